What follows belongs to an exercise in optimizing a design on an open flow for small area, a short achievable clock period and few clock cycles per item; a production flow would make more cautious choices. Where RTL was checked, it was by simulation tests only, not by an equivalence proof against the original. The runs stand in the order in which they began. Some may have run side by side, so a run need not build on the results above it, and the first need not be the original design. Not every run is shown, and edits may drop behaviour that the tests do not exercise. No functional check of the RTL was part of runs 5 to 10 and 20.

===== design/flow/design.v =====
package bch_542_pkg;
    localparam int MSG_W = 512;
    localparam int PAR_W = 30;
    localparam int CW_W  = 542;
    localparam int M     = 10;
    localparam logic [M:0] PRIM_POLY = 11'h409;
    localparam logic [PAR_W:0] GEN_POLY = 31'h50A91113;
    localparam logic [PAR_W-1:0] G_LOW = GEN_POLY[PAR_W-1:0];
    function automatic logic [PAR_W-1:0] lfsr_step_n(input logic [PAR_W-1:0] rem,
                                                     input logic [255:0] data, input int n);
        logic [PAR_W-1:0] r;
        logic             fb;
        r = rem;
        for (int i = 255; i >= 0; i--) begin
            if (i < n) begin
                fb = r[PAR_W-1] ^ data[i];
                r  = {r[PAR_W-2:0], 1'b0} ^ (fb ? G_LOW : '0);
            end
        end
        lfsr_step_n = r;
    endfunction
endpackage
import bch_542_pkg::*;
module bch_par_lfsr
#(
    parameter int BEAT_W = 128
) (
    input  logic [PAR_W-1:0]  rem_i,
    input  logic [BEAT_W-1:0] data_i,
    output logic [PAR_W-1:0]  rem_o
);
    logic [PAR_W-1:0] r;
    logic             fb;
    always_comb begin
        r = rem_i;
        for (int i = BEAT_W - 1; i >= 0; i--) begin
            fb = r[PAR_W-1] ^ data_i[i];
            r  = {r[PAR_W-2:0], 1'b0} ^ (fb ? G_LOW : '0);
        end
        rem_o = r;
    end
endmodule
import bch_542_pkg::*;
module bch_encoder_seq
#(
    parameter int BEAT_W = 128
) (
    input  logic              clk,
    input  logic              rst_n,
    input  logic              in_valid,
    output logic              in_ready,
    input  logic [BEAT_W-1:0] in_data,
    output logic              out_valid,
    input  logic              out_ready,
    output logic [CW_W-1:0]   out_codeword,
    output logic              busy
);
    localparam int NB    = MSG_W / BEAT_W;
    localparam int CNT_W = $clog2(NB);
    typedef enum logic [1:0] {ST_IDLE, ST_ACCUM, ST_OUT} enc_state_e;
    enc_state_e         state_q;
    logic [CNT_W-1:0]   beat_cnt_q;
    logic [PAR_W-1:0]   rem_q, rem_d, rem_src;
    logic [MSG_W-1:0]   msg_buf_q, msg_d;
    logic [CW_W-1:0]    cw_q, cw_d, inj;
    logic               out_valid_q, last;
    assign inj = '0;
    assign rem_src = (state_q == ST_IDLE) ? '0 : rem_q;
    bch_par_lfsr #(.BEAT_W(BEAT_W)) u_lfsr (
        .rem_i  (rem_src),
        .data_i (in_data),
        .rem_o  (rem_d)
    );
    assign msg_d = {msg_buf_q[MSG_W-BEAT_W-1:0], in_data};
    assign cw_d  = {msg_d, rem_d} ^ inj;
    assign last  = (beat_cnt_q == CNT_W'(NB - 1));
    always_ff @(posedge clk or negedge rst_n) begin
        if (!rst_n) begin
            state_q     <= ST_IDLE;
            beat_cnt_q  <= '0;
            rem_q       <= '0;
            msg_buf_q   <= '0;
            cw_q        <= '0;
            out_valid_q <= 1'b0;
        end else begin
            case (state_q)
                ST_IDLE: if (in_valid) begin
                    rem_q      <= rem_d;
                    msg_buf_q  <= msg_d;
                    beat_cnt_q <= CNT_W'(1);
                    state_q    <= ST_ACCUM;
                end
                ST_ACCUM: if (in_valid) begin
                    rem_q      <= rem_d;
                    msg_buf_q  <= msg_d;
                    beat_cnt_q <= beat_cnt_q + CNT_W'(1);
                    if (last) begin
                        state_q     <= ST_OUT;
                        out_valid_q <= 1'b1;
                        cw_q        <= cw_d;
                    end
                end
                ST_OUT: if (out_ready) begin
                    state_q     <= ST_IDLE;
                    out_valid_q <= 1'b0;
                end
                default: state_q <= ST_IDLE;
            endcase
        end
    end
    assign in_ready     = (state_q != ST_OUT);
    assign busy         = (state_q != ST_IDLE);
    assign out_valid    = out_valid_q;
    assign out_codeword = cw_q;
endmodule

===== design/flow/run.sh =====
#!/bin/bash
# synth_recipe.tcl (not shown) runs the flow's synth.tcl, then flattens the netlist and writes it again
# the make line also repeats each setting of config.mk as NAME=value (left out here)
make -C /OpenROAD-flow-scripts/flow DESIGN_CONFIG=/design/flow/config.mk WORK_HOME=/design/flow/orfs CLKGATE_MAP_FILE= SYNTH_SCRIPT=/design/flow/synth_recipe.tcl finish

===== design/flow/config.mk =====
export PLATFORM = sky130hd
export DESIGN_NAME = bch_encoder_seq
export DESIGN_NICKNAME = bch_encoder_seq
export VERILOG_FILES = /design/flow/design.v
export SDC_FILE = /design/flow/constraint.sdc
export NUM_CORES = 4
export LEC_CHECK = 0
export CAP_MARGIN = 20
export CORE_MARGIN = 2
export CORE_UTILIZATION = 40
export SLEW_MARGIN = 20

===== design/flow/constraint.sdc =====
create_clock -name core_clock -period 14.0 [get_ports {clk}]
set_input_delay 2.8000 -clock core_clock [delete_from_list [all_inputs] [get_ports {clk}]]
set_output_delay 2.8000 -clock core_clock [all_outputs]
set_load 0.01 [all_outputs]

==> results of run 1 <==
routing by layer:
layer | vias to the layer above | share of wire [%] | global-route usage [%]
met5 | - | 0.0092 | 0
met4 | 2 | 3.7 | 8.500
met3 | 214 | 5.0 | 4.198
met2 | 671 | 48 | 36.27
met1 | 16070 | 43 | 29.01
li1 | 15230 | - | -
final timing paths:
check	from	to	slack (ns)	cells after the start
setup / recovery	in_data[127]	rem_q[2]$_DFFE_PN0P_	0.35	36
hold / removal	msg_buf_q[129]$_DFFE_PN0P_	msg_buf_q[257]$_DFFE_PN0P_	0.46	2
setup reg to reg	state_q[1]$_DFFE_PN0P_	rem_q[2]$_DFFE_PN0P_	1.81	33
hold reg to reg	msg_buf_q[129]$_DFFE_PN0P_	msg_buf_q[257]$_DFFE_PN0P_	0.46	2
max in group asynchronous	rst_n	cw_q[324]$_DFFE_PN0P_	9.08	4
min in group asynchronous	rst_n	msg_buf_q[374]$_DFFE_PN0P_	2.09	1
final cells by class:
class                           count  area (µm²)  share of cell area [%]
Multi-Input combinational cell   2866       25650                   39.09
Clock buffer                      148        2998                   4.568
Clock inverter                     40       581.8                  0.8866
Timing Repair Buffer             1121       10250                   15.62
Tap cell                         1650        2064                   3.146
Sequential cell                   961       24050                   36.65
Antenna cell                        2       5.005                0.007626
Inverter                            7       26.28                 0.04004
placed cells by master, fill, tap and decap left out, types with 2 or more instances in the layout:
master | Yosys | layout
nand2_1 | 1219 | 1219
dfrtp_1 | 961 | 961
clkdlybuf4s50_1 | 0 | 675
mux2_2 | 509 | 509
xnor2_1 | 453 | 447
buf_4 | 3 | 434
xnor3_1 | 288 | 285
xor2_1 | 163 | 161
clkbuf_16 | 0 | 104
o21ai_0 | 62 | 62
xor3_1 | 62 | 61
xnor2_2 | 24 | 28
xnor3_2 | 24 | 27
clkbuf_8 | 0 | 23
nor2_1 | 21 | 21
clkbuf_1 | 161 | 21
clkinv_2 | 0 | 18
xor2_2 | 10 | 12
bufinv_16 | 0 | 12
o21ai_1 | 10 | 10
buf_12 | 0 | 9
inv_1 | 6 | 6
xor3_2 | 5 | 6
xnor2_4 | 2 | 4
inv_6 | 0 | 3
diode_2 | 0 | 2
nand3_1 | 2 | 2
xor2_4 | 2 | 2
inv_8 | 0 | 2
through the flow:
| stage | std cells | utilization [%] | cell area (µm²) |
|---|---|---|---|
| CTS | 6792 | 52.32 | 65530 |
| global placement | 6604 | 49.46 | 61950 |
| floorplan | 4006 | - | 50320 |
| global route | 6794 | 52.39 | 65620 |
| finish | 6795 | 52.40 | 65620 |
| detailed placement | 6604 | 49.46 | 61950 |
registers in the layout, summed over array words and instances (netlist names):
register and cells:
beat_cnt_q 2, cw_q 542, rem_q 30, state_q 2
out_valid_q 1, msg_buf_q 384
worst reg2reg max path, delay by kind of cell (launching register included):
kind | cells | cell delay [ns]
xor gates and xnor gates | 24 | 9.50
buffers and inverters | 6 | 1.20
and+or+nand+nor | 2 | 0.66
DFF | 1 | 0.59
AOI/OAI and AO/OA | 1 | 0.15
logic make-up after synthesis:
| family | count (synthesis) |
|---|---|
| and+or+nand+nor | 1246 |
| xor gates and xnor gates | 1033 |
| DFF | 961 |
| muxes | 509 |
| buffers and inverters | 179 |
| AOI/OAI and AO/OA | 77 |
| adders and majority gates | 1 |
==> results.sh, run 1 <==
export IMPL_yosys_area_share_xor_xnor_pct=29.26
export IMPL_clk_path_buf_depth=3
export IMPL_grt_max_degree=189
export IMPL_cp_start_kind="input pin"
export IMPL_die_h_um=358.6
export IMPL_synth_most_common_cell="nand2_1"
export IMPL_crit_buf_inv=10
export IMPL_synth_largest_area_cell="dfrtp_1"
export IMPL_start_util_pct=40.15
export IMPL_status="no timing/DRC/antenna violations"
export IMPL_clk_pin_slew_worst_paths_ns=0.06
export IMPL_die_w_um=358.6
export IMPL_fin_nets=5192
export IMPL_area_growth_pct=30.49
export IMPL_path_class="in -> reg"
export IMPL_grt_pass1_wl_um=212800
export IMPL_synthTopCellsByArea="dfrtp_1 (48%), xnor3_1 (13%), mux2_2 (11%)"
export IMPL_hold_viol=0
export IMPL_setup_viol=0
export IMPL_synth_edff_count=0
export IMPL_crit_arrival_ns=14.30
export IMPL_htreeDepth=3
export IMPL_wire_per_inst_um=20.89
export IMPL_synth_fa_ha_area_share_pct=0.02488
export IMPL_ys_seq_area_share_pct=47.82
export IMPL_globalRoute_totalOverflow=0
export IMPL_ctsHoldBuffers=0
export IMPL_portBuffers=676
export IMPL_syn_avg_cell_area_um2=12.55
export IMPL_crit_family="XOR/XNOR gates"
export IMPL_vias_per_cell=4.737
export IMPL_min_period_ns=13.65
export IMPL_setup_tns_final_ns=0
export IMPL_synth_cell_area_um2=50290
export IMPL_maxSlewHeadroom_pct=11.38
export IMPL_cts_setup_buffers=0
export IMPL_drive_gt1_share_pct=23.43
export IMPL_worstSetupEndpointType="register"
export IMPL_postRouteAntennaNets=0
export IMPL_clockRootBuffer="clkbuf_16"
export IMPL_async_reset_ff_share_pct=100.0
export IMPL_cp_slowest_stage_delay_ns=0.55
export IMPL_synth_compound_area_share_pct=0.7937
export IMPL_synth_warnings=2
export IMPL_numClockSinks=961
export IMPL_clock_latency_ns=0.73
export IMPL_dr_pass1_iters=7
export IMPL_finalMaxSlewViolations=0
export IMPL_ios=677
export IMPL_holdWs_ns=0.4649
export IMPL_rsz0062_at_grt="false"
export IMPL_routabilityCongestion=0.8781
export IMPL_synth_nets=4139
export IMPL_cts_buffers=102
export IMPL_synthTopCellsByCount="nand2_1 (1,219), dfrtp_1 (961), mux2_2 (509), xnor2_1 (453), xnor3_1 (288)"
export IMPL_post_dp_hpwl_um=104800
export IMPL_tightest_slew_ns=1.329
export IMPL_cts_tree="done"
export IMPL_max_freq_mhz=73.24
export IMPL_crit_slowest_cell="clkdlybuf4s50_1"
export IMPL_synthMuxAreaShare_pct=11.40
export IMPL_grt_usage_pct=22.08
export IMPL_antenna_found_initial=3
export IMPL_ctsResizeCount=0
export IMPL_cap_violations=0
export IMPL_drt_total_wl_um=141900
export IMPL_coreArea_um2=125200
export IMPL_synth_top_area_share_pct=47.82
export IMPL_cp_max_fo=5
export IMPL_grt_pass1_vias=33270
export IMPL_cp_data_required_time_ns=14.64
export IMPL_hold_class="reg -> reg"
export IMPL_fin_skew_ns=0.04078
export IMPL_synth_cells=4006
export IMPL_synthSimpleGateAreaFrac_pct=9.330
export IMPL_n_fill_cell=10960
export IMPL_dominantRegCellSynth="dfrtp_1"
export IMPL_synth_comb_area_leader="XOR/XNOR gates"
export IMPL_period_share_pct=97.52
export IMPL_rows=130
export IMPL_drt_first_iter_violations=1950
export IMPL_die_area_um2=128600
export IMPL_crit_top_cell="xnor3_1"
export IMPL_setup_slack_ns=0.3470
export IMPL_remaining_drc_errors=0
export IMPL_routed_via_count=32190
export IMPL_yosysUniqueCellTypes=32
export IMPL_ys_ff_latch=961
export IMPL_dpl_worst_slack_ns=-0.4317
Testbench counts, summed over its fixed seeds: cycles 2,560, items 512.
Power of run 1 is not shown: default switching activity piles up to over one toggle a cycle in this logic, so the estimate is an artifact.
==> run 2: changes to the inputs <==
==> design/flow/design.v (replaced) <==
package bch_542_pkg;
    localparam int MSG_W = 512;
    localparam int PAR_W = 30;
    localparam int CW_W  = 542;
    localparam int M     = 10;
    localparam logic [M:0] PRIM_POLY = 11'h409;
    localparam logic [PAR_W:0] GEN_POLY = 31'h50A91113;
    localparam logic [PAR_W-1:0] G_LOW = GEN_POLY[PAR_W-1:0];
    function automatic logic [PAR_W-1:0] lfsr_step_n(input logic [PAR_W-1:0] rem,
                                                     input logic [255:0] data, input int n);
        logic [PAR_W-1:0] r;
        logic             fb;
        r = rem;
        for (int i = 255; i >= 0; i--) begin
            if (i < n) begin
                fb = r[PAR_W-1] ^ data[i];
                r  = {r[PAR_W-2:0], 1'b0} ^ (fb ? G_LOW : '0);
            end
        end
        lfsr_step_n = r;
    endfunction
endpackage
import bch_542_pkg::*;
module bch_par_lfsr
#(
    parameter int BEAT_W = 128
) (
    input  logic [PAR_W-1:0]  rem_i,
    input  logic [BEAT_W-1:0] data_i,
    output logic [PAR_W-1:0]  rem_o
);
    logic [127:0] dx;
    assign dx = data_i ^ {rem_i, 98'b0};
    logic t128, t129, t130, t131, t132, t133, t134, t135, t136, t137, t138, t139, t140, t141, t142, t143, t144, t145, t146, t147, t148, t149, t150, t151, t152, t153, t154, t155, t156, t157, t158, t159, t160, t161, t162, t163, t164, t165, t166, t167, t168, t169, t170, t171, t172, t173, t174, t175, t176, t177, t178, t179, t180, t181, t182, t183, t184, t185, t186, t187, t188, t189, t190, t191, t192, t193, t194, t195, t196, t197, t198, t199, t200, t201, t202, t203, t204, t205, t206, t207, t208, t209, t210, t211, t212, t213, t214, t215, t216, t217, t218, t219, t220, t221, t222, t223, t224, t225, t226, t227, t228, t229, t230, t231, t232, t233, t234, t235, t236, t237, t238, t239, t240, t241, t242, t243, t244, t245, t246, t247, t248, t249, t250, t251, t252, t253, t254, t255, t256, t257, t258, t259, t260, t261, t262, t263, t264, t265, t266, t267, t268, t269, t270, t271, t272, t273, t274, t275, t276, t277, t278, t279, t280, t281, t282, t283, t284, t285, t286, t287, t288, t289, t290, t291, t292, t293, t294, t295, t296, t297, t298, t299, t300, t301, t302, t303, t304, t305, t306, t307, t308, t309, t310, t311, t312, t313, t314, t315, t316, t317, t318, t319, t320, t321, t322, t323, t324, t325, t326, t327, t328, t329, t330, t331, t332, t333, t334, t335, t336, t337, t338, t339, t340, t341, t342, t343, t344, t345, t346, t347, t348, t349, t350, t351, t352, t353, t354, t355, t356, t357, t358, t359, t360, t361, t362, t363, t364, t365, t366, t367, t368, t369, t370, t371, t372, t373, t374, t375, t376, t377, t378, t379, t380, t381, t382, t383, t384, t385, t386, t387, t388, t389, t390, t391, t392, t393, t394, t395, t396, t397, t398, t399, t400, t401, t402, t403, t404, t405, t406, t407, t408, t409, t410, t411, t412, t413, t414, t415, t416, t417, t418, t419, t420, t421, t422, t423, t424, t425, t426, t427, t428, t429, t430, t431, t432, t433, t434, t435, t436, t437, t438, t439, t440, t441, t442, t443, t444, t445, t446, t447, t448, t449, t450, t451, t452, t453, t454, t455, t456, t457, t458, t459, t460, t461, t462, t463, t464, t465, t466, t467, t468, t469, t470, t471, t472, t473, t474, t475, t476, t477, t478, t479, t480, t481, t482, t483, t484, t485, t486, t487, t488, t489, t490, t491, t492, t493, t494, t495, t496, t497, t498, t499, t500, t501, t502, t503, t504, t505, t506, t507, t508, t509, t510, t511, t512, t513, t514, t515, t516, t517, t518, t519, t520, t521, t522, t523, t524, t525, t526, t527, t528, t529, t530, t531, t532, t533, t534, t535, t536, t537, t538, t539, t540, t541, t542, t543, t544, t545, t546, t547, t548, t549, t550, t551, t552, t553, t554, t555, t556, t557, t558, t559, t560, t561, t562, t563, t564, t565, t566, t567, t568, t569, t570, t571, t572, t573, t574, t575, t576, t577, t578, t579, t580, t581, t582, t583, t584, t585, t586, t587, t588, t589, t590, t591, t592, t593, t594, t595, t596, t597, t598, t599, t600, t601, t602, t603, t604, t605, t606, t607, t608, t609, t610, t611, t612, t613, t614, t615, t616, t617, t618, t619, t620, t621, t622, t623, t624, t625, t626, t627, t628, t629, t630, t631, t632, t633, t634, t635, t636, t637, t638, t639, t640, t641, t642, t643, t644, t645, t646, t647, t648, t649, t650, t651, t652, t653, t654, t655, t656, t657, t658, t659, t660, t661, t662, t663, t664, t665, t666, t667, t668, t669, t670, t671, t672, t673, t674, t675, t676, t677, t678, t679, t680, t681, t682, t683, t684, t685, t686, t687, t688, t689, t690, t691, t692, t693, t694, t695, t696, t697, t698, t699, t700, t701, t702, t703, t704, t705, t706, t707, t708, t709, t710, t711, t712, t713, t714, t715, t716, t717, t718, t719, t720, t721, t722, t723, t724, t725, t726, t727, t728, t729, t730, t731, t732, t733, t734, t735, t736, t737, t738, t739, t740, t741, t742, t743, t744, t745, t746, t747, t748, t749, t750, t751, t752, t753, t754, t755, t756, t757, t758, t759, t760, t761, t762, t763, t764, t765, t766, t767, t768, t769, t770, t771, t772, t773, t774, t775, t776, t777, t778, t779, t780, t781, t782, t783, t784, t785, t786, t787, t788, t789, t790, t791, t792, t793, t794, t795, t796, t797, t798, t799, t800, t801, t802, t803, t804, t805, t806, t807, t808, t809, t810, t811, t812, t813, t814, t815, t816, t817, t818, t819, t820, t821, t822, t823, t824, t825, t826, t827, t828, t829, t830, t831, t832, t833, t834, t835, t836, t837, t838, t839, t840, t841, t842, t843, t844, t845, t846, t847, t848, t849, t850, t851, t852, t853, t854, t855, t856, t857, t858, t859, t860, t861, t862, t863, t864, t865, t866, t867, t868, t869, t870, t871, t872, t873, t874, t875;
    assign t128 = dx[12] ^ dx[99];
    assign t129 = dx[113] ^ dx[114];
    assign t130 = dx[26] ^ dx[115];
    assign t131 = dx[88] ^ dx[112];
    assign t132 = dx[10] ^ dx[50];
    assign t133 = dx[11] ^ dx[51];
    assign t134 = dx[36] ^ dx[53];
    assign t135 = dx[58] ^ dx[91];
    assign t136 = dx[79] ^ dx[82];
    assign t137 = dx[80] ^ dx[83];
    assign t138 = dx[13] ^ dx[100];
    assign t139 = dx[3] ^ dx[59];
    assign t140 = dx[4] ^ dx[60];
    assign t141 = dx[5] ^ dx[61];
    assign t142 = dx[25] ^ dx[27];
    assign t143 = dx[44] ^ dx[93];
    assign t144 = dx[81] ^ dx[90];
    assign t145 = dx[92] ^ dx[98];
    assign t146 = dx[52] ^ t128;
    assign t147 = dx[8] ^ dx[64];
    assign t148 = dx[32] ^ dx[37];
    assign t149 = dx[35] ^ dx[45];
    assign t150 = dx[87] ^ dx[89];
    assign t151 = dx[2] ^ dx[42];
    assign t152 = dx[6] ^ dx[46];
    assign t153 = dx[70] ^ dx[97];
    assign t154 = dx[86] ^ dx[120];
    assign t155 = dx[23] ^ t131;
    assign t156 = dx[24] ^ t129;
    assign t157 = dx[7] ^ dx[63];
    assign t158 = dx[9] ^ dx[49];
    assign t159 = dx[33] ^ dx[38];
    assign t160 = dx[71] ^ dx[125];
    assign t161 = dx[72] ^ dx[126];
    assign t162 = dx[121] ^ t137;
    assign t163 = t140 ^ t143;
    assign t164 = dx[116] ^ t138;
    assign t165 = dx[28] ^ dx[62];
    assign t166 = dx[19] ^ dx[122];
    assign t167 = dx[20] ^ dx[123];
    assign t168 = dx[21] ^ dx[124];
    assign t169 = dx[43] ^ t133;
    assign t170 = dx[48] ^ dx[110];
    assign t171 = dx[54] ^ dx[106];
    assign t172 = dx[56] ^ t136;
    assign t173 = dx[84] ^ t144;
    assign t174 = dx[68] ^ t130;
    assign t175 = t139 ^ t145;
    assign t176 = t146 ^ t151;
    assign t177 = dx[0] ^ dx[40];
    assign t178 = dx[1] ^ dx[41];
    assign t179 = dx[18] ^ dx[57];
    assign t180 = dx[30] ^ dx[69];
    assign t181 = dx[17] ^ dx[104];
    assign t182 = dx[22] ^ dx[111];
    assign t183 = dx[29] ^ t147;
    assign t184 = dx[31] ^ t134;
    assign t185 = dx[34] ^ t149;
    assign t186 = dx[47] ^ dx[109];
    assign t187 = dx[65] ^ t132;
    assign t188 = dx[78] ^ t135;
    assign t189 = dx[85] ^ t141;
    assign t190 = dx[94] ^ dx[127];
    assign t191 = dx[77] ^ t155;
    assign t192 = dx[66] ^ dx[67];
    assign t193 = dx[14] ^ dx[101];
    assign t194 = dx[15] ^ dx[102];
    assign t195 = dx[16] ^ dx[103];
    assign t196 = dx[55] ^ t159;
    assign t197 = dx[73] ^ dx[118];
    assign t198 = dx[74] ^ dx[119];
    assign t199 = dx[76] ^ t150;
    assign t200 = dx[105] ^ t142;
    assign t201 = dx[107] ^ t148;
    assign t202 = dx[108] ^ t152;
    assign t203 = dx[117] ^ t153;
    assign t204 = dx[75] ^ t160;
    assign t205 = t154 ^ t172;
    assign t206 = t157 ^ t163;
    assign t207 = t158 ^ t187;
    assign t208 = t162 ^ t179;
    assign t209 = t169 ^ t175;
    assign t210 = dx[27] ^ t189;
    assign t211 = dx[99] ^ t183;
    assign t212 = dx[115] ^ t171;
    assign t213 = t165 ^ t166;
    assign t214 = t170 ^ t177;
    assign t215 = t182 ^ t199;
    assign t216 = dx[89] ^ t156;
    assign t217 = dx[95] ^ t174;
    assign t218 = t164 ^ t173;
    assign t219 = t176 ^ t188;
    assign t220 = t178 ^ t209;
    assign t221 = dx[9] ^ dx[96];
    assign t222 = dx[79] ^ dx[104];
    assign t223 = dx[97] ^ t135;
    assign t224 = dx[103] ^ t180;
    assign t225 = dx[110] ^ dx[116];
    assign t226 = t133 ^ t192;
    assign t227 = dx[54] ^ t202;
    assign t228 = dx[60] ^ t168;
    assign t229 = dx[82] ^ t161;
    assign t230 = dx[92] ^ t196;
    assign t231 = dx[109] ^ t130;
    assign t232 = dx[111] ^ t181;
    assign t233 = dx[112] ^ t200;
    assign t234 = dx[121] ^ t167;
    assign t235 = t134 ^ t161;
    assign t236 = t139 ^ t197;
    assign t237 = t185 ^ t194;
    assign t238 = t195 ^ t198;
    assign t239 = dx[62] ^ t191;
    assign t240 = dx[95] ^ t218;
    assign t241 = dx[2] ^ dx[55];
    assign t242 = dx[12] ^ dx[52];
    assign t243 = dx[15] ^ dx[75];
    assign t244 = dx[23] ^ dx[24];
    assign t245 = dx[31] ^ dx[45];
    assign t246 = dx[34] ^ dx[35];
    assign t247 = dx[53] ^ dx[80];
    assign t248 = dx[63] ^ dx[76];
    assign t249 = dx[30] ^ dx[122];
    assign t250 = dx[37] ^ dx[107];
    assign t251 = dx[46] ^ t136;
    assign t252 = dx[48] ^ t158;
    assign t253 = dx[61] ^ dx[106];
    assign t254 = dx[65] ^ t221;
    assign t255 = dx[66] ^ dx[100];
    assign t256 = dx[67] ^ t142;
    assign t257 = dx[69] ^ t157;
    assign t258 = dx[72] ^ t152;
    assign t259 = dx[81] ^ dx[120];
    assign t260 = dx[85] ^ t132;
    assign t261 = dx[94] ^ t137;
    assign t262 = dx[122] ^ t148;
    assign t263 = dx[124] ^ t143;
    assign t264 = dx[25] ^ t190;
    assign t265 = dx[39] ^ t186;
    assign t266 = dx[40] ^ t154;
    assign t267 = dx[57] ^ t201;
    assign t268 = dx[86] ^ t184;
    assign t269 = dx[123] ^ t166;
    assign t270 = dx[125] ^ t259;
    assign t271 = t140 ^ t173;
    assign t272 = t141 ^ t250;
    assign t273 = t142 ^ t181;
    assign t274 = t149 ^ t167;
    assign t275 = t165 ^ t190;
    assign t276 = t168 ^ t193;
    assign t277 = dx[13] ^ t208;
    assign t278 = dx[33] ^ t205;
    assign t279 = dx[50] ^ t156;
    assign t280 = dx[78] ^ t164;
    assign t281 = dx[83] ^ t236;
    assign t282 = dx[84] ^ t204;
    assign t283 = dx[102] ^ t207;
    assign t284 = dx[105] ^ t210;
    assign t285 = dx[117] ^ t229;
    assign t286 = t129 ^ t213;
    assign t287 = t131 ^ t238;
    assign t288 = t144 ^ t212;
    assign t289 = t203 ^ t214;
    assign t290 = t211 ^ t241;
    assign t291 = dx[108] ^ t216;
    assign t292 = dx[114] ^ t176;
    assign t293 = t155 ^ t219;
    assign t294 = dx[0] ^ dx[96];
    assign t295 = dx[1] ^ dx[91];
    assign t296 = dx[3] ^ dx[71];
    assign t297 = dx[6] ^ dx[16];
    assign t298 = dx[8] ^ dx[36];
    assign t299 = dx[11] ^ dx[90];
    assign t300 = dx[14] ^ dx[26];
    assign t301 = dx[17] ^ dx[64];
    assign t302 = dx[22] ^ dx[47];
    assign t303 = dx[24] ^ dx[58];
    assign t304 = dx[28] ^ dx[88];
    assign t305 = dx[29] ^ dx[41];
    assign t306 = dx[34] ^ dx[51];
    assign t307 = dx[38] ^ dx[91];
    assign t308 = dx[43] ^ dx[47];
    assign t309 = dx[44] ^ dx[74];
    assign t310 = dx[56] ^ dx[73];
    assign t311 = dx[71] ^ dx[97];
    assign t312 = dx[77] ^ dx[87];
    assign t313 = dx[10] ^ dx[114];
    assign t314 = dx[19] ^ t192;
    assign t315 = dx[28] ^ t153;
    assign t316 = dx[31] ^ dx[115];
    assign t317 = dx[39] ^ t159;
    assign t318 = dx[43] ^ t136;
    assign t319 = dx[59] ^ dx[98];
    assign t320 = dx[61] ^ dx[101];
    assign t321 = dx[68] ^ dx[108];
    assign t322 = dx[70] ^ dx[118];
    assign t323 = dx[73] ^ t303;
    assign t324 = dx[81] ^ t153;
    assign t325 = dx[86] ^ t245;
    assign t326 = dx[87] ^ dx[124];
    assign t327 = dx[89] ^ dx[101];
    assign t328 = dx[90] ^ dx[126];
    assign t329 = dx[96] ^ dx[112];
    assign t330 = dx[107] ^ t151;
    assign t331 = dx[113] ^ t244;
    assign t332 = dx[113] ^ t246;
    assign t333 = dx[119] ^ t307;
    assign t334 = dx[126] ^ t306;
    assign t335 = dx[127] ^ t150;
    assign t336 = t177 ^ t242;
    assign t337 = t178 ^ t179;
    assign t338 = t180 ^ t247;
    assign t339 = t248 ^ t297;
    assign t340 = dx[7] ^ t224;
    assign t341 = dx[18] ^ t130;
    assign t342 = dx[20] ^ t196;
    assign t343 = dx[23] ^ t163;
    assign t344 = dx[30] ^ t189;
    assign t345 = dx[42] ^ t249;
    assign t346 = dx[55] ^ t186;
    assign t347 = dx[80] ^ t172;
    assign t348 = dx[88] ^ t193;
    assign t349 = dx[93] ^ t128;
    assign t350 = dx[94] ^ t162;
    assign t351 = dx[98] ^ t226;
    assign t352 = dx[102] ^ t223;
    assign t353 = dx[105] ^ t160;
    assign t354 = dx[123] ^ t169;
    assign t355 = t132 ^ t198;
    assign t356 = t135 ^ t199;
    assign t357 = t138 ^ t148;
    assign t358 = t145 ^ t184;
    assign t359 = t147 ^ t203;
    assign t360 = t150 ^ t185;
    assign t361 = t154 ^ t183;
    assign t362 = t167 ^ t257;
    assign t363 = t168 ^ t253;
    assign t364 = t170 ^ t328;
    assign t365 = t171 ^ t186;
    assign t366 = t182 ^ t184;
    assign t367 = t188 ^ t256;
    assign t368 = t197 ^ t201;
    assign t369 = t200 ^ t202;
    assign t370 = t201 ^ t243;
    assign t371 = t222 ^ t316;
    assign t372 = t225 ^ t324;
    assign t373 = t255 ^ t304;
    assign t374 = t260 ^ t262;
    assign t375 = t261 ^ t308;
    assign t376 = dx[21] ^ t214;
    assign t377 = dx[29] ^ t146;
    assign t378 = dx[37] ^ t207;
    assign t379 = dx[39] ^ t231;
    assign t380 = dx[49] ^ t264;
    assign t381 = dx[54] ^ t174;
    assign t382 = dx[66] ^ t232;
    assign t383 = dx[67] ^ t156;
    assign t384 = dx[74] ^ t234;
    assign t385 = dx[75] ^ t206;
    assign t386 = dx[125] ^ t235;
    assign t387 = dx[127] ^ t233;
    assign t388 = t134 ^ t274;
    assign t389 = t147 ^ t174;
    assign t390 = t175 ^ t258;
    assign t391 = t185 ^ t267;
    assign t392 = t194 ^ t353;
    assign t393 = t195 ^ t210;
    assign t394 = t204 ^ t317;
    assign t395 = t205 ^ t228;
    assign t396 = t206 ^ t273;
    assign t397 = t215 ^ t270;
    assign t398 = t215 ^ t320;
    assign t399 = t223 ^ t237;
    assign t400 = t227 ^ t265;
    assign t401 = t228 ^ t364;
    assign t402 = t230 ^ t269;
    assign t403 = t230 ^ t275;
    assign t404 = t231 ^ t326;
    assign t405 = t233 ^ t337;
    assign t406 = t251 ^ t266;
    assign t407 = t276 ^ t343;
    assign t408 = dx[25] ^ t286;
    assign t409 = dx[96] ^ t280;
    assign t410 = t191 ^ t289;
    assign t411 = t206 ^ t217;
    assign t412 = t208 ^ t285;
    assign t413 = t213 ^ t287;
    assign t414 = t225 ^ t277;
    assign t415 = t272 ^ t399;
    assign t416 = t278 ^ t294;
    assign t417 = t279 ^ t386;
    assign t418 = t284 ^ t318;
    assign t419 = t288 ^ t407;
    assign t420 = t290 ^ t296;
    assign t421 = dx[69] ^ t240;
    assign t422 = t219 ^ t237;
    assign t423 = t220 ^ t239;
    assign t424 = t239 ^ t268;
    assign t425 = t291 ^ t401;
    assign t426 = t292 ^ t421;
    assign t427 = t293 ^ t397;
    assign t428 = dx[35] ^ dx[36];
    assign t429 = dx[79] ^ t428;
    assign t430 = t193 ^ t323;
    assign t431 = t429 ^ t361;
    assign t432 = t430 ^ t378;
    assign t433 = t396 ^ t400;
    assign t434 = t403 ^ t431;
    assign t435 = t410 ^ t432;
    assign t436 = t433 ^ t434;
    assign t437 = t435 ^ t436;
    assign t438 = t426 ^ t437;
    assign t439 = dx[116] ^ dx[121];
    assign t440 = t309 ^ t311;
    assign t441 = t129 ^ t197;
    assign t442 = t335 ^ t338;
    assign t443 = t439 ^ t440;
    assign t444 = t227 ^ t271;
    assign t445 = t341 ^ t441;
    assign t446 = t442 ^ t443;
    assign t447 = t284 ^ t382;
    assign t448 = t444 ^ t445;
    assign t449 = t446 ^ t416;
    assign t450 = t447 ^ t448;
    assign t451 = t422 ^ t423;
    assign t452 = t449 ^ t450;
    assign t453 = t451 ^ t452;
    assign t454 = t295 ^ t203;
    assign t455 = t208 ^ t268;
    assign t456 = t346 ^ t360;
    assign t457 = t454 ^ t176;
    assign t458 = t280 ^ t288;
    assign t459 = t383 ^ t385;
    assign t460 = t390 ^ t455;
    assign t461 = t456 ^ t413;
    assign t462 = t418 ^ t457;
    assign t463 = t458 ^ t459;
    assign t464 = t460 ^ t461;
    assign t465 = t462 ^ t463;
    assign t466 = t464 ^ t465;
    assign t467 = dx[68] ^ dx[117];
    assign t468 = t141 ^ t152;
    assign t469 = t145 ^ t170;
    assign t470 = t181 ^ t467;
    assign t471 = t468 ^ t205;
    assign t472 = t212 ^ t348;
    assign t473 = t356 ^ t368;
    assign t474 = t375 ^ t469;
    assign t475 = t470 ^ t218;
    assign t476 = t385 ^ t388;
    assign t477 = t471 ^ t472;
    assign t478 = t473 ^ t474;
    assign t479 = t408 ^ t420;
    assign t480 = t475 ^ t476;
    assign t481 = t477 ^ t478;
    assign t482 = t479 ^ t480;
    assign t483 = t481 ^ t482;
    assign t484 = dx[72] ^ dx[110];
    assign t485 = t244 ^ t194;
    assign t486 = t315 ^ t330;
    assign t487 = t336 ^ t484;
    assign t488 = t232 ^ t236;
    assign t489 = t274 ^ t344;
    assign t490 = t355 ^ t356;
    assign t491 = t485 ^ t486;
    assign t492 = t487 ^ t277;
    assign t493 = t379 ^ t387;
    assign t494 = t395 ^ t488;
    assign t495 = t489 ^ t490;
    assign t496 = t491 ^ t492;
    assign t497 = t493 ^ t494;
    assign t498 = t495 ^ t496;
    assign t499 = t497 ^ t498;
    assign t500 = dx[29] ^ dx[113];
    assign t501 = t300 ^ t312;
    assign t502 = t323 ^ t500;
    assign t503 = t501 ^ t204;
    assign t504 = t266 ^ t271;
    assign t505 = t363 ^ t366;
    assign t506 = t369 ^ t502;
    assign t507 = t503 ^ t504;
    assign t508 = t505 ^ t506;
    assign t509 = t220 ^ t413;
    assign t510 = t414 ^ t507;
    assign t511 = t508 ^ t509;
    assign t512 = t510 ^ t511;
    assign t513 = dx[59] ^ dx[84];
    assign t514 = t300 ^ t305;
    assign t515 = t513 ^ t514;
    assign t516 = t344 ^ t365;
    assign t517 = t370 ^ t515;
    assign t518 = t285 ^ t286;
    assign t519 = t384 ^ t396;
    assign t520 = t516 ^ t517;
    assign t521 = t518 ^ t519;
    assign t522 = t520 ^ t521;
    assign t523 = t427 ^ t522;
    assign t524 = dx[53] ^ dx[107];
    assign t525 = t243 ^ t138;
    assign t526 = t183 ^ t325;
    assign t527 = t339 ^ t524;
    assign t528 = t234 ^ t341;
    assign t529 = t345 ^ t525;
    assign t530 = t526 ^ t527;
    assign t531 = t191 ^ t281;
    assign t532 = t403 ^ t528;
    assign t533 = t529 ^ t530;
    assign t534 = t418 ^ t531;
    assign t535 = t532 ^ t533;
    assign t536 = t425 ^ t534;
    assign t537 = t535 ^ t536;
    assign t538 = dx[16] ^ t180;
    assign t539 = t298 ^ t310;
    assign t540 = t332 ^ t538;
    assign t541 = t539 ^ t355;
    assign t542 = t357 ^ t363;
    assign t543 = t371 ^ t375;
    assign t544 = t540 ^ t289;
    assign t545 = t402 ^ t541;
    assign t546 = t542 ^ t543;
    assign t547 = t544 ^ t545;
    assign t548 = t546 ^ t547;
    assign t549 = t427 ^ t548;
    assign t550 = dx[17] ^ dx[105];
    assign t551 = dx[120] ^ dx[126];
    assign t552 = t246 ^ t193;
    assign t553 = t252 ^ t263;
    assign t554 = t322 ^ t550;
    assign t555 = t551 ^ t267;
    assign t556 = t347 ^ t366;
    assign t557 = t552 ^ t553;
    assign t558 = t554 ^ t216;
    assign t559 = t384 ^ t394;
    assign t560 = t555 ^ t556;
    assign t561 = t557 ^ t240;
    assign t562 = t558 ^ t559;
    assign t563 = t560 ^ t423;
    assign t564 = t561 ^ t562;
    assign t565 = t563 ^ t564;
    assign t566 = dx[36] ^ dx[40];
    assign t567 = dx[119] ^ t248;
    assign t568 = t566 ^ t329;
    assign t569 = t567 ^ t374;
    assign t570 = t568 ^ t380;
    assign t571 = t394 ^ t569;
    assign t572 = t291 ^ t412;
    assign t573 = t419 ^ t570;
    assign t574 = t571 ^ t422;
    assign t575 = t572 ^ t573;
    assign t576 = t574 ^ t575;
    assign t577 = dx[22] ^ dx[41];
    assign t578 = dx[64] ^ dx[76];
    assign t579 = dx[77] ^ t577;
    assign t580 = t578 ^ t169;
    assign t581 = t195 ^ t579;
    assign t582 = t264 ^ t580;
    assign t583 = t581 ^ t281;
    assign t584 = t379 ^ t402;
    assign t585 = t406 ^ t582;
    assign t586 = t240 ^ t415;
    assign t587 = t417 ^ t583;
    assign t588 = t584 ^ t585;
    assign t589 = t586 ^ t587;
    assign t590 = t588 ^ t589;
    assign t591 = dx[24] ^ dx[41];
    assign t592 = t144 ^ t591;
    assign t593 = t138 ^ t188;
    assign t594 = t252 ^ t260;
    assign t595 = t315 ^ t319;
    assign t596 = t334 ^ t592;
    assign t597 = t350 ^ t362;
    assign t598 = t593 ^ t594;
    assign t599 = t595 ^ t596;
    assign t600 = t287 ^ t290;
    assign t601 = t404 ^ t597;
    assign t602 = t598 ^ t599;
    assign t603 = t416 ^ t600;
    assign t604 = t601 ^ t602;
    assign t605 = t603 ^ t604;
    assign t606 = dx[52] ^ dx[57];
    assign t607 = dx[95] ^ dx[100];
    assign t608 = t133 ^ t295;
    assign t609 = t606 ^ t162;
    assign t610 = t332 ^ t335;
    assign t611 = t607 ^ t608;
    assign t612 = t175 ^ t207;
    assign t613 = t211 ^ t273;
    assign t614 = t345 ^ t348;
    assign t615 = t372 ^ t609;
    assign t616 = t610 ^ t611;
    assign t617 = t282 ^ t395;
    assign t618 = t612 ^ t613;
    assign t619 = t614 ^ t615;
    assign t620 = t616 ^ t617;
    assign t621 = t618 ^ t619;
    assign t622 = t620 ^ t621;
    assign t623 = dx[26] ^ dx[2];
    assign t624 = dx[35] ^ dx[58];
    assign t625 = dx[85] ^ dx[93];
    assign t626 = dx[114] ^ t221;
    assign t627 = t623 ^ t624;
    assign t628 = t625 ^ t187;
    assign t629 = t249 ^ t626;
    assign t630 = t627 ^ t146;
    assign t631 = t271 ^ t354;
    assign t632 = t358 ^ t373;
    assign t633 = t628 ^ t629;
    assign t634 = t392 ^ t398;
    assign t635 = t630 ^ t631;
    assign t636 = t632 ^ t633;
    assign t637 = t412 ^ t634;
    assign t638 = t635 ^ t636;
    assign t639 = t637 ^ t638;
    assign t640 = dx[10] ^ t173;
    assign t641 = t190 ^ t226;
    assign t642 = t263 ^ t327;
    assign t643 = t212 ^ t229;
    assign t644 = t269 ^ t352;
    assign t645 = t357 ^ t640;
    assign t646 = t641 ^ t642;
    assign t647 = t281 ^ t377;
    assign t648 = t393 ^ t643;
    assign t649 = t644 ^ t645;
    assign t650 = t646 ^ t647;
    assign t651 = t648 ^ t649;
    assign t652 = t424 ^ t650;
    assign t653 = t651 ^ t652;
    assign t654 = dx[11] ^ dx[32];
    assign t655 = dx[83] ^ dx[85];
    assign t656 = t150 ^ t654;
    assign t657 = t655 ^ t129;
    assign t658 = t198 ^ t251;
    assign t659 = t263 ^ t319;
    assign t660 = t321 ^ t330;
    assign t661 = t656 ^ t211;
    assign t662 = t265 ^ t270;
    assign t663 = t340 ^ t367;
    assign t664 = t657 ^ t658;
    assign t665 = t659 ^ t660;
    assign t666 = t283 ^ t388;
    assign t667 = t661 ^ t662;
    assign t668 = t663 ^ t664;
    assign t669 = t665 ^ t410;
    assign t670 = t666 ^ t667;
    assign t671 = t668 ^ t669;
    assign t672 = t670 ^ t671;
    assign t673 = dx[33] ^ dx[78];
    assign t674 = dx[104] ^ dx[111];
    assign t675 = t245 ^ t298;
    assign t676 = t673 ^ t128;
    assign t677 = t186 ^ t224;
    assign t678 = t322 ^ t674;
    assign t679 = t675 ^ t350;
    assign t680 = t373 ^ t676;
    assign t681 = t677 ^ t678;
    assign t682 = t282 ^ t378;
    assign t683 = t381 ^ t406;
    assign t684 = t679 ^ t680;
    assign t685 = t681 ^ t220;
    assign t686 = t682 ^ t683;
    assign t687 = t684 ^ t425;
    assign t688 = t685 ^ t686;
    assign t689 = t687 ^ t688;
    assign t690 = dx[34] ^ dx[46];
    assign t691 = dx[70] ^ t158;
    assign t692 = t305 ^ t690;
    assign t693 = t160 ^ t161;
    assign t694 = t162 ^ t163;
    assign t695 = t170 ^ t226;
    assign t696 = t333 ^ t691;
    assign t697 = t692 ^ t346;
    assign t698 = t371 ^ t374;
    assign t699 = t693 ^ t694;
    assign t700 = t695 ^ t696;
    assign t701 = t387 ^ t398;
    assign t702 = t697 ^ t698;
    assign t703 = t699 ^ t700;
    assign t704 = t701 ^ t702;
    assign t705 = t703 ^ t704;
    assign t706 = t426 ^ t705;
    assign t707 = dx[45] ^ dx[109];
    assign t708 = t177 ^ t180;
    assign t709 = t171 ^ t189;
    assign t710 = t254 ^ t262;
    assign t711 = t707 ^ t708;
    assign t712 = t232 ^ t235;
    assign t713 = t347 ^ t352;
    assign t714 = t354 ^ t369;
    assign t715 = t709 ^ t710;
    assign t716 = t711 ^ t383;
    assign t717 = t712 ^ t713;
    assign t718 = t714 ^ t715;
    assign t719 = t411 ^ t420;
    assign t720 = t716 ^ t717;
    assign t721 = t718 ^ t719;
    assign t722 = t720 ^ t721;
    assign t723 = dx[44] ^ dx[4];
    assign t724 = dx[123] ^ dx[124];
    assign t725 = t137 ^ t242;
    assign t726 = t310 ^ t723;
    assign t727 = t196 ^ t254;
    assign t728 = t255 ^ t313;
    assign t729 = t325 ^ t724;
    assign t730 = t725 ^ t726;
    assign t731 = t272 ^ t275;
    assign t732 = t340 ^ t365;
    assign t733 = t372 ^ t727;
    assign t734 = t728 ^ t729;
    assign t735 = t730 ^ t389;
    assign t736 = t390 ^ t405;
    assign t737 = t731 ^ t732;
    assign t738 = t733 ^ t734;
    assign t739 = t735 ^ t736;
    assign t740 = t737 ^ t738;
    assign t741 = t739 ^ t740;
    assign t742 = dx[14] ^ dx[5];
    assign t743 = dx[100] ^ dx[111];
    assign t744 = t299 ^ t301;
    assign t745 = t309 ^ t742;
    assign t746 = t160 ^ t171;
    assign t747 = t314 ^ t336;
    assign t748 = t743 ^ t744;
    assign t749 = t745 ^ t358;
    assign t750 = t746 ^ t747;
    assign t751 = t748 ^ t191;
    assign t752 = t278 ^ t279;
    assign t753 = t380 ^ t391;
    assign t754 = t404 ^ t749;
    assign t755 = t750 ^ t751;
    assign t756 = t752 ^ t753;
    assign t757 = t754 ^ t755;
    assign t758 = t756 ^ t757;
    assign t759 = dx[51] ^ dx[65];
    assign t760 = dx[101] ^ t178;
    assign t761 = t759 ^ t131;
    assign t762 = t760 ^ t227;
    assign t763 = t342 ^ t349;
    assign t764 = t360 ^ t367;
    assign t765 = t370 ^ t761;
    assign t766 = t217 ^ t762;
    assign t767 = t763 ^ t764;
    assign t768 = t765 ^ t414;
    assign t769 = t417 ^ t766;
    assign t770 = t767 ^ t768;
    assign t771 = t769 ^ t770;
    assign t772 = dx[56] ^ dx[59];
    assign t773 = dx[62] ^ dx[77];
    assign t774 = t153 ^ t772;
    assign t775 = t773 ^ t128;
    assign t776 = t163 ^ t166;
    assign t777 = t327 ^ t329;
    assign t778 = t331 ^ t334;
    assign t779 = t339 ^ t774;
    assign t780 = t361 ^ t775;
    assign t781 = t776 ^ t777;
    assign t782 = t778 ^ t779;
    assign t783 = t217 ^ t283;
    assign t784 = t376 ^ t382;
    assign t785 = t780 ^ t781;
    assign t786 = t782 ^ t783;
    assign t787 = t784 ^ t785;
    assign t788 = t786 ^ t787;
    assign t789 = dx[52] ^ dx[60];
    assign t790 = dx[90] ^ t141;
    assign t791 = t149 ^ t157;
    assign t792 = t301 ^ t311;
    assign t793 = t312 ^ t789;
    assign t794 = t182 ^ t190;
    assign t795 = t224 ^ t790;
    assign t796 = t791 ^ t792;
    assign t797 = t793 ^ t156;
    assign t798 = t234 ^ t351;
    assign t799 = t794 ^ t795;
    assign t800 = t796 ^ t283;
    assign t801 = t405 ^ t797;
    assign t802 = t798 ^ t799;
    assign t803 = t409 ^ t800;
    assign t804 = t801 ^ t802;
    assign t805 = t803 ^ t804;
    assign t806 = dx[18] ^ dx[103];
    assign t807 = t184 ^ t187;
    assign t808 = t222 ^ t253;
    assign t809 = t258 ^ t806;
    assign t810 = t276 ^ t351;
    assign t811 = t359 ^ t807;
    assign t812 = t808 ^ t809;
    assign t813 = t217 ^ t810;
    assign t814 = t811 ^ t812;
    assign t815 = t408 ^ t813;
    assign t816 = t814 ^ t293;
    assign t817 = t815 ^ t816;
    assign t818 = dx[27] ^ dx[62];
    assign t819 = t247 ^ t302;
    assign t820 = t818 ^ t222;
    assign t821 = t254 ^ t314;
    assign t822 = t819 ^ t164;
    assign t823 = t362 ^ t368;
    assign t824 = t820 ^ t821;
    assign t825 = t209 ^ t216;
    assign t826 = t377 ^ t381;
    assign t827 = t392 ^ t822;
    assign t828 = t823 ^ t824;
    assign t829 = t825 ^ t826;
    assign t830 = t827 ^ t828;
    assign t831 = t829 ^ t830;
    assign t832 = dx[28] ^ dx[48];
    assign t833 = dx[63] ^ t192;
    assign t834 = t832 ^ t161;
    assign t835 = t200 ^ t313;
    assign t836 = t321 ^ t338;
    assign t837 = t833 ^ t146;
    assign t838 = t164 ^ t238;
    assign t839 = t342 ^ t359;
    assign t840 = t834 ^ t835;
    assign t841 = t836 ^ t837;
    assign t842 = t838 ^ t839;
    assign t843 = t840 ^ t419;
    assign t844 = t841 ^ t842;
    assign t845 = t843 ^ t844;
    assign t846 = dx[8] ^ dx[106];
    assign t847 = dx[118] ^ t132;
    assign t848 = t159 ^ t299;
    assign t849 = t302 ^ t145;
    assign t850 = t172 ^ t202;
    assign t851 = t256 ^ t846;
    assign t852 = t847 ^ t848;
    assign t853 = t849 ^ t850;
    assign t854 = t851 ^ t852;
    assign t855 = t282 ^ t376;
    assign t856 = t853 ^ t854;
    assign t857 = t292 ^ t411;
    assign t858 = t415 ^ t855;
    assign t859 = t856 ^ t424;
    assign t860 = t857 ^ t858;
    assign t861 = t859 ^ t860;
    assign t862 = t165 ^ t252;
    assign t863 = t257 ^ t261;
    assign t864 = t331 ^ t333;
    assign t865 = t215 ^ t235;
    assign t866 = t349 ^ t862;
    assign t867 = t863 ^ t864;
    assign t868 = t389 ^ t391;
    assign t869 = t393 ^ t400;
    assign t870 = t865 ^ t866;
    assign t871 = t867 ^ t220;
    assign t872 = t409 ^ t868;
    assign t873 = t869 ^ t870;
    assign t874 = t871 ^ t872;
    assign t875 = t873 ^ t874;
    assign rem_o[0] = t438;
    assign rem_o[1] = t453;
    assign rem_o[2] = t466;
    assign rem_o[3] = t483;
    assign rem_o[4] = t499;
    assign rem_o[5] = t512;
    assign rem_o[6] = t523;
    assign rem_o[7] = t537;
    assign rem_o[8] = t549;
    assign rem_o[9] = t565;
    assign rem_o[10] = t576;
    assign rem_o[11] = t590;
    assign rem_o[12] = t605;
    assign rem_o[13] = t622;
    assign rem_o[14] = t639;
    assign rem_o[15] = t653;
    assign rem_o[16] = t672;
    assign rem_o[17] = t689;
    assign rem_o[18] = t706;
    assign rem_o[19] = t722;
    assign rem_o[20] = t741;
    assign rem_o[21] = t758;
    assign rem_o[22] = t771;
    assign rem_o[23] = t788;
    assign rem_o[24] = t805;
    assign rem_o[25] = t817;
    assign rem_o[26] = t831;
    assign rem_o[27] = t845;
    assign rem_o[28] = t861;
    assign rem_o[29] = t875;
endmodule
import bch_542_pkg::*;
module bch_encoder_seq
#(
    parameter int BEAT_W = 128
) (
    input  logic              clk,
    input  logic              rst_n,
    input  logic              in_valid,
    output logic              in_ready,
    input  logic [BEAT_W-1:0] in_data,
    output logic              out_valid,
    input  logic              out_ready,
    output logic [CW_W-1:0]   out_codeword,
    output logic              busy
);
    logic [1:0]        cnt_q, cnt_d;      
    logic              pend_q, pend_d;    
    logic              rdy_q, busy_q;
    logic              in_fire;
    logic [BEAT_W-1:0] skid_q, m0_q, m1_q, m2_q, m3_q;
    logic [PAR_W-1:0]  rem_q, par_q, rem_src, rem_d;
    assign in_fire = in_valid & rdy_q;
    assign rem_src = (cnt_q == 2'd0) ? '0 : rem_q;
    bch_par_lfsr #(.BEAT_W(BEAT_W)) u_lfsr (
        .rem_i  (rem_src),
        .data_i (in_data),
        .rem_o  (rem_d)
    );
    assign cnt_d  = cnt_q + {1'b0, in_fire};
    assign pend_d = (pend_q & ~out_ready) | (in_fire & (cnt_q == 2'd3));
    always_ff @(posedge clk or negedge rst_n) begin
        if (!rst_n) begin
            cnt_q  <= 2'd0;
            pend_q <= 1'b0;
            rdy_q  <= 1'b1;
            busy_q <= 1'b0;
        end else begin
            cnt_q  <= cnt_d;
            pend_q <= pend_d;
            rdy_q  <= (cnt_d == 2'd0) | ~pend_d;
            busy_q <= (cnt_d != 2'd0) | pend_d;
        end
    end
    always_ff @(posedge clk) begin
        if (cnt_q == 2'd0)            skid_q <= in_data;
        if (!pend_q)                  m0_q   <= skid_q;
        if (!pend_q && cnt_q == 2'd1) m1_q   <= in_data;
        if (!pend_q && cnt_q == 2'd2) m2_q   <= in_data;
        if (!pend_q && cnt_q == 2'd3) m3_q   <= in_data;
        if (in_fire)                  rem_q  <= rem_d;
        if (in_fire && cnt_q == 2'd3) par_q  <= rem_d;
    end
    assign in_ready     = rdy_q;
    assign busy         = busy_q;
    assign out_valid    = pend_q;
    assign out_codeword = {m0_q, m1_q, m2_q, m3_q, par_q};
endmodule
==> run 2 against run 1 <==
Compared with the run above:
- synthesized area shrank 39%
- largest cell class is now flip-flops and latches
- cell area shrank 37%
- clock-buffer cell count shrank 60
- highest routed layer unchanged
- hold slack lost 0.070 ns
- critical endpoint is now par_q[12]$_DFFE_PP_
- sequential share of layout area grew 15 points
- synthesized cell count shrank 63%
- critical path depth shrank 29
- register-to-register slack gained 7.8 ns
- final cell count shrank 52%
==> results.sh, run 2 <==
export IMPL_status="no timing/DRC/antenna violations"
export IMPL_ctsResizeCount=0
export IMPL_grt_pass1_vias=16570
export IMPL_clk_path_buf_depth=3
export IMPL_synthTopCellsByCount="edfxtp_1 (700), xnor2_1 (370), xnor3_1 (155), xor2_1 (122), xor3_1 (20)"
export IMPL_antenna_found_initial=1
export IMPL_remaining_drc_errors=0
export IMPL_vias_per_cell=5.016
export IMPL_drt_total_wl_um=105800
export IMPL_hold_class="reg -> reg"
export IMPL_grt_pass1_wl_um=141500
export IMPL_ys_seq_area_share_pct=69.36
export IMPL_drt_first_iter_violations=1472
export IMPL_layout_common_cells="edfxtp_1 (700), clkdlybuf4s50_1 (676), xnor2_1 (370)"
export IMPL_ctsHoldBuffers=0
export IMPL_path_depth=7
export IMPL_synth_top_area_share_pct=68.94
export IMPL_start_util_pct=40.28
export IMPL_synth_most_common_cell="edfxtp_1"
export IMPL_grt_usage_pct=26.58
export IMPL_reg2reg_depth=7
export IMPL_cp_slowest_stage_delay_ns=0.82
export IMPL_min_path_cells=0
export IMPL_synthTopCellsByArea="edfxtp_1 (69%), xnor3_1 (11%), xnor2_1 (11%)"
export IMPL_worstSetupEndpointType="register"
export IMPL_rsz0062_at_grt="false"
export IMPL_portBuffers=676
export IMPL_cp_cell_sequence="clkdlybuf4s50_1 > xor3_2 > xor3_1 > xnor3_1 > xnor3_1 > xnor3_1 > xnor2_1"
export IMPL_crit_buf_inv=1
export IMPL_clock_latency_ns=0.64
export IMPL_yosysUniqueCellTypes=31
export IMPL_clk_pin_slew_worst_paths_ns=0.06
export IMPL_hold_viol=0
export IMPL_max_freq_mhz=158.9
export IMPL_post_dp_hpwl_um=80150
export IMPL_synth_cell_area_um2=30490
export IMPL_die_w_um=280.1
export IMPL_syn_avg_cell_area_um2=20.50
export IMPL_grt_max_degree=129
export IMPL_maxSlewHeadroom_pct=25.89
export IMPL_crit_top_cell="xnor3_1"
export IMPL_final_common_cell="edfxtp_1"
export IMPL_fin_skew_ns=0.03893
export IMPL_routed_via_count=16490
export IMPL_finalMaxSlewViolations=0
export IMPL_period_share_pct=44.96
export IMPL_crit_slowest_cell="clkdlybuf4s50_1"
export IMPL_crit_family="XOR/XNOR gates"
export IMPL_postRouteAntennaNets=0
export IMPL_cap_violations=0
export IMPL_routabilityCongestion=0.9954
export IMPL_rows=101
export IMPL_dominantRegCellSynth="edfxtp_1"
export IMPL_r2r_slack_ns=9.65
export IMPL_area_growth_pct=35.26
export IMPL_cp_max_fo=8
export IMPL_crit_arrival_ns=6.71
export IMPL_synth_warnings=1
export IMPL_cts_buffers=77
export IMPL_cp_data_required_time_ns=14.42
export IMPL_r2r_start="cnt_q[0]$_DFF_PN0_"
export IMPL_coreArea_um2=75700
export IMPL_tightest_slew_ns=1.104
export IMPL_htreeDepth=3
export IMPL_die_h_um=280.1
export IMPL_async_reset_ff_share_pct=0.7092
export IMPL_globalRoute_totalOverflow=0
export IMPL_synth_edff_count=700
export IMPL_diodes=0
export IMPL_cts_setup_buffers=0
export IMPL_synth_nets=1620
export IMPL_ys_ff_latch=705
export IMPL_setup_viol=0
export IMPL_synth_largest_area_cell="edfxtp_1"
export IMPL_clockRootBuffer="clkbuf_16"
export IMPL_path_class="in -> reg"
export IMPL_wire_per_inst_um=32.17
export IMPL_synth_cells=1487
export IMPL_cp_start_kind="input pin"
export IMPL_r2r_end="par_q[29]$_DFFE_PP_"
export IMPL_die_area_um2=78450
export IMPL_ios=677
export IMPL_min_to="m0_q[71]$_DFFE_PN_"
export IMPL_dr_pass1_iters=5
export IMPL_drive_gt1_share_pct=8.359
export IMPL_fin_nets=2379
export IMPL_cts_tree="done"
export IMPL_min_delay_start="skid_q[71]$_DFFE_PP_"
export IMPL_min_period_ns=6.294
export IMPL_setup_tns_final_ns=0
export IMPL_numClockSinks=705
## run 2: worst max-delay path by stage
stage,from,endpoint,slack [ns]
2_1_floorplan,cnt_q[1]$_DFF_PN0_,m2_q[0]$_DFFE_PP_,3.04
3_3_place_gp,in_data[60],par_q[19]$_DFFE_PP_,7.03
3_5_place_dp,in_data[53],par_q[9]$_DFFE_PP_,7.09
4_1_cts,in_data[53],par_q[9]$_DFFE_PP_,7.77
5_1_grt,in_data[53],par_q[9]$_DFFE_PP_,7.68
6_report,in_data[58],par_q[12]$_DFFE_PP_,7.71
## run 2: metal layers
layer	part of all wire [%]	GRT usage (%)
met1	40	34.49
met2	50	44.94
met3	7.4	5.729
met4	2.9	7.871
met5	0.011	0
## run 2: kinds of logic (layout without fill, tap and decap cells)
logic type	count (synthesis)	in the layout	share of synthesized area [%]
buffers and inverters	35	857	0.5704
xor gates and xnor gates	694	694	28.90
and+or+nand+nor	20	20	0.3119
DFF	705	705	69.36
AOI/OAI and AO/OA	32	32	0.8207
adders and majority gates	1	1	0.04103
## run 2: worst register-to-register path: stages, from the launching register on
cell and delay (ns):
dfrtp_1 0.33, buf_4 0.53, o21ai_1 0.49, xnor2_1 0.84, xnor3_1 0.54, xnor2_1 0.41
xnor3_1 0.50, xnor3_1 0.43
## run 2: per-stage QoR
step	setup WS, ns	instances	util [%]	hold slack (ns)	instance area (µm²)
after floorplan	3.043	1487	-	0.4003	30490
after global placement	7.029	3145	51.05	0.4006	38650
after detailed placement	7.088	3145	51.05	0.4045	38650
after CTS	7.770	3287	54.48	0.4001	41240
after global routing	7.678	3287	54.48	0.4080	41240
final	7.706	3287	54.48	0.3947	41240
## run 2: area by class of cell
cell class | count | area, µm²
fill | 5947 | 34460
timing repair buffer | 714 | 7077
clock buffer | 88 | 1968
inverter | 1 | 8.758
sequential | 705 | 21150
tap | 978 | 1224
clock inverter | 54 | 626.9
multi-input combinational | 747 | 9190
Testbench counts for the RTL of run 2, summed over its fixed seeds: cycles 2,056, items 512.
Power of run 2 is not shown: the default activity estimate is doubtful for this run.
==> run 3: changes to the inputs <==
==> design/flow/flow/run.sh (new file) <==
#!/bin/bash
# Standard layout, with single-drive port buffers and a tighter setup target for repair.
set -euo pipefail
export BUFFER_PORTS_ARGS="-buffer_cell sky130_fd_sc_hd__buf_1"
export SETUP_SLACK_MARGIN=0
bash standard.sh > standard.log 2>&1
==> design/flow/standard.sh (new file) <==
#!/bin/bash
# synth_recipe.tcl (not shown) runs the flow's synth.tcl, then flattens the netlist and writes it again
# the make line also repeats each setting of config.mk as NAME=value (left out here)
make -C /OpenROAD-flow-scripts/flow DESIGN_CONFIG=/design/flow/config.mk WORK_HOME=/design/flow/orfs CLKGATE_MAP_FILE= SYNTH_SCRIPT=/design/flow/synth_recipe.tcl "${@:-finish}"
removed: design/flow/run.sh
==> run 3 against run 2 <==
Compared with the run above:
- critical path depth unchanged
- synthesized area unchanged
- hold slack better by 0.0026 ns
- routed wire length shrank 5.6%
- clock skew is 0.011 ns lower
- critical path type unchanged
- critical endpoint is now par_q[0]$_DFFE_PP_
- highest routed layer is now met4
==> results.sh, run 3 <==
export IMPL_status="no timing/DRC/antenna violations"
export IMPL_cp_data_required_time_ns=14.38
export IMPL_antenna_found_initial=2
export IMPL_rows=101
export IMPL_globalRoute_totalOverflow=0
export IMPL_synth_cells=1487
export IMPL_coreArea_um2=75700
export IMPL_start_util_pct=40.28
export IMPL_final_common_cell="edfxtp_1"
export IMPL_syn_avg_cell_area_um2=20.50
export IMPL_dominantRegCellSynth="edfxtp_1"
export IMPL_yosysUniqueCellTypes=31
export IMPL_wire_per_inst_um=30.31
export IMPL_cap_violations=0
export IMPL_fin_nets=2392
export IMPL_postRouteAntennaNets=0
export IMPL_synthTopCellsByArea="edfxtp_1 (69%), xnor3_1 (11%), xnor2_1 (11%)"
export IMPL_cts_buffers=76
export IMPL_ios=677
export IMPL_layout_common_cells="edfxtp_1 (700), buf_1 (675), xnor2_1 (370)"
export IMPL_die_h_um=280.1
export IMPL_diodes=0
export IMPL_drt_total_wl_um=99880
export IMPL_tightest_slew_ns=1.134
export IMPL_synth_most_common_cell="edfxtp_1"
export IMPL_hold_viol=0
export IMPL_synth_largest_area_cell="edfxtp_1"
export IMPL_setup_tns_final_ns=0
export IMPL_synth_edff_count=700
export IMPL_fin_skew_ns=0.02751
export IMPL_die_w_um=280.1
export IMPL_numClockSinks=705
export IMPL_ctsResizeCount=0
export IMPL_synthTopCellsByCount="edfxtp_1 (700), xnor2_1 (370), xnor3_1 (155), xor2_1 (122), xor3_1 (20)"
export IMPL_synth_warnings=1
export IMPL_async_reset_ff_share_pct=0.7092
export IMPL_finalMaxSlewViolations=0
export IMPL_cts_setup_buffers=0
export IMPL_cts_tree="done"
export IMPL_die_area_um2=78450
export IMPL_hold_class="reg -> reg"
export IMPL_period_share_pct=40.02
export IMPL_htreeDepth=3
export IMPL_synth_top_area_share_pct=68.94
export IMPL_post_dp_hpwl_um=76220
export IMPL_grt_usage_pct=25.01
export IMPL_cp_start_kind="input pin"
export IMPL_max_freq_mhz=178.5
export IMPL_clockRootBuffer="clkbuf_16"
export IMPL_r2r_slack_ns=9.94
export IMPL_min_period_ns=5.603
export IMPL_grt_pass1_wl_um=134100
export IMPL_drt_first_iter_violations=1532
export IMPL_synth_nets=1620
export IMPL_ys_seq_area_share_pct=69.36
export IMPL_ys_ff_latch=705
export IMPL_routed_via_count=16470
export IMPL_worstSetupEndpointType="register"
export IMPL_remaining_drc_errors=0
export IMPL_area_growth_pct=21.00
export IMPL_cp_max_fo=6
export IMPL_vias_per_cell=4.998
export IMPL_routabilityCongestion=1.004
export IMPL_clock_latency_ns=0.64
export IMPL_dr_pass1_iters=5
export IMPL_grt_max_degree=63
export IMPL_clk_path_buf_depth=3
export IMPL_grt_pass1_vias=16520
export IMPL_maxSlewHeadroom_pct=23.85
export IMPL_drive_gt1_share_pct=8.761
export IMPL_n_fill_cell=6459
export IMPL_rsz0062_at_grt="false"
export IMPL_setup_viol=0
export IMPL_synth_cell_area_um2=30490
export IMPL_path_class="in -> reg"
export IMPL_ctsHoldBuffers=0
export IMPL_portBuffers=676
export IMPL_crit_arrival_ns=5.98
export IMPL_clk_pin_slew_worst_paths_ns=0.06
-- run 3: layout make-up --
class	instances	area, µm²	area share [%]
Tap cell	978	1224	3.317
Clock inverter	43	429.2	1.163
Inverter	1	8.758	0.02374
Timing Repair Buffer	728	2929	7.939
Multi-Input combinational cell	747	9190	24.91
Clock buffer	93	1966	5.328
Sequential cell	705	21150	57.32
-- run 3: metal layers --
| metal | part of all wire, % | wire length [µm] | GRT usage (%) |
|---|---|---|---|
| met1 | 40 | 39720 | 32.13 |
| met2 | 49 | 49110 | 41.50 |
| met3 | 6.7 | 6738 | 4.988 |
| met4 | 4.3 | 4305 | 10.53 |
| met5 | 0 | 0 | 0 |
-- run 3: critical path, stage by stage --
cell	delay [ns]
buf_1	0.47
xnor2_1	0.25
xnor2_2	0.54
xnor3_2	0.54
xnor3_1	0.47
xnor3_1	0.52
xnor2_1	0.38
-- run 3: metrics by stage --
step	cells	worst slack (ns)	utilization [%]	cell area [µm²]	hold slack (ns)
global placement	3159	7.745	45.57	34500	0.4006
floorplan	1487	3.043	-	30490	0.4003
detailed placement	3159	7.759	45.57	34500	0.4045
CTS	3295	8.404	48.74	36890	0.3963
finish	3295	8.397	48.74	36890	0.3973
global route	3295	8.365	48.74	36890	0.4098
-- run 3: logic make-up after synthesis --
logic type / count (synthesis) / synth area share (%)
compound gates: 32 / 0.8207
xor+xnor: 694 / 28.90
fa+ha+maj: 1 / 0.04103
buf+inv: 35 / 0.5704
flops: 705 / 69.36
simple gates: 20 / 0.3119
-- run 3: worst paths after layout --
check	from	end	cells past startpoint
worst min-delay path	skid_q[98]$_DFFE_PP_	m0_q[98]$_DFFE_PN_	0
max in group asynchronous	rst_n	rdy_q$_DFF_PN1_	1
min in group asynchronous	rst_n	busy_q$_DFF_PN0_	1
worst max register to register	cnt_q[0]$_DFF_PN0_	rem_q[29]$_DFFE_PP_	7
worst max-delay path	in_data[13]	par_q[0]$_DFFE_PP_	7
worst min register to register	skid_q[98]$_DFFE_PP_	m0_q[98]$_DFFE_PN_	0
Power of run 3 is not shown: the default activity estimate is doubtful for this run.
==> run 4: changes to the inputs <==
--- a/design/flow/flow/run.sh
+++ b/design/flow/flow/run.sh
@@ -4,3 +4,3 @@
 export BUFFER_PORTS_ARGS="-buffer_cell sky130_fd_sc_hd__buf_1"
-export SETUP_SLACK_MARGIN=0
+export SETUP_SLACK_MARGIN=9
 bash standard.sh > standard.log 2>&1
==> run 4 against run 3 <==
Compared with the run above:
- still clean
- global-route usage grew 0.10 points
- final cell count grew 0.52%
- routed wire length is essentially flat
- hold slack gained 0.0082 ns
- synthesized area is the same
- clock skew shrank 0.010 ns
- first-iteration DRC count shrank 5.7%
- cell area grew 2.8%
- die area is the same
- critical endpoint is now rem_q[15]$_DFFE_PP_
==> results.sh, run 4 <==
export IMPL_clk_path_buf_depth=3
export IMPL_n_fill_cell=6346
export IMPL_finalMaxSlewViolations=0
export IMPL_synth_nets=1620
export IMPL_max_freq_mhz=195.7
export IMPL_path_class="in -> reg"
export IMPL_crit_arrival_ns=5.46
export IMPL_drive_gt1_share_pct=14.91
export IMPL_cp_start_kind="input pin"
export IMPL_setup_tns_final_ns=0
export IMPL_fin_skew_ns=0.01725
export IMPL_async_reset_ff_share_pct=0.7092
export IMPL_vias_per_cell=4.990
export IMPL_ctsHoldBuffers=0
export IMPL_synth_top_area_share_pct=68.94
export IMPL_portBuffers=676
export IMPL_diodes=0
export IMPL_drt_total_wl_um=99940
export IMPL_wl_met3_um=6486
export IMPL_start_util_pct=40.28
export IMPL_r2r_slack_ns=10.06
export IMPL_htreeDepth=3
export IMPL_ys_seq_area_share_pct=69.36
export IMPL_die_h_um=280.1
export IMPL_grt_pass1_vias=16650
export IMPL_die_w_um=280.1
export IMPL_cap_violations=0
export IMPL_remaining_drc_errors=0
export IMPL_globalRoute_totalOverflow=0
export IMPL_post_dp_hpwl_um=76360
export IMPL_top_layer="met4"
export IMPL_maxSlewHeadroom_pct=31.56
export IMPL_clockRootBuffer="clkbuf_16"
export IMPL_setup_viol=0
export IMPL_worstSetupEndpointType="register"
export IMPL_syn_avg_cell_area_um2=20.50
export IMPL_wl_met1_um=40070
export IMPL_period_share_pct=36.49
export IMPL_route_met2_wl_um=48870
export IMPL_dr_pass1_iters=7
export IMPL_yosysUniqueCellTypes=31
export IMPL_area_growth_pct=24.35
export IMPL_synth_edff_count=700
export IMPL_numClockSinks=705
export IMPL_dominantRegCellSynth="edfxtp_1"
export IMPL_status="no timing/DRC/antenna violations"
export IMPL_postRouteAntennaNets=0
export IMPL_synthTopCellsByArea="edfxtp_1 (69%), xnor3_1 (11%), xnor2_1 (11%)"
export IMPL_tightest_slew_ns=1.027
export IMPL_wire_per_inst_um=30.17
export IMPL_synth_cells=1487
export IMPL_synthTopCellsByCount="edfxtp_1 (700), xnor2_1 (370), xnor3_1 (155), xor2_1 (122), xor3_1 (20)"
export IMPL_antenna_found_initial=2
export IMPL_ys_ff_latch=705
export IMPL_cp_data_required_time_ns=14.35
export IMPL_clock_latency_ns=0.63
export IMPL_rsz0062_at_grt="true"
export IMPL_ios=677
export IMPL_rows=101
export IMPL_place_area_um2=34620
export IMPL_finalInstanceArea_um2=37910
export IMPL_drt_first_iter_violations=1445
export IMPL_cts_buffers=75
export IMPL_synth_largest_area_cell="edfxtp_1"
export IMPL_synth_cell_area_um2=30490
export IMPL_routabilityCongestion=0.9730
export IMPL_synth_warnings=1
export IMPL_grt_usage_pct=25.11
export IMPL_fin_nets=2409
export IMPL_min_period_ns=5.109
export IMPL_die_area_um2=78450
export IMPL_hold_viol=0
export IMPL_synth_most_common_cell="edfxtp_1"
export IMPL_cts_tree="done"
export IMPL_layout_common_cells="edfxtp_1 (700), buf_1 (623), xnor2_1 (329)"
export IMPL_cp_max_fo=8
export IMPL_clk_pin_slew_worst_paths_ns=0.06
export IMPL_final_common_cell="edfxtp_1"
export IMPL_grt_pass1_wl_um=134200
export IMPL_routed_via_count=16530
export IMPL_hold_class="reg -> reg"
export IMPL_grt_max_degree=69
export IMPL_coreArea_um2=75700
run 4: cell counts after synthesis:
No cell type changed its count.
run 4: layout make-up:
| class | instances | area, µm² | area share (%) |
|---|---|---|---|
| timing repair buffer | 746 | 3173 | 8.369 |
| multi-input combinational | 747 | 9908 | 26.13 |
| inverter | 1 | 7.507 | 0.01980 |
| sequential | 705 | 21150 | 55.78 |
| clock inverter | 54 | 534.3 | 1.409 |
| clock buffer | 81 | 1921 | 5.066 |
| tap | 978 | 1224 | 3.227 |
run 4: worst paths after layout:
kind                                 startpoint  depth (start not counted)                  end
max reg2reg                  cnt_q[0]$_DFF_PN0_                          8   par_q[4]$_DFFE_PP_
min reg2reg                skid_q[79]$_DFFE_PP_                          0   m0_q[79]$_DFFE_PN_
min in group asynchronous                 rst_n                          1     busy_q$_DFF_PN0_
min                        skid_q[79]$_DFFE_PP_                          0   m0_q[79]$_DFFE_PN_
max in group asynchronous                 rst_n                          1      rdy_q$_DFF_PN1_
max                                 in_data[51]                          7  rem_q[15]$_DFFE_PP_
run 4: kinds of logic (layout without fill, tap and decap cells):
group,Yosys count,count (layout),synth area share [%]
xor gates and xnor gates,694,694,28.90
and+or+nand+nor,20,20,0.3119
buffers and inverters,35,882,0.5704
adders and majority gates,1,1,0.04103
DFF,705,705,69.36
AOI/OAI and AO/OA,32,32,0.8207
run 4: timing repair:
action	CTS	global route
pin swaps	9	11
setup endpoints to repair	58	46
setup buffers	10	7
resized for setup	107	38
run 4: worst max-delay path: stages:
cell,delay [ns]
buf_1,0.24
xnor2_1,0.70
xnor2_1,0.24
xnor3_1,0.29
xnor2_1,0.42
xnor2_1,0.29
xnor3_1,0.45
run 4: routing by layer:
layer / GRT usage, % / up-vias
li1: - / 7044
met1: 32.10 / 8532
met2: 41.62 / 767
met3: 5.321 / 184
met4: 10.59 / 0
met5: 0 / -
run 4: metrics by stage:
stage	setup slack (ns)	cells	util, %	hold slack [ns]
CTS	9.004	3305	49.73	0.3977
finish	8.891	3312	50.09	0.4055
floorplan	9.005	1487	-	0.4003
global route	8.905	3312	50.09	0.4105
detailed placement	7.458	3160	45.73	0.4045
global placement	7.475	3160	45.73	0.4002
Power of run 4 is not shown: the default activity estimate is doubtful for this run.
==> run 5: changes to the inputs <==
==> design/flow/design.v (replaced) <==
package bch_542_pkg;
    localparam int MSG_W = 512;
    localparam int PAR_W = 30;
    localparam int CW_W  = 542;
    localparam int M     = 10;
    localparam logic [M:0] PRIM_POLY = 11'h409;
    localparam logic [PAR_W:0] GEN_POLY = 31'h50A91113;
    localparam logic [PAR_W-1:0] G_LOW = GEN_POLY[PAR_W-1:0];
    function automatic logic [PAR_W-1:0] lfsr_step_n(input logic [PAR_W-1:0] rem,
                                                     input logic [255:0] data, input int n);
        logic [PAR_W-1:0] r;
        logic             fb;
        r = rem;
        for (int i = 255; i >= 0; i--) begin
            if (i < n) begin
                fb = r[PAR_W-1] ^ data[i];
                r  = {r[PAR_W-2:0], 1'b0} ^ (fb ? G_LOW : '0);
            end
        end
        lfsr_step_n = r;
    endfunction
endpackage
import bch_542_pkg::*;
module bch_xor2 (
    input  logic a,
    input  logic b,
    output logic y
);
    assign y = a ^ b;
endmodule
module bch_par_lfsr
#(
    parameter int BEAT_W = 128
) (
    input  logic [PAR_W-1:0]  rem_i,
    input  logic [BEAT_W-1:0] data_i,
    output logic [PAR_W-1:0]  rem_o
);
    logic [127:0] dx;
    logic [774:0] t;
    assign dx[97:0] = data_i[97:0];
    bch_xor2 u_f0 (.a(data_i[98]), .b(rem_i[0]), .y(dx[98]));
    bch_xor2 u_f1 (.a(data_i[99]), .b(rem_i[1]), .y(dx[99]));
    bch_xor2 u_f2 (.a(data_i[100]), .b(rem_i[2]), .y(dx[100]));
    bch_xor2 u_f3 (.a(data_i[101]), .b(rem_i[3]), .y(dx[101]));
    bch_xor2 u_f4 (.a(data_i[102]), .b(rem_i[4]), .y(dx[102]));
    bch_xor2 u_f5 (.a(data_i[103]), .b(rem_i[5]), .y(dx[103]));
    bch_xor2 u_f6 (.a(data_i[104]), .b(rem_i[6]), .y(dx[104]));
    bch_xor2 u_f7 (.a(data_i[105]), .b(rem_i[7]), .y(dx[105]));
    bch_xor2 u_f8 (.a(data_i[106]), .b(rem_i[8]), .y(dx[106]));
    bch_xor2 u_f9 (.a(data_i[107]), .b(rem_i[9]), .y(dx[107]));
    bch_xor2 u_f10 (.a(data_i[108]), .b(rem_i[10]), .y(dx[108]));
    bch_xor2 u_f11 (.a(data_i[109]), .b(rem_i[11]), .y(dx[109]));
    bch_xor2 u_f12 (.a(data_i[110]), .b(rem_i[12]), .y(dx[110]));
    bch_xor2 u_f13 (.a(data_i[111]), .b(rem_i[13]), .y(dx[111]));
    bch_xor2 u_f14 (.a(data_i[112]), .b(rem_i[14]), .y(dx[112]));
    bch_xor2 u_f15 (.a(data_i[113]), .b(rem_i[15]), .y(dx[113]));
    bch_xor2 u_f16 (.a(data_i[114]), .b(rem_i[16]), .y(dx[114]));
    bch_xor2 u_f17 (.a(data_i[115]), .b(rem_i[17]), .y(dx[115]));
    bch_xor2 u_f18 (.a(data_i[116]), .b(rem_i[18]), .y(dx[116]));
    bch_xor2 u_f19 (.a(data_i[117]), .b(rem_i[19]), .y(dx[117]));
    bch_xor2 u_f20 (.a(data_i[118]), .b(rem_i[20]), .y(dx[118]));
    bch_xor2 u_f21 (.a(data_i[119]), .b(rem_i[21]), .y(dx[119]));
    bch_xor2 u_f22 (.a(data_i[120]), .b(rem_i[22]), .y(dx[120]));
    bch_xor2 u_f23 (.a(data_i[121]), .b(rem_i[23]), .y(dx[121]));
    bch_xor2 u_f24 (.a(data_i[122]), .b(rem_i[24]), .y(dx[122]));
    bch_xor2 u_f25 (.a(data_i[123]), .b(rem_i[25]), .y(dx[123]));
    bch_xor2 u_f26 (.a(data_i[124]), .b(rem_i[26]), .y(dx[124]));
    bch_xor2 u_f27 (.a(data_i[125]), .b(rem_i[27]), .y(dx[125]));
    bch_xor2 u_f28 (.a(data_i[126]), .b(rem_i[28]), .y(dx[126]));
    bch_xor2 u_f29 (.a(data_i[127]), .b(rem_i[29]), .y(dx[127]));
    bch_xor2 u_x0 (.a(dx[99]), .b(dx[115]), .y(t[0]));
    bch_xor2 u_x1 (.a(dx[12]), .b(dx[52]), .y(t[1]));
    bch_xor2 u_x2 (.a(dx[113]), .b(dx[114]), .y(t[2]));
    bch_xor2 u_x3 (.a(dx[88]), .b(dx[112]), .y(t[3]));
    bch_xor2 u_x4 (.a(dx[10]), .b(dx[50]), .y(t[4]));
    bch_xor2 u_x5 (.a(dx[79]), .b(dx[82]), .y(t[5]));
    bch_xor2 u_x6 (.a(dx[83]), .b(dx[89]), .y(t[6]));
    bch_xor2 u_x7 (.a(dx[36]), .b(dx[53]), .y(t[7]));
    bch_xor2 u_x8 (.a(dx[11]), .b(dx[51]), .y(t[8]));
    bch_xor2 u_x9 (.a(dx[58]), .b(dx[91]), .y(t[9]));
    bch_xor2 u_x10 (.a(dx[92]), .b(dx[100]), .y(t[10]));
    bch_xor2 u_x11 (.a(dx[25]), .b(dx[27]), .y(t[11]));
    bch_xor2 u_x12 (.a(dx[44]), .b(dx[93]), .y(t[12]));
    bch_xor2 u_x13 (.a(dx[60]), .b(dx[90]), .y(t[13]));
    bch_xor2 u_x14 (.a(dx[5]), .b(dx[61]), .y(t[14]));
    bch_xor2 u_x15 (.a(dx[3]), .b(dx[59]), .y(t[15]));
    bch_xor2 u_x16 (.a(dx[80]), .b(dx[81]), .y(t[16]));
    bch_xor2 u_x17 (.a(dx[35]), .b(dx[87]), .y(t[17]));
    bch_xor2 u_x18 (.a(dx[32]), .b(dx[37]), .y(t[18]));
    bch_xor2 u_x19 (.a(dx[8]), .b(dx[64]), .y(t[19]));
    bch_xor2 u_x20 (.a(dx[13]), .b(dx[24]), .y(t[20]));
    bch_xor2 u_x21 (.a(dx[45]), .b(t[2]), .y(t[21]));
    bch_xor2 u_x22 (.a(dx[86]), .b(dx[97]), .y(t[22]));
    bch_xor2 u_x23 (.a(dx[6]), .b(dx[62]), .y(t[23]));
    bch_xor2 u_x24 (.a(dx[2]), .b(dx[42]), .y(t[24]));
    bch_xor2 u_x25 (.a(dx[26]), .b(dx[98]), .y(t[25]));
    bch_xor2 u_x26 (.a(dx[23]), .b(t[1]), .y(t[26]));
    bch_xor2 u_x27 (.a(dx[54]), .b(t[0]), .y(t[27]));
    bch_xor2 u_x28 (.a(dx[9]), .b(dx[49]), .y(t[28]));
    bch_xor2 u_x29 (.a(dx[7]), .b(dx[63]), .y(t[29]));
    bch_xor2 u_x30 (.a(dx[33]), .b(dx[38]), .y(t[30]));
    bch_xor2 u_x31 (.a(dx[120]), .b(t[5]), .y(t[31]));
    bch_xor2 u_x32 (.a(dx[4]), .b(t[13]), .y(t[32]));
    bch_xor2 u_x33 (.a(dx[70]), .b(t[4]), .y(t[33]));
    bch_xor2 u_x34 (.a(dx[71]), .b(t[8]), .y(t[34]));
    bch_xor2 u_x35 (.a(dx[46]), .b(t[7]), .y(t[35]));
    bch_xor2 u_x36 (.a(dx[72]), .b(dx[126]), .y(t[36]));
    bch_xor2 u_x37 (.a(dx[43]), .b(t[10]), .y(t[37]));
    bch_xor2 u_x38 (.a(dx[116]), .b(t[20]), .y(t[38]));
    bch_xor2 u_x39 (.a(dx[121]), .b(t[6]), .y(t[39]));
    bch_xor2 u_x40 (.a(dx[123]), .b(t[14]), .y(t[40]));
    bch_xor2 u_x41 (.a(dx[106]), .b(dx[122]), .y(t[41]));
    bch_xor2 u_x42 (.a(dx[110]), .b(t[11]), .y(t[42]));
    bch_xor2 u_x43 (.a(dx[22]), .b(dx[125]), .y(t[43]));
    bch_xor2 u_x44 (.a(dx[21]), .b(dx[124]), .y(t[44]));
    bch_xor2 u_x45 (.a(t[3]), .b(t[9]), .y(t[45]));
    bch_xor2 u_x46 (.a(dx[65]), .b(dx[68]), .y(t[46]));
    bch_xor2 u_x47 (.a(dx[47]), .b(dx[48]), .y(t[47]));
    bch_xor2 u_x48 (.a(dx[0]), .b(dx[56]), .y(t[48]));
    bch_xor2 u_x49 (.a(dx[18]), .b(dx[57]), .y(t[49]));
    bch_xor2 u_x50 (.a(dx[30]), .b(dx[69]), .y(t[50]));
    bch_xor2 u_x51 (.a(dx[1]), .b(dx[41]), .y(t[51]));
    bch_xor2 u_x52 (.a(dx[118]), .b(t[15]), .y(t[52]));
    bch_xor2 u_x53 (.a(dx[101]), .b(t[12]), .y(t[53]));
    bch_xor2 u_x54 (.a(dx[105]), .b(dx[111]), .y(t[54]));
    bch_xor2 u_x55 (.a(dx[20]), .b(dx[107]), .y(t[55]));
    bch_xor2 u_x56 (.a(dx[28]), .b(t[19]), .y(t[56]));
    bch_xor2 u_x57 (.a(dx[17]), .b(dx[104]), .y(t[57]));
    bch_xor2 u_x58 (.a(dx[94]), .b(dx[127]), .y(t[58]));
    bch_xor2 u_x59 (.a(dx[34]), .b(t[16]), .y(t[59]));
    bch_xor2 u_x60 (.a(dx[85]), .b(dx[109]), .y(t[60]));
    bch_xor2 u_x61 (.a(t[24]), .b(t[26]), .y(t[61]));
    bch_xor2 u_x62 (.a(dx[77]), .b(dx[84]), .y(t[62]));
    bch_xor2 u_x63 (.a(dx[31]), .b(dx[66]), .y(t[63]));
    bch_xor2 u_x64 (.a(t[34]), .b(t[54]), .y(t[64]));
    bch_xor2 u_x65 (.a(t[21]), .b(t[27]), .y(t[65]));
    bch_xor2 u_x66 (.a(dx[40]), .b(dx[108]), .y(t[66]));
    bch_xor2 u_x67 (.a(dx[15]), .b(dx[102]), .y(t[67]));
    bch_xor2 u_x68 (.a(dx[16]), .b(dx[103]), .y(t[68]));
    bch_xor2 u_x69 (.a(dx[55]), .b(t[30]), .y(t[69]));
    bch_xor2 u_x70 (.a(dx[74]), .b(dx[119]), .y(t[70]));
    bch_xor2 u_x71 (.a(dx[78]), .b(t[17]), .y(t[71]));
    bch_xor2 u_x72 (.a(t[28]), .b(t[33]), .y(t[72]));
    bch_xor2 u_x73 (.a(t[18]), .b(t[36]), .y(t[73]));
    bch_xor2 u_x74 (.a(dx[19]), .b(t[41]), .y(t[74]));
    bch_xor2 u_x75 (.a(dx[14]), .b(dx[75]), .y(t[75]));
    bch_xor2 u_x76 (.a(dx[29]), .b(dx[73]), .y(t[76]));
    bch_xor2 u_x77 (.a(t[22]), .b(t[23]), .y(t[77]));
    bch_xor2 u_x78 (.a(dx[117]), .b(t[32]), .y(t[78]));
    bch_xor2 u_x79 (.a(dx[96]), .b(t[25]), .y(t[79]));
    bch_xor2 u_x80 (.a(dx[67]), .b(t[35]), .y(t[80]));
    bch_xor2 u_x81 (.a(dx[76]), .b(t[37]), .y(t[81]));
    bch_xor2 u_x82 (.a(t[40]), .b(t[58]), .y(t[82]));
    bch_xor2 u_x83 (.a(t[31]), .b(t[52]), .y(t[83]));
    bch_xor2 u_x84 (.a(t[39]), .b(t[44]), .y(t[84]));
    bch_xor2 u_x85 (.a(t[45]), .b(t[61]), .y(t[85]));
    bch_xor2 u_x86 (.a(dx[97]), .b(t[50]), .y(t[86]));
    bch_xor2 u_x87 (.a(t[29]), .b(t[38]), .y(t[87]));
    bch_xor2 u_x88 (.a(dx[95]), .b(t[42]), .y(t[88]));
    bch_xor2 u_x89 (.a(dx[60]), .b(t[57]), .y(t[89]));
    bch_xor2 u_x90 (.a(dx[29]), .b(t[60]), .y(t[90]));
    bch_xor2 u_x91 (.a(dx[84]), .b(dx[88]), .y(t[91]));
    bch_xor2 u_x92 (.a(dx[35]), .b(dx[39]), .y(t[92]));
    bch_xor2 u_x93 (.a(dx[121]), .b(t[51]), .y(t[93]));
    bch_xor2 u_x94 (.a(t[6]), .b(t[47]), .y(t[94]));
    bch_xor2 u_x95 (.a(dx[112]), .b(t[49]), .y(t[95]));
    bch_xor2 u_x96 (.a(dx[103]), .b(t[46]), .y(t[96]));
    bch_xor2 u_x97 (.a(t[56]), .b(t[69]), .y(t[97]));
    bch_xor2 u_x98 (.a(t[43]), .b(t[67]), .y(t[98]));
    bch_xor2 u_x99 (.a(t[68]), .b(t[70]), .y(t[99]));
    bch_xor2 u_x100 (.a(dx[67]), .b(dx[100]), .y(t[100]));
    bch_xor2 u_x101 (.a(dx[90]), .b(dx[124]), .y(t[101]));
    bch_xor2 u_x102 (.a(dx[48]), .b(dx[126]), .y(t[102]));
    bch_xor2 u_x103 (.a(dx[40]), .b(t[48]), .y(t[103]));
    bch_xor2 u_x104 (.a(dx[34]), .b(dx[107]), .y(t[104]));
    bch_xor2 u_x105 (.a(dx[37]), .b(dx[109]), .y(t[105]));
    bch_xor2 u_x106 (.a(dx[79]), .b(dx[104]), .y(t[106]));
    bch_xor2 u_x107 (.a(t[64]), .b(t[93]), .y(t[107]));
    bch_xor2 u_x108 (.a(t[53]), .b(t[78]), .y(t[108]));
    bch_xor2 u_x109 (.a(dx[26]), .b(t[55]), .y(t[109]));
    bch_xor2 u_x110 (.a(dx[31]), .b(t[3]), .y(t[110]));
    bch_xor2 u_x111 (.a(t[12]), .b(t[80]), .y(t[111]));
    bch_xor2 u_x112 (.a(dx[77]), .b(t[21]), .y(t[112]));
    bch_xor2 u_x113 (.a(dx[26]), .b(dx[95]), .y(t[113]));
    bch_xor2 u_x114 (.a(dx[27]), .b(dx[85]), .y(t[114]));
    bch_xor2 u_x115 (.a(dx[62]), .b(dx[89]), .y(t[115]));
    bch_xor2 u_x116 (.a(dx[12]), .b(dx[80]), .y(t[116]));
    bch_xor2 u_x117 (.a(dx[2]), .b(dx[55]), .y(t[117]));
    bch_xor2 u_x118 (.a(dx[24]), .b(dx[96]), .y(t[118]));
    bch_xor2 u_x119 (.a(dx[28]), .b(dx[30]), .y(t[119]));
    bch_xor2 u_x120 (.a(dx[53]), .b(dx[66]), .y(t[120]));
    bch_xor2 u_x121 (.a(dx[41]), .b(dx[87]), .y(t[121]));
    bch_xor2 u_x122 (.a(dx[25]), .b(dx[71]), .y(t[122]));
    bch_xor2 u_x123 (.a(dx[105]), .b(t[1]), .y(t[123]));
    bch_xor2 u_x124 (.a(dx[116]), .b(dx[127]), .y(t[124]));
    bch_xor2 u_x125 (.a(dx[114]), .b(t[47]), .y(t[125]));
    bch_xor2 u_x126 (.a(t[29]), .b(t[117]), .y(t[126]));
    bch_xor2 u_x127 (.a(dx[98]), .b(t[75]), .y(t[127]));
    bch_xor2 u_x128 (.a(t[62]), .b(t[76]), .y(t[128]));
    bch_xor2 u_x129 (.a(dx[111]), .b(dx[113]), .y(t[129]));
    bch_xor2 u_x130 (.a(t[17]), .b(t[91]), .y(t[130]));
    bch_xor2 u_x131 (.a(dx[116]), .b(t[16]), .y(t[131]));
    bch_xor2 u_x132 (.a(dx[102]), .b(t[19]), .y(t[132]));
    bch_xor2 u_x133 (.a(t[51]), .b(t[116]), .y(t[133]));
    bch_xor2 u_x134 (.a(dx[123]), .b(t[18]), .y(t[134]));
    bch_xor2 u_x135 (.a(t[7]), .b(t[63]), .y(t[135]));
    bch_xor2 u_x136 (.a(t[0]), .b(t[106]), .y(t[136]));
    bch_xor2 u_x137 (.a(t[71]), .b(t[94]), .y(t[137]));
    bch_xor2 u_x138 (.a(t[43]), .b(t[59]), .y(t[138]));
    bch_xor2 u_x139 (.a(t[25]), .b(t[66]), .y(t[139]));
    bch_xor2 u_x140 (.a(t[72]), .b(t[88]), .y(t[140]));
    bch_xor2 u_x141 (.a(t[73]), .b(t[90]), .y(t[141]));
    bch_xor2 u_x142 (.a(dx[65]), .b(dx[99]), .y(t[142]));
    bch_xor2 u_x143 (.a(dx[46]), .b(t[50]), .y(t[143]));
    bch_xor2 u_x144 (.a(dx[86]), .b(t[23]), .y(t[144]));
    bch_xor2 u_x145 (.a(dx[94]), .b(dx[110]), .y(t[145]));
    bch_xor2 u_x146 (.a(dx[73]), .b(dx[115]), .y(t[146]));
    bch_xor2 u_x147 (.a(dx[75]), .b(t[5]), .y(t[147]));
    bch_xor2 u_x148 (.a(dx[91]), .b(t[15]), .y(t[148]));
    bch_xor2 u_x149 (.a(t[8]), .b(t[68]), .y(t[149]));
    bch_xor2 u_x150 (.a(t[2]), .b(t[115]), .y(t[150]));
    bch_xor2 u_x151 (.a(dx[125]), .b(t[31]), .y(t[151]));
    bch_xor2 u_x152 (.a(t[63]), .b(t[96]), .y(t[152]));
    bch_xor2 u_x153 (.a(t[9]), .b(t[40]), .y(t[153]));
    bch_xor2 u_x154 (.a(t[11]), .b(t[86]), .y(t[154]));
    bch_xor2 u_x155 (.a(t[44]), .b(t[74]), .y(t[155]));
    bch_xor2 u_x156 (.a(dx[56]), .b(t[127]), .y(t[156]));
    bch_xor2 u_x157 (.a(dx[54]), .b(t[10]), .y(t[157]));
    bch_xor2 u_x158 (.a(dx[92]), .b(t[32]), .y(t[158]));
    bch_xor2 u_x159 (.a(dx[23]), .b(t[102]), .y(t[159]));
    bch_xor2 u_x160 (.a(dx[13]), .b(t[100]), .y(t[160]));
    bch_xor2 u_x161 (.a(t[62]), .b(t[83]), .y(t[161]));
    bch_xor2 u_x162 (.a(dx[4]), .b(t[89]), .y(t[162]));
    bch_xor2 u_x163 (.a(dx[69]), .b(t[87]), .y(t[163]));
    bch_xor2 u_x164 (.a(dx[15]), .b(t[109]), .y(t[164]));
    bch_xor2 u_x165 (.a(dx[9]), .b(t[79]), .y(t[165]));
    bch_xor2 u_x166 (.a(dx[61]), .b(t[136]), .y(t[166]));
    bch_xor2 u_x167 (.a(dx[59]), .b(t[72]), .y(t[167]));
    bch_xor2 u_x168 (.a(dx[125]), .b(t[65]), .y(t[168]));
    bch_xor2 u_x169 (.a(dx[47]), .b(dx[72]), .y(t[169]));
    bch_xor2 u_x170 (.a(dx[17]), .b(dx[74]), .y(t[170]));
    bch_xor2 u_x171 (.a(dx[10]), .b(dx[70]), .y(t[171]));
    bch_xor2 u_x172 (.a(dx[19]), .b(dx[67]), .y(t[172]));
    bch_xor2 u_x173 (.a(dx[81]), .b(dx[82]), .y(t[173]));
    bch_xor2 u_x174 (.a(dx[63]), .b(dx[76]), .y(t[174]));
    bch_xor2 u_x175 (.a(dx[36]), .b(dx[78]), .y(t[175]));
    bch_xor2 u_x176 (.a(dx[33]), .b(dx[44]), .y(t[176]));
    bch_xor2 u_x177 (.a(dx[30]), .b(dx[42]), .y(t[177]));
    bch_xor2 u_x178 (.a(dx[39]), .b(dx[45]), .y(t[178]));
    bch_xor2 u_x179 (.a(dx[76]), .b(dx[84]), .y(t[179]));
    bch_xor2 u_x180 (.a(dx[24]), .b(dx[86]), .y(t[180]));
    bch_xor2 u_x181 (.a(dx[34]), .b(dx[51]), .y(t[181]));
    bch_xor2 u_x182 (.a(dx[82]), .b(dx[85]), .y(t[182]));
    bch_xor2 u_x183 (.a(dx[50]), .b(dx[64]), .y(t[183]));
    bch_xor2 u_x184 (.a(dx[58]), .b(dx[61]), .y(t[184]));
    bch_xor2 u_x185 (.a(dx[8]), .b(dx[31]), .y(t[185]));
    bch_xor2 u_x186 (.a(dx[0]), .b(dx[81]), .y(t[186]));
    bch_xor2 u_x187 (.a(dx[120]), .b(t[75]), .y(t[187]));
    bch_xor2 u_x188 (.a(dx[106]), .b(dx[114]), .y(t[188]));
    bch_xor2 u_x189 (.a(dx[122]), .b(t[177]), .y(t[189]));
    bch_xor2 u_x190 (.a(dx[101]), .b(t[49]), .y(t[190]));
    bch_xor2 u_x191 (.a(dx[98]), .b(t[24]), .y(t[191]));
    bch_xor2 u_x192 (.a(dx[122]), .b(t[1]), .y(t[192]));
    bch_xor2 u_x193 (.a(dx[111]), .b(t[180]), .y(t[193]));
    bch_xor2 u_x194 (.a(dx[121]), .b(t[121]), .y(t[194]));
    bch_xor2 u_x195 (.a(dx[108]), .b(t[120]), .y(t[195]));
    bch_xor2 u_x196 (.a(dx[122]), .b(t[113]), .y(t[196]));
    bch_xor2 u_x197 (.a(t[46]), .b(t[118]), .y(t[197]));
    bch_xor2 u_x198 (.a(t[4]), .b(t[30]), .y(t[198]));
    bch_xor2 u_x199 (.a(t[9]), .b(t[92]), .y(t[199]));
    bch_xor2 u_x200 (.a(t[16]), .b(t[184]), .y(t[200]));
    bch_xor2 u_x201 (.a(t[20]), .b(t[22]), .y(t[201]));
    bch_xor2 u_x202 (.a(t[18]), .b(t[122]), .y(t[202]));
    bch_xor2 u_x203 (.a(dx[99]), .b(dx[117]), .y(t[203]));
    bch_xor2 u_x204 (.a(t[14]), .b(t[48]), .y(t[204]));
    bch_xor2 u_x205 (.a(t[3]), .b(t[58]), .y(t[205]));
    bch_xor2 u_x206 (.a(t[56]), .b(t[126]), .y(t[206]));
    bch_xor2 u_x207 (.a(t[59]), .b(t[124]), .y(t[207]));
    bch_xor2 u_x208 (.a(t[105]), .b(t[146]), .y(t[208]));
    bch_xor2 u_x209 (.a(t[39]), .b(t[192]), .y(t[209]));
    bch_xor2 u_x210 (.a(t[42]), .b(t[95]), .y(t[210]));
    bch_xor2 u_x211 (.a(t[77]), .b(t[143]), .y(t[211]));
    bch_xor2 u_x212 (.a(t[53]), .b(t[101]), .y(t[212]));
    bch_xor2 u_x213 (.a(t[41]), .b(t[66]), .y(t[213]));
    bch_xor2 u_x214 (.a(t[33]), .b(t[103]), .y(t[214]));
    bch_xor2 u_x215 (.a(t[131]), .b(t[188]), .y(t[215]));
    bch_xor2 u_x216 (.a(t[0]), .b(t[77]), .y(t[216]));
    bch_xor2 u_x217 (.a(t[38]), .b(t[69]), .y(t[217]));
    bch_xor2 u_x218 (.a(t[55]), .b(t[134]), .y(t[218]));
    bch_xor2 u_x219 (.a(t[35]), .b(t[104]), .y(t[219]));
    bch_xor2 u_x220 (.a(t[26]), .b(t[135]), .y(t[220]));
    bch_xor2 u_x221 (.a(t[132]), .b(t[197]), .y(t[221]));
    bch_xor2 u_x222 (.a(t[43]), .b(t[187]), .y(t[222]));
    bch_xor2 u_x223 (.a(t[70]), .b(t[86]), .y(t[223]));
    bch_xor2 u_x224 (.a(t[35]), .b(t[144]), .y(t[224]));
    bch_xor2 u_x225 (.a(t[39]), .b(t[71]), .y(t[225]));
    bch_xor2 u_x226 (.a(t[60]), .b(t[148]), .y(t[226]));
    bch_xor2 u_x227 (.a(t[130]), .b(t[142]), .y(t[227]));
    bch_xor2 u_x228 (.a(t[27]), .b(t[160]), .y(t[228]));
    bch_xor2 u_x229 (.a(t[82]), .b(t[208]), .y(t[229]));
    bch_xor2 u_x230 (.a(t[97]), .b(t[215]), .y(t[230]));
    bch_xor2 u_x231 (.a(t[110]), .b(t[159]), .y(t[231]));
    bch_xor2 u_x232 (.a(t[139]), .b(t[158]), .y(t[232]));
    bch_xor2 u_x233 (.a(t[64]), .b(t[209]), .y(t[233]));
    bch_xor2 u_x234 (.a(t[84]), .b(t[89]), .y(t[234]));
    bch_xor2 u_x235 (.a(t[137]), .b(t[223]), .y(t[235]));
    bch_xor2 u_x236 (.a(t[37]), .b(t[150]), .y(t[236]));
    bch_xor2 u_x237 (.a(t[149]), .b(t[219]), .y(t[237]));
    bch_xor2 u_x238 (.a(t[45]), .b(t[90]), .y(t[238]));
    bch_xor2 u_x239 (.a(t[45]), .b(t[73]), .y(t[239]));
    bch_xor2 u_x240 (.a(t[99]), .b(t[110]), .y(t[240]));
    bch_xor2 u_x241 (.a(t[157]), .b(t[205]), .y(t[241]));
    bch_xor2 u_x242 (.a(t[167]), .b(t[238]), .y(t[242]));
    bch_xor2 u_x243 (.a(t[65]), .b(t[111]), .y(t[243]));
    bch_xor2 u_x244 (.a(t[85]), .b(t[155]), .y(t[244]));
    bch_xor2 u_x245 (.a(t[141]), .b(t[162]), .y(t[245]));
    bch_xor2 u_x246 (.a(t[81]), .b(t[237]), .y(t[246]));
    bch_xor2 u_x247 (.a(t[107]), .b(t[161]), .y(t[247]));
    bch_xor2 u_x248 (.a(dx[16]), .b(dx[120]), .y(t[248]));
    bch_xor2 u_x249 (.a(t[129]), .b(t[248]), .y(t[249]));
    bch_xor2 u_x250 (.a(dx[22]), .b(t[28]), .y(t[250]));
    bch_xor2 u_x251 (.a(dx[57]), .b(t[170]), .y(t[251]));
    bch_xor2 u_x252 (.a(dx[18]), .b(t[114]), .y(t[252]));
    bch_xor2 u_x253 (.a(dx[83]), .b(t[15]), .y(t[253]));
    bch_xor2 u_x254 (.a(dx[28]), .b(t[49]), .y(t[254]));
    bch_xor2 u_x255 (.a(dx[63]), .b(dx[105]), .y(t[255]));
    bch_xor2 u_x256 (.a(dx[93]), .b(dx[108]), .y(t[256]));
    bch_xor2 u_x257 (.a(t[133]), .b(t[256]), .y(t[257]));
    bch_xor2 u_x258 (.a(dx[38]), .b(dx[119]), .y(t[258]));
    bch_xor2 u_x259 (.a(dx[68]), .b(dx[118]), .y(t[259]));
    bch_xor2 u_x260 (.a(dx[7]), .b(dx[124]), .y(t[260]));
    bch_xor2 u_x261 (.a(dx[11]), .b(dx[106]), .y(t[261]));
    bch_xor2 u_x262 (.a(t[104]), .b(t[261]), .y(t[262]));
    bch_xor2 u_x263 (.a(dx[112]), .b(t[53]), .y(t[263]));
    bch_xor2 u_x264 (.a(t[23]), .b(t[56]), .y(t[264]));
    bch_xor2 u_x265 (.a(t[52]), .b(t[76]), .y(t[265]));
    bch_xor2 u_x266 (.a(t[61]), .b(t[67]), .y(t[266]));
    bch_xor2 u_x267 (.a(t[36]), .b(t[98]), .y(t[267]));
    bch_xor2 u_x268 (.a(t[218]), .b(t[236]), .y(t[268]));
    bch_xor2 u_x269 (.a(dx[78]), .b(t[194]), .y(t[269]));
    bch_xor2 u_x270 (.a(dx[14]), .b(t[25]), .y(t[270]));
    bch_xor2 u_x271 (.a(dx[46]), .b(t[125]), .y(t[271]));
    bch_xor2 u_x272 (.a(dx[19]), .b(t[196]), .y(t[272]));
    bch_xor2 u_x273 (.a(dx[102]), .b(t[82]), .y(t[273]));
    bch_xor2 u_x274 (.a(t[74]), .b(t[173]), .y(t[274]));
    bch_xor2 u_x275 (.a(t[123]), .b(t[165]), .y(t[275]));
    bch_xor2 u_x276 (.a(dx[20]), .b(t[99]), .y(t[276]));
    bch_xor2 u_x277 (.a(dx[80]), .b(t[153]), .y(t[277]));
    bch_xor2 u_x278 (.a(dx[21]), .b(t[216]), .y(t[278]));
    bch_xor2 u_x279 (.a(dx[14]), .b(dx[36]), .y(t[279]));
    bch_xor2 u_x280 (.a(dx[58]), .b(dx[79]), .y(t[280]));
    bch_xor2 u_x281 (.a(dx[120]), .b(t[92]), .y(t[281]));
    bch_xor2 u_x282 (.a(t[186]), .b(t[279]), .y(t[282]));
    bch_xor2 u_x283 (.a(t[280]), .b(t[57]), .y(t[283]));
    bch_xor2 u_x284 (.a(t[66]), .b(t[77]), .y(t[284]));
    bch_xor2 u_x285 (.a(t[105]), .b(t[128]), .y(t[285]));
    bch_xor2 u_x286 (.a(t[142]), .b(t[281]), .y(t[286]));
    bch_xor2 u_x287 (.a(t[282]), .b(t[61]), .y(t[287]));
    bch_xor2 u_x288 (.a(t[97]), .b(t[271]), .y(t[288]));
    bch_xor2 u_x289 (.a(t[283]), .b(t[284]), .y(t[289]));
    bch_xor2 u_x290 (.a(t[285]), .b(t[286]), .y(t[290]));
    bch_xor2 u_x291 (.a(t[108]), .b(t[140]), .y(t[291]));
    bch_xor2 u_x292 (.a(t[163]), .b(t[241]), .y(t[292]));
    bch_xor2 u_x293 (.a(t[287]), .b(t[288]), .y(t[293]));
    bch_xor2 u_x294 (.a(t[289]), .b(t[290]), .y(t[294]));
    bch_xor2 u_x295 (.a(t[291]), .b(t[292]), .y(t[295]));
    bch_xor2 u_x296 (.a(t[293]), .b(t[294]), .y(t[296]));
    bch_xor2 u_x297 (.a(t[295]), .b(t[296]), .y(t[297]));
    bch_xor2 u_x298 (.a(dx[43]), .b(dx[73]), .y(t[298]));
    bch_xor2 u_x299 (.a(dx[74]), .b(dx[89]), .y(t[299]));
    bch_xor2 u_x300 (.a(t[176]), .b(t[298]), .y(t[300]));
    bch_xor2 u_x301 (.a(t[299]), .b(t[57]), .y(t[301]));
    bch_xor2 u_x302 (.a(t[67]), .b(t[71]), .y(t[302]));
    bch_xor2 u_x303 (.a(t[195]), .b(t[204]), .y(t[303]));
    bch_xor2 u_x304 (.a(t[252]), .b(t[300]), .y(t[304]));
    bch_xor2 u_x305 (.a(t[79]), .b(t[158]), .y(t[305]));
    bch_xor2 u_x306 (.a(t[207]), .b(t[211]), .y(t[306]));
    bch_xor2 u_x307 (.a(t[301]), .b(t[302]), .y(t[307]));
    bch_xor2 u_x308 (.a(t[303]), .b(t[304]), .y(t[308]));
    bch_xor2 u_x309 (.a(t[65]), .b(t[85]), .y(t[309]));
    bch_xor2 u_x310 (.a(t[305]), .b(t[306]), .y(t[310]));
    bch_xor2 u_x311 (.a(t[307]), .b(t[308]), .y(t[311]));
    bch_xor2 u_x312 (.a(t[247]), .b(t[309]), .y(t[312]));
    bch_xor2 u_x313 (.a(t[310]), .b(t[311]), .y(t[313]));
    bch_xor2 u_x314 (.a(t[312]), .b(t[313]), .y(t[314]));
    bch_xor2 u_x315 (.a(dx[1]), .b(dx[27]), .y(t[315]));
    bch_xor2 u_x316 (.a(dx[55]), .b(dx[70]), .y(t[316]));
    bch_xor2 u_x317 (.a(t[14]), .b(t[169]), .y(t[317]));
    bch_xor2 u_x318 (.a(t[315]), .b(t[316]), .y(t[318]));
    bch_xor2 u_x319 (.a(t[59]), .b(t[77]), .y(t[319]));
    bch_xor2 u_x320 (.a(t[123]), .b(t[147]), .y(t[320]));
    bch_xor2 u_x321 (.a(t[191]), .b(t[254]), .y(t[321]));
    bch_xor2 u_x322 (.a(t[317]), .b(t[318]), .y(t[322]));
    bch_xor2 u_x323 (.a(t[37]), .b(t[74]), .y(t[323]));
    bch_xor2 u_x324 (.a(t[78]), .b(t[87]), .y(t[324]));
    bch_xor2 u_x325 (.a(t[225]), .b(t[226]), .y(t[325]));
    bch_xor2 u_x326 (.a(t[319]), .b(t[320]), .y(t[326]));
    bch_xor2 u_x327 (.a(t[321]), .b(t[322]), .y(t[327]));
    bch_xor2 u_x328 (.a(t[240]), .b(t[323]), .y(t[328]));
    bch_xor2 u_x329 (.a(t[324]), .b(t[325]), .y(t[329]));
    bch_xor2 u_x330 (.a(t[326]), .b(t[327]), .y(t[330]));
    bch_xor2 u_x331 (.a(t[243]), .b(t[328]), .y(t[331]));
    bch_xor2 u_x332 (.a(t[329]), .b(t[330]), .y(t[332]));
    bch_xor2 u_x333 (.a(t[331]), .b(t[332]), .y(t[333]));
    bch_xor2 u_x334 (.a(dx[3]), .b(dx[13]), .y(t[334]));
    bch_xor2 u_x335 (.a(t[76]), .b(t[334]), .y(t[335]));
    bch_xor2 u_x336 (.a(t[31]), .b(t[55]), .y(t[336]));
    bch_xor2 u_x337 (.a(t[57]), .b(t[94]), .y(t[337]));
    bch_xor2 u_x338 (.a(t[130]), .b(t[131]), .y(t[338]));
    bch_xor2 u_x339 (.a(t[145]), .b(t[202]), .y(t[339]));
    bch_xor2 u_x340 (.a(t[259]), .b(t[335]), .y(t[340]));
    bch_xor2 u_x341 (.a(t[74]), .b(t[153]), .y(t[341]));
    bch_xor2 u_x342 (.a(t[156]), .b(t[206]), .y(t[342]));
    bch_xor2 u_x343 (.a(t[224]), .b(t[336]), .y(t[343]));
    bch_xor2 u_x344 (.a(t[337]), .b(t[338]), .y(t[344]));
    bch_xor2 u_x345 (.a(t[339]), .b(t[340]), .y(t[345]));
    bch_xor2 u_x346 (.a(t[65]), .b(t[81]), .y(t[346]));
    bch_xor2 u_x347 (.a(t[108]), .b(t[341]), .y(t[347]));
    bch_xor2 u_x348 (.a(t[342]), .b(t[343]), .y(t[348]));
    bch_xor2 u_x349 (.a(t[344]), .b(t[345]), .y(t[349]));
    bch_xor2 u_x350 (.a(t[346]), .b(t[347]), .y(t[350]));
    bch_xor2 u_x351 (.a(t[348]), .b(t[349]), .y(t[351]));
    bch_xor2 u_x352 (.a(t[350]), .b(t[351]), .y(t[352]));
    bch_xor2 u_x353 (.a(dx[72]), .b(dx[76]), .y(t[353]));
    bch_xor2 u_x354 (.a(dx[127]), .b(t[17]), .y(t[354]));
    bch_xor2 u_x355 (.a(t[119]), .b(t[178]), .y(t[355]));
    bch_xor2 u_x356 (.a(t[353]), .b(t[54]), .y(t[356]));
    bch_xor2 u_x357 (.a(t[60]), .b(t[70]), .y(t[357]));
    bch_xor2 u_x358 (.a(t[146]), .b(t[201]), .y(t[358]));
    bch_xor2 u_x359 (.a(t[354]), .b(t[355]), .y(t[359]));
    bch_xor2 u_x360 (.a(t[83]), .b(t[109]), .y(t[360]));
    bch_xor2 u_x361 (.a(t[210]), .b(t[214]), .y(t[361]));
    bch_xor2 u_x362 (.a(t[356]), .b(t[357]), .y(t[362]));
    bch_xor2 u_x363 (.a(t[358]), .b(t[359]), .y(t[363]));
    bch_xor2 u_x364 (.a(t[234]), .b(t[266]), .y(t[364]));
    bch_xor2 u_x365 (.a(t[277]), .b(t[360]), .y(t[365]));
    bch_xor2 u_x366 (.a(t[361]), .b(t[362]), .y(t[366]));
    bch_xor2 u_x367 (.a(t[363]), .b(t[364]), .y(t[367]));
    bch_xor2 u_x368 (.a(t[365]), .b(t[366]), .y(t[368]));
    bch_xor2 u_x369 (.a(t[367]), .b(t[368]), .y(t[369]));
    bch_xor2 u_x370 (.a(dx[43]), .b(dx[87]), .y(t[370]));
    bch_xor2 u_x371 (.a(dx[113]), .b(t[370]), .y(t[371]));
    bch_xor2 u_x372 (.a(t[38]), .b(t[42]), .y(t[372]));
    bch_xor2 u_x373 (.a(t[128]), .b(t[200]), .y(t[373]));
    bch_xor2 u_x374 (.a(t[253]), .b(t[254]), .y(t[374]));
    bch_xor2 u_x375 (.a(t[371]), .b(t[222]), .y(t[375]));
    bch_xor2 u_x376 (.a(t[224]), .b(t[372]), .y(t[376]));
    bch_xor2 u_x377 (.a(t[373]), .b(t[374]), .y(t[377]));
    bch_xor2 u_x378 (.a(t[107]), .b(t[155]), .y(t[378]));
    bch_xor2 u_x379 (.a(t[232]), .b(t[240]), .y(t[379]));
    bch_xor2 u_x380 (.a(t[375]), .b(t[376]), .y(t[380]));
    bch_xor2 u_x381 (.a(t[377]), .b(t[378]), .y(t[381]));
    bch_xor2 u_x382 (.a(t[379]), .b(t[380]), .y(t[382]));
    bch_xor2 u_x383 (.a(t[381]), .b(t[382]), .y(t[383]));
    bch_xor2 u_x384 (.a(dx[47]), .b(dx[54]), .y(t[384]));
    bch_xor2 u_x385 (.a(dx[59]), .b(dx[74]), .y(t[385]));
    bch_xor2 u_x386 (.a(dx[111]), .b(t[11]), .y(t[386]));
    bch_xor2 u_x387 (.a(t[12]), .b(t[29]), .y(t[387]));
    bch_xor2 u_x388 (.a(t[119]), .b(t[179]), .y(t[388]));
    bch_xor2 u_x389 (.a(t[384]), .b(t[385]), .y(t[389]));
    bch_xor2 u_x390 (.a(t[40]), .b(t[203]), .y(t[390]));
    bch_xor2 u_x391 (.a(t[386]), .b(t[387]), .y(t[391]));
    bch_xor2 u_x392 (.a(t[388]), .b(t[389]), .y(t[392]));
    bch_xor2 u_x393 (.a(t[150]), .b(t[222]), .y(t[393]));
    bch_xor2 u_x394 (.a(t[269]), .b(t[390]), .y(t[394]));
    bch_xor2 u_x395 (.a(t[391]), .b(t[392]), .y(t[395]));
    bch_xor2 u_x396 (.a(t[85]), .b(t[164]), .y(t[396]));
    bch_xor2 u_x397 (.a(t[274]), .b(t[393]), .y(t[397]));
    bch_xor2 u_x398 (.a(t[394]), .b(t[395]), .y(t[398]));
    bch_xor2 u_x399 (.a(t[245]), .b(t[396]), .y(t[399]));
    bch_xor2 u_x400 (.a(t[397]), .b(t[398]), .y(t[400]));
    bch_xor2 u_x401 (.a(t[399]), .b(t[400]), .y(t[401]));
    bch_xor2 u_x402 (.a(dx[16]), .b(dx[53]), .y(t[402]));
    bch_xor2 u_x403 (.a(dx[108]), .b(dx[110]), .y(t[403]));
    bch_xor2 u_x404 (.a(dx[115]), .b(t[13]), .y(t[404]));
    bch_xor2 u_x405 (.a(t[20]), .b(t[402]), .y(t[405]));
    bch_xor2 u_x406 (.a(t[144]), .b(t[147]), .y(t[406]));
    bch_xor2 u_x407 (.a(t[189]), .b(t[252]), .y(t[407]));
    bch_xor2 u_x408 (.a(t[255]), .b(t[403]), .y(t[408]));
    bch_xor2 u_x409 (.a(t[404]), .b(t[405]), .y(t[409]));
    bch_xor2 u_x410 (.a(t[82]), .b(t[84]), .y(t[410]));
    bch_xor2 u_x411 (.a(t[97]), .b(t[265]), .y(t[411]));
    bch_xor2 u_x412 (.a(t[406]), .b(t[407]), .y(t[412]));
    bch_xor2 u_x413 (.a(t[408]), .b(t[409]), .y(t[413]));
    bch_xor2 u_x414 (.a(t[81]), .b(t[112]), .y(t[414]));
    bch_xor2 u_x415 (.a(t[164]), .b(t[231]), .y(t[415]));
    bch_xor2 u_x416 (.a(t[410]), .b(t[411]), .y(t[416]));
    bch_xor2 u_x417 (.a(t[412]), .b(t[413]), .y(t[417]));
    bch_xor2 u_x418 (.a(t[414]), .b(t[415]), .y(t[418]));
    bch_xor2 u_x419 (.a(t[416]), .b(t[417]), .y(t[419]));
    bch_xor2 u_x420 (.a(t[418]), .b(t[419]), .y(t[420]));
    bch_xor2 u_x421 (.a(dx[13]), .b(dx[36]), .y(t[421]));
    bch_xor2 u_x422 (.a(dx[73]), .b(dx[117]), .y(t[422]));
    bch_xor2 u_x423 (.a(t[185]), .b(t[421]), .y(t[423]));
    bch_xor2 u_x424 (.a(t[69]), .b(t[134]), .y(t[424]));
    bch_xor2 u_x425 (.a(t[145]), .b(t[422]), .y(t[425]));
    bch_xor2 u_x426 (.a(t[423]), .b(t[138]), .y(t[426]));
    bch_xor2 u_x427 (.a(t[214]), .b(t[249]), .y(t[427]));
    bch_xor2 u_x428 (.a(t[424]), .b(t[425]), .y(t[428]));
    bch_xor2 u_x429 (.a(t[81]), .b(t[166]), .y(t[429]));
    bch_xor2 u_x430 (.a(t[235]), .b(t[426]), .y(t[430]));
    bch_xor2 u_x431 (.a(t[427]), .b(t[428]), .y(t[431]));
    bch_xor2 u_x432 (.a(t[244]), .b(t[429]), .y(t[432]));
    bch_xor2 u_x433 (.a(t[430]), .b(t[431]), .y(t[433]));
    bch_xor2 u_x434 (.a(t[432]), .b(t[433]), .y(t[434]));
    bch_xor2 u_x435 (.a(dx[70]), .b(dx[95]), .y(t[435]));
    bch_xor2 u_x436 (.a(t[7]), .b(t[28]), .y(t[436]));
    bch_xor2 u_x437 (.a(t[30]), .b(t[92]), .y(t[437]));
    bch_xor2 u_x438 (.a(t[435]), .b(t[38]), .y(t[438]));
    bch_xor2 u_x439 (.a(t[251]), .b(t[436]), .y(t[439]));
    bch_xor2 u_x440 (.a(t[437]), .b(t[138]), .y(t[440]));
    bch_xor2 u_x441 (.a(t[156]), .b(t[212]), .y(t[441]));
    bch_xor2 u_x442 (.a(t[438]), .b(t[439]), .y(t[442]));
    bch_xor2 u_x443 (.a(t[231]), .b(t[440]), .y(t[443]));
    bch_xor2 u_x444 (.a(t[441]), .b(t[442]), .y(t[444]));
    bch_xor2 u_x445 (.a(t[247]), .b(t[268]), .y(t[445]));
    bch_xor2 u_x446 (.a(t[443]), .b(t[444]), .y(t[446]));
    bch_xor2 u_x447 (.a(t[445]), .b(t[446]), .y(t[447]));
    bch_xor2 u_x448 (.a(dx[49]), .b(dx[119]), .y(t[448]));
    bch_xor2 u_x449 (.a(t[75]), .b(t[118]), .y(t[449]));
    bch_xor2 u_x450 (.a(t[122]), .b(t[174]), .y(t[450]));
    bch_xor2 u_x451 (.a(t[175]), .b(t[182]), .y(t[451]));
    bch_xor2 u_x452 (.a(t[58]), .b(t[59]), .y(t[452]));
    bch_xor2 u_x453 (.a(t[95]), .b(t[198]), .y(t[453]));
    bch_xor2 u_x454 (.a(t[199]), .b(t[448]), .y(t[454]));
    bch_xor2 u_x455 (.a(t[449]), .b(t[450]), .y(t[455]));
    bch_xor2 u_x456 (.a(t[451]), .b(t[73]), .y(t[456]));
    bch_xor2 u_x457 (.a(t[84]), .b(t[213]), .y(t[457]));
    bch_xor2 u_x458 (.a(t[452]), .b(t[453]), .y(t[458]));
    bch_xor2 u_x459 (.a(t[454]), .b(t[455]), .y(t[459]));
    bch_xor2 u_x460 (.a(t[108]), .b(t[266]), .y(t[460]));
    bch_xor2 u_x461 (.a(t[456]), .b(t[457]), .y(t[461]));
    bch_xor2 u_x462 (.a(t[458]), .b(t[459]), .y(t[462]));
    bch_xor2 u_x463 (.a(t[168]), .b(t[460]), .y(t[463]));
    bch_xor2 u_x464 (.a(t[461]), .b(t[462]), .y(t[464]));
    bch_xor2 u_x465 (.a(t[463]), .b(t[464]), .y(t[465]));
    bch_xor2 u_x466 (.a(dx[25]), .b(dx[40]), .y(t[466]));
    bch_xor2 u_x467 (.a(dx[41]), .b(dx[81]), .y(t[467]));
    bch_xor2 u_x468 (.a(dx[83]), .b(dx[90]), .y(t[468]));
    bch_xor2 u_x469 (.a(t[22]), .b(t[183]), .y(t[469]));
    bch_xor2 u_x470 (.a(t[466]), .b(t[467]), .y(t[470]));
    bch_xor2 u_x471 (.a(t[468]), .b(t[199]), .y(t[471]));
    bch_xor2 u_x472 (.a(t[469]), .b(t[470]), .y(t[472]));
    bch_xor2 u_x473 (.a(t[21]), .b(t[217]), .y(t[473]));
    bch_xor2 u_x474 (.a(t[272]), .b(t[471]), .y(t[474]));
    bch_xor2 u_x475 (.a(t[472]), .b(t[161]), .y(t[475]));
    bch_xor2 u_x476 (.a(t[229]), .b(t[267]), .y(t[476]));
    bch_xor2 u_x477 (.a(t[473]), .b(t[474]), .y(t[477]));
    bch_xor2 u_x478 (.a(t[246]), .b(t[475]), .y(t[478]));
    bch_xor2 u_x479 (.a(t[476]), .b(t[477]), .y(t[479]));
    bch_xor2 u_x480 (.a(t[478]), .b(t[479]), .y(t[480]));
    bch_xor2 u_x481 (.a(dx[33]), .b(dx[51]), .y(t[481]));
    bch_xor2 u_x482 (.a(dx[69]), .b(dx[83]), .y(t[482]));
    bch_xor2 u_x483 (.a(dx[94]), .b(dx[100]), .y(t[483]));
    bch_xor2 u_x484 (.a(dx[123]), .b(t[48]), .y(t[484]));
    bch_xor2 u_x485 (.a(t[481]), .b(t[482]), .y(t[485]));
    bch_xor2 u_x486 (.a(t[0]), .b(t[31]), .y(t[486]));
    bch_xor2 u_x487 (.a(t[59]), .b(t[101]), .y(t[487]));
    bch_xor2 u_x488 (.a(t[102]), .b(t[201]), .y(t[488]));
    bch_xor2 u_x489 (.a(t[483]), .b(t[484]), .y(t[489]));
    bch_xor2 u_x490 (.a(t[485]), .b(t[79]), .y(t[490]));
    bch_xor2 u_x491 (.a(t[206]), .b(t[269]), .y(t[491]));
    bch_xor2 u_x492 (.a(t[486]), .b(t[487]), .y(t[492]));
    bch_xor2 u_x493 (.a(t[488]), .b(t[489]), .y(t[493]));
    bch_xor2 u_x494 (.a(t[276]), .b(t[490]), .y(t[494]));
    bch_xor2 u_x495 (.a(t[491]), .b(t[492]), .y(t[495]));
    bch_xor2 u_x496 (.a(t[493]), .b(t[242]), .y(t[496]));
    bch_xor2 u_x497 (.a(t[494]), .b(t[495]), .y(t[497]));
    bch_xor2 u_x498 (.a(t[496]), .b(t[497]), .y(t[498]));
    bch_xor2 u_x499 (.a(dx[1]), .b(dx[29]), .y(t[499]));
    bch_xor2 u_x500 (.a(dx[52]), .b(dx[57]), .y(t[500]));
    bch_xor2 u_x501 (.a(dx[101]), .b(dx[113]), .y(t[501]));
    bch_xor2 u_x502 (.a(t[19]), .b(t[22]), .y(t[502]));
    bch_xor2 u_x503 (.a(t[499]), .b(t[500]), .y(t[503]));
    bch_xor2 u_x504 (.a(t[10]), .b(t[34]), .y(t[504]));
    bch_xor2 u_x505 (.a(t[148]), .b(t[189]), .y(t[505]));
    bch_xor2 u_x506 (.a(t[501]), .b(t[502]), .y(t[506]));
    bch_xor2 u_x507 (.a(t[503]), .b(t[151]), .y(t[507]));
    bch_xor2 u_x508 (.a(t[156]), .b(t[207]), .y(t[508]));
    bch_xor2 u_x509 (.a(t[227]), .b(t[504]), .y(t[509]));
    bch_xor2 u_x510 (.a(t[505]), .b(t[506]), .y(t[510]));
    bch_xor2 u_x511 (.a(t[140]), .b(t[234]), .y(t[511]));
    bch_xor2 u_x512 (.a(t[507]), .b(t[508]), .y(t[512]));
    bch_xor2 u_x513 (.a(t[509]), .b(t[510]), .y(t[513]));
    bch_xor2 u_x514 (.a(t[511]), .b(t[512]), .y(t[514]));
    bch_xor2 u_x515 (.a(t[513]), .b(t[514]), .y(t[515]));
    bch_xor2 u_x516 (.a(dx[2]), .b(dx[93]), .y(t[516]));
    bch_xor2 u_x517 (.a(dx[114]), .b(dx[123]), .y(t[517]));
    bch_xor2 u_x518 (.a(t[4]), .b(t[119]), .y(t[518]));
    bch_xor2 u_x519 (.a(t[182]), .b(t[516]), .y(t[519]));
    bch_xor2 u_x520 (.a(t[135]), .b(t[190]), .y(t[520]));
    bch_xor2 u_x521 (.a(t[200]), .b(t[517]), .y(t[521]));
    bch_xor2 u_x522 (.a(t[518]), .b(t[519]), .y(t[522]));
    bch_xor2 u_x523 (.a(t[78]), .b(t[227]), .y(t[523]));
    bch_xor2 u_x524 (.a(t[520]), .b(t[521]), .y(t[524]));
    bch_xor2 u_x525 (.a(t[522]), .b(t[81]), .y(t[525]));
    bch_xor2 u_x526 (.a(t[165]), .b(t[233]), .y(t[526]));
    bch_xor2 u_x527 (.a(t[267]), .b(t[523]), .y(t[527]));
    bch_xor2 u_x528 (.a(t[524]), .b(t[525]), .y(t[528]));
    bch_xor2 u_x529 (.a(t[526]), .b(t[527]), .y(t[529]));
    bch_xor2 u_x530 (.a(t[528]), .b(t[529]), .y(t[530]));
    bch_xor2 u_x531 (.a(dx[10]), .b(dx[62]), .y(t[531]));
    bch_xor2 u_x532 (.a(t[6]), .b(t[22]), .y(t[532]));
    bch_xor2 u_x533 (.a(t[114]), .b(t[531]), .y(t[533]));
    bch_xor2 u_x534 (.a(t[52]), .b(t[128]), .y(t[534]));
    bch_xor2 u_x535 (.a(t[532]), .b(t[533]), .y(t[535]));
    bch_xor2 u_x536 (.a(t[149]), .b(t[212]), .y(t[536]));
    bch_xor2 u_x537 (.a(t[220]), .b(t[534]), .y(t[537]));
    bch_xor2 u_x538 (.a(t[535]), .b(t[228]), .y(t[538]));
    bch_xor2 u_x539 (.a(t[239]), .b(t[273]), .y(t[539]));
    bch_xor2 u_x540 (.a(t[274]), .b(t[536]), .y(t[540]));
    bch_xor2 u_x541 (.a(t[537]), .b(t[538]), .y(t[541]));
    bch_xor2 u_x542 (.a(t[539]), .b(t[540]), .y(t[542]));
    bch_xor2 u_x543 (.a(t[541]), .b(t[542]), .y(t[543]));
    bch_xor2 u_x544 (.a(dx[11]), .b(dx[23]), .y(t[544]));
    bch_xor2 u_x545 (.a(dx[32]), .b(dx[39]), .y(t[545]));
    bch_xor2 u_x546 (.a(dx[123]), .b(t[186]), .y(t[546]));
    bch_xor2 u_x547 (.a(t[544]), .b(t[545]), .y(t[547]));
    bch_xor2 u_x548 (.a(t[42]), .b(t[55]), .y(t[548]));
    bch_xor2 u_x549 (.a(t[66]), .b(t[96]), .y(t[549]));
    bch_xor2 u_x550 (.a(t[132]), .b(t[191]), .y(t[550]));
    bch_xor2 u_x551 (.a(t[203]), .b(t[260]), .y(t[551]));
    bch_xor2 u_x552 (.a(t[546]), .b(t[547]), .y(t[552]));
    bch_xor2 u_x553 (.a(t[151]), .b(t[548]), .y(t[553]));
    bch_xor2 u_x554 (.a(t[549]), .b(t[550]), .y(t[554]));
    bch_xor2 u_x555 (.a(t[551]), .b(t[552]), .y(t[555]));
    bch_xor2 u_x556 (.a(t[111]), .b(t[112]), .y(t[556]));
    bch_xor2 u_x557 (.a(t[235]), .b(t[553]), .y(t[557]));
    bch_xor2 u_x558 (.a(t[554]), .b(t[555]), .y(t[558]));
    bch_xor2 u_x559 (.a(t[242]), .b(t[556]), .y(t[559]));
    bch_xor2 u_x560 (.a(t[557]), .b(t[558]), .y(t[560]));
    bch_xor2 u_x561 (.a(t[559]), .b(t[560]), .y(t[561]));
    bch_xor2 u_x562 (.a(dx[8]), .b(dx[28]), .y(t[562]));
    bch_xor2 u_x563 (.a(dx[33]), .b(dx[75]), .y(t[563]));
    bch_xor2 u_x564 (.a(dx[104]), .b(dx[126]), .y(t[564]));
    bch_xor2 u_x565 (.a(t[13]), .b(t[47]), .y(t[565]));
    bch_xor2 u_x566 (.a(t[91]), .b(t[175]), .y(t[566]));
    bch_xor2 u_x567 (.a(t[562]), .b(t[563]), .y(t[567]));
    bch_xor2 u_x568 (.a(t[34]), .b(t[105]), .y(t[568]));
    bch_xor2 u_x569 (.a(t[133]), .b(t[143]), .y(t[569]));
    bch_xor2 u_x570 (.a(t[145]), .b(t[193]), .y(t[570]));
    bch_xor2 u_x571 (.a(t[564]), .b(t[565]), .y(t[571]));
    bch_xor2 u_x572 (.a(t[566]), .b(t[567]), .y(t[572]));
    bch_xor2 u_x573 (.a(t[37]), .b(t[72]), .y(t[573]));
    bch_xor2 u_x574 (.a(t[83]), .b(t[84]), .y(t[574]));
    bch_xor2 u_x575 (.a(t[139]), .b(t[152]), .y(t[575]));
    bch_xor2 u_x576 (.a(t[568]), .b(t[569]), .y(t[576]));
    bch_xor2 u_x577 (.a(t[570]), .b(t[571]), .y(t[577]));
    bch_xor2 u_x578 (.a(t[572]), .b(t[573]), .y(t[578]));
    bch_xor2 u_x579 (.a(t[574]), .b(t[575]), .y(t[579]));
    bch_xor2 u_x580 (.a(t[576]), .b(t[577]), .y(t[580]));
    bch_xor2 u_x581 (.a(t[168]), .b(t[578]), .y(t[581]));
    bch_xor2 u_x582 (.a(t[579]), .b(t[580]), .y(t[582]));
    bch_xor2 u_x583 (.a(t[581]), .b(t[582]), .y(t[583]));
    bch_xor2 u_x584 (.a(dx[55]), .b(dx[69]), .y(t[584]));
    bch_xor2 u_x585 (.a(dx[91]), .b(t[24]), .y(t[585]));
    bch_xor2 u_x586 (.a(t[63]), .b(t[121]), .y(t[586]));
    bch_xor2 u_x587 (.a(t[179]), .b(t[584]), .y(t[587]));
    bch_xor2 u_x588 (.a(t[32]), .b(t[124]), .y(t[588]));
    bch_xor2 u_x589 (.a(t[258]), .b(t[585]), .y(t[589]));
    bch_xor2 u_x590 (.a(t[586]), .b(t[587]), .y(t[590]));
    bch_xor2 u_x591 (.a(t[138]), .b(t[160]), .y(t[591]));
    bch_xor2 u_x592 (.a(t[263]), .b(t[271]), .y(t[592]));
    bch_xor2 u_x593 (.a(t[588]), .b(t[589]), .y(t[593]));
    bch_xor2 u_x594 (.a(t[590]), .b(t[140]), .y(t[594]));
    bch_xor2 u_x595 (.a(t[141]), .b(t[166]), .y(t[595]));
    bch_xor2 u_x596 (.a(t[233]), .b(t[591]), .y(t[596]));
    bch_xor2 u_x597 (.a(t[592]), .b(t[593]), .y(t[597]));
    bch_xor2 u_x598 (.a(t[594]), .b(t[595]), .y(t[598]));
    bch_xor2 u_x599 (.a(t[596]), .b(t[597]), .y(t[599]));
    bch_xor2 u_x600 (.a(t[598]), .b(t[599]), .y(t[600]));
    bch_xor2 u_x601 (.a(dx[3]), .b(dx[6]), .y(t[601]));
    bch_xor2 u_x602 (.a(dx[9]), .b(dx[43]), .y(t[602]));
    bch_xor2 u_x603 (.a(t[5]), .b(t[48]), .y(t[603]));
    bch_xor2 u_x604 (.a(t[113]), .b(t[601]), .y(t[604]));
    bch_xor2 u_x605 (.a(t[602]), .b(t[126]), .y(t[605]));
    bch_xor2 u_x606 (.a(t[603]), .b(t[604]), .y(t[606]));
    bch_xor2 u_x607 (.a(t[64]), .b(t[154]), .y(t[607]));
    bch_xor2 u_x608 (.a(t[213]), .b(t[221]), .y(t[608]));
    bch_xor2 u_x609 (.a(t[605]), .b(t[606]), .y(t[609]));
    bch_xor2 u_x610 (.a(t[277]), .b(t[607]), .y(t[610]));
    bch_xor2 u_x611 (.a(t[608]), .b(t[609]), .y(t[611]));
    bch_xor2 u_x612 (.a(t[243]), .b(t[245]), .y(t[612]));
    bch_xor2 u_x613 (.a(t[610]), .b(t[611]), .y(t[613]));
    bch_xor2 u_x614 (.a(t[612]), .b(t[613]), .y(t[614]));
    bch_xor2 u_x615 (.a(dx[4]), .b(dx[44]), .y(t[615]));
    bch_xor2 u_x616 (.a(dx[45]), .b(dx[56]), .y(t[616]));
    bch_xor2 u_x617 (.a(dx[107]), .b(t[51]), .y(t[617]));
    bch_xor2 u_x618 (.a(t[169]), .b(t[171]), .y(t[618]));
    bch_xor2 u_x619 (.a(t[615]), .b(t[616]), .y(t[619]));
    bch_xor2 u_x620 (.a(t[253]), .b(t[260]), .y(t[620]));
    bch_xor2 u_x621 (.a(t[617]), .b(t[618]), .y(t[621]));
    bch_xor2 u_x622 (.a(t[619]), .b(t[152]), .y(t[622]));
    bch_xor2 u_x623 (.a(t[157]), .b(t[210]), .y(t[623]));
    bch_xor2 u_x624 (.a(t[211]), .b(t[620]), .y(t[624]));
    bch_xor2 u_x625 (.a(t[621]), .b(t[229]), .y(t[625]));
    bch_xor2 u_x626 (.a(t[230]), .b(t[622]), .y(t[626]));
    bch_xor2 u_x627 (.a(t[623]), .b(t[624]), .y(t[627]));
    bch_xor2 u_x628 (.a(t[275]), .b(t[625]), .y(t[628]));
    bch_xor2 u_x629 (.a(t[626]), .b(t[627]), .y(t[629]));
    bch_xor2 u_x630 (.a(t[628]), .b(t[629]), .y(t[630]));
    bch_xor2 u_x631 (.a(dx[5]), .b(dx[49]), .y(t[631]));
    bch_xor2 u_x632 (.a(dx[109]), .b(dx[115]), .y(t[632]));
    bch_xor2 u_x633 (.a(t[17]), .b(t[172]), .y(t[633]));
    bch_xor2 u_x634 (.a(t[176]), .b(t[183]), .y(t[634]));
    bch_xor2 u_x635 (.a(t[631]), .b(t[101]), .y(t[635]));
    bch_xor2 u_x636 (.a(t[103]), .b(t[193]), .y(t[636]));
    bch_xor2 u_x637 (.a(t[202]), .b(t[251]), .y(t[637]));
    bch_xor2 u_x638 (.a(t[632]), .b(t[633]), .y(t[638]));
    bch_xor2 u_x639 (.a(t[634]), .b(t[151]), .y(t[639]));
    bch_xor2 u_x640 (.a(t[220]), .b(t[262]), .y(t[640]));
    bch_xor2 u_x641 (.a(t[270]), .b(t[635]), .y(t[641]));
    bch_xor2 u_x642 (.a(t[636]), .b(t[637]), .y(t[642]));
    bch_xor2 u_x643 (.a(t[638]), .b(t[112]), .y(t[643]));
    bch_xor2 u_x644 (.a(t[241]), .b(t[639]), .y(t[644]));
    bch_xor2 u_x645 (.a(t[640]), .b(t[641]), .y(t[645]));
    bch_xor2 u_x646 (.a(t[642]), .b(t[643]), .y(t[646]));
    bch_xor2 u_x647 (.a(t[644]), .b(t[645]), .y(t[647]));
    bch_xor2 u_x648 (.a(t[646]), .b(t[647]), .y(t[648]));
    bch_xor2 u_x649 (.a(dx[6]), .b(dx[50]), .y(t[649]));
    bch_xor2 u_x650 (.a(dx[75]), .b(t[46]), .y(t[650]));
    bch_xor2 u_x651 (.a(t[181]), .b(t[649]), .y(t[651]));
    bch_xor2 u_x652 (.a(t[190]), .b(t[650]), .y(t[652]));
    bch_xor2 u_x653 (.a(t[651]), .b(t[80]), .y(t[653]));
    bch_xor2 u_x654 (.a(t[88]), .b(t[217]), .y(t[654]));
    bch_xor2 u_x655 (.a(t[225]), .b(t[257]), .y(t[655]));
    bch_xor2 u_x656 (.a(t[652]), .b(t[164]), .y(t[656]));
    bch_xor2 u_x657 (.a(t[239]), .b(t[653]), .y(t[657]));
    bch_xor2 u_x658 (.a(t[654]), .b(t[655]), .y(t[658]));
    bch_xor2 u_x659 (.a(t[168]), .b(t[656]), .y(t[659]));
    bch_xor2 u_x660 (.a(t[657]), .b(t[658]), .y(t[660]));
    bch_xor2 u_x661 (.a(t[659]), .b(t[660]), .y(t[661]));
    bch_xor2 u_x662 (.a(dx[12]), .b(dx[29]), .y(t[662]));
    bch_xor2 u_x663 (.a(dx[66]), .b(dx[77]), .y(t[663]));
    bch_xor2 u_x664 (.a(dx[89]), .b(dx[110]), .y(t[664]));
    bch_xor2 u_x665 (.a(t[174]), .b(t[181]), .y(t[665]));
    bch_xor2 u_x666 (.a(t[662]), .b(t[663]), .y(t[666]));
    bch_xor2 u_x667 (.a(t[103]), .b(t[664]), .y(t[667]));
    bch_xor2 u_x668 (.a(t[665]), .b(t[666]), .y(t[668]));
    bch_xor2 u_x669 (.a(t[159]), .b(t[221]), .y(t[669]));
    bch_xor2 u_x670 (.a(t[249]), .b(t[263]), .y(t[670]));
    bch_xor2 u_x671 (.a(t[272]), .b(t[667]), .y(t[671]));
    bch_xor2 u_x672 (.a(t[668]), .b(t[162]), .y(t[672]));
    bch_xor2 u_x673 (.a(t[167]), .b(t[278]), .y(t[673]));
    bch_xor2 u_x674 (.a(t[669]), .b(t[670]), .y(t[674]));
    bch_xor2 u_x675 (.a(t[671]), .b(t[672]), .y(t[675]));
    bch_xor2 u_x676 (.a(t[673]), .b(t[674]), .y(t[676]));
    bch_xor2 u_x677 (.a(t[675]), .b(t[676]), .y(t[677]));
    bch_xor2 u_x678 (.a(dx[17]), .b(dx[20]), .y(t[678]));
    bch_xor2 u_x679 (.a(dx[52]), .b(dx[64]), .y(t[679]));
    bch_xor2 u_x680 (.a(dx[65]), .b(dx[66]), .y(t[680]));
    bch_xor2 u_x681 (.a(dx[96]), .b(dx[98]), .y(t[681]));
    bch_xor2 u_x682 (.a(dx[103]), .b(t[4]), .y(t[682]));
    bch_xor2 u_x683 (.a(t[13]), .b(t[678]), .y(t[683]));
    bch_xor2 u_x684 (.a(t[679]), .b(t[680]), .y(t[684]));
    bch_xor2 u_x685 (.a(t[71]), .b(t[95]), .y(t[685]));
    bch_xor2 u_x686 (.a(t[100]), .b(t[250]), .y(t[686]));
    bch_xor2 u_x687 (.a(t[681]), .b(t[682]), .y(t[687]));
    bch_xor2 u_x688 (.a(t[683]), .b(t[684]), .y(t[688]));
    bch_xor2 u_x689 (.a(t[87]), .b(t[154]), .y(t[689]));
    bch_xor2 u_x690 (.a(t[685]), .b(t[686]), .y(t[690]));
    bch_xor2 u_x691 (.a(t[687]), .b(t[688]), .y(t[691]));
    bch_xor2 u_x692 (.a(t[107]), .b(t[112]), .y(t[692]));
    bch_xor2 u_x693 (.a(t[273]), .b(t[689]), .y(t[693]));
    bch_xor2 u_x694 (.a(t[690]), .b(t[691]), .y(t[694]));
    bch_xor2 u_x695 (.a(t[692]), .b(t[693]), .y(t[695]));
    bch_xor2 u_x696 (.a(t[694]), .b(t[695]), .y(t[696]));
    bch_xor2 u_x697 (.a(dx[18]), .b(dx[25]), .y(t[697]));
    bch_xor2 u_x698 (.a(dx[72]), .b(dx[78]), .y(t[698]));
    bch_xor2 u_x699 (.a(dx[95]), .b(dx[97]), .y(t[699]));
    bch_xor2 u_x700 (.a(dx[101]), .b(dx[117]), .y(t[700]));
    bch_xor2 u_x701 (.a(t[8]), .b(t[697]), .y(t[701]));
    bch_xor2 u_x702 (.a(t[698]), .b(t[699]), .y(t[702]));
    bch_xor2 u_x703 (.a(t[2]), .b(t[33]), .y(t[703]));
    bch_xor2 u_x704 (.a(t[700]), .b(t[701]), .y(t[704]));
    bch_xor2 u_x705 (.a(t[702]), .b(t[80]), .y(t[705]));
    bch_xor2 u_x706 (.a(t[152]), .b(t[264]), .y(t[706]));
    bch_xor2 u_x707 (.a(t[270]), .b(t[703]), .y(t[707]));
    bch_xor2 u_x708 (.a(t[704]), .b(t[166]), .y(t[708]));
    bch_xor2 u_x709 (.a(t[705]), .b(t[706]), .y(t[709]));
    bch_xor2 u_x710 (.a(t[707]), .b(t[244]), .y(t[710]));
    bch_xor2 u_x711 (.a(t[708]), .b(t[709]), .y(t[711]));
    bch_xor2 u_x712 (.a(t[710]), .b(t[711]), .y(t[712]));
    bch_xor2 u_x713 (.a(dx[27]), .b(dx[47]), .y(t[713]));
    bch_xor2 u_x714 (.a(dx[80]), .b(t[46]), .y(t[714]));
    bch_xor2 u_x715 (.a(t[120]), .b(t[172]), .y(t[715]));
    bch_xor2 u_x716 (.a(t[713]), .b(t[34]), .y(t[716]));
    bch_xor2 u_x717 (.a(t[106]), .b(t[714]), .y(t[717]));
    bch_xor2 u_x718 (.a(t[715]), .b(t[27]), .y(t[718]));
    bch_xor2 u_x719 (.a(t[98]), .b(t[265]), .y(t[719]));
    bch_xor2 u_x720 (.a(t[716]), .b(t[717]), .y(t[720]));
    bch_xor2 u_x721 (.a(t[163]), .b(t[718]), .y(t[721]));
    bch_xor2 u_x722 (.a(t[719]), .b(t[720]), .y(t[722]));
    bch_xor2 u_x723 (.a(t[268]), .b(t[275]), .y(t[723]));
    bch_xor2 u_x724 (.a(t[721]), .b(t[722]), .y(t[724]));
    bch_xor2 u_x725 (.a(t[723]), .b(t[724]), .y(t[725]));
    bch_xor2 u_x726 (.a(dx[14]), .b(dx[48]), .y(t[726]));
    bch_xor2 u_x727 (.a(dx[68]), .b(t[171]), .y(t[727]));
    bch_xor2 u_x728 (.a(t[726]), .b(t[26]), .y(t[728]));
    bch_xor2 u_x729 (.a(t[36]), .b(t[44]), .y(t[729]));
    bch_xor2 u_x730 (.a(t[195]), .b(t[255]), .y(t[730]));
    bch_xor2 u_x731 (.a(t[727]), .b(t[154]), .y(t[731]));
    bch_xor2 u_x732 (.a(t[728]), .b(t[729]), .y(t[732]));
    bch_xor2 u_x733 (.a(t[730]), .b(t[108]), .y(t[733]));
    bch_xor2 u_x734 (.a(t[228]), .b(t[230]), .y(t[734]));
    bch_xor2 u_x735 (.a(t[276]), .b(t[731]), .y(t[735]));
    bch_xor2 u_x736 (.a(t[732]), .b(t[733]), .y(t[736]));
    bch_xor2 u_x737 (.a(t[734]), .b(t[735]), .y(t[737]));
    bch_xor2 u_x738 (.a(t[736]), .b(t[737]), .y(t[738]));
    bch_xor2 u_x739 (.a(dx[35]), .b(dx[37]), .y(t[739]));
    bch_xor2 u_x740 (.a(dx[45]), .b(dx[71]), .y(t[740]));
    bch_xor2 u_x741 (.a(t[29]), .b(t[62]), .y(t[741]));
    bch_xor2 u_x742 (.a(t[185]), .b(t[739]), .y(t[742]));
    bch_xor2 u_x743 (.a(t[740]), .b(t[125]), .y(t[743]));
    bch_xor2 u_x744 (.a(t[147]), .b(t[198]), .y(t[744]));
    bch_xor2 u_x745 (.a(t[204]), .b(t[259]), .y(t[745]));
    bch_xor2 u_x746 (.a(t[741]), .b(t[742]), .y(t[746]));
    bch_xor2 u_x747 (.a(t[88]), .b(t[98]), .y(t[747]));
    bch_xor2 u_x748 (.a(t[262]), .b(t[743]), .y(t[748]));
    bch_xor2 u_x749 (.a(t[744]), .b(t[745]), .y(t[749]));
    bch_xor2 u_x750 (.a(t[746]), .b(t[85]), .y(t[750]));
    bch_xor2 u_x751 (.a(t[111]), .b(t[232]), .y(t[751]));
    bch_xor2 u_x752 (.a(t[278]), .b(t[747]), .y(t[752]));
    bch_xor2 u_x753 (.a(t[748]), .b(t[749]), .y(t[753]));
    bch_xor2 u_x754 (.a(t[750]), .b(t[751]), .y(t[754]));
    bch_xor2 u_x755 (.a(t[752]), .b(t[753]), .y(t[755]));
    bch_xor2 u_x756 (.a(t[754]), .b(t[755]), .y(t[756]));
    bch_xor2 u_x757 (.a(dx[23]), .b(dx[27]), .y(t[757]));
    bch_xor2 u_x758 (.a(dx[57]), .b(dx[68]), .y(t[758]));
    bch_xor2 u_x759 (.a(dx[94]), .b(t[14]), .y(t[759]));
    bch_xor2 u_x760 (.a(t[178]), .b(t[757]), .y(t[760]));
    bch_xor2 u_x761 (.a(t[758]), .b(t[129]), .y(t[761]));
    bch_xor2 u_x762 (.a(t[250]), .b(t[258]), .y(t[762]));
    bch_xor2 u_x763 (.a(t[759]), .b(t[760]), .y(t[763]));
    bch_xor2 u_x764 (.a(t[27]), .b(t[73]), .y(t[764]));
    bch_xor2 u_x765 (.a(t[79]), .b(t[137]), .y(t[765]));
    bch_xor2 u_x766 (.a(t[226]), .b(t[257]), .y(t[766]));
    bch_xor2 u_x767 (.a(t[264]), .b(t[761]), .y(t[767]));
    bch_xor2 u_x768 (.a(t[762]), .b(t[763]), .y(t[768]));
    bch_xor2 u_x769 (.a(t[163]), .b(t[764]), .y(t[769]));
    bch_xor2 u_x770 (.a(t[765]), .b(t[766]), .y(t[770]));
    bch_xor2 u_x771 (.a(t[767]), .b(t[768]), .y(t[771]));
    bch_xor2 u_x772 (.a(t[246]), .b(t[769]), .y(t[772]));
    bch_xor2 u_x773 (.a(t[770]), .b(t[771]), .y(t[773]));
    bch_xor2 u_x774 (.a(t[772]), .b(t[773]), .y(t[774]));
    assign rem_o[0] = t[297];
    assign rem_o[1] = t[314];
    assign rem_o[2] = t[333];
    assign rem_o[3] = t[352];
    assign rem_o[4] = t[369];
    assign rem_o[5] = t[383];
    assign rem_o[6] = t[401];
    assign rem_o[7] = t[420];
    assign rem_o[8] = t[434];
    assign rem_o[9] = t[447];
    assign rem_o[10] = t[465];
    assign rem_o[11] = t[480];
    assign rem_o[12] = t[498];
    assign rem_o[13] = t[515];
    assign rem_o[14] = t[530];
    assign rem_o[15] = t[543];
    assign rem_o[16] = t[561];
    assign rem_o[17] = t[583];
    assign rem_o[18] = t[600];
    assign rem_o[19] = t[614];
    assign rem_o[20] = t[630];
    assign rem_o[21] = t[648];
    assign rem_o[22] = t[661];
    assign rem_o[23] = t[677];
    assign rem_o[24] = t[696];
    assign rem_o[25] = t[712];
    assign rem_o[26] = t[725];
    assign rem_o[27] = t[738];
    assign rem_o[28] = t[756];
    assign rem_o[29] = t[774];
endmodule
import bch_542_pkg::*;
module bch_encoder_seq
#(
    parameter int BEAT_W = 128
) (
    input  logic              clk,
    input  logic              rst_n,
    input  logic              in_valid,
    output logic              in_ready,
    input  logic [BEAT_W-1:0] in_data,
    output logic              out_valid,
    input  logic              out_ready,
    output logic [CW_W-1:0]   out_codeword,
    output logic              busy
);
    logic [1:0]        cnt_q, cnt_d;      
    logic              pend_q, pend_d;    
    logic              rdy_q, busy_q;
    logic              in_fire;
    logic [BEAT_W-1:0] skid_q, m0_q, m1_q, m2_q, m3_q;
    logic [PAR_W-1:0]  rem_q, par_q, rem_src, rem_d;
    assign in_fire = in_valid & rdy_q;
    assign rem_src = (cnt_q == 2'd0) ? '0 : rem_q;
    bch_par_lfsr #(.BEAT_W(BEAT_W)) u_lfsr (
        .rem_i  (rem_src),
        .data_i (in_data),
        .rem_o  (rem_d)
    );
    assign cnt_d  = cnt_q + {1'b0, in_fire};
    assign pend_d = (pend_q & ~out_ready) | (in_fire & (cnt_q == 2'd3));
    always_ff @(posedge clk or negedge rst_n) begin
        if (!rst_n) begin
            cnt_q  <= 2'd0;
            pend_q <= 1'b0;
            rdy_q  <= 1'b1;
            busy_q <= 1'b0;
        end else begin
            cnt_q  <= cnt_d;
            pend_q <= pend_d;
            rdy_q  <= (cnt_d == 2'd0) | ~pend_d;
            busy_q <= (cnt_d != 2'd0) | pend_d;
        end
    end
    always_ff @(posedge clk) begin
        if (cnt_q == 2'd0)            skid_q <= in_data;
        if (!pend_q)                  m0_q   <= skid_q;
        if (!pend_q && cnt_q == 2'd1) m1_q   <= in_data;
        if (!pend_q && cnt_q == 2'd2) m2_q   <= in_data;
        if (!pend_q && cnt_q == 2'd3) m3_q   <= in_data;
        if (in_fire)                  rem_q  <= rem_d;
        if (in_fire && cnt_q == 2'd3) par_q  <= rem_d;
    end
    assign in_ready     = rdy_q;
    assign busy         = busy_q;
    assign out_valid    = pend_q;
    assign out_codeword = {m0_q, m1_q, m2_q, m3_q, par_q};
endmodule
--- a/design/flow/config.mk
+++ b/design/flow/config.mk
@@ -11 +11,3 @@
 export SLEW_MARGIN = 20
+export SYNTH_HIERARCHICAL = 1
+export SYNTH_MINIMUM_KEEP_SIZE = 0
==> run 5 against run 4 <==
Compared with the run above:
- still clean
- fmax grew 0.26%
- clock skew grew 0.0091 ns
- clock-buffer cell count grew 7
- global-route usage grew 0.068 points
- cell area shrank 2.7%
==> results.sh, run 5 <==
export IMPL_status="no timing/DRC/antenna violations"
export IMPL_max_freq_mhz=196.2
export IMPL_ios=677
export IMPL_remaining_drc_errors=0
export IMPL_cts_tree="done"
export IMPL_grt_max_degree=69
export IMPL_cap_violations=0
export IMPL_syn_avg_cell_area_um2=18.11
export IMPL_die_h_um=272.0
export IMPL_r2r_slack_ns=9.30
export IMPL_fin_skew_ns=0.02640
export IMPL_r2r_end="par_q[18]$_DFFE_PP_"
export IMPL_htreeDepth=3
export IMPL_ctsHoldBuffers=0
export IMPL_setup_viol=0
export IMPL_drt_first_iter_violations=1317
export IMPL_rows=98
export IMPL_dr_pass1_iters=7
export IMPL_portBuffers=676
export IMPL_synth_cell_area_um2=28720
export IMPL_globalRoute_totalOverflow=0
export IMPL_area_growth_pct=28.48
export IMPL_reg2reg_depth=11
export IMPL_ys_seq_area_share_pct=73.63
export IMPL_min_to="m0_q[20]$_DFFE_PN_"
export IMPL_hold_class="reg -> reg"
export IMPL_crit_slowest_cell="xor2_2"
export IMPL_die_area_um2=73960
export IMPL_clock_latency_ns=0.64
export IMPL_async_reset_ff_share_pct=0.7092
export IMPL_synth_largest_area_cell="edfxtp_1"
export IMPL_cp_start_kind="input pin"
export IMPL_crit_family="XOR/XNOR gates"
export IMPL_path_class="in -> reg"
export IMPL_drive_gt1_share_pct=15.18
export IMPL_crit_top_cell="xor2_2"
export IMPL_synthTopCellsByArea="edfxtp_1 (73%), xor2_1 (25%), buf_4 (0.78%)"
export IMPL_post_dp_hpwl_um=72940
export IMPL_min_path_cells=0
export IMPL_maxSlewHeadroom_pct=31.07
export IMPL_period_share_pct=36.40
export IMPL_synth_top_area_share_pct=73.19
export IMPL_die_w_um=272.0
export IMPL_coreArea_um2=71240
export IMPL_cts_buffers=75
export IMPL_cp_slowest_stage_delay_ns=0.41
export IMPL_fin_nets=2506
export IMPL_synth_cells=1586
export IMPL_r2r_start="cnt_q[1]$_DFF_PN0_"
export IMPL_cp_cell_sequence="buf_1 > xor2_2 > xor2_2 > xor2_2 > xor2_1 > xor2_1 > xor2_2 > xor2_1"
export IMPL_postRouteAntennaNets=0
export IMPL_hold_viol=0
export IMPL_grt_pass1_wl_um=128600
export IMPL_routed_via_count=16140
export IMPL_min_period_ns=5.096
export IMPL_numClockSinks=705
export IMPL_grt_pass1_vias=16520
export IMPL_min_delay_start="skid_q[20]$_DFFE_PP_"
export IMPL_final_common_cell="edfxtp_1"
export IMPL_final_core_util_pct=51.80
export IMPL_worstSetupEndpointType="register"
export IMPL_synthTopCellsByCount="xor2_1 (806), edfxtp_1 (700), nor2b_1 (31), buf_4 (30), dfrtp_1 (4)"
export IMPL_wire_per_inst_um=28.04
export IMPL_antenna_found_initial=3
export IMPL_finalMaxSlewViolations=0
export IMPL_synth_warnings=7
export IMPL_vias_per_cell=4.771
export IMPL_synth_most_common_cell="xor2_1"
export IMPL_synth_edff_count=700
export IMPL_crit_arrival_ns=5.45
export IMPL_tightest_slew_ns=1.034
export IMPL_synth_nets=1719
export IMPL_ys_ff_latch=705
export IMPL_cp_data_required_time_ns=14.36
export IMPL_clockRootBuffer="clkbuf_16"
export IMPL_dominantRegCellSynth="edfxtp_1"
export IMPL_crit_buf_inv=1
export IMPL_grt_usage_pct=25.18
export IMPL_cp_max_fo=7
export IMPL_yosysUniqueCellTypes=17
export IMPL_n_fill_cell=6007
export IMPL_clk_path_buf_depth=3
export IMPL_start_util_pct=40.31
export IMPL_routabilityCongestion=0.9689
export IMPL_drt_total_wl_um=94860
export IMPL_setup_tns_final_ns=0
export IMPL_clk_pin_slew_worst_paths_ns=0.06
export IMPL_layout_common_cells="edfxtp_1 (700), xor2_1 (661), buf_1 (633)"
export IMPL_rsz0062_at_grt="true"
[run 5: changes by cell type in the layout (fill, tap and decap cells not counted), sizes merged, moves of 4 or more]
| cell | previous run | this run |
|---|---|---|
| buf | 733 | 722 |
| clkbuf | 91 | 107 |
| clkinv | 34 | 38 |
| clkinvlp | 8 | 2 |
| nor2 | 14 | 1 |
| nor2b | 0 | 31 |
| o21a | 14 | 0 |
| o21ai | 17 | 0 |
| xnor2 | 379 | 0 |
| xnor3 | 159 | 0 |
| xor2 | 131 | 806 |
| xor3 | 25 | 0 |
[run 5: worst max path at each step]
stage	start	endpoint	slack, ns	cells past startpoint
2_1_floorplan	cnt_q[1]$_DFF_PN0_	m1_q[0]$_DFFE_PP_	8.03	1
3_3_place_gp	in_data[98]	par_q[29]$_DFFE_PP_	7.39	8
3_5_place_dp	in_data[90]	rem_q[3]$_DFFE_PP_	7.50	8
4_1_cts	in_data[79]	par_q[21]$_DFFE_PP_	8.95	8
5_1_grt	in_data[64]	par_q[29]$_DFFE_PP_	8.96	8
6_report	in_data[64]	par_q[29]$_DFFE_PP_	8.90	8
[run 5: repair_timing]
| item | in CTS | in global routing |
|---|---|---|
| setup buffers | 6 | 5 |
| gates cloned | 0 | 0 |
| endpoints found under the setup margin | 60 | 54 |
| pin swaps | 7 | 3 |
| resized for setup | 163 | 64 |
[run 5: final cells by class]
type                    count  area, µm²  area share [%]
clock inverters            47      494.2           1.339
inverters                   1      8.758         0.02374
clock buffers              88       1926           5.218
multi-input cells         847       8947           24.25
well taps                 950       1189           3.221
flip-flops and latches    705      21150           57.31
repair buffers            743       3184           8.629
diodes                      2      5.005         0.01356
[run 5: kinds of logic after synthesis]
group,Yosys count,synth area share [%]
AO/OA/AOI/OAI,1,0.02180
flip-flops,705,73.63
XOR/XNOR,806,24.58
AND/OR/NAND/NOR,39,0.8757
buffers and inverters,34,0.8495
adder cells (fa/ha/maj),1,0.04356
[run 5: modules after synthesis, one instance, submodules excluded, a selection]
module,times used,area (µm²),cells
bch_encoder_seq,1,21440,751
bch_xor2,805,8.758,1
[run 5: through the flow]
stage	hold WS, ns	setup WS [ns]	std cells	area, µm²
floorplan	0.4003	8.035	1586	28810
global placement	0.4004	7.394	3234	32740
detailed placement	0.4045	7.500	3234	32740
CTS	0.3917	8.946	3375	36420
global route	0.4000	8.956	3381	36900
finish	0.3930	8.904	3383	36900
[run 5: metal layers]
layer  share of wire, %  GRT usage [%]  up-vias
met3                6.4          4.426      127
met1                 41          33.19     8291
met4                3.6          9.167        0
li1                   -              -     6987
met2                 49          42.02      735
met5                  0              0        -
Power of run 5 is left out: the tool's default activity adds up to more than one toggle a clock period on the data nets, which glitch-free logic cannot reach.
==> run 6: changes to the inputs <==
--- a/design/flow/flow/run.sh
+++ b/design/flow/flow/run.sh
@@ -4,3 +4,3 @@
 export BUFFER_PORTS_ARGS="-buffer_cell sky130_fd_sc_hd__buf_1"
-export SETUP_SLACK_MARGIN=9
+export SETUP_SLACK_MARGIN=10
 bash standard.sh > standard.log 2>&1
==> run 6 against run 5 <==
Compared with the run above:
- critical path depth rose by 2
- clock-buffer cell count down 3
- sequential share of layout area fell by 10 points
- core utilization up 11 points
- global-route usage increased by 1.9 points
- non-clock buffer count increased by 282
- critical endpoint is now rem_q[25]$_DFFE_PP_
- die area stayed put
- synthesized area did not move
- fmax grew 9.8%
==> results.sh, run 6 <==
export IMPL_status="no timing/DRC/antenna violations"
export IMPL_vias_per_cell=4.747
export IMPL_r2r_start="cnt_q[0]$_DFF_PN0_"
export IMPL_yosysUniqueCellTypes=17
export IMPL_r2r_end="par_q[14]$_DFFE_PP_"
export IMPL_fin_nets=2787
export IMPL_drt_total_wl_um=101100
export IMPL_ys_seq_area_share_pct=73.63
export IMPL_crit_slowest_cell="xor2_1"
export IMPL_synthTopCellsByArea="edfxtp_1 (73%), xor2_1 (25%), buf_4 (0.78%)"
export IMPL_hold_class="reg -> reg"
export IMPL_layout_common_cells="edfxtp_1 (700), buf_1 (516), xor2_1 (406)"
export IMPL_synth_comb_area_leader="XOR/XNOR gates"
export IMPL_coreArea_um2=71240
export IMPL_rsz0062_at_grt="true"
export IMPL_tightest_slew_ns=0.9620
export IMPL_place_area_um2=33950
export IMPL_grt_usage_pct=27.12
export IMPL_hold_viol=0
export IMPL_wire_per_inst_um=27.62
export IMPL_synth_nets=1719
export IMPL_min_period_ns=4.642
export IMPL_cp_start_kind="input pin"
export IMPL_setup_slack_ns=9.358
export IMPL_grt_pass1_vias=17760
export IMPL_synth_cells=1586
export IMPL_synth_warnings=7
export IMPL_dpl_worst_slack_ns=7.800
export IMPL_crit_family="XOR/XNOR gates"
export IMPL_cp_max_fo=6
export IMPL_synth_most_common_cell="xor2_1"
export IMPL_area_growth_pct=56.22
export IMPL_synthMuxAreaShare_pct=0
export IMPL_n_fill_cell=5144
export IMPL_clock_latency_ns=0.64
export IMPL_dominantRegCellSynth="edfxtp_1"
export IMPL_remaining_drc_errors=0
export IMPL_drive_gt1_share_pct=37.85
export IMPL_final_core_util_pct=62.98
export IMPL_finalInstanceArea_um2=44870
export IMPL_syn_avg_cell_area_um2=18.11
export IMPL_synth_fa_ha_area_share_pct=0.04357
export IMPL_synthSimpleGateAreaFrac_pct=0.8757
export IMPL_async_reset_ff_share_pct=0.7092
export IMPL_portBuffers=676
export IMPL_grt_max_degree=69
export IMPL_final_common_cell="edfxtp_1"
export IMPL_synth_largest_area_cell="edfxtp_1"
export IMPL_top_layer="met4"
export IMPL_path_depth=10
export IMPL_postRouteAntennaNets=0
export IMPL_worstSetupEndpointType="register"
export IMPL_cp_slowest_stage_delay_ns=0.34
export IMPL_yosys_area_share_xor_xnor_pct=24.58
export IMPL_die_area_um2=73960
export IMPL_reg2reg_depth=14
export IMPL_setup_tns_final_ns=0
export IMPL_wl_met1_um=40330
export IMPL_synthTopCellsByCount="xor2_1 (806), edfxtp_1 (700), nor2b_1 (31), buf_4 (30), dfrtp_1 (4)"
export IMPL_r2r_slack_ns=9.63
export IMPL_start_util_pct=40.31
export IMPL_crit_arrival_ns=5.06
export IMPL_maxSlewHeadroom_pct=35.86
export IMPL_routabilityCongestion=0.9782
export IMPL_ys_ff_latch=705
export IMPL_globalRoute_totalOverflow=0
export IMPL_cap_violations=0
export IMPL_ios=677
export IMPL_dr_pass1_iters=5
export IMPL_die_h_um=272.0
export IMPL_clk_pin_slew_worst_paths_ns=0.06
export IMPL_post_dp_hpwl_um=73680
export IMPL_htreeDepth=3
export IMPL_rows=98
export IMPL_drt_first_iter_violations=1229
export IMPL_routed_via_count=17380
export IMPL_cts_tree="done"
export IMPL_grt_pass1_wl_um=138200
export IMPL_cp_cell_sequence="buf_6 > buf_12 > xor2_4 > xor2_4 > buf_12 > xor2_4 > xor2_2 > xor2_1 > xor2_1 > xor2_1"
export IMPL_setup_viol=0
export IMPL_cp_data_required_time_ns=14.42
export IMPL_crit_buf_inv=3
export IMPL_max_freq_mhz=215.4
export IMPL_finalMaxSlewViolations=0
export IMPL_cts_buffers=74
export IMPL_wl_met3_um=6187
export IMPL_die_w_um=272.0
export IMPL_regArea_um2=21150
export IMPL_fin_skew_ns=0.03482
export IMPL_synth_cell_area_um2=28720
export IMPL_critPathCapture="rem_q[25]$_DFFE_PP_"
export IMPL_period_share_pct=33.16
export IMPL_multiInputGateArea_um2=12810
export IMPL_startpoint="in_data[53]"
export IMPL_route_met2_wl_um=50990
export IMPL_numClockSinks=705
export IMPL_synth_compound_area_share_pct=0.02178
export IMPL_clk_path_buf_depth=3
export IMPL_path_class="in -> reg"
export IMPL_synth_top_area_share_pct=73.19
export IMPL_antenna_found_initial=1
export IMPL_synth_edff_count=700
export IMPL_clockRootBuffer="clkbuf_16"
run 6: cell types whose count changed in the layout (fill, tap and decap cells not counted), moves of 27 or more:
| cell | delta |
|---|---|
| xor2_2 | +83 |
| buf_12 | +104 |
| buf_1 | -117 |
| xor2_1 | -255 |
| buf_6 | +77 |
| xor2_4 | +172 |
| clkbuf_2 | +27 |
| buf_4 | +155 |
run 6: modules after synthesis (local to each module, per instance), a selection:
| module | flip-flops and latches | cell area [µm²] |
|---|---|---|
| bch_encoder_seq | 705 | 21440 |
| bch_xor2 | 0 | 8.758 |
run 6: layout make-up:
| class | instances | area share [%] |
|---|---|---|
| flip-flops and latches | 705 | 47.14 |
| multi-input cells | 847 | 28.56 |
| repair buffers | 1025 | 16.26 |
| clock buffers | 85 | 4.219 |
| well taps | 950 | 2.649 |
| clock inverters | 48 | 1.152 |
| inverters | 1 | 0.01673 |
| diodes | 1 | 0.005578 |
run 6: metal layers:
| metal | track usage [%] | up-vias |
|---|---|---|
| li1 | - | 7388 |
| met1 | 35.76 | 9092 |
| met2 | 45.88 | 755 |
| met3 | 4.470 | 147 |
| met4 | 9.283 | 0 |
| met5 | 0 | - |
run 6: cells by family after synthesis:
family          Yosys count
simple gates             39
xor+xnor                806
buf+inv                  34
flops                   705
fa+ha+maj                 1
compound gates            1
run 6: worst min path at each step:
| stage | end | start | depth (start not counted) | slack [ns] |
|---|---|---|---|---|
| detailed placement | m0_q[102]$_DFFE_PN_ | skid_q[102]$_DFFE_PP_ | 0 | 0.40 |
| finish | m0_q[47]$_DFFE_PN_ | skid_q[47]$_DFFE_PP_ | 0 | 0.39 |
| CTS | m0_q[47]$_DFFE_PN_ | skid_q[47]$_DFFE_PP_ | 0 | 0.39 |
| floorplan | m0_q[0]$_DFFE_PN_ | skid_q[0]$_DFFE_PP_ | 0 | 0.40 |
| global placement | m0_q[12]$_DFFE_PN_ | skid_q[12]$_DFFE_PP_ | 0 | 0.40 |
| global route | m0_q[47]$_DFFE_PN_ | skid_q[47]$_DFFE_PP_ | 0 | 0.40 |
run 6: timing repair:
item | 4_1_cts | 5_1_grt
pin swaps | 210 | 107
hold buffers | 0 | 0
setup buffers | 238 | 60
resized for setup | 670 | 174
endpoints found under the setup margin | 90 | 114
run 6: stage by stage:
step                      instances  hold WS, ns
after floorplan                1586       0.4003
after global placement         3230       0.4004
after detailed placement       3230       0.4045
after CTS                      3601       0.3882
after global routing           3662       0.3992
final                          3662       0.3860
run 6: worst register-to-register path: cells and delay by family, from the launching register on:
| kind | cells | cell delay [ns] |
|---|---|---|
| xor+xnor | 7 | 1.60 |
| flops | 1 | 0.50 |
| buf+inv | 5 | 1.12 |
| simple gates | 2 | 0.95 |
Power of run 6 is left out for the same reason.
==> run 7: changes to the inputs <==
--- a/design/flow/design.v
+++ b/design/flow/design.v
@@ -894,7 +894,10 @@
     logic              pend_q, pend_d;    
+    logic              inv_q, inv_d;      
     logic              rdy_q, busy_q;
-    logic              in_fire;
-    logic [BEAT_W-1:0] skid_q, m0_q, m1_q, m2_q, m3_q;
+    logic              in_fire, core_rdy, take;
+    logic [BEAT_W-1:0] in_q, skid_q, m0_q, m1_q, m2_q, m3_q;
     logic [PAR_W-1:0]  rem_q, par_q, rem_src, rem_d;
-    assign in_fire = in_valid & rdy_q;
+    assign in_fire  = in_valid & rdy_q;
+    assign core_rdy = (cnt_q == 2'd0) | ~pend_q;
+    assign take     = inv_q & core_rdy;
     assign rem_src = (cnt_q == 2'd0) ? '0 : rem_q;
@@ -902,7 +905,8 @@
         .rem_i  (rem_src),
-        .data_i (in_data),
+        .data_i (in_q),
         .rem_o  (rem_d)
     );
-    assign cnt_d  = cnt_q + {1'b0, in_fire};
-    assign pend_d = (pend_q & ~out_ready) | (in_fire & (cnt_q == 2'd3));
+    assign cnt_d  = cnt_q + {1'b0, take};
+    assign pend_d = (pend_q & ~out_ready) | (take & (cnt_q == 2'd3));
+    assign inv_d  = in_fire | (inv_q & ~core_rdy);
     always_ff @(posedge clk or negedge rst_n) begin
@@ -911,2 +915,3 @@
             pend_q <= 1'b0;
+            inv_q  <= 1'b0;
             rdy_q  <= 1'b1;
@@ -916,4 +921,5 @@
             pend_q <= pend_d;
-            rdy_q  <= (cnt_d == 2'd0) | ~pend_d;
-            busy_q <= (cnt_d != 2'd0) | pend_d;
+            inv_q  <= inv_d;
+            rdy_q  <= ~inv_d | (cnt_d == 2'd0) | ~pend_d;
+            busy_q <= inv_d | (cnt_d != 2'd0) | pend_d;
         end
@@ -921,9 +927,10 @@
     always_ff @(posedge clk) begin
-        if (cnt_q == 2'd0)            skid_q <= in_data;
+        if (!inv_q || core_rdy)       in_q   <= in_data;
+        if (cnt_q == 2'd0)            skid_q <= in_q;
         if (!pend_q)                  m0_q   <= skid_q;
-        if (!pend_q && cnt_q == 2'd1) m1_q   <= in_data;
-        if (!pend_q && cnt_q == 2'd2) m2_q   <= in_data;
-        if (!pend_q && cnt_q == 2'd3) m3_q   <= in_data;
-        if (in_fire)                  rem_q  <= rem_d;
-        if (in_fire && cnt_q == 2'd3) par_q  <= rem_d;
+        if (!pend_q && cnt_q == 2'd1) m1_q   <= in_q;
+        if (!pend_q && cnt_q == 2'd2) m2_q   <= in_q;
+        if (!pend_q && cnt_q == 2'd3) m3_q   <= in_q;
+        if (take)                     rem_q  <= rem_d;
+        if (take && cnt_q == 2'd3)    par_q  <= rem_d;
     end
--- a/design/flow/flow/run.sh
+++ b/design/flow/flow/run.sh
@@ -4,3 +4,3 @@
 export BUFFER_PORTS_ARGS="-buffer_cell sky130_fd_sc_hd__buf_1"
-export SETUP_SLACK_MARGIN=10
+export SETUP_SLACK_MARGIN=9
 bash standard.sh > standard.log 2>&1
==> run 7 against run 6 <==
Compared with the run above:
- global-route usage down 3.0 points
- fmax fell by 5.2%
- first-iteration DRC count shrank 2.2%
- register-to-register slack got worse by 0.53 ns
- still clean on timing, DRC and antenna
- final cell count shrank 1.3%
- routed wire length up 2.2%
- die area grew 13%
- core utilization fell by 14 points
- clock skew shrank 0.0071 ns
- hold slack improved by 0.028 ns
- critical path type is now reg -> reg
- non-clock buffer count decreased by 310
- critical path depth unchanged
==> results.sh, run 7 <==
export IMPL_status="no timing/DRC/antenna violations"
export IMPL_rows=104
export IMPL_rsz0062_at_grt="false"
export IMPL_crit_family="XOR/XNOR gates"
export IMPL_crit_buf_inv=1
export IMPL_fin_skew_ns=0.02771
export IMPL_globalRoute_totalOverflow=0
export IMPL_ys_seq_area_share_pct=76.70
export IMPL_drt_first_iter_violations=1202
export IMPL_async_reset_ff_share_pct=0.7194
export IMPL_drt_total_wl_um=103300
export IMPL_synth_most_common_cell="edfxtp_1"
export IMPL_fin_nets=2619
export IMPL_cp_cell_sequence="or2_1 > buf_4 > and2_1 > xor2_1 > xor2_1 > xor2_1 > xor2_1 > xor2_1 > xor2_1 > xor2_1"
export IMPL_postRouteAntennaNets=0
export IMPL_hold_viol=0
export IMPL_path_class="reg -> reg"
export IMPL_synth_warnings=7
export IMPL_antenna_found_initial=1
export IMPL_worstSetupEndpointType="register"
export IMPL_portBuffers=676
export IMPL_max_freq_mhz=204.1
export IMPL_clock_latency_ns=0.65
export IMPL_synthTopCellsByArea="edfxtp_1 (76%), xor2_1 (22%), buf_4 (0.69%)"
export IMPL_remaining_drc_errors=0
export IMPL_synth_cells=1719
export IMPL_min_period_ns=4.899
export IMPL_synth_cell_area_um2=32620
export IMPL_cp_slowest_stage_delay_ns=0.66
export IMPL_area_growth_pct=21.23
export IMPL_synth_top_area_share_pct=76.23
export IMPL_synthTopCellsByCount="edfxtp_1 (828), xor2_1 (806), and2_1 (30), buf_4 (30), dfrtp_1 (5)"
export IMPL_synth_nets=1852
export IMPL_dr_pass1_iters=5
export IMPL_wire_per_inst_um=28.58
export IMPL_finalMaxSlewViolations=0
export IMPL_drive_gt1_share_pct=7.207
export IMPL_cp_max_fo=34
export IMPL_synth_largest_area_cell="edfxtp_1"
export IMPL_cp_data_required_time_ns=14.35
export IMPL_crit_arrival_ns=5.25
export IMPL_htreeDepth=3
export IMPL_crit_top_cell="xor2_1"
export IMPL_numClockSinks=834
export IMPL_routed_via_count=17330
export IMPL_grt_pass1_vias=17840
export IMPL_ys_ff_latch=834
export IMPL_start_util_pct=40.43
export IMPL_period_share_pct=34.99
export IMPL_crit_slowest_cell="xor2_1"
export IMPL_grt_pass1_wl_um=139000
export IMPL_die_area_um2=83840
export IMPL_setup_tns_final_ns=0
export IMPL_layout_common_cells="edfxtp_1 (828), xor2_1 (803), buf_1 (676)"
export IMPL_synth_edff_count=828
export IMPL_routabilityCongestion=0.9942
export IMPL_cts_buffers=84
export IMPL_setup_viol=0
export IMPL_die_h_um=289.6
export IMPL_coreArea_um2=80680
export IMPL_cp_start_kind="register"
export IMPL_vias_per_cell=4.794
export IMPL_maxSlewHeadroom_pct=20.26
export IMPL_die_w_um=289.6
export IMPL_grt_usage_pct=24.13
export IMPL_cap_violations=0
export IMPL_cts_tree="done"
export IMPL_hold_class="reg -> reg"
export IMPL_clk_pin_slew_worst_paths_ns=0.06
export IMPL_syn_avg_cell_area_um2=18.97
export IMPL_dominantRegCellSynth="edfxtp_1"
export IMPL_clockRootBuffer="clkbuf_16"
export IMPL_post_dp_hpwl_um=78910
export IMPL_yosysUniqueCellTypes=21
export IMPL_ios=677
export IMPL_grt_max_degree=78
export IMPL_tightest_slew_ns=1.192
export IMPL_final_common_cell="edfxtp_1"
export IMPL_clk_path_buf_depth=3
==> run 7: cell type report <==
cell class	instances	area, µm²
diodes	2	5.005
inverters	2	17.52
clock buffers	95	2143
fillers	6998	41140
clock inverters	58	775.7
repair buffers	715	2838
flip-flops and latches	834	25020
multi-input cells	849	7421
well taps	1060	1326
==> run 7: per-layer routing <==
| metal | GRT usage, % | up-vias | share of wire [%] |
|---|---|---|---|
| met4 | 8.244 | 0 | 3.2 |
| met5 | 0 | - | 0 |
| met1 | 31.43 | 8881 | 41 |
| li1 | - | 7618 | - |
| met2 | 40.68 | 685 | 50 |
| met3 | 4.568 | 145 | 6.0 |
==> run 7: path summary, 6_finish.rpt <==
check / to / cells past startpoint / slack (ns) / start
max: rem_q[6]$_DFFE_PP_ / 10 / 9.10 / cnt_q[1]$_DFF_PN0_
min: m0_q[118]$_DFFE_PN_ / 0 / 0.41 / skid_q[118]$_DFFE_PP_
max reg2reg: rem_q[6]$_DFFE_PP_ / 10 / 9.10 / cnt_q[1]$_DFF_PN0_
min reg2reg: m0_q[118]$_DFFE_PN_ / 0 / 0.41 / skid_q[118]$_DFFE_PP_
max in group asynchronous: rdy_q$_DFF_PN1_ / 1 / 11.68 / rst_n
min in group asynchronous: pend_q$_DFF_PN0_ / 1 / 2.02 / rst_n
==> run 7: cells by family after synthesis <==
group | share of synthesized area [%]
AOI/OAI and AO/OA | 0.08057
xor gates and xnor gates | 21.64
adders and majority gates | 0.03836
buffers and inverters | 0.7864
DFF | 76.70
muxes | 0.03069
and+or+nand+nor | 0.7250
==> run 7: stage by stage <==
step | instances | setup slack, ns | hold slack (ns) | cell area, µm² | utilization, %
finish | 3615 | 9.101 | 0.4144 | 39540 | 49.01
global route | 3613 | 9.037 | 0.4157 | 39540 | 49.01
CTS | 3613 | 9.061 | 0.4088 | 39520 | 48.98
detailed placement | 3460 | 9.087 | 0.4045 | 36600 | 45.36
global placement | 3459 | 8.614 | 0.4009 | 36580 | 45.34
floorplan | 1719 | 7.999 | 0.4003 | 32630 | -
==> run 7: per-module statistics from Yosys, one instance, submodules excluded, excerpt <==
module,cell area (µm²),flops+latches
bch_encoder_seq,25340,834
bch_xor2,8.758,0
==> run 7: repair_timing <==
item / 4_1_cts / 5_1_grt
resized for setup: 0 / 2
hold buffers: 0 / 0
setup buffers: 0 / 0
setup endpoints to repair: 0 / 14
Power of run 7 is left out for the same reason.
==> run 8: changes to the inputs <==
--- a/design/flow/flow/run.sh
+++ b/design/flow/flow/run.sh
@@ -4,3 +4,3 @@
 export BUFFER_PORTS_ARGS="-buffer_cell sky130_fd_sc_hd__buf_1"
-export SETUP_SLACK_MARGIN=9
+export SETUP_SLACK_MARGIN=10
 bash standard.sh > standard.log 2>&1
==> run 8 against run 7 <==
Compared with the run above:
- still clean
- sequential share of layout area is 1.5 points lower
- global-route usage is 0.053 points lower
- first-iteration DRC count is 5.7% lower
- synthesized area stayed put
- routed wire length hardly changed
- non-clock buffer count is 1 lower
- cell area is 2.4% higher
- worst setup slack better by 0.81 ns
- clock-buffer cell count is 4 higher
- flip-flop and latch count stayed put
==> results.sh, run 8 <==
export IMPL_synth_largest_area_cell="edfxtp_1"
export IMPL_grt_pass1_vias=17930
export IMPL_r2r_slack_ns=10.05
export IMPL_clk_pin_slew_worst_paths_ns=0.06
export IMPL_cp_slowest_stage_delay_ns=0.50
export IMPL_cp_max_fo=1
export IMPL_rsz0062_at_grt="true"
export IMPL_remaining_drc_errors=0
export IMPL_htreeDepth=3
export IMPL_die_w_um=289.6
export IMPL_setup_viol=0
export IMPL_routabilityCongestion=1.022
export IMPL_synth_cell_area_um2=32620
export IMPL_ys_ff_latch=834
export IMPL_ios=677
export IMPL_numClockSinks=834
export IMPL_status="no timing/DRC/antenna violations"
export IMPL_drive_gt1_share_pct=19.40
export IMPL_place_area_um2=36590
export IMPL_ys_seq_area_share_pct=76.70
export IMPL_clockRootBuffer="clkbuf_16"
export IMPL_synth_warnings=7
export IMPL_async_reset_ff_share_pct=0.7194
export IMPL_synth_nets=1852
export IMPL_finalInstanceArea_um2=40480
export IMPL_regArea_um2=25020
export IMPL_cts_buffers=85
export IMPL_clk_path_buf_depth=3
export IMPL_crit_slowest_cell="edfxtp_1"
export IMPL_synth_edff_count=828
export IMPL_final_common_cell="edfxtp_1"
export IMPL_min_period_ns=4.093
export IMPL_drt_first_iter_violations=1133
export IMPL_crit_family="flip-flops"
export IMPL_hold_class="reg -> reg"
export IMPL_layout_common_cells="edfxtp_1 (828), xor2_1 (752), buf_1 (408)"
export IMPL_synth_cells=1719
export IMPL_period_share_pct=29.23
export IMPL_dr_pass1_iters=5
export IMPL_cp_start_kind="register"
export IMPL_drt_total_wl_um=103300
export IMPL_cap_violations=0
export IMPL_routed_via_count=17270
export IMPL_fin_nets=2619
export IMPL_vias_per_cell=4.784
export IMPL_n_fill_cell=6855
export IMPL_wire_per_inst_um=28.60
export IMPL_globalRoute_totalOverflow=0
export IMPL_synthTopCellsByArea="edfxtp_1 (76%), xor2_1 (22%), buf_4 (0.69%)"
export IMPL_finalMaxSlewViolations=0
export IMPL_synthTopCellsByCount="edfxtp_1 (828), xor2_1 (806), and2_1 (30), buf_4 (30), dfrtp_1 (5)"
export IMPL_crit_buf_inv=1
export IMPL_dpl_worst_slack_ns=8.988
export IMPL_grt_pass1_wl_um=138700
export IMPL_fin_skew_ns=0.03698
export IMPL_postRouteAntennaNets=0
export IMPL_syn_avg_cell_area_um2=18.97
export IMPL_multiInputGateArea_um2=7998
export IMPL_hold_viol=0
export IMPL_cp_cell_sequence="buf_6"
export IMPL_ctsHoldBuffers=0
export IMPL_maxSlewHeadroom_pct=24.88
export IMPL_start_util_pct=40.43
export IMPL_post_dp_hpwl_um=79440
export IMPL_setup_slack_ns=9.907
export IMPL_antenna_found_initial=1
export IMPL_synth_most_common_cell="edfxtp_1"
export IMPL_synth_top_area_share_pct=76.23
export IMPL_worstSetupEndpointType="primary output"
export IMPL_cp_data_required_time_ns=11.20
export IMPL_setup_tns_final_ns=0
export IMPL_grt_usage_pct=24.08
export IMPL_diodes=0
export IMPL_die_area_um2=83840
export IMPL_final_core_util_pct=50.17
export IMPL_portBuffers=676
export IMPL_area_growth_pct=24.09
export IMPL_dominantRegCellSynth="edfxtp_1"
export IMPL_cts_tree="done"
export IMPL_path_class="reg -> out"
export IMPL_yosysUniqueCellTypes=21
export IMPL_die_h_um=289.6
export IMPL_crit_arrival_ns=1.29
export IMPL_coreArea_um2=80680
export IMPL_rows=104
export IMPL_max_freq_mhz=244.3
export IMPL_grt_max_degree=75
export IMPL_clock_latency_ns=0.65
export IMPL_tightest_slew_ns=1.127
## run 8: cell count changes in the layout (fill, tap and decap cells not counted), moves of 6 or more
cell,before,now
buf_6,2,20
xor2_1,803,752
clkinv_1,10,16
buf_2,0,93
clkbuf_2,0,156
buf_1,676,408
xor2_2,3,37
xor2_4,0,17
## run 8: layout make-up
cell class / instances / share of cell area, %
flip-flops and latches: 834 / 61.81
multi-input cells: 849 / 19.76
clock buffers: 99 / 5.438
well taps: 1060 / 3.277
clock inverters: 53 / 1.493
repair buffers: 714 / 8.186
inverters: 2 / 0.04019
## run 8: per-module statistics from Yosys (local to each module, per instance), a selection
module,copies in the design,flip-flops and latches
bch_encoder_seq,1,834
bch_xor2,805,0
## run 8: cell families after synthesis
kind of cell / share of synthesized area (%)
XOR/XNOR: 21.64
multiplexers: 0.03069
AND/OR/NAND/NOR: 0.7250
AO/OA/AOI/OAI: 0.08057
flip-flops: 76.70
adder cells (fa/ha/maj): 0.03836
buffers and inverters: 0.7864
## run 8: repair_timing
action / in CTS / in global routing
gates resized for setup: 185 / 192
setup endpoints to repair: 230 / 268
setup buffers: 3 / 0
pin swaps: 3 / 0
## run 8: routing by layer
| layer | share of wire, % | wire length [µm] | vias to the layer above | track usage (%) |
|---|---|---|---|---|
| met2 | 50 | 52110 | 710 | 41.68 |
| met3 | 6.1 | 6279 | 161 | 5.055 |
| li1 | - | - | 7560 | - |
| met5 | 0 | 0 | - | 0 |
| met1 | 40 | 41440 | 8843 | 30.24 |
| met4 | 3.3 | 3427 | 0 | 7.821 |
## run 8: worst paths after layout
path,start,end,cells past startpoint
min,skid_q[104]$_DFFE_PP_,m0_q[104]$_DFFE_PN_,0
max in group asynchronous,rst_n,rdy_q$_DFF_PN1_,1
min in group asynchronous,rst_n,busy_q$_DFF_PN0_,1
min reg2reg,skid_q[104]$_DFFE_PP_,m0_q[104]$_DFFE_PN_,0
max,par_q[15]$_DFFE_PP_,out_codeword[15],1
max reg2reg,cnt_q[1]$_DFF_PN0_,par_q[6]$_DFFE_PP_,10
## run 8: metrics by stage
stage          hold WS (ns)  std cells
2_1_floorplan        0.4003       1719
3_3_place_gp         0.4011       3455
3_5_place_dp         0.4045       3456
4_1_cts              0.3987       3611
5_1_grt              0.4139       3611
6_report             0.4102       3611
Power of run 8 is left out for the same reason.
==> run 9: changes to the inputs <==
--- a/design/flow/flow/run.sh
+++ b/design/flow/flow/run.sh
@@ -5,2 +5,3 @@
 export SETUP_SLACK_MARGIN=10
+export CTS_ARGS="-sink_clustering_enable -repair_clock_nets -dont_use_dummy_load"
 bash standard.sh > standard.log 2>&1
==> run 9 against run 8 <==
Compared with the run above:
- final cell count down 1.8%
- die area unchanged
- sequential share of layout area up 1.5 points
- first-iteration DRC count up 7.8%
==> results.sh, run 9 <==
export IMPL_status="no timing/DRC/antenna violations"
export IMPL_drt_total_wl_um=102900
export IMPL_cp_max_fo=2
export IMPL_cts_buffers=85
export IMPL_clk_path_buf_depth=3
export IMPL_path_depth=1
export IMPL_n_fill_cell=6929
export IMPL_remaining_drc_errors=0
export IMPL_cp_slowest_stage_delay_ns=0.54
export IMPL_coreArea_um2=80680
export IMPL_clk_pin_slew_worst_paths_ns=0.05
export IMPL_yosysUniqueCellTypes=21
export IMPL_dr_pass1_iters=5
export IMPL_area_growth_pct=21.16
export IMPL_syn_avg_cell_area_um2=18.97
export IMPL_clock_latency_ns=0.65
export IMPL_post_dp_hpwl_um=79440
export IMPL_cap_violations=0
export IMPL_reg2reg_depth=10
export IMPL_synth_comb_area_leader="XOR/XNOR gates"
export IMPL_synthSimpleGateAreaFrac_pct=0.7250
export IMPL_die_w_um=289.6
export IMPL_wire_per_inst_um=29.01
export IMPL_grt_usage_pct=24.04
export IMPL_final_common_cell="edfxtp_1"
export IMPL_cp_data_required_time_ns=11.20
export IMPL_rows=104
export IMPL_routabilityCongestion=1.022
export IMPL_portBuffers=676
export IMPL_setup_viol=0
export IMPL_setup_slack_ns=9.942
export IMPL_synth_most_common_cell="edfxtp_1"
export IMPL_grt_pass1_vias=17860
export IMPL_period_share_pct=28.98
export IMPL_synth_largest_area_cell="edfxtp_1"
export IMPL_ctsHoldBuffers=0
export IMPL_synth_cells=1719
export IMPL_setup_tns_final_ns=0
export IMPL_crit_arrival_ns=1.26
export IMPL_synth_top_area_share_pct=76.23
export IMPL_crit_slowest_cell="dfstp_2"
export IMPL_path_class="reg -> out"
export IMPL_start_util_pct=40.43
export IMPL_crit_family="flip-flops"
export IMPL_postRouteAntennaNets=0
export IMPL_min_path_cells=0
export IMPL_synth_fa_ha_area_share_pct=0.03836
export IMPL_drive_gt1_share_pct=11.47
export IMPL_min_period_ns=4.058
export IMPL_regArea_um2=25020
export IMPL_cp_start_kind="register"
export IMPL_synthTopCellsByArea="edfxtp_1 (76%), xor2_1 (22%), buf_4 (0.69%)"
export IMPL_die_area_um2=83840
export IMPL_cts_tree="done"
export IMPL_dpl_worst_slack_ns=8.988
export IMPL_worstSetupEndpointType="primary output"
export IMPL_hold_class="reg -> reg"
export IMPL_crit_buf_inv=1
export IMPL_synth_compound_area_share_pct=0.08056
export IMPL_ys_ff_latch=834
export IMPL_final_core_util_pct=48.98
export IMPL_layout_common_cells="edfxtp_1 (828), xor2_1 (751), buf_1 (581)"
export IMPL_clockRootBuffer="clkbuf_16"
export IMPL_drt_first_iter_violations=1221
export IMPL_die_h_um=289.6
export IMPL_maxSlewHeadroom_pct=25.55
export IMPL_synth_nets=1852
export IMPL_synth_warnings=7
export IMPL_tightest_slew_ns=1.117
export IMPL_cp_cell_sequence="buf_6"
export IMPL_synthTopCellsByCount="edfxtp_1 (828), xor2_1 (806), and2_1 (30), buf_4 (30), dfrtp_1 (5)"
export IMPL_ys_seq_area_share_pct=76.70
export IMPL_max_freq_mhz=246.4
export IMPL_antenna_found_initial=1
export IMPL_ios=677
export IMPL_rsz0062_at_grt="true"
export IMPL_routed_via_count=17180
export IMPL_globalRoute_totalOverflow=0
export IMPL_vias_per_cell=4.847
export IMPL_synth_cell_area_um2=32620
export IMPL_async_reset_ff_share_pct=0.7194
export IMPL_finalMaxSlewViolations=0
export IMPL_fin_skew_ns=0.08894
export IMPL_numClockSinks=834
export IMPL_hold_viol=0
export IMPL_grt_pass1_wl_um=138400
export IMPL_fin_nets=2619
export IMPL_synthMuxAreaShare_pct=0.03069
export IMPL_grt_max_degree=75
export IMPL_dominantRegCellSynth="edfxtp_1"
export IMPL_synth_edff_count=828
export IMPL_multiInputGateArea_um2=7994
export IMPL_yosys_area_share_xor_xnor_pct=21.64
export IMPL_htreeDepth=3
run 9: cell types whose count changed in the layout (fill, tap and decap cells not counted), moves of 11 or more:
cell      change
clkbuf_2    -107
clkinv_1     -16
buf_1       +173
clkinv_2     -11
clkbuf_1     -13
buf_2        -56
run 9: through the flow:
| step | hold WS, ns | cell area, µm² | instances |
|---|---|---|---|
| after floorplan | 0.4003 | 32650 | 1719 |
| after global placement | 0.4011 | 36550 | 3455 |
| after detailed placement | 0.4045 | 36590 | 3456 |
| after CTS | 0.3530 | 39330 | 3544 |
| after global routing | 0.3699 | 39510 | 3544 |
| final | 0.3638 | 39520 | 3545 |
run 9: kinds of logic (layout without fill, tap and decap cells):
| kind of cell | after synthesis | after routing |
|---|---|---|
| AOI/OAI and AO/OA | 3 | 3 |
| xor gates and xnor gates | 806 | 806 |
| adders and majority gates | 1 | 1 |
| buffers and inverters | 36 | 801 |
| DFF | 834 | 834 |
| muxes | 1 | 1 |
| other | 0 | 1 |
| and+or+nand+nor | 38 | 38 |
run 9: modules after synthesis (local to each module, per instance), excerpt:
module | flip-flops and latches | cells inside
bch_xor2 | 0 | 1
bch_encoder_seq | 834 | 884
run 9: path summary, 6_finish.rpt:
kind / startpoint / endpoint / slack, ns
min in group asynchronous: rst_n / busy_q$_DFF_PN0_ / 2.05
hold / removal: skid_q[8]$_DFFE_PP_ / m0_q[8]$_DFFE_PN_ / 0.36
hold reg to reg: skid_q[8]$_DFFE_PP_ / m0_q[8]$_DFFE_PN_ / 0.36
max in group asynchronous: rst_n / rdy_q$_DFF_PN1_ / 11.67
setup reg to reg: cnt_q[1]$_DFF_PN0_ / par_q[5]$_DFFE_PP_ / 9.97
setup / recovery: rdy_q$_DFF_PN1_ / in_ready / 9.94
run 9: final cells by class:
cell class | count | share of cell area (%)
clock buffer | 85 | 5.383
sequential | 834 | 63.31
multi-input combinational | 849 | 20.23
inverter | 2 | 0.04116
tap | 1060 | 3.356
antenna | 1 | 0.006333
timing repair buffer | 714 | 7.678
run 9: repair_timing:
action                     4_1_cts  5_1_grt
setup endpoints to repair      134      106
setup buffers                    3        0
pin swaps                        3        1
resized for setup              116       67
cloned                           0        0
run 9: per-layer routing:
metal  vias to the layer above  share of wire (%)  GRT usage, %
met5                         -                  0             0
li1                       7491                  -             -
met1                      8832                 40         30.14
met3                       176                6.0         5.071
met2                       683                 50         41.58
met4                         0                3.6         7.962
Power of run 9 is left out for the same reason.
==> run 10: changes to the inputs <==
--- a/design/flow/flow/run.sh
+++ b/design/flow/flow/run.sh
@@ -5,3 +5,2 @@
 export SETUP_SLACK_MARGIN=10
-export CTS_ARGS="-sink_clustering_enable -repair_clock_nets -dont_use_dummy_load"
 bash standard.sh > standard.log 2>&1
--- a/design/flow/config.mk
+++ b/design/flow/config.mk
@@ -9,3 +9,3 @@
 export CORE_MARGIN = 2
-export CORE_UTILIZATION = 40
+export CORE_UTILIZATION = 60
 export SLEW_MARGIN = 20
==> run 10 against run 9 <==
Compared with the run above:
- clock-buffer cell count grew 10
- final cell count down 8.5%
- hold slack improved by 0.041 ns
- clock skew down 0.063 ns
- flip-flop and latch count unchanged
- via count increased by 4.0%
- critical path type unchanged
==> results.sh, run 10 <==
export IMPL_reg2reg_depth=10
export IMPL_rows=85
export IMPL_post_dp_hpwl_um=73210
export IMPL_cts_tree="done"
export IMPL_vias_per_cell=5.507
export IMPL_clockRootBuffer="clkbuf_16"
export IMPL_start_util_pct=60.61
export IMPL_crit_slowest_cell="dfstp_2"
export IMPL_synth_largest_area_cell="edfxtp_1"
export IMPL_wire_per_inst_um=30.36
export IMPL_cp_max_fo=2
export IMPL_routabilityCongestion=1.055
export IMPL_period_share_pct=29.27
export IMPL_min_to="m0_q[24]$_DFFE_PN_"
export IMPL_cp_start_kind="register"
export IMPL_synth_nets=1852
export IMPL_globalRoute_totalOverflow=0
export IMPL_crit_arrival_ns=1.30
export IMPL_cp_cell_sequence="buf_6"
export IMPL_final_core_util_pct=73.55
export IMPL_max_freq_mhz=244.0
export IMPL_async_reset_ff_share_pct=0.7194
export IMPL_grt_pass1_vias=17890
export IMPL_synthTopCellsByArea="edfxtp_1 (76%), xor2_1 (22%), buf_4 (0.69%)"
export IMPL_dominantRegCellSynth="edfxtp_1"
export IMPL_cp_slowest_stage_delay_ns=0.56
export IMPL_synth_edff_count=828
export IMPL_setup_slack_ns=9.902
export IMPL_rsz0062_at_grt="true"
export IMPL_remaining_drc_errors=0
export IMPL_routed_via_count=17870
export IMPL_synth_cell_area_um2=32620
export IMPL_min_delay_start="skid_q[24]$_DFFE_PP_"
export IMPL_area_growth_pct=21.36
export IMPL_die_w_um=237.2
export IMPL_coreArea_um2=53810
export IMPL_grt_max_degree=72
export IMPL_synthTopCellsByCount="edfxtp_1 (828), xor2_1 (806), and2_1 (30), buf_4 (30), dfrtp_1 (5)"
export IMPL_grt_usage_pct=34.93
export IMPL_min_period_ns=4.098
export IMPL_holdWs_ns=0.4049
export IMPL_dr_pass1_iters=5
export IMPL_portBuffers=676
export IMPL_clk_pin_slew_worst_paths_ns=0.06
export IMPL_final_common_cell="edfxtp_1"
export IMPL_synth_most_common_cell="edfxtp_1"
export IMPL_cp_data_required_time_ns=11.20
export IMPL_hold_viol=0
export IMPL_hold_class="reg -> reg"
export IMPL_antenna_found_initial=1
export IMPL_worstSetupEndpointType="primary output"
export IMPL_setup_viol=0
export IMPL_setup_tns_final_ns=0
export IMPL_min_path_cells=0
export IMPL_drt_total_wl_um=98490
export IMPL_synth_warnings=7
export IMPL_ys_ff_latch=834
export IMPL_ctsHoldBuffers=0
export IMPL_dpl_worst_slack_ns=9.126
export IMPL_synth_cells=1719
export IMPL_die_area_um2=56240
export IMPL_syn_avg_cell_area_um2=18.97
export IMPL_ys_seq_area_share_pct=76.70
export IMPL_clock_latency_ns=0.64
export IMPL_grt_pass1_wl_um=135000
export IMPL_crit_family="flip-flops"
export IMPL_tightest_slew_ns=1.181
export IMPL_postRouteAntennaNets=0
export IMPL_finalMaxSlewViolations=0
export IMPL_yosysUniqueCellTypes=21
export IMPL_r2r_end="rem_q[3]$_DFFE_PP_"
export IMPL_fin_skew_ns=0.02587
export IMPL_clk_path_buf_depth=3
export IMPL_cap_violations=0
export IMPL_r2r_start="cnt_q[1]$_DFF_PN0_"
export IMPL_n_fill_cell=3214
export IMPL_synth_top_area_share_pct=76.23
export IMPL_status="no timing/DRC/antenna violations"
export IMPL_ios=677
export IMPL_cts_buffers=83
export IMPL_drt_first_iter_violations=1562
export IMPL_htreeDepth=3
export IMPL_fin_nets=2610
export IMPL_numClockSinks=834
export IMPL_layout_common_cells="edfxtp_1 (828), xor2_1 (771), buf_1 (522)"
export IMPL_path_class="reg -> out"
export IMPL_crit_buf_inv=1
export IMPL_r2r_slack_ns=10.02
export IMPL_die_h_um=237.2
export IMPL_maxSlewHeadroom_pct=21.00
export IMPL_drive_gt1_share_pct=14.02
==> run 10: cell types whose count changed in the layout (fill, tap and decap cells not counted), sizes merged <==
cell      change
clkbuf       +40
clkinv       +40
buf          -37
bufinv        +8
inv           +8
clkinvlp      +4
==> run 10: kinds of logic (layout without fill, tap and decap cells) <==
kind of cell / after synthesis / in the layout / share of synthesized area [%]
buffers and inverters: 36 / 864 / 0.7864
muxes: 1 / 1 / 0.03069
and+or+nand+nor: 38 / 38 / 0.7250
adders and majority gates: 1 / 1 / 0.03836
xor gates and xnor gates: 806 / 806 / 21.64
other: 0 / 1 / 0
AOI/OAI and AO/OA: 3 / 3 / 0.08057
DFF: 834 / 834 / 76.70
==> run 10: final cells by class <==
| class | count | area (µm²) | area share (%) |
|---|---|---|---|
| clock inverters | 60 | 603.1 | 1.524 |
| clock buffers | 95 | 2143 | 5.415 |
| diodes | 1 | 2.502 | 0.006322 |
| inverters | 2 | 16.27 | 0.04109 |
| multi-input cells | 849 | 7830 | 19.78 |
| flip-flops and latches | 834 | 25020 | 63.20 |
| well taps | 696 | 870.8 | 2.200 |
| repair buffers | 707 | 3099 | 7.830 |
==> run 10: Yosys stat by module (local to each module, per instance), a selection <==
module	cell area (µm²)	flip-flops and latches	cells	times used
bch_encoder_seq	25340	834	884	1
bch_xor2	8.758	0	1	805
==> run 10: worst max path at each step <==
stage | cells past startpoint | to | start | slack [ns]
6_report | 1 | in_ready | rdy_q$_DFF_PN1_ | 9.90
3_3_place_gp | 10 | par_q[17]$_DFFE_PP_ | cnt_q[1]$_DFF_PN0_ | 8.99
2_1_floorplan | 1 | m1_q[0]$_DFFE_PP_ | pend_q$_DFF_PN0_ | 9.74
4_1_cts | 1 | in_ready | rdy_q$_DFF_PN1_ | 9.87
3_5_place_dp | 10 | par_q[17]$_DFFE_PP_ | cnt_q[1]$_DFF_PN0_ | 9.13
5_1_grt | 1 | in_ready | rdy_q$_DFF_PN1_ | 9.86
==> run 10: what timing repair did <==
item / in CTS / in global routing
setup buffers: 1 / 1
pin swaps: 0 / 1
gates resized for setup: 119 / 119
gates cloned: 0 / 0
setup endpoints to repair: 171 / 179
==> run 10: per-layer routing <==
| layer | share of wire, % | global-route usage, % | wire [µm] | vias to the layer above |
|---|---|---|---|---|
| li1 | - | - | - | 7562 |
| met1 | 39 | 46.29 | 38240 | 9121 |
| met2 | 50 | 57.99 | 48980 | 1032 |
| met3 | 8.0 | 7.339 | 7924 | 151 |
| met4 | 3.4 | 12.62 | 3339 | 0 |
| met5 | 0 | 0 | 0 | - |
==> run 10: per-stage QoR <==
step	area (µm²)	cells
final	39580	3244
after global routing	39580	3244
after CTS	39250	3242
after detailed placement	36080	3086
after global placement	36050	3085
after floorplan	32650	1719
Power of run 10 is left out for the same reason.
==> run 11: changes to the inputs <==
--- a/design/flow/design.v
+++ b/design/flow/design.v
@@ -926,11 +926,30 @@
     end
+    logic              in_en, skid_en, m0_en, m1_en, m2_en, m3_en, rem_en, par_en;
+    logic [BEAT_W-1:0] in_nx, skid_nx, m0_nx, m1_nx, m2_nx, m3_nx;
+    logic [PAR_W-1:0]  rem_nx, par_nx;
+    assign in_en   = ~inv_q | core_rdy;
+    assign skid_en = (cnt_q == 2'd0);
+    assign m0_en   = ~pend_q;
+    assign m1_en   = ~pend_q & (cnt_q == 2'd1);
+    assign m2_en   = ~pend_q & (cnt_q == 2'd2);
+    assign m3_en   = ~pend_q & (cnt_q == 2'd3);
+    assign rem_en  = take;
+    assign par_en  = take & (cnt_q == 2'd3);
+    bch_hold #(.W(BEAT_W)) u_h_in   (.s(in_en),   .sn(~in_en),   .a(in_q),   .b(in_data), .y(in_nx));
+    bch_hold #(.W(BEAT_W)) u_h_skid (.s(skid_en), .sn(~skid_en), .a(skid_q), .b(in_q),    .y(skid_nx));
+    bch_hold #(.W(BEAT_W)) u_h_m0   (.s(m0_en),   .sn(~m0_en),   .a(m0_q),   .b(skid_q),  .y(m0_nx));
+    bch_hold #(.W(BEAT_W)) u_h_m1   (.s(m1_en),   .sn(~m1_en),   .a(m1_q),   .b(in_q),    .y(m1_nx));
+    bch_hold #(.W(BEAT_W)) u_h_m2   (.s(m2_en),   .sn(~m2_en),   .a(m2_q),   .b(in_q),    .y(m2_nx));
+    bch_hold #(.W(BEAT_W)) u_h_m3   (.s(m3_en),   .sn(~m3_en),   .a(m3_q),   .b(in_q),    .y(m3_nx));
+    bch_hold #(.W(PAR_W))  u_h_rem  (.s(rem_en),  .sn(~rem_en),  .a(rem_q),  .b(rem_d),   .y(rem_nx));
+    bch_hold #(.W(PAR_W))  u_h_par  (.s(par_en),  .sn(~par_en),  .a(par_q),  .b(rem_d),   .y(par_nx));
     always_ff @(posedge clk) begin
-        if (!inv_q || core_rdy)       in_q   <= in_data;
-        if (cnt_q == 2'd0)            skid_q <= in_q;
-        if (!pend_q)                  m0_q   <= skid_q;
-        if (!pend_q && cnt_q == 2'd1) m1_q   <= in_q;
-        if (!pend_q && cnt_q == 2'd2) m2_q   <= in_q;
-        if (!pend_q && cnt_q == 2'd3) m3_q   <= in_q;
-        if (take)                     rem_q  <= rem_d;
-        if (take && cnt_q == 2'd3)    par_q  <= rem_d;
+        in_q   <= in_nx;
+        skid_q <= skid_nx;
+        m0_q   <= m0_nx;
+        m1_q   <= m1_nx;
+        m2_q   <= m2_nx;
+        m3_q   <= m3_nx;
+        rem_q  <= rem_nx;
+        par_q  <= par_nx;
     end
@@ -941 +960,13 @@
 endmodule
+module bch_hold
+#(
+    parameter int W = 1
+) (
+    input  logic         s,
+    input  logic         sn,
+    input  logic [W-1:0] a,
+    input  logic [W-1:0] b,
+    output logic [W-1:0] y
+);
+    assign y = ({W{s}} & b) | ({W{sn}} & a);
+endmodule
==> design/flow/flow/run.sh (replaced) <==
#!/bin/bash
# Standard layout, with single-drive port buffers, a tighter setup target for repair and CTS options.
set -euo pipefail
export BUFFER_PORTS_ARGS="-buffer_cell sky130_fd_sc_hd__buf_1"
export SETUP_SLACK_MARGIN=10
export CTS_ARGS="-sink_clustering_enable -repair_clock_nets -dont_use_dummy_load"
bash standard.sh > standard.log 2>&1
==> run 11 against run 10 <==
Compared with the run above:
- sequential share of layout area fell by 20 points
- critical path depth stayed put
- hold slack better by 0.050 ns
- die area up 1.8%
- clock-buffer cell count down 16
- register-to-register slack worse by 0.06 ns
- clock skew is 0.042 ns higher
- core utilization shrank 2.6 points
- critical endpoint unchanged
- critical path type unchanged
- via count rose by 49%
- final cell count is 25% higher
- fmax grew 1.1%
==> results.sh, run 11 <==
export IMPL_status="no timing/DRC/antenna violations"
export IMPL_hold_class="reg -> reg"
export IMPL_grt_pass1_vias=25760
export IMPL_cp_start_kind="register"
export IMPL_die_h_um=239.3
export IMPL_cts_buffers=79
export IMPL_synth_largest_area_cell="dfxtp_1"
export IMPL_die_w_um=239.3
export IMPL_drt_total_wl_um=131400
export IMPL_maxSlewHeadroom_pct=14.73
export IMPL_synthTopCellsByArea="dfxtp_1 (50%), a22o_1 (22%), xor2_1 (21%)"
export IMPL_max_freq_mhz=246.6
export IMPL_synth_nets=2876
export IMPL_finalMaxSlewViolations=0
export IMPL_numClockSinks=834
export IMPL_postRouteAntennaNets=0
export IMPL_drive_gt1_share_pct=10.46
export IMPL_cp_slowest_stage_delay_ns=0.54
export IMPL_fin_nets=3499
export IMPL_rows=86
export IMPL_synth_cell_area_um2=33210
export IMPL_synth_warnings=7
export IMPL_dpl_worst_slack_ns=8.467
export IMPL_antenna_found_initial=0
export IMPL_path_class="reg -> out"
export IMPL_setup_viol=0
export IMPL_period_share_pct=28.96
export IMPL_grt_usage_pct=43.90
export IMPL_clk_path_buf_depth=3
export IMPL_crit_arrival_ns=1.25
export IMPL_rsz0062_at_grt="true"
export IMPL_crit_family="flip-flops"
export IMPL_clock_latency_ns=0.64
export IMPL_wire_per_inst_um=32.29
export IMPL_min_delay_start="skid_q[121]$_DFF_P_"
export IMPL_crit_buf_inv=1
export IMPL_routabilityCongestion=1.113
export IMPL_grt_pass1_wl_um=182700
export IMPL_ys_ff_latch=834
export IMPL_area_growth_pct=17.28
export IMPL_tightest_slew_ns=1.275
export IMPL_coreArea_um2=54880
export IMPL_start_util_pct=60.51
export IMPL_cts_tree="done"
export IMPL_r2r_start="in_q[10]$_DFF_P_"
export IMPL_cp_cell_sequence="buf_6"
export IMPL_dr_pass1_iters=5
export IMPL_globalRoute_totalOverflow=0
export IMPL_async_reset_ff_share_pct=0.7194
export IMPL_clockRootBuffer="clkbuf_16"
export IMPL_post_dp_hpwl_um=93460
export IMPL_routed_via_count=26620
export IMPL_min_to="m0_q[121]$_DFF_P_"
export IMPL_r2r_end="rem_q[12]$_DFF_P_"
export IMPL_startpoint="rdy_q$_DFF_PN1_"
export IMPL_min_path_cells=1
export IMPL_dominantRegCellSynth="dfxtp_1"
export IMPL_setup_tns_final_ns=0
export IMPL_clk_pin_slew_worst_paths_ns=0.07
export IMPL_vias_per_cell=6.541
export IMPL_synth_cells=2744
export IMPL_r2r_slack_ns=9.96
export IMPL_drt_first_iter_violations=2666
export IMPL_crit_slowest_cell="dfstp_2"
export IMPL_remaining_drc_errors=0
export IMPL_setup_slack_ns=9.945
export IMPL_cp_max_fo=2
export IMPL_ctsHoldBuffers=0
export IMPL_hold_viol=0
export IMPL_final_common_cell="a22o_1"
export IMPL_synth_top_area_share_pct=49.92
export IMPL_worstSetupEndpointType="primary output"
export IMPL_grt_max_degree=78
export IMPL_portBuffers=676
export IMPL_min_period_ns=4.055
export IMPL_ios=677
export IMPL_die_area_um2=57250
export IMPL_syn_avg_cell_area_um2=12.10
export IMPL_fin_skew_ns=0.06808
export IMPL_cp_data_required_time_ns=11.20
export IMPL_layout_common_cells="a22o_1 (828), dfxtp_1 (824), xor2_1 (692)"
export IMPL_synthTopCellsByCount="a22o_1 (828), dfxtp_1 (828), xor2_1 (805), buf_6 (97), buf_2 (68)"
export IMPL_ys_seq_area_share_pct=50.37
export IMPL_htreeDepth=3
export IMPL_yosysUniqueCellTypes=27
export IMPL_cap_violations=0
export IMPL_reg2reg_depth=8
export IMPL_synth_edff_count=0
[run 11: logic make-up (layout without fill, tap and decap cells)]
group,after synthesis,in the layout,synth area share (%)
compound gates,835,835,22.00
xor+xnor,806,806,21.26
buf+inv,220,839,5.478
flops,834,834,50.37
other cells,0,1,0
simple gates,49,51,0.8967
[run 11: what timing repair did]
item	CTS	global route
endpoints found under the setup margin	84	90
pin swaps	11	9
endpoints found under the hold margin	0	0
setup buffers	14	8
resized for setup	145	80
gates cloned	2	0
[run 11: metal layers]
metal  vias to the layer above  GRT usage [%]  part of all wire, %
met2                      2053          70.52                   46
met3                       433          8.563                  9.6
met4                         0          20.87                  5.4
met1                     13200          57.03                   39
met5                         -              0                    0
li1                      10940              -                    -
[run 11: stage by stage]
| stage | cells | utilization (%) | hold WS, ns | cell area [µm²] |
|---|---|---|---|---|
| after global placement | 3965 | 64.32 | 0.4449 | 35300 |
| after CTS | 4061 | 70.07 | 0.4569 | 38450 |
| after floorplan | 2744 | - | 0.4307 | 33210 |
| after detailed placement | 3966 | 64.38 | 0.4485 | 35330 |
| final | 4070 | 70.97 | 0.4547 | 38940 |
| after global routing | 4069 | 70.96 | 0.4759 | 38940 |
[run 11: worst max path at each step]
stage,cells after the start,end
2_1_floorplan,13,par_q[10]$_DFF_P_
3_3_place_gp,11,rem_q[6]$_DFF_P_
3_5_place_dp,11,par_q[19]$_DFF_P_
4_1_cts,1,in_ready
5_1_grt,1,in_ready
6_report,1,in_ready
[run 11: layout make-up]
| cell class | count | area, µm² |
|---|---|---|
| Tap cell | 704 | 880.8 |
| Antenna cell | 1 | 2.502 |
| Fill cell | 3702 | 15930 |
| Timing Repair Buffer | 756 | 3342 |
| Inverter | 4 | 22.52 |
| Sequential cell | 834 | 16740 |
| Clock buffer | 79 | 1977 |
| Multi-Input combinational cell | 1692 | 15980 |
[run 11: Yosys stat by module, one instance, submodules excluded, a selection]
module,copies in the design,area [µm²],cells,flops+latches
bch_xor2,805,8.758,1,0
bch_encoder_seq,1,17130,901,834
Testbench counts for the RTL of run 11, summed over its fixed seeds: cycles 2,064, items 512.
Power of run 11 is left out for the same reason.
==> run 12: changes to the inputs <==
--- a/design/flow/flow/run.sh
+++ b/design/flow/flow/run.sh
@@ -5,3 +5,3 @@
 export SETUP_SLACK_MARGIN=10
-export CTS_ARGS="-sink_clustering_enable -repair_clock_nets -dont_use_dummy_load"
+export CTS_ARGS="-sink_clustering_enable -repair_clock_nets -dont_use_dummy_load -sink_clustering_size 30 -sink_clustering_max_diameter 100"
 bash standard.sh > standard.log 2>&1
==> run 12 against run 11 <==
Compared with the run above:
- die area did not move
- hold slack improved by 0.016 ns
- core utilization fell by 2.2 points
- fmax fell by 0.64%
- first-iteration DRC count fell by 1.2%
- sequential share of layout area rose by 1.4 points
- critical endpoint is now par_q[3]$_DFF_P_
- largest cell class unchanged
- highest routed layer unchanged
==> results.sh, run 12 <==
export IMPL_period_share_pct=29.15
export IMPL_remaining_drc_errors=0
export IMPL_grt_usage_pct=42.11
export IMPL_numClockSinks=834
export IMPL_clock_latency_ns=0.61
export IMPL_fin_skew_ns=0.05655
export IMPL_synth_edff_count=0
export IMPL_dominantRegCellSynth="dfxtp_1"
export IMPL_ctsHoldBuffers=0
export IMPL_hold_viol=0
export IMPL_synth_comb_area_leader="compound AO/OA/AOI/OAI gates"
export IMPL_synth_largest_area_cell="dfxtp_1"
export IMPL_synth_top_area_share_pct=49.92
export IMPL_setup_viol=0
export IMPL_n_fill_cell=3925
export IMPL_crit_buf_inv=1
export IMPL_finalMaxSlewViolations=0
export IMPL_final_common_cell="a22o_1"
export IMPL_routabilityCongestion=1.113
export IMPL_globalRoute_totalOverflow=0
export IMPL_drive_gt1_share_pct=8.215
export IMPL_grt_pass1_wl_um=176000
export IMPL_maxSlewHeadroom_pct=15.49
export IMPL_diodes=0
export IMPL_multiInputGateArea_um2=15850
export IMPL_routed_via_count=25990
export IMPL_path_class="reg -> reg"
export IMPL_tightest_slew_ns=1.263
export IMPL_area_growth_pct=13.62
export IMPL_fin_nets=3457
export IMPL_coreArea_um2=54880
export IMPL_post_dp_hpwl_um=93460
export IMPL_grt_max_degree=78
export IMPL_synth_warnings=7
export IMPL_cp_start_kind="register"
export IMPL_top_layer="met4"
export IMPL_crit_family="XOR/XNOR gates"
export IMPL_antenna_found_initial=0
export IMPL_dr_pass1_iters=5
export IMPL_clk_pin_slew_worst_paths_ns=0.11
export IMPL_postRouteAntennaNets=0
export IMPL_wl_met3_um=11130
export IMPL_grt_pass1_vias=24850
export IMPL_rsz0062_at_grt="true"
export IMPL_die_h_um=239.3
export IMPL_synth_fa_ha_area_share_pct=0
export IMPL_synth_compound_area_share_pct=22.00
export IMPL_cp_cell_sequence="or2_4 > buf_12 > and2_1 > xor2_2 > xor2_1 > xor2_1 > xor2_1 > xor2_1 > xor2_1 > xor2_1 > a22o_1"
export IMPL_synth_cell_area_um2=33210
export IMPL_synth_cells=2744
export IMPL_die_area_um2=57250
export IMPL_drt_total_wl_um=126500
export IMPL_wire_per_inst_um=31.42
export IMPL_setup_tns_final_ns=0
export IMPL_synth_nets=2876
export IMPL_portBuffers=676
export IMPL_async_reset_ff_share_pct=0.7194
export IMPL_min_period_ns=4.080
export IMPL_dpl_worst_slack_ns=8.467
export IMPL_final_core_util_pct=68.75
export IMPL_start_util_pct=60.51
export IMPL_crit_arrival_ns=4.61
export IMPL_drt_first_iter_violations=2635
export IMPL_yosysUniqueCellTypes=27
export IMPL_yosys_area_share_xor_xnor_pct=21.26
export IMPL_crit_slowest_cell="dfrtp_4"
export IMPL_ys_ff_latch=834
export IMPL_vias_per_cell=6.454
export IMPL_clk_path_buf_depth=3
export IMPL_wl_met1_um=50630
export IMPL_synthTopCellsByArea="dfxtp_1 (50%), a22o_1 (22%), xor2_1 (21%)"
export IMPL_synthTopCellsByCount="a22o_1 (828), dfxtp_1 (828), xor2_1 (805), buf_6 (97), buf_2 (68)"
export IMPL_crit_top_cell="xor2_1"
export IMPL_layout_common_cells="a22o_1 (828), dfxtp_1 (826), xor2_1 (705)"
export IMPL_ios=677
export IMPL_worstSetupEndpointType="register"
export IMPL_clockRootBuffer="clkbuf_16"
export IMPL_setup_slack_ns=9.920
export IMPL_regArea_um2=16740
export IMPL_synthMuxAreaShare_pct=0
export IMPL_status="no timing/DRC/antenna violations"
export IMPL_htreeDepth=2
export IMPL_cp_slowest_stage_delay_ns=0.55
export IMPL_hold_class="reg -> reg"
export IMPL_cap_violations=0
export IMPL_max_freq_mhz=245.1
export IMPL_cp_data_required_time_ns=14.53
export IMPL_syn_avg_cell_area_um2=12.10
export IMPL_route_met2_wl_um=58790
export IMPL_synthSimpleGateAreaFrac_pct=0.8967
export IMPL_die_w_um=239.3
export IMPL_cp_max_fo=51
export IMPL_cts_tree="done"
export IMPL_rows=86
export IMPL_ys_seq_area_share_pct=50.37
export IMPL_cts_buffers=36
-- run 12: cell counts after synthesis --
Identical to the previous run, type by type.
-- run 12: per-layer routing --
metal,track usage [%],vias up
li1,-,10880
met1,56.25,13040
met2,68.45,1759
met3,7.122,316
met4,16.19,0
met5,0,-
-- run 12: modules after synthesis, one instance, submodules excluded, a selection --
module / cell area, µm² / copies in the design / cells / flip-flops and latches
bch_encoder_seq: 17130 / 1 / 901 / 834
bch_xor2: 8.758 / 805 / 1 / 0
-- run 12: area by class of cell --
| cell class | instances | area share [%] |
|---|---|---|
| Clock buffer | 36 | 2.388 |
| Inverter | 4 | 0.05969 |
| Multi-Input combinational cell | 1692 | 42.00 |
| Sequential cell | 834 | 44.36 |
| Tap cell | 704 | 2.335 |
| Timing Repair Buffer | 757 | 8.851 |
-- run 12: cell families (layout without fill, tap and decap cells) --
family                 after synthesis  after routing
AO/OA/AOI/OAI                      835            835
XOR/XNOR                           806            806
buffers and inverters              220            797
flip-flops                         834            834
AND/OR/NAND/NOR                     49             51
-- run 12: path summary, 6_finish.rpt --
| kind | start | end | slack, ns | cells past startpoint |
|---|---|---|---|---|
| max | cnt_q[1]$_DFF_PN0_ | par_q[3]$_DFF_P_ | 9.92 | 11 |
| min | m0_q[13]$_DFF_P_ | m0_q[13]$_DFF_P_ | 0.47 | 1 |
| max reg2reg | cnt_q[1]$_DFF_PN0_ | par_q[3]$_DFF_P_ | 9.92 | 11 |
| min reg2reg | m0_q[13]$_DFF_P_ | m0_q[13]$_DFF_P_ | 0.47 | 1 |
| max in group asynchronous | rst_n | rdy_q$_DFF_PN1_ | 11.62 | 1 |
| min in group asynchronous | rst_n | cnt_q[1]$_DFF_PN0_ | 2.08 | 1 |
-- run 12: repair_timing --
| item | CTS | global route |
|---|---|---|
| cloned | 2 | 0 |
| setup endpoints to repair | 72 | 82 |
| setup buffers | 14 | 9 |
| gates resized for setup | 125 | 59 |
| pin swaps | 8 | 3 |
-- run 12: per-stage QoR --
stage               hold slack, ns  std cells  area [µm²]
floorplan                   0.4307       2744       33210
global placement            0.4449       3965       35300
detailed placement          0.4485       3966       35330
CTS                         0.4635       4018       37330
global route                0.4840       4027       37730
finish                      0.4703       4027       37730
Power of run 12 is left out for the same reason.
==> run 13: changes to the inputs <==
--- a/design/flow/design.v
+++ b/design/flow/design.v
@@ -898,3 +898,3 @@
     logic [BEAT_W-1:0] in_q, skid_q, m0_q, m1_q, m2_q, m3_q;
-    logic [PAR_W-1:0]  rem_q, par_q, rem_src, rem_d;
+    logic [PAR_W-1:0]  rem_q, par_q, rem_d;
     assign in_fire  = in_valid & rdy_q;
@@ -902,5 +902,4 @@
     assign take     = inv_q & core_rdy;
-    assign rem_src = (cnt_q == 2'd0) ? '0 : rem_q;
     bch_par_lfsr #(.BEAT_W(BEAT_W)) u_lfsr (
-        .rem_i  (rem_src),
+        .rem_i  (rem_q),
         .data_i (in_q),
@@ -916,3 +915,3 @@
             inv_q  <= 1'b0;
-            rdy_q  <= 1'b1;
+            rdy_q  <= 1'b0;
             busy_q <= 1'b0;
@@ -926,3 +925,3 @@
     end
-    logic              in_en, skid_en, m0_en, m1_en, m2_en, m3_en, rem_en, par_en;
+    logic              in_en, skid_en, m0_en, m1_en, m2_en, m3_en, rem_en, rem_keep, par_en;
     logic [BEAT_W-1:0] in_nx, skid_nx, m0_nx, m1_nx, m2_nx, m3_nx;
@@ -935,3 +934,4 @@
     assign m3_en   = ~pend_q & (cnt_q == 2'd3);
-    assign rem_en  = take;
+    assign rem_en   = take & (cnt_q != 2'd3);
+    assign rem_keep = ~take & (cnt_q != 2'd0);
     assign par_en  = take & (cnt_q == 2'd3);
@@ -943,3 +943,3 @@
     bch_hold #(.W(BEAT_W)) u_h_m3   (.s(m3_en),   .sn(~m3_en),   .a(m3_q),   .b(in_q),    .y(m3_nx));
-    bch_hold #(.W(PAR_W))  u_h_rem  (.s(rem_en),  .sn(~rem_en),  .a(rem_q),  .b(rem_d),   .y(rem_nx));
+    bch_hold #(.W(PAR_W))  u_h_rem  (.s(rem_en),  .sn(rem_keep),  .a(rem_q),  .b(rem_d),   .y(rem_nx));
     bch_hold #(.W(PAR_W))  u_h_par  (.s(par_en),  .sn(~par_en),  .a(par_q),  .b(rem_d),   .y(par_nx));
==> design/flow/flow/run.sh (replaced) <==
#!/bin/bash
# Standard layout, with single-drive port buffers, a tighter setup target for repair and CTS options.
set -euo pipefail
export BUFFER_PORTS_ARGS="-buffer_cell sky130_fd_sc_hd__buf_1"
export SETUP_SLACK_MARGIN=10
export CTS_ARGS="-sink_clustering_enable -repair_clock_nets -dont_use_dummy_load -sink_clustering_size 25 -sink_clustering_max_diameter 100"
bash standard.sh > standard.log 2>&1
--- a/design/flow/config.mk
+++ b/design/flow/config.mk
@@ -13 +13,2 @@
 export SYNTH_MINIMUM_KEEP_SIZE = 0
+export TNS_END_PERCENT = 5
==> run 13 against run 12 <==
Compared with the run above:
- still clean on timing, DRC and antenna
- synthesized cell count fell by 1.5%
- hold slack got worse by 0.00061 ns
- die area fell by 0.69%
==> results.sh, run 13 <==
export IMPL_cp_cell_sequence="xor2_1 > xor2_1 > xor2_2 > xor2_2 > xor2_1 > xor2_1 > xor2_1 > a22o_1"
export IMPL_drive_gt1_share_pct=3.883
export IMPL_die_h_um=238.4
export IMPL_antenna_found_initial=1
export IMPL_async_reset_ff_share_pct=0.7194
export IMPL_period_share_pct=29.97
export IMPL_fin_skew_ns=0.04162
export IMPL_start_util_pct=61.04
export IMPL_routabilityCongestion=1.107
export IMPL_rows=85
export IMPL_grt_usage_pct=42.30
export IMPL_drt_total_wl_um=125600
export IMPL_synth_nets=2836
export IMPL_cap_violations=0
export IMPL_numClockSinks=834
export IMPL_synthTopCellsByArea="dfxtp_1 (50%), a22o_1 (22%), xor2_1 (21%)"
export IMPL_portBuffers=676
export IMPL_fin_cells=3968
export IMPL_ctsHoldBuffers=0
export IMPL_multiInputGateArea_um2=14510
export IMPL_layout_common_cells="a22o_1 (828), dfxtp_1 (823), xor2_1 (801)"
export IMPL_routed_via_count=26010
export IMPL_ys_seq_area_share_pct=50.72
export IMPL_area_growth_pct=9.778
export IMPL_crit_slowest_cell="xor2_1"
export IMPL_synth_cells=2703
export IMPL_final_common_cell="a22o_1"
export IMPL_drt_first_iter_violations=2815
export IMPL_min_period_ns=4.196
export IMPL_htreeDepth=2
export IMPL_setup_viol=0
export IMPL_clock_latency_ns=0.60
export IMPL_clk_pin_slew_worst_paths_ns=0.10
export IMPL_die_area_um2=56850
export IMPL_cts_buffers=40
export IMPL_synthMuxAreaShare_pct=0
export IMPL_synth_comb_area_leader="compound AO/OA/AOI/OAI gates"
export IMPL_wl_met3_um=12030
export IMPL_regArea_um2=16740
export IMPL_cp_slowest_stage_delay_ns=0.67
export IMPL_tightest_slew_ns=1.097
export IMPL_die_w_um=238.4
export IMPL_wire_per_inst_um=31.66
export IMPL_placed_cells=3924
export IMPL_ys_ff_latch=834
export IMPL_reg2reg_depth=8
export IMPL_grt_pass1_wl_um=175800
export IMPL_clk_path_buf_depth=3
export IMPL_ios=677
export IMPL_path_class="reg -> reg"
export IMPL_crit_top_cell="xor2_1"
export IMPL_max_freq_mhz=238.3
export IMPL_setup_tns_final_ns=0
export IMPL_coreArea_um2=54030
export IMPL_r2r_end="rem_q[29]$_DFF_P_"
export IMPL_min_delay_start="skid_q[82]$_DFF_P_"
export IMPL_syn_avg_cell_area_um2=12.20
export IMPL_rsz0062_at_grt="true"
export IMPL_grt_pass1_vias=24550
export IMPL_top_layer="met4"
export IMPL_r2r_slack_ns=9.80
export IMPL_synthTopCellsByCount="a22o_1 (828), dfxtp_1 (828), xor2_1 (806), buf_6 (97), buf_2 (66)"
export IMPL_clockRootBuffer="clkbuf_16"
export IMPL_status="no timing/DRC/antenna violations"
export IMPL_synth_largest_area_cell="dfxtp_1"
export IMPL_yosysUniqueCellTypes=23
export IMPL_route_met2_wl_um=57300
export IMPL_finalMaxSlewViolations=0
export IMPL_synth_cell_area_um2=32980
export IMPL_crit_arrival_ns=4.68
export IMPL_hold_class="reg -> reg"
export IMPL_postRouteAntennaNets=0
export IMPL_cp_start_kind="register"
export IMPL_dominantRegCellSynth="dfxtp_1"
export IMPL_grt_max_degree=79
export IMPL_yosys_area_share_xor_xnor_pct=21.41
export IMPL_dr_pass1_iters=5
export IMPL_worstSetupEndpointType="register"
export IMPL_post_dp_hpwl_um=92270
export IMPL_synth_warnings=7
export IMPL_r2r_start="in_q[100]$_DFF_P_"
export IMPL_synthSimpleGateAreaFrac_pct=0.1745
export IMPL_remaining_drc_errors=0
export IMPL_synth_edff_count=0
export IMPL_synth_compound_area_share_pct=22.17
export IMPL_wl_met1_um=49480
export IMPL_cp_data_required_time_ns=14.49
export IMPL_cts_tree="done"
export IMPL_maxSlewHeadroom_pct=26.62
export IMPL_min_path_cells=1
export IMPL_vias_per_cell=6.556
export IMPL_hold_viol=0
export IMPL_min_to="m0_q[82]$_DFF_P_"
export IMPL_globalRoute_totalOverflow=0
export IMPL_synth_top_area_share_pct=50.27
export IMPL_fin_nets=3406
export IMPL_n_fill_cell=3974
export IMPL_cp_max_fo=6
export IMPL_synth_fa_ha_area_share_pct=0.03794
-- run 13: kinds of logic (layout without fill, tap and decap cells) --
group	after synthesis	in the layout
AOI/OAI and AO/OA	835	835
DFF	834	834
xor gates and xnor gates	806	806
buffers and inverters	218	786
and+or+nand+nor	9	9
adders and majority gates	1	1
other	0	1
-- run 13: how the worst max path moves through the flow --
stage / start / slack [ns] / endpoint / cells after the start
floorplan: in_valid / 10.47 / busy_q$_DFF_PN0_ / 3
global placement: in_q[100]$_DFF_P_ / 9.45 / rem_q[29]$_DFF_P_ / 8
detailed placement: in_q[100]$_DFF_P_ / 9.64 / par_q[29]$_DFF_P_ / 8
CTS: m3_q[79]$_DFF_P_ / 9.93 / out_codeword[109] / 1
global route: m3_q[79]$_DFF_P_ / 9.92 / out_codeword[109] / 1
finish: in_q[100]$_DFF_P_ / 9.80 / rem_q[29]$_DFF_P_ / 8
-- run 13: routing by layer --
layer / vias to the layer above / track usage (%)
li1: 10800 / -
met4: 0 / 19.49
met3: 352 / 7.936
met2: 1869 / 67.47
met5: - / 0
met1: 13000 / 55.82
-- run 13: metrics by stage --
stage / worst slack [ns] / utilization (%) / hold slack (ns) / area, µm²
after floorplan: 10.47 / - / 0.4406 / 32980
after global placement: 9.448 / 64.96 / 0.4500 / 35100
after detailed placement: 9.641 / 64.96 / 0.4507 / 35100
after CTS: 9.927 / 66.95 / 0.4634 / 36170
after global routing: 9.923 / 67.00 / 0.4665 / 36200
final: 9.804 / 67.00 / 0.4697 / 36200
-- run 13: layout make-up --
| type | count | share of cell area, % |
|---|---|---|
| repair buffers | 739 | 8.406 |
| flip-flops and latches | 834 | 46.23 |
| inverters | 7 | 0.1141 |
| diodes | 1 | 0.006913 |
| clock buffers | 40 | 2.765 |
| multi-input cells | 1651 | 40.07 |
| well taps | 696 | 2.406 |
-- run 13: per-module statistics from Yosys, one instance, submodules excluded, a selection --
| module | cells inside | times used | flip-flops and latches | cell area (µm²) |
|---|---|---|---|---|
| bch_xor2 | 1 | 805 | 0 | 8.758 |
| bch_encoder_seq | 860 | 1 | 834 | 16900 |
-- run 13: repair_timing --
| item | in CTS | in global routing |
|---|---|---|
| setup endpoints to repair | 36 | 64 |
| hold endpoints to repair | 0 | 0 |
| setup buffers | 3 | 0 |
| gates resized for setup | 6 | 4 |
-- run 13: worst max-delay path, delay by kind of cell (launching register included) --
family	cells	cell delay [ns]
XOR/XNOR	7	3.28
flip-flops	1	0.55
AO/OA/AOI/OAI	1	0.27
Testbench counts for the RTL of run 13, summed over its fixed seeds: cycles 2,064, items 512.
Power of run 13 is left out for the same reason.
==> run 14: changes to the inputs <==
==> design/flow/flow/run.sh (replaced) <==
#!/bin/bash
# Standard layout, with single-drive port buffers, a tighter setup target for repair and CTS options.
set -euo pipefail
export BUFFER_PORTS_ARGS="-buffer_cell sky130_fd_sc_hd__buf_1"
export SETUP_SLACK_MARGIN=10
export CTS_ARGS="-sink_clustering_enable -repair_clock_nets -dont_use_dummy_load -sink_clustering_size 30 -sink_clustering_max_diameter 100"
bash standard.sh > standard.log 2>&1
--- a/design/flow/config.mk
+++ b/design/flow/config.mk
@@ -13,2 +13 @@
 export SYNTH_MINIMUM_KEEP_SIZE = 0
-export TNS_END_PERCENT = 5
==> run 14 against run 13 <==
Compared with the run above:
- still clean
- flip-flop and latch count is the same
- clock-buffer cell count is 6 lower
- worst setup slack better by 0.17 ns
- clock skew barely moved
- hold slack gained 0.0083 ns
- global-route usage down 0.18 points
- routed wire length is 0.33% lower
- critical path type unchanged
- largest cell class unchanged
- highest routed layer unchanged
==> results.sh, run 14 <==
export IMPL_status="no timing/DRC/antenna violations"
export IMPL_cap_violations=0
export IMPL_cp_start_kind="register"
export IMPL_cts_buffers=34
export IMPL_max_freq_mhz=248.6
export IMPL_ys_seq_area_share_pct=50.72
export IMPL_synth_top_area_share_pct=50.27
export IMPL_synth_cell_area_um2=32980
export IMPL_grt_use_met2_pct=67.56
export IMPL_tightest_slew_ns=1.135
export IMPL_vias_per_cell=6.489
export IMPL_setup_viol=0
export IMPL_worstSetupEndpointType="register"
export IMPL_synthTopCellsByCount="a22o_1 (828), dfxtp_1 (828), xor2_1 (806), buf_6 (97), buf_2 (66)"
export IMPL_wire_per_inst_um=31.60
export IMPL_async_reset_ff_share_pct=0.7194
export IMPL_cp_max_fo=8
export IMPL_maxSlewHeadroom_pct=24.09
export IMPL_routabilityCongestion=1.107
export IMPL_dr_pass1_iters=6
export IMPL_post_dp_hpwl_um=92270
export IMPL_syn_avg_cell_area_um2=12.20
export IMPL_final_common_cell="a22o_1"
export IMPL_drt_total_wl_um=125200
export IMPL_met1_usage_pct=55.79
export IMPL_start_util_pct=61.04
export IMPL_numClockSinks=834
export IMPL_die_h_um=238.4
export IMPL_finalMaxSlewViolations=0
export IMPL_top_usage_layer="met2"
export IMPL_coreArea_um2=54030
export IMPL_postRouteAntennaNets=0
export IMPL_die_area_um2=56850
export IMPL_period_share_pct=28.74
export IMPL_ys_ff_latch=834
export IMPL_htreeDepth=2
export IMPL_gr_usage_met3_pct=7.508
export IMPL_min_period_ns=4.023
export IMPL_synth_largest_area_cell="dfxtp_1"
export IMPL_rsz0062_at_grt="true"
export IMPL_hold_class="reg -> reg"
export IMPL_synthTopCellsByArea="dfxtp_1 (50%), a22o_1 (22%), xor2_1 (21%)"
export IMPL_ios=677
export IMPL_synth_warnings=7
export IMPL_antenna_found_initial=1
export IMPL_cp_data_required_time_ns=14.49
export IMPL_n_fill_cell=3975
export IMPL_setup_tns_final_ns=0
export IMPL_routed_via_count=25710
export IMPL_clock_latency_ns=0.59
export IMPL_portBuffers=676
export IMPL_min_delay_start="skid_q[10]$_DFF_P_"
export IMPL_r2r_start="in_q[65]$_DFF_P_"
export IMPL_dominantRegCellSynth="dfxtp_1"
export IMPL_grt_max_degree=79
export IMPL_drive_gt1_share_pct=5.145
export IMPL_globalRoute_totalOverflow=0
export IMPL_die_w_um=238.4
export IMPL_cts_tree="done"
export IMPL_crit_arrival_ns=4.51
export IMPL_layout_common_cells="a22o_1 (828), dfxtp_1 (807), xor2_1 (795)"
export IMPL_grt_pass1_vias=24570
export IMPL_area_growth_pct=9.660
export IMPL_synth_nets=2836
export IMPL_clockRootBuffer="clkbuf_16"
export IMPL_fin_nets=3400
export IMPL_grt_pass1_wl_um=175100
export IMPL_clk_pin_slew_worst_paths_ns=0.11
export IMPL_hold_viol=0
export IMPL_yosysUniqueCellTypes=23
export IMPL_drt_first_iter_violations=2836
export IMPL_fin_skew_ns=0.04144
export IMPL_clk_path_buf_depth=3
export IMPL_rows=85
export IMPL_path_class="reg -> reg"
export IMPL_grt_usage_pct=42.12
export IMPL_synth_edff_count=0
export IMPL_startpoint="in_q[65]$_DFF_P_"
export IMPL_synth_cells=2703
export IMPL_remaining_drc_errors=0
==> run 14: cell counts after synthesis <==
Identical to the previous run, type by type.
==> run 14: area by class of cell <==
cell class	instances	area, µm²	area share [%]
antenna	1	2.502	0.006920
clock buffer	34	850.8	2.353
inverter	7	41.29	0.1142
multi-input combinational	1651	14550	40.24
sequential	834	16760	46.35
tap	696	870.8	2.408
timing repair buffer	739	3084	8.529
==> run 14: logic make-up after synthesis <==
group	count (synthesis)	share of synthesized area (%)
buffers and inverters	218	5.487
flip-flops	834	50.72
XOR/XNOR	806	21.41
AO/OA/AOI/OAI	835	22.17
AND/OR/NAND/NOR	9	0.1746
adder cells (fa/ha/maj)	1	0.03794
==> run 14: stage by stage <==
step	area [µm²]	hold WS [ns]	instances	setup WS, ns	util (%)
2_1_floorplan	32980	0.4406	2703	10.47	-
3_3_place_gp	35100	0.4500	3924	9.448	64.96
3_5_place_dp	35100	0.4507	3924	9.641	64.96
4_1_cts	36080	0.4728	3961	9.976	66.79
5_1_grt	36160	0.4850	3962	9.959	66.93
6_report	36160	0.4780	3962	9.977	66.93
==> run 14: path summary, 6_finish.rpt <==
kind	end	slack, ns	cells after the start
max	rem_q[25]$_DFF_P_	9.98	8
min	m0_q[10]$_DFF_P_	0.48	1
max reg2reg	rem_q[25]$_DFF_P_	9.98	8
min reg2reg	m0_q[10]$_DFF_P_	0.48	1
max in group asynchronous	pend_q$_DFF_PN0_	11.68	1
min in group asynchronous	busy_q$_DFF_PN0_	2.06	1
==> run 14: routing by layer <==
layer,part of all wire (%),up-vias
li1,-,10780
met1,39,12780
met2,46,1808
met3,9.6,341
met4,5.2,0
met5,0,-
==> run 14: per-module statistics from Yosys, one instance, submodules excluded, excerpt <==
module           cells inside  copies in the design  flip-flops and latches
bch_encoder_seq           860                     1                     834
bch_xor2                    1                   805                       0
==> run 14: repair_timing <==
action | CTS | global route
endpoints found under the setup margin | 34 | 36
cloned | 0 | 0
hold buffers | 0 | 0
setup buffers | 3 | 0
resized for setup | 33 | 29
==> run 14: critical path: stages, from the launching register on <==
cell and delay [ns]:
dfxtp_1 0.88, xor2_1 0.73, xor2_1 0.42, xor2_1 0.49, xor2_1 0.32, xor2_1 0.30, xor2_1 0.38, xor2_1 0.16
a22o_1 0.25
Power of run 14 is left out for the same reason.
==> run 15: changes to the inputs <==
--- a/design/flow/design.v
+++ b/design/flow/design.v
@@ -925,3 +925,3 @@
     end
-    logic              in_en, skid_en, m0_en, m1_en, m2_en, m3_en, rem_en, rem_keep, par_en;
+    logic              in_en, skid_en, m0_en, sh_en, rem_en, rem_keep, par_en;
     logic [BEAT_W-1:0] in_nx, skid_nx, m0_nx, m1_nx, m2_nx, m3_nx;
@@ -931,5 +931,3 @@
     assign m0_en   = ~pend_q;
-    assign m1_en   = ~pend_q & (cnt_q == 2'd1);
-    assign m2_en   = ~pend_q & (cnt_q == 2'd2);
-    assign m3_en   = ~pend_q & (cnt_q == 2'd3);
+    assign sh_en   = take & (cnt_q != 2'd0);
     assign rem_en   = take & (cnt_q != 2'd3);
@@ -940,5 +938,5 @@
     bch_hold #(.W(BEAT_W)) u_h_m0   (.s(m0_en),   .sn(~m0_en),   .a(m0_q),   .b(skid_q),  .y(m0_nx));
-    bch_hold #(.W(BEAT_W)) u_h_m1   (.s(m1_en),   .sn(~m1_en),   .a(m1_q),   .b(in_q),    .y(m1_nx));
-    bch_hold #(.W(BEAT_W)) u_h_m2   (.s(m2_en),   .sn(~m2_en),   .a(m2_q),   .b(in_q),    .y(m2_nx));
-    bch_hold #(.W(BEAT_W)) u_h_m3   (.s(m3_en),   .sn(~m3_en),   .a(m3_q),   .b(in_q),    .y(m3_nx));
+    bch_hold #(.W(BEAT_W)) u_h_m1   (.s(sh_en),   .sn(~sh_en),   .a(m1_q),   .b(m2_q),    .y(m1_nx));
+    bch_hold #(.W(BEAT_W)) u_h_m2   (.s(sh_en),   .sn(~sh_en),   .a(m2_q),   .b(m3_q),    .y(m2_nx));
+    bch_hold #(.W(BEAT_W)) u_h_m3   (.s(sh_en),   .sn(~sh_en),   .a(m3_q),   .b(in_q),    .y(m3_nx));
     bch_hold #(.W(PAR_W))  u_h_rem  (.s(rem_en),  .sn(rem_keep),  .a(rem_q),  .b(rem_d),   .y(rem_nx));
==> design/flow/flow/run.sh (replaced) <==
#!/bin/bash
# Standard layout, with single-drive port buffers, a tighter setup target for repair and CTS options.
set -euo pipefail
export BUFFER_PORTS_ARGS="-buffer_cell sky130_fd_sc_hd__buf_1"
export SETUP_SLACK_MARGIN=10
export CTS_ARGS="-sink_clustering_enable -repair_clock_nets -dont_use_dummy_load -sink_clustering_size 25 -sink_clustering_max_diameter 100"
bash standard.sh > standard.log 2>&1
--- a/design/flow/config.mk
+++ b/design/flow/config.mk
@@ -9,3 +9,3 @@
 export CORE_MARGIN = 2
-export CORE_UTILIZATION = 60
+export CORE_UTILIZATION = 75
 export SLEW_MARGIN = 20
==> run 15 against run 14 <==
Compared with the run above:
- largest cell class unchanged
- via count decreased by 3.4%
- clock-buffer cell count up 5
- final cell count fell by 3.6%
- global-route usage up 1.3 points
- hold slack lost 0.0016 ns
- still clean on timing, DRC and antenna
- highest routed layer unchanged
==> results.sh, run 15 <==
export IMPL_status="no timing/DRC/antenna violations"
export IMPL_layout_common_cells="a22o_1 (828), xor2_1 (804), dfxtp_1 (799)"
export IMPL_globalRoute_totalOverflow=0
export IMPL_min_period_ns=4.061
export IMPL_drt_first_iter_violations=3160
export IMPL_finalMaxSlewViolations=0
export IMPL_portBuffers=676
export IMPL_clk_path_buf_depth=3
export IMPL_ctsHoldBuffers=0
export IMPL_cp_max_fo=4
export IMPL_min_to="m0_q[114]$_DFF_P_"
export IMPL_min_path_cells=1
export IMPL_reg2reg_depth=8
export IMPL_synthTopCellsByArea="dfxtp_1 (50%), a22o_1 (22%), xor2_1 (21%)"
export IMPL_drt_total_wl_um=104200
export IMPL_cp_data_required_time_ns=14.47
export IMPL_ys_seq_area_share_pct=50.72
export IMPL_postRouteAntennaNets=0
export IMPL_grt_pass1_vias=23000
export IMPL_holdWs_ns=0.4764
export IMPL_synth_warnings=7
export IMPL_remaining_drc_errors=0
export IMPL_worstSetupEndpointType="register"
export IMPL_synth_cell_area_um2=32980
export IMPL_clock_latency_ns=0.60
export IMPL_grt_max_degree=112
export IMPL_start_util_pct=76.22
export IMPL_grt_pass1_wl_um=147300
export IMPL_min_delay_start="m0_q[114]$_DFF_P_"
export IMPL_synth_cells=2705
export IMPL_die_area_um2=45660
export IMPL_path_class="reg -> reg"
export IMPL_fin_nets=3368
export IMPL_cap_violations=0
export IMPL_routed_via_count=24840
export IMPL_hold_viol=0
export IMPL_grt_usage_pct=43.38
export IMPL_synthTopCellsByCount="a22o_1 (828), dfxtp_1 (828), xor2_1 (805), buf_6 (97), buf_2 (67)"
export IMPL_r2r_start="in_q[98]$_DFF_P_"
export IMPL_clockRootBuffer="clkbuf_16"
export IMPL_ios=677
export IMPL_die_w_um=213.7
export IMPL_async_reset_ff_share_pct=0.7194
export IMPL_final_common_cell="a22o_1"
export IMPL_setup_viol=0
export IMPL_period_share_pct=29.01
export IMPL_fin_skew_ns=0.03748
export IMPL_wire_per_inst_um=27.28
export IMPL_tightest_slew_ns=1.266
export IMPL_syn_avg_cell_area_um2=12.19
export IMPL_setup_tns_final_ns=0
export IMPL_maxSlewHeadroom_pct=15.32
export IMPL_yosysUniqueCellTypes=26
export IMPL_area_growth_pct=8.734
export IMPL_r2r_end="par_q[12]$_DFF_P_"
export IMPL_rsz0062_at_grt="true"
export IMPL_cts_tree="done"
export IMPL_cp_start_kind="register"
export IMPL_drive_gt1_share_pct=5.318
export IMPL_numClockSinks=834
export IMPL_synth_largest_area_cell="dfxtp_1"
export IMPL_max_freq_mhz=246.2
export IMPL_routabilityCongestion=1.312
export IMPL_hold_class="reg -> reg"
export IMPL_ys_ff_latch=834
export IMPL_synth_edff_count=0
export IMPL_r2r_slack_ns=9.94
export IMPL_vias_per_cell=6.500
export IMPL_cts_buffers=39
export IMPL_dr_pass1_iters=8
export IMPL_coreArea_um2=43270
export IMPL_n_fill_cell=2681
export IMPL_dominantRegCellSynth="dfxtp_1"
export IMPL_crit_arrival_ns=4.53
export IMPL_synth_top_area_share_pct=50.26
export IMPL_clk_pin_slew_worst_paths_ns=0.10
export IMPL_antenna_found_initial=2
export IMPL_post_dp_hpwl_um=74690
export IMPL_htreeDepth=2
export IMPL_rows=76
export IMPL_die_h_um=213.7
export IMPL_synth_nets=2837
-- run 15: final cells by class --
cell class,instances,area (µm²),share of cell area (%)
multi-input combinational,1655,14470,40.35
inverter,4,22.52,0.06281
tap,585,732.0,2.041
antenna,2,5.005,0.01396
sequential,834,16770,46.76
timing repair buffer,702,2884,8.043
clock buffer,39,975.9,2.722
-- run 15: cells by family after synthesis --
group / share of synthesized area, %
flip-flops: 50.72
XOR/XNOR: 21.41
buffers and inverters: 5.467
AO/OA/AOI/OAI: 22.17
AND/OR/NAND/NOR: 0.2353
-- run 15: modules after synthesis, one instance, submodules excluded, excerpt --
module | area [µm²] | cells | copies in the design | flip-flops and latches
bch_encoder_seq | 16900 | 862 | 1 | 834
bch_xor2 | 8.758 | 1 | 805 | 0
-- run 15: how the worst max path moves through the flow --
stage / slack (ns) / end / from / cells past startpoint
finish: 9.94 / par_q[12]$_DFF_P_ / in_q[98]$_DFF_P_ / 8
global route: 9.98 / out_valid / pend_q$_DFF_PN0_ / 1
CTS: 9.98 / out_valid / pend_q$_DFF_PN0_ / 1
detailed placement: 9.82 / m3_q[47]$_DFF_P_ / cnt_q[1]$_DFF_PN0_ / 5
global placement: 9.98 / m1_q[65]$_DFF_P_ / cnt_q[1]$_DFF_PN0_ / 5
floorplan: 10.46 / busy_q$_DFF_PN0_ / in_valid / 2
-- run 15: per-stage QoR --
stage / setup slack [ns] / utilization, % / cells / cell area, µm²
6_report: 9.939 / 82.88 / 3821 / 35860
5_1_grt: 9.978 / 82.88 / 3821 / 35860
4_1_cts: 9.980 / 82.61 / 3817 / 35740
3_5_place_dp: 9.822 / 80.05 / 3774 / 34630
3_3_place_gp: 9.976 / 80.05 / 3774 / 34630
2_1_floorplan: 10.46 / - / 2705 / 32980
-- run 15: metal layers --
metal | wire length, µm | up-vias | global-route usage [%]
met5 | 0 | - | 1.293
met3 | 11720 | 379 | 12.76
met2 | 46790 | 1613 | 66.64
met4 | 6219 | 0 | 23.44
li1 | - | 10720 | -
met1 | 39500 | 12130 | 55.21
-- run 15: timing repair --
action                                  in CTS  in global routing
endpoints found under the setup margin     172                147
hold endpoints to repair                     0                  0
setup buffers                                4                  1
resized for setup                           65                 42
-- run 15: critical path, stage by stage (launching register included) --
cell and delay, ns:
dfxtp_1 0.49, xor2_1 0.76, xor2_1 0.40, xor2_1 0.67
xor2_1 0.23, xor2_1 0.18, xor2_1 0.72, xor2_1 0.22
a22o_1 0.28
Testbench counts for the RTL of run 15, summed over its fixed seeds: cycles 2,064, items 512.
Power of run 15 is left out for the same reason.
==> run 16: changes to the inputs <==
--- a/design/flow/config.mk
+++ b/design/flow/config.mk
@@ -9,3 +9,3 @@
 export CORE_MARGIN = 2
-export CORE_UTILIZATION = 75
+export CORE_UTILIZATION = 60
 export SLEW_MARGIN = 20
==> run 16 against run 15 <==
Compared with the run above:
- register-to-register slack better by 0.12 ns
- global-route usage is 5.0 points lower
- via count is 0.60% lower
==> results.sh, run 16 <==
export IMPL_status="no timing/DRC/antenna violations"
export IMPL_die_area_um2=56850
export IMPL_drt_total_wl_um=114300
export IMPL_layout_common_cells="a22o_1 (828), xor2_1 (804), dfxtp_1 (791)"
export IMPL_fin_nets=3397
export IMPL_grt_pass1_vias=23520
export IMPL_globalRoute_totalOverflow=0
export IMPL_start_util_pct=60.92
export IMPL_dominantRegCellSynth="dfxtp_1"
export IMPL_min_period_ns=4.010
export IMPL_yosysUniqueCellTypes=26
export IMPL_dr_pass1_iters=5
export IMPL_grt_usage_pct=38.38
export IMPL_crit_slowest_cell="dfrtp_4"
export IMPL_worstSetupEndpointType="primary output"
export IMPL_cp_cell_sequence="buf_6"
export IMPL_setup_viol=0
export IMPL_drt_first_iter_violations=2266
export IMPL_ys_seq_area_share_pct=50.72
export IMPL_postRouteAntennaNets=0
export IMPL_clk_pin_slew_worst_paths_ns=0.10
export IMPL_crit_buf_inv=1
export IMPL_maxSlewHeadroom_pct=19.93
export IMPL_post_dp_hpwl_um=85530
export IMPL_remaining_drc_errors=0
export IMPL_clockRootBuffer="clkbuf_16"
export IMPL_finalMaxSlewViolations=0
export IMPL_n_fill_cell=3997
export IMPL_clock_latency_ns=0.60
export IMPL_synthTopCellsByArea="dfxtp_1 (50%), a22o_1 (22%), xor2_1 (21%)"
export IMPL_grt_pass1_wl_um=161400
export IMPL_syn_avg_cell_area_um2=12.19
export IMPL_synth_cells=2705
export IMPL_synth_largest_area_cell="dfxtp_1"
export IMPL_drive_gt1_share_pct=5.241
export IMPL_synth_edff_count=0
export IMPL_ios=677
export IMPL_wire_per_inst_um=28.85
export IMPL_routabilityCongestion=1.060
export IMPL_rsz0062_at_grt="true"
export IMPL_final_common_cell="a22o_1"
export IMPL_synth_nets=2837
export IMPL_setup_tns_final_ns=0
export IMPL_cp_slowest_stage_delay_ns=0.49
export IMPL_cp_data_required_time_ns=11.20
export IMPL_crit_family="flip-flops"
export IMPL_tightest_slew_ns=1.197
export IMPL_htreeDepth=2
export IMPL_portBuffers=676
export IMPL_cts_buffers=40
export IMPL_fin_skew_ns=0.03756
export IMPL_period_share_pct=28.64
export IMPL_path_class="reg -> out"
export IMPL_ys_ff_latch=834
export IMPL_async_reset_ff_share_pct=0.7194
export IMPL_antenna_found_initial=2
export IMPL_max_freq_mhz=249.4
export IMPL_synth_cell_area_um2=32980
export IMPL_clk_path_buf_depth=3
export IMPL_cap_violations=0
export IMPL_area_growth_pct=9.770
export IMPL_cp_start_kind="register"
export IMPL_cp_max_fo=2
export IMPL_die_h_um=238.4
export IMPL_multiInputGateArea_um2=14490
export IMPL_numClockSinks=834
export IMPL_coreArea_um2=54130
export IMPL_synth_top_area_share_pct=50.26
export IMPL_cts_tree="done"
export IMPL_die_w_um=238.4
export IMPL_hold_viol=0
export IMPL_synth_warnings=7
export IMPL_regArea_um2=16780
export IMPL_grt_max_degree=103
export IMPL_crit_arrival_ns=1.21
export IMPL_routed_via_count=24690
export IMPL_hold_class="reg -> reg"
export IMPL_rows=85
export IMPL_synthTopCellsByCount="a22o_1 (828), dfxtp_1 (828), xor2_1 (805), buf_6 (97), buf_2 (67)"
export IMPL_vias_per_cell=6.232
run 16: final cells by class:
| class | count | share of cell area [%] |
|---|---|---|
| Antenna cell | 2 | 0.01383 |
| Sequential cell | 834 | 46.35 |
| Tap cell | 696 | 2.406 |
| Clock buffer | 40 | 2.765 |
| Timing Repair Buffer | 729 | 8.371 |
| Multi-Input combinational cell | 1656 | 40.03 |
| Inverter | 4 | 0.06221 |
run 16: worst paths after layout:
path                       cells after the start        startpoint  slack, ns                 to
min in group asynchronous                      1             rst_n       2.07    rdy_q$_DFF_PN0_
setup reg to reg                               8  in_q[36]$_DFF_P_      10.06  par_q[28]$_DFF_P_
hold / removal                                 1  m0_q[20]$_DFF_P_       0.47   m0_q[20]$_DFF_P_
setup / recovery                               1  pend_q$_DFF_PN0_       9.99          out_valid
max in group asynchronous                      1             rst_n      11.64   pend_q$_DFF_PN0_
hold reg to reg                                1  m0_q[20]$_DFF_P_       0.47   m0_q[20]$_DFF_P_
run 16: what timing repair did:
item / in CTS / in global routing
cloned: 0 / 1
endpoints found under the setup margin: 278 / 136
resized for setup: 38 / 42
hold buffers: 0 / 0
setup buffers: 4 / 1
run 16: through the flow:
step | cell area (µm²) | std cells | setup WS (ns) | util, % | hold WS, ns
after floorplan | 32980 | 2705 | 10.46 | - | 0.4405
after global placement | 34980 | 3912 | 9.349 | 64.61 | 0.4493
after detailed placement | 34980 | 3912 | 9.074 | 64.62 | 0.4505
after CTS | 36090 | 3956 | 9.977 | 66.67 | 0.4671
after global routing | 36200 | 3960 | 9.969 | 66.87 | 0.4845
final | 36200 | 3961 | 9.990 | 66.87 | 0.4711
run 16: layer usage:
layer	GRT usage, %	wire (µm)
met5	0	12
met4	15.81	4940
met3	6.155	8607
met2	62.00	53310
met1	51.40	47430
run 16: modules after synthesis, one instance, submodules excluded, a selection:
module / area (µm²) / cells / flops+latches
bch_encoder_seq: 16900 / 862 / 834
bch_xor2: 8.758 / 1 / 0
run 16: kinds of logic (layout without fill, tap and decap cells):
family                 count (synthesis)  in the layout  synth area share (%)
other                                  0              2                     0
AND/OR/NAND/NOR                       13             14                0.2353
XOR/XNOR                             806            806                 21.41
AO/OA/AOI/OAI                        836            836                 22.17
flip-flops                           834            834                 50.72
buffers and inverters                216            773                 5.467
Power of run 16 is left out for the same reason.
==> run 17: changes to the inputs <==
--- a/design/flow/flow/run.sh
+++ b/design/flow/flow/run.sh
@@ -4,3 +4,3 @@
 export BUFFER_PORTS_ARGS="-buffer_cell sky130_fd_sc_hd__buf_1"
-export SETUP_SLACK_MARGIN=10
+export SETUP_SLACK_MARGIN=10.1
 export CTS_ARGS="-sink_clustering_enable -repair_clock_nets -dont_use_dummy_load -sink_clustering_size 25 -sink_clustering_max_diameter 100"
==> run 17 against run 16 <==
Compared with the run above:
- core utilization up 6.3 points
- fmax down 0.30%
- highest routed layer unchanged
- clock skew up 0.012 ns
- still clean
- synthesized cell count unchanged
- critical path depth unchanged
- global-route usage up 3.2 points
- flip-flop and latch count unchanged
- clock-buffer cell count unchanged
==> results.sh, run 17 <==
export IMPL_cp_data_required_time_ns=11.20
export IMPL_path_class="reg -> out"
export IMPL_crit_buf_inv=1
export IMPL_r2r_start="in_q[104]$_DFF_P_"
export IMPL_synth_cell_area_um2=32980
export IMPL_period_share_pct=28.73
export IMPL_synthTopCellsByCount="a22o_1 (828), dfxtp_1 (828), xor2_1 (805), buf_6 (97), buf_2 (67)"
export IMPL_clk_path_buf_depth=3
export IMPL_ctsHoldBuffers=0
export IMPL_synth_top_area_share_pct=50.26
export IMPL_drive_gt1_share_pct=37.37
export IMPL_min_period_ns=4.022
export IMPL_antenna_found_initial=4
export IMPL_remaining_drc_errors=0
export IMPL_postRouteAntennaNets=0
export IMPL_r2r_end="par_q[23]$_DFF_P_"
export IMPL_grt_usage_pct=41.59
export IMPL_grt_max_degree=103
export IMPL_ios=677
export IMPL_die_h_um=238.4
export IMPL_fin_cells=4123
export IMPL_fin_nets=3559
export IMPL_globalRoute_totalOverflow=0
export IMPL_reg2reg_depth=8
export IMPL_rows=85
export IMPL_cp_start_kind="register"
export IMPL_ys_seq_area_share_pct=50.72
export IMPL_area_growth_pct=20.04
export IMPL_final_common_cell="a22o_1"
export IMPL_synth_edff_count=0
export IMPL_clk_pin_slew_worst_paths_ns=0.10
export IMPL_clockRootBuffer="clkbuf_16"
export IMPL_synth_cells=2705
export IMPL_wire_per_inst_um=33.00
export IMPL_die_w_um=238.4
export IMPL_cp_cell_sequence="buf_6"
export IMPL_finalInstanceArea_um2=39590
export IMPL_min_to="m0_q[95]$_DFF_P_"
export IMPL_die_area_um2=56850
export IMPL_layout_common_cells="a22o_1 (828), xor2_1 (803), dfxtp_2 (441)"
export IMPL_ys_ff_latch=834
export IMPL_regArea_um2=17390
export IMPL_rsz0062_at_grt="true"
export IMPL_dominantRegCellSynth="dfxtp_1"
export IMPL_n_fill_cell=3221
export IMPL_cts_tree="done"
export IMPL_crit_arrival_ns=1.22
export IMPL_routabilityCongestion=1.060
export IMPL_multiInputGateArea_um2=14500
export IMPL_cts_buffers=40
export IMPL_portBuffers=676
export IMPL_post_dp_hpwl_um=85530
export IMPL_cap_violations=0
export IMPL_clock_latency_ns=0.61
export IMPL_synthTopCellsByArea="dfxtp_1 (50%), a22o_1 (22%), xor2_1 (21%)"
export IMPL_synth_largest_area_cell="dfxtp_1"
export IMPL_yosysUniqueCellTypes=26
export IMPL_drt_total_wl_um=136100
export IMPL_fin_skew_ns=0.04915
export IMPL_crit_slowest_cell="dfrtp_4"
export IMPL_dr_pass1_iters=6
export IMPL_grt_pass1_wl_um=174300
export IMPL_routed_via_count=27300
export IMPL_synth_nets=2837
export IMPL_start_util_pct=60.92
export IMPL_syn_avg_cell_area_um2=12.19
export IMPL_vias_per_cell=6.622
export IMPL_hold_class="reg -> reg"
export IMPL_max_freq_mhz=248.6
export IMPL_htreeDepth=2
export IMPL_placed_cells=3912
export IMPL_crit_family="flip-flops"
export IMPL_hold_viol=0
export IMPL_min_delay_start="m0_q[95]$_DFF_P_"
export IMPL_numClockSinks=834
export IMPL_maxSlewHeadroom_pct=24.85
export IMPL_setup_tns_final_ns=0
export IMPL_cp_slowest_stage_delay_ns=0.50
export IMPL_synth_warnings=7
export IMPL_async_reset_ff_share_pct=0.7194
export IMPL_drt_first_iter_violations=3227
export IMPL_status="no timing/DRC/antenna violations"
export IMPL_setup_viol=0
export IMPL_worstSetupEndpointType="primary output"
export IMPL_r2r_slack_ns=10.13
export IMPL_grt_pass1_vias=24850
export IMPL_cp_max_fo=2
export IMPL_place_area_um2=34980
export IMPL_tightest_slew_ns=1.123
export IMPL_coreArea_um2=54130
export IMPL_min_path_cells=1
export IMPL_finalMaxSlewViolations=0
-- run 17: cell counts after synthesis --
Identical to the previous run, type by type.
-- run 17: how the worst max path moves through the flow --
stage / from / slack (ns) / depth (start not counted) / end
after floorplan: in_valid / 10.46 / 2 / busy_q$_DFF_PN0_
after global placement: pend_q$_DFF_PN0_ / 9.35 / 6 / m1_q[73]$_DFF_P_
after detailed placement: pend_q$_DFF_PN0_ / 9.07 / 6 / m1_q[68]$_DFF_P_
after CTS: pend_q$_DFF_PN0_ / 9.98 / 1 / out_valid
after global routing: pend_q$_DFF_PN0_ / 9.96 / 1 / out_valid
final: pend_q$_DFF_PN0_ / 9.98 / 1 / out_valid
-- run 17: layout make-up --
| class | count | area share, % |
|---|---|---|
| Antenna cell | 2 | 0.01264 |
| Multi-Input combinational cell | 1656 | 36.63 |
| Clock buffer | 40 | 2.529 |
| Timing Repair Buffer | 891 | 14.65 |
| Sequential cell | 834 | 43.92 |
| Inverter | 4 | 0.05689 |
| Tap cell | 696 | 2.200 |
-- run 17: routing by layer --
layer	track usage (%)	share of wire (%)	vias to the layer above
met2	68.02	46	2219
met1	53.83	37	13390
met3	7.624	10	590
met5	0	0.0088	-
li1	-	-	11100
met4	18.50	6.8	2
-- run 17: logic make-up after synthesis --
group           share of synthesized area (%)
xor+xnor                                21.41
simple gates                           0.2353
compound gates                          22.17
buf+inv                                 5.467
flops                                   50.72
-- run 17: modules after synthesis, one instance, submodules excluded, a selection --
| module | times used | cells | area [µm²] |
|---|---|---|---|
| bch_xor2 | 805 | 1 | 8.758 |
| bch_encoder_seq | 1 | 862 | 16900 |
-- run 17: stage by stage --
step | util, % | hold WS [ns] | setup slack, ns
floorplan | - | 0.4405 | 10.46
global placement | 64.61 | 0.4493 | 9.349
detailed placement | 64.62 | 0.4505 | 9.074
CTS | 70.08 | 0.4671 | 9.977
global route | 73.13 | 0.4780 | 9.963
finish | 73.13 | 0.4641 | 9.978
-- run 17: repair_timing --
item / CTS / global route
pin swaps: 0 / 0
endpoints found under the setup margin: 879 / 471
gates cloned: 1 / 0
resized for setup: 900 / 334
setup buffers: 70 / 98
Power of run 17 is left out for the same reason.
==> run 18: changes to the inputs <==
==> design/flow/flow/run.sh (replaced) <==
#!/bin/bash
# Standard layout, with single-drive port buffers, a tighter setup target for repair and CTS options.
set -euo pipefail
export BUFFER_PORTS_ARGS="-buffer_cell sky130_fd_sc_hd__buf_1"
export SETUP_SLACK_MARGIN=10
export CTS_ARGS="-sink_clustering_enable -repair_clock_nets -dont_use_dummy_load -sink_clustering_size 20 -sink_clustering_max_diameter 60"
bash standard.sh > standard.log 2>&1
==> run 18 against run 17 <==
Compared with the run above:
- still clean
- clock skew is 0.013 ns higher
- first-iteration DRC count is 28% lower
- via count is 9.3% lower
- fmax is 0.50% lower
- routed wire length is 15% lower
- worst setup slack worse by 0.020 ns
==> results.sh, run 18 <==
export IMPL_hold_class="reg -> reg"
export IMPL_vias_per_cell=6.238
export IMPL_routed_via_count=24780
export IMPL_crit_slowest_cell="dfrtp_4"
export IMPL_grt_usage_pct=38.65
export IMPL_synth_nets=2837
export IMPL_worstSetupEndpointType="primary output"
export IMPL_n_fill_cell=3921
export IMPL_ys_seq_area_share_pct=50.72
export IMPL_max_freq_mhz=247.4
export IMPL_setup_viol=0
export IMPL_routabilityCongestion=1.060
export IMPL_met1_usage_pct=51.46
export IMPL_cp_start_kind="register"
export IMPL_coreArea_um2=54130
export IMPL_synth_largest_area_cell="dfxtp_1"
export IMPL_cp_max_fo=2
export IMPL_start_util_pct=60.92
export IMPL_cts_tree="done"
export IMPL_cap_violations=0
export IMPL_setup_tns_final_ns=0
export IMPL_gr_usage_met3_pct=6.918
export IMPL_htreeDepth=2
export IMPL_grt_pass1_vias=23630
export IMPL_min_period_ns=4.042
export IMPL_remaining_drc_errors=0
export IMPL_postRouteAntennaNets=0
export IMPL_drive_gt1_share_pct=7.481
export IMPL_ctsHoldBuffers=0
export IMPL_cp_cell_sequence="buf_6"
export IMPL_crit_buf_inv=1
export IMPL_yosysUniqueCellTypes=26
export IMPL_synth_cells=2705
export IMPL_dpl_worst_slack_ns=9.074
export IMPL_cp_slowest_stage_delay_ns=0.49
export IMPL_drt_first_iter_violations=2331
export IMPL_die_w_um=238.4
export IMPL_grt_max_degree=103
export IMPL_holdWs_ns=0.4540
export IMPL_setup_slack_ns=9.958
export IMPL_crit_family="flip-flops"
export IMPL_synth_cell_area_um2=32980
export IMPL_rsz0062_at_grt="true"
export IMPL_final_common_cell="a22o_1"
export IMPL_ys_ff_latch=834
export IMPL_portBuffers=676
export IMPL_dr_pass1_iters=5
export IMPL_drt_total_wl_um=115400
export IMPL_synth_edff_count=0
export IMPL_numClockSinks=834
export IMPL_async_reset_ff_share_pct=0.7194
export IMPL_grt_use_met2_pct=62.51
export IMPL_rows=85
export IMPL_syn_avg_cell_area_um2=12.19
export IMPL_period_share_pct=28.87
export IMPL_antenna_found_initial=2
export IMPL_globalRoute_totalOverflow=0
export IMPL_synth_warnings=7
export IMPL_fin_nets=3409
export IMPL_grt_pass1_wl_um=162600
export IMPL_ios=677
export IMPL_dominantRegCellSynth="dfxtp_1"
export IMPL_clock_latency_ns=0.62
export IMPL_tightest_slew_ns=1.122
export IMPL_cp_data_required_time_ns=11.20
export IMPL_top_usage_layer="met2"
export IMPL_synthTopCellsByArea="dfxtp_1 (50%), a22o_1 (22%), xor2_1 (21%)"
export IMPL_die_area_um2=56850
export IMPL_fin_skew_ns=0.06198
export IMPL_wire_per_inst_um=29.04
export IMPL_cts_buffers=51
export IMPL_die_h_um=238.4
export IMPL_area_growth_pct=10.89
export IMPL_status="no timing/DRC/antenna violations"
export IMPL_path_class="reg -> out"
export IMPL_hold_viol=0
export IMPL_clk_pin_slew_worst_paths_ns=0.08
export IMPL_clockRootBuffer="clkbuf_16"
export IMPL_layout_common_cells="a22o_1 (828), xor2_1 (804), dfxtp_1 (782)"
export IMPL_maxSlewHeadroom_pct=24.97
export IMPL_crit_arrival_ns=1.24
export IMPL_clk_path_buf_depth=3
export IMPL_synthTopCellsByCount="a22o_1 (828), dfxtp_1 (828), xor2_1 (805), buf_6 (97), buf_2 (67)"
export IMPL_post_dp_hpwl_um=85530
export IMPL_finalMaxSlewViolations=0
export IMPL_synth_top_area_share_pct=50.26
-- run 18: cell counts after synthesis --
Identical to the previous run, type by type.
-- run 18: worst register-to-register path: cells and delay by family (launching register included) --
| family | cells | cell delay (ns) |
|---|---|---|
| xor+xnor | 7 | 2.80 |
| flops | 1 | 0.69 |
| compound gates | 1 | 0.24 |
-- run 18: modules after synthesis (local to each module, per instance), excerpt --
module / cells / times used / area [µm²]
bch_encoder_seq: 862 / 1 / 16900
bch_xor2: 1 / 805 / 8.758
-- run 18: layout make-up --
class                      instances  area [µm²]  area share, %
antenna                            1       2.502       0.006843
clock buffer                      51        1276          3.490
inverter                           4       22.52        0.06159
multi-input combinational       1656       14490          39.63
sequential                       834       16790          45.91
tap                              696       870.8          2.381
timing repair buffer             730        3118          8.526
-- run 18: through the flow --
step / std cells / utilization [%] / cell area [µm²]
finish: 3972 / 67.55 / 36570
global route: 3972 / 67.55 / 36570
CTS: 3969 / 67.28 / 36420
detailed placement: 3912 / 64.62 / 34980
global placement: 3912 / 64.61 / 34980
floorplan: 2705 / - / 32980
-- run 18: logic make-up after synthesis --
| group | after synthesis | share of synthesized area [%] |
|---|---|---|
| and+or+nand+nor | 13 | 0.2353 |
| DFF | 834 | 50.72 |
| AOI/OAI and AO/OA | 836 | 22.17 |
| buffers and inverters | 216 | 5.467 |
| xor gates and xnor gates | 806 | 21.41 |
-- run 18: final timing paths --
kind                                     startpoint           endpoint  slack, ns  cells after the start
min in group asynchronous                     rst_n    rdy_q$_DFF_PN0_       2.04                      1
worst max register to register     in_q[36]$_DFF_P_   rem_q[2]$_DFF_P_      10.12                      8
max in group asynchronous                     rst_n   pend_q$_DFF_PN0_      11.67                      1
worst min register to register  skid_q[101]$_DFF_P_  m0_q[101]$_DFF_P_       0.45                      1
worst min-delay path            skid_q[101]$_DFF_P_  m0_q[101]$_DFF_P_       0.45                      1
worst max-delay path               pend_q$_DFF_PN0_          out_valid       9.96                      1
-- run 18: layer usage --
metal / vias to the layer above / part of all wire [%]
li1: 10810 / -
met1: 12400 / 42
met2: 1333 / 47
met3: 234 / 7.3
met4: 2 / 4.3
met5: - / 0.014
-- run 18: timing repair --
action                                  CTS  global route
resized for setup                        59            83
setup buffers                             6             0
endpoints found under the hold margin     0             0
gates cloned                              0             1
endpoints found under the setup margin  346           171
Power of run 18 is left out for the same reason.
==> run 19: changes to the inputs <==
==> design/flow/flow/run.sh (replaced) <==
#!/bin/bash
# Standard layout, with single-drive port buffers, a tighter setup target for repair and CTS options.
set -euo pipefail
export BUFFER_PORTS_ARGS="-buffer_cell sky130_fd_sc_hd__buf_1"
export SETUP_SLACK_MARGIN=10
export CTS_ARGS="-sink_clustering_enable -repair_clock_nets -dont_use_dummy_load -sink_clustering_size 25 -sink_clustering_max_diameter 100"
bash standard.sh > standard.log 2>&1
--- a/design/flow/config.mk
+++ b/design/flow/config.mk
@@ -9,3 +9,3 @@
 export CORE_MARGIN = 2
-export CORE_UTILIZATION = 60
+export CORE_UTILIZATION = 50
 export SLEW_MARGIN = 20
==> run 19 against run 18 <==
Compared with the run above:
- still clean on timing, DRC and antenna
- worst setup slack improved by 0.030 ns
- synthesized area unchanged
- core utilization decreased by 12 points
- sequential share of layout area increased by 0.21 points
- first-iteration DRC count decreased by 6.1%
- clock skew decreased by 0.033 ns
- via count decreased by 1.7%
- hold slack improved by 0.018 ns
- highest routed layer is now met4
==> results.sh, run 19 <==
export IMPL_globalRoute_totalOverflow=0
export IMPL_rows=94
export IMPL_die_w_um=260.8
export IMPL_cp_max_fo=2
export IMPL_setup_viol=0
export IMPL_clockRootBuffer="clkbuf_16"
export IMPL_vias_per_cell=5.903
export IMPL_synth_top_area_share_pct=50.26
export IMPL_synthTopCellsByArea="dfxtp_1 (50%), a22o_1 (22%), xor2_1 (21%)"
export IMPL_hold_class="reg -> reg"
export IMPL_grt_max_degree=195
export IMPL_cap_violations=0
export IMPL_clk_pin_slew_worst_paths_ns=0.10
export IMPL_path_class="reg -> out"
export IMPL_finalInstanceArea_um2=36460
export IMPL_ys_seq_area_share_pct=50.72
export IMPL_synth_cells=2705
export IMPL_die_h_um=260.8
export IMPL_clk_path_buf_depth=3
export IMPL_coreArea_um2=65510
export IMPL_fin_skew_ns=0.02919
export IMPL_postRouteAntennaNets=0
export IMPL_crit_family="flip-flops"
export IMPL_cp_slowest_stage_delay_ns=0.50
export IMPL_cp_start_kind="register"
export IMPL_wire_per_inst_um=29.34
export IMPL_place_area_um2=35260
export IMPL_routabilityCongestion=1.055
export IMPL_max_freq_mhz=249.2
export IMPL_synthMuxAreaShare_pct=0
export IMPL_drive_gt1_share_pct=6.961
export IMPL_antenna_found_initial=2
export IMPL_final_core_util_pct=55.66
export IMPL_synth_largest_area_cell="dfxtp_1"
export IMPL_cts_tree="done"
export IMPL_grt_usage_pct=33.97
export IMPL_tightest_slew_ns=1.170
export IMPL_synth_compound_area_share_pct=22.17
export IMPL_n_fill_cell=5751
export IMPL_dominantRegCellSynth="dfxtp_1"
export IMPL_post_dp_hpwl_um=92570
export IMPL_worstSetupEndpointType="primary output"
export IMPL_synth_comb_area_leader="compound AO/OA/AOI/OAI gates"
export IMPL_synth_warnings=7
export IMPL_cp_data_required_time_ns=11.20
export IMPL_portBuffers=676
export IMPL_numClockSinks=834
export IMPL_grt_pass1_vias=23140
export IMPL_synth_nets=2837
export IMPL_layout_common_cells="a22o_1 (828), xor2_1 (802), dfxtp_1 (762)"
export IMPL_drt_total_wl_um=121100
export IMPL_ios=677
export IMPL_min_period_ns=4.013
export IMPL_remaining_drc_errors=0
export IMPL_hold_viol=0
export IMPL_drt_first_iter_violations=2189
export IMPL_yosys_area_share_xor_xnor_pct=21.41
export IMPL_syn_avg_cell_area_um2=12.19
export IMPL_finalMaxSlewViolations=0
export IMPL_setup_tns_final_ns=0
export IMPL_die_area_um2=68030
export IMPL_crit_arrival_ns=1.21
export IMPL_cts_buffers=40
export IMPL_routed_via_count=24360
export IMPL_synth_cell_area_um2=32980
export IMPL_dr_pass1_iters=5
export IMPL_crit_slowest_cell="dfrtp_4"
export IMPL_fin_nets=3395
export IMPL_status="no timing/DRC/antenna violations"
export IMPL_period_share_pct=28.66
export IMPL_rsz0062_at_grt="true"
export IMPL_area_growth_pct=10.57
export IMPL_start_util_pct=50.34
export IMPL_async_reset_ff_share_pct=0.7194
export IMPL_synthSimpleGateAreaFrac_pct=0.2352
export IMPL_ys_ff_latch=834
export IMPL_clock_latency_ns=0.59
export IMPL_synthTopCellsByCount="a22o_1 (828), dfxtp_1 (828), xor2_1 (805), buf_6 (97), buf_2 (67)"
export IMPL_crit_buf_inv=1
export IMPL_cp_cell_sequence="buf_6"
export IMPL_synth_edff_count=0
export IMPL_maxSlewHeadroom_pct=22.01
export IMPL_synth_fa_ha_area_share_pct=0
export IMPL_htreeDepth=2
export IMPL_yosysUniqueCellTypes=26
export IMPL_grt_pass1_wl_um=168900
export IMPL_final_common_cell="a22o_1"
run 19: final cells by class:
type                            instances  area, µm²  share of cell area (%)
Sequential cell                       834      16810                   46.12
Tap cell                              864       1081                   2.965
Inverter                                4      22.52                 0.06177
Multi-Input combinational cell       1655      14490                   39.73
Clock buffer                           40       1001                   2.745
Antenna cell                            2      5.005                 0.01373
Timing Repair Buffer                  728       3050                   8.366
run 19: Yosys stat by module (local to each module, per instance), a selection:
| module | copies in the design | cells inside | flip-flops and latches |
|---|---|---|---|
| bch_xor2 | 805 | 1 | 0 |
| bch_encoder_seq | 1 | 862 | 834 |
run 19: cell families after synthesis:
group,after synthesis
xor+xnor,806
simple gates,13
buf+inv,216
flops,834
compound gates,836
run 19: worst paths after layout:
| check | from | end | slack (ns) | depth (start not counted) |
|---|---|---|---|---|
| setup / recovery | pend_q$_DFF_PN0_ | out_valid | 9.99 | 1 |
| hold / removal | m1_q[1]$_DFF_P_ | m1_q[1]$_DFF_P_ | 0.47 | 1 |
| setup reg to reg | in_q[87]$_DFF_P_ | par_q[8]$_DFF_P_ | 10.03 | 8 |
| hold reg to reg | m1_q[1]$_DFF_P_ | m1_q[1]$_DFF_P_ | 0.47 | 1 |
| max in group asynchronous | rst_n | pend_q$_DFF_PN0_ | 11.65 | 1 |
| min in group asynchronous | rst_n | pend_q$_DFF_PN0_ | 2.07 | 1 |
run 19: timing repair:
item	in CTS	in global routing
resized for setup	45	83
setup buffers	2	0
endpoints found under the hold margin	0	0
gates cloned	0	0
setup endpoints to repair	44	78
hold buffers	0	0
pin swaps	0	0
run 19: metal layers:
layer	global-route usage [%]	vias to the layer above	wire length, µm
li1	-	10780	-
met1	46.39	12430	52760
met3	4.769	166	7004
met5	0	-	0
met4	10.41	0	3835
met2	55.71	989	57470
run 19: per-stage QoR:
| stage | worst slack [ns] | hold slack, ns | cells |
|---|---|---|---|
| after floorplan | 10.46 | 0.4405 | 2705 |
| after global placement | 9.953 | 0.4502 | 4082 |
| after detailed placement | 10.03 | 0.4511 | 4083 |
| after CTS | 9.958 | 0.4763 | 4125 |
| after global routing | 9.955 | 0.4893 | 4127 |
| final | 9.987 | 0.4724 | 4127 |
Power of run 19 is left out for the same reason.
==> run 20: changes to the inputs <==
--- a/design/flow/design.v
+++ b/design/flow/design.v
@@ -896,2 +896,3 @@
     logic              rdy_q, busy_q;
+    logic              ov_q;              
     logic              in_fire, core_rdy, take;
@@ -917,2 +918,3 @@
             busy_q <= 1'b0;
+            ov_q   <= 1'b0;
         end else begin
@@ -923,2 +925,3 @@
             busy_q <= inv_d | (cnt_d != 2'd0) | pend_d;
+            ov_q   <= (ov_q & ~out_ready) | (take & (cnt_q == 2'd3));
         end
@@ -955,3 +958,3 @@
     assign busy         = busy_q;
-    assign out_valid    = pend_q;
+    assign out_valid    = ov_q;
     assign out_codeword = {m0_q, m1_q, m2_q, m3_q, par_q};
--- a/design/flow/config.mk
+++ b/design/flow/config.mk
@@ -9,3 +9,3 @@
 export CORE_MARGIN = 2
-export CORE_UTILIZATION = 50
+export CORE_UTILIZATION = 60
 export SLEW_MARGIN = 20
==> run 20 against run 19 <==
Compared with the run above:
- routed wire length increased by 1.6%
- non-clock buffer count down 8
- cell area decreased by 0.81%
- sequential share of layout area up 0.38 points
- global-route usage is 7.2 points higher
- critical endpoint is now par_q[28]$_DFF_P_
==> results.sh, run 20 <==
export IMPL_tightest_slew_ns=1.238
export IMPL_crit_arrival_ns=4.57
export IMPL_wire_per_inst_um=31.09
export IMPL_rsz0062_at_grt="false"
export IMPL_final_common_cell="a22o_1"
export IMPL_ys_ff_latch=835
export IMPL_synth_top_area_share_pct=50.21
export IMPL_antenna_found_initial=3
export IMPL_synth_cells=2708
export IMPL_grt_max_degree=113
export IMPL_vias_per_cell=6.401
export IMPL_n_fill_cell=3871
export IMPL_htreeDepth=2
export IMPL_worstSetupEndpointType="register"
export IMPL_hold_class="reg -> reg"
export IMPL_coreArea_um2=54130
export IMPL_period_share_pct=28.75
export IMPL_cp_data_required_time_ns=14.54
export IMPL_layout_common_cells="a22o_1 (828), xor2_1 (802), dfxtp_1 (782)"
export IMPL_cp_start_kind="register"
export IMPL_clk_path_buf_depth=3
export IMPL_ys_seq_area_share_pct=50.74
export IMPL_remaining_drc_errors=0
export IMPL_routed_via_count=25320
export IMPL_maxSlewHeadroom_pct=17.16
export IMPL_rows=85
export IMPL_portBuffers=676
export IMPL_syn_avg_cell_area_um2=12.19
export IMPL_die_w_um=238.6
export IMPL_crit_family="XOR/XNOR gates"
export IMPL_dr_pass1_iters=5
export IMPL_synth_nets=2840
export IMPL_dominantRegCellSynth="dfxtp_1"
export IMPL_numClockSinks=835
export IMPL_die_h_um=238.6
export IMPL_ios=677
export IMPL_cap_violations=0
export IMPL_path_class="reg -> reg"
export IMPL_synth_largest_area_cell="dfxtp_1"
export IMPL_cp_cell_sequence="xor2_1 > xor2_1 > xor2_1 > xor2_1 > xor2_1 > xor2_1 > xor2_1 > a22o_1"
export IMPL_setup_viol=0
export IMPL_crit_top_cell="xor2_1"
export IMPL_grt_usage_pct=41.17
export IMPL_status="no timing/DRC/antenna violations"
export IMPL_crit_slowest_cell="dfxtp_1"
export IMPL_synthTopCellsByArea="dfxtp_1 (50%), a22o_1 (22%), xor2_1 (21%)"
export IMPL_grt_pass1_wl_um=171400
export IMPL_ctsHoldBuffers=0
export IMPL_routabilityCongestion=1.065
export IMPL_drt_total_wl_um=123000
export IMPL_postRouteAntennaNets=0
export IMPL_crit_buf_inv=0
export IMPL_fin_skew_ns=0.05316
export IMPL_async_reset_ff_share_pct=0.8383
export IMPL_drive_gt1_share_pct=5.956
export IMPL_max_freq_mhz=248.5
export IMPL_drt_first_iter_violations=2657
export IMPL_multiInputGateArea_um2=14510
export IMPL_synth_warnings=7
export IMPL_globalRoute_totalOverflow=0
export IMPL_area_growth_pct=9.559
export IMPL_setup_tns_final_ns=0
export IMPL_regArea_um2=16810
export IMPL_cp_max_fo=6
export IMPL_fin_nets=3391
export IMPL_cts_tree="done"
export IMPL_cts_buffers=40
export IMPL_clockRootBuffer="clkbuf_16"
export IMPL_synth_cell_area_um2=33010
export IMPL_post_dp_hpwl_um=90810
export IMPL_start_util_pct=60.98
export IMPL_die_area_um2=56910
export IMPL_min_period_ns=4.025
export IMPL_grt_pass1_vias=24020
export IMPL_cp_slowest_stage_delay_ns=0.75
export IMPL_finalMaxSlewViolations=0
export IMPL_hold_viol=0
export IMPL_clock_latency_ns=0.60
export IMPL_synth_edff_count=0
export IMPL_synthTopCellsByCount="a22o_1 (828), dfxtp_1 (828), xor2_1 (805), buf_6 (97), buf_2 (67)"
export IMPL_yosysUniqueCellTypes=27
export IMPL_clk_pin_slew_worst_paths_ns=0.09
run 20: cell type report:
| cell class | instances | share of cell area [%] |
|---|---|---|
| clock buffers | 40 | 2.768 |
| diodes | 3 | 0.02076 |
| well taps | 696 | 2.408 |
| inverters | 5 | 0.07265 |
| flip-flops and latches | 835 | 46.49 |
| multi-input cells | 1657 | 40.12 |
| repair buffers | 720 | 8.123 |
run 20: worst paths after layout:
kind                                  startpoint                 to  slack, ns  cells past startpoint
worst max register to register  in_q[97]$_DFF_P_  par_q[28]$_DFF_P_       9.98                      8
max in group asynchronous                  rst_n   pend_q$_DFF_PN0_      11.60                      1
worst min-delay path            m1_q[59]$_DFF_P_   m1_q[59]$_DFF_P_       0.47                      1
min in group asynchronous                  rst_n     ov_q$_DFF_PN0_       2.09                      1
worst min register to register  m1_q[59]$_DFF_P_   m1_q[59]$_DFF_P_       0.47                      1
worst max-delay path            in_q[97]$_DFF_P_  par_q[28]$_DFF_P_       9.98                      8
run 20: logic make-up after synthesis:
group,count (synthesis),share of synthesized area (%)
AOI/OAI and AO/OA,837,22.16
xor gates and xnor gates,806,21.38
buffers and inverters,217,5.473
DFF,835,50.74
and+or+nand+nor,13,0.2350
run 20: per-module statistics from Yosys, one instance, submodules excluded, excerpt:
module,copies in the design,cell area (µm²),flops+latches
bch_xor2,805,8.758,0
bch_encoder_seq,1,16940,835
run 20: through the flow:
| step | cell area (µm²) | setup slack (ns) | hold WS (ns) | util [%] | cells |
|---|---|---|---|---|---|
| 3_3_place_gp | 34980 | 9.963 | 0.4496 | 64.62 | 3911 |
| 3_5_place_dp | 34990 | 9.753 | 0.4513 | 64.64 | 3911 |
| 5_1_grt | 36170 | 9.953 | 0.4773 | 66.81 | 3956 |
| 6_report | 36170 | 9.975 | 0.4692 | 66.81 | 3956 |
| 4_1_cts | 36060 | 10.00 | 0.4678 | 66.62 | 3951 |
| 2_1_floorplan | 33010 | 10.46 | 0.4405 | - | 2708 |
run 20: layer usage:
layer	global-route usage, %	routed length, µm	vias up
li1	-	-	10770
met1	54.56	49610	12660
met2	67.62	57790	1613
met3	6.282	10160	275
met4	16.67	5436	0
met5	0	0	-
run 20: what timing repair did:
action	in CTS	in global routing
setup endpoints to repair	152	135
gates cloned	0	1
gates resized for setup	46	56
pin swaps	0	1
setup buffers	0	1
Power of run 20 is left out for the same reason.

==> afterwards: timing with drivers on the ports <==
How much do the figures lean on ideal ports? The routed layouts below were timed once more, with nothing changed but the port constraints. Step 1: set_driving_cell puts a clkbuf_16 on clk and a buf_2 on each other input, an assumption about the parent block. Step 2 also shifts input and output timing later by t, the mid clock arrival at the registers, as if the neighbouring blocks saw the same clock. Slacks: ideal ports / drivers / drivers and shift; pairs: ideal ports / drivers.
run	t (ns)	setup slack, ns	clock arrival spread, ns	worst data-port slew with drivers (ns)
run 1	0.777	0.347 / 0.397 / -0.380	0.044 / 0.044	0.11
run 2	0.689	7.706 / 7.741 / 7.053	0.043 / 0.043	0.07
run 3	0.693	8.397 / 8.436 / 7.743	0.033 / 0.034	0.06
run 4	0.686	8.891 / 8.929 / 8.243	0.019 / 0.020	0.08
run 5	0.689	8.904 / 8.934 / 8.245	0.036 / 0.037	0.07
run 6	0.690	9.358 / 9.395 / 8.705	0.036 / 0.036	0.10
run 7	0.703	9.101 / 9.101 / 9.101	0.029 / 0.030	0.09
run 8	0.693	9.907 / 9.843 / 10.054	0.039 / 0.039	0.08
run 9	0.668	9.942 / 9.878 / 9.967	0.090 / 0.089	0.08
run 10	0.691	9.902 / 9.841 / 10.024	0.028 / 0.028	0.09
run 11	0.670	9.945 / 9.879 / 9.956	0.069 / 0.068	0.08
run 12	0.636	9.920 / 9.896 / 9.920	0.072 / 0.072	0.07
run 13	0.648	9.804 / 9.804 / 9.804	0.044 / 0.044	0.09
run 14	0.633	9.977 / 9.929 / 9.977	0.042 / 0.043	0.09
run 15	0.645	9.939 / 9.939 / 9.939	0.047 / 0.047	0.11
run 16	0.647	9.990 / 9.925 / 10.061	0.038 / 0.038	0.08
run 17	0.653	9.978 / 9.910 / 10.128	0.050 / 0.050	0.10
run 18	0.664	9.958 / 9.888 / 10.119	0.063 / 0.064	0.08
run 19	0.647	9.987 / 9.918 / 10.027	0.030 / 0.030	0.11
run 20	0.637	9.975 / 9.915 / 9.975	0.056 / 0.056	0.13
Met with ideal ports but missed after step 2: setup timing in run 1. For run 1, which loses most, drivers alone change the setup slack by +0.050 ns; drivers and shift together by -0.727 ns.
